Background: an optimization exercise with open tools, aiming at small area, a short achievable clock period and few clock cycles per item. Do not read the settings as production practice. At most, simulation tests tie the RTL to the original design; equivalence was not proved. Order is by start time. A run may have started before the one above it ended, and the first run may already hold edits. The series may have gaps, and a smaller design here may also do less where the tests do not look. Function not checked in runs 3 to 7: the RTL went through the layout flow alone.

==> config.mk <==
export PLATFORM = sky130hd
export DESIGN_NAME = formant_peak_picker
export DESIGN_NICKNAME = formant_peak_picker
export VERILOG_FILES = /design/flow/design.v
export SDC_FILE = /design/flow/constraint.sdc
export NUM_CORES = 4
export LEC_CHECK = 0
export CAP_MARGIN = 20
export CORE_MARGIN = 2
export CORE_UTILIZATION = 40
export PLACE_DENSITY = 0.6
export SLEW_MARGIN = 20
==> constraint.sdc <==
create_clock -name core_clock -period 6.5 [get_ports {i_clk}]
set_input_delay 1.3000 -clock core_clock [delete_from_list [all_inputs] [get_ports {i_clk}]]
set_output_delay 1.3000 -clock core_clock [all_outputs]
set_load 0.01 [all_outputs]
==> design.v <==
`timescale 1ns / 1ps
package fpp_pkg;
    localparam int MAX_BINS          = 1024;
    localparam int MAX_FORMANT_SLOTS = 16;
    localparam int AMP_W   = 16;
    localparam int FD_W    = AMP_W + 1;
    localparam int SD_W    = AMP_W + 2;
    localparam int BIN_W   = $clog2(MAX_BINS + 1);
    localparam int IDX_W   = $clog2(MAX_BINS);
    localparam int COUNT_W = $clog2(MAX_FORMANT_SLOTS + 1);
    localparam int SLOT_W  = 4;
    localparam int START_W = 20;
    localparam int STEP_W  = 16;
    localparam int MAX_W   = 5;
    localparam int CFG_W   = 20;
    localparam int CFG_IDX_W = 2;
    localparam int FREQ_W  = 27;
    localparam int LIM_W  = (MAX_W > COUNT_W) ? MAX_W : COUNT_W;
    localparam int PROD_W = IDX_W + STEP_W;
    localparam int SUM_A_W = ((START_W > PROD_W) ? START_W : PROD_W) + 1;
    localparam int SUM_W  = (SUM_A_W > FREQ_W + 1) ? SUM_A_W : FREQ_W + 1;
    localparam logic [FREQ_W-1:0]  FREQ_MAX        = {FREQ_W{1'b1}};
    localparam logic [START_W-1:0] RST_FREQ_START  = START_W'(0);
    localparam logic [STEP_W-1:0]  RST_FREQ_STEP   = STEP_W'(16);
    localparam logic [MAX_W-1:0]   RST_MAX_FORMANT = MAX_W'(10);
    typedef enum logic [CFG_IDX_W-1:0] {
        CFG_FREQ_START   = 2'd0,
        CFG_FREQ_STEP    = 2'd1,
        CFG_MAX_FORMANTS = 2'd2
    } t_cfg_idx;
    typedef struct packed {
        logic [IDX_W-1:0]  index;
        logic [SLOT_W-1:0] slot;
        logic              overflow;
    } t_peak;
endpackage
`timescale 1ns / 1ps
import fpp_pkg::*;
module fpp_detect (
    input  logic             i_clk,
    input  logic             i_rst_n,
    input  logic             i_accept,
    input  logic [AMP_W-1:0] i_amplitude,
    input  logic             i_last_bin,
    input  logic [MAX_W-1:0] i_max_formants,
    output logic             o_peak_hit,
    output fpp_pkg::t_peak   o_peak
);
    logic [AMP_W-1:0]        r_prev_amp, n_prev_amp;
    logic signed [FD_W-1:0]  r_prev_fd, n_prev_fd;
    logic signed [SD_W-1:0]  r_prev_sd, n_prev_sd;
    logic                    r_lowering, n_lowering;
    logic [COUNT_W-1:0]      r_count, n_count;
    logic [BIN_W-1:0]        r_bin_pos, n_bin_pos;
    logic signed [FD_W-1:0]  fd;
    logic signed [SD_W-1:0]  sd;
    logic [LIM_W-1:0]        limit;
    logic                    active;
    always_comb begin
        n_prev_amp = r_prev_amp;
        n_prev_fd  = r_prev_fd;
        n_prev_sd  = r_prev_sd;
        n_lowering = r_lowering;
        n_count    = r_count;
        n_bin_pos  = r_bin_pos;
        fd         = '0;
        sd         = '0;
        o_peak_hit = 1'b0;
        o_peak     = '0;
        active     = r_bin_pos < BIN_W'(MAX_BINS);
        if (LIM_W'(i_max_formants) > LIM_W'(MAX_FORMANT_SLOTS)) begin
            limit = LIM_W'(MAX_FORMANT_SLOTS);
        end else begin
            limit = LIM_W'(i_max_formants);
        end
        if (i_accept) begin
            if (active) begin
                if (r_bin_pos >= BIN_W'(1)) begin
                    fd = $signed({1'b0, i_amplitude}) - $signed({1'b0, r_prev_amp});
                end
                if (r_bin_pos >= BIN_W'(2)) begin
                    sd = SD_W'(fd) - SD_W'(r_prev_fd);
                end
                if (r_bin_pos >= BIN_W'(3)) begin
                    if (sd < r_prev_sd) begin
                        n_lowering = 1'b1;
                    end else if (sd > r_prev_sd) begin
                        if (r_lowering) begin
                            o_peak_hit = 1'b1;
                            if (LIM_W'(r_count) < limit) begin
                                o_peak.index = IDX_W'(r_bin_pos - BIN_W'(3));
                                o_peak.slot  = SLOT_W'(r_count);
                                n_count      = r_count + COUNT_W'(1);
                            end else begin
                                o_peak.overflow = 1'b1;
                            end
                        end
                        n_lowering = 1'b0;
                    end
                end
                n_prev_amp = i_amplitude;
                if (r_bin_pos >= BIN_W'(1)) begin
                    n_prev_fd = fd;
                end
                if (r_bin_pos >= BIN_W'(2)) begin
                    n_prev_sd = sd;
                end
                n_bin_pos = r_bin_pos + BIN_W'(1);
            end
            if (i_last_bin) begin
                n_prev_amp = '0;
                n_prev_fd  = '0;
                n_prev_sd  = '0;
                n_lowering = 1'b0;
                n_count    = '0;
                n_bin_pos  = '0;
            end
        end
    end
    always_ff @(posedge i_clk) begin
        if (!i_rst_n) begin
            r_prev_amp <= '0;
            r_prev_fd  <= '0;
            r_prev_sd  <= '0;
            r_lowering <= 1'b0;
            r_count    <= '0;
            r_bin_pos  <= '0;
        end else begin
            r_prev_amp <= n_prev_amp;
            r_prev_fd  <= n_prev_fd;
            r_prev_sd  <= n_prev_sd;
            r_lowering <= n_lowering;
            r_count    <= n_count;
            r_bin_pos  <= n_bin_pos;
        end
    end
endmodule
`timescale 1ns / 1ps
import fpp_pkg::*;
module formant_peak_picker (
    input  logic                 i_clk,
    input  logic                 i_rst_n,
    input  logic                 i_cfg_we,
    input  logic [CFG_IDX_W-1:0] i_cfg_index,
    input  logic [CFG_W-1:0]     i_cfg_data,
    input  logic                 i_in_valid,
    output logic                 o_in_stall,
    input  logic [AMP_W-1:0]     i_amplitude,
    input  logic                 i_last_bin,
    output logic                 o_out_valid,
    input  logic                 i_out_stall,
    output logic [FREQ_W-1:0]    o_formant_frequency,
    output logic [SLOT_W-1:0]    o_formant_slot,
    output logic                 o_overflow
);
    logic [START_W-1:0] r_freq_start;
    logic [STEP_W-1:0]  r_freq_step;
    logic [MAX_W-1:0]   r_max_formants;
    logic               r_s1_valid;
    fpp_pkg::t_peak     r_s1;
    logic               r_out_valid;
    logic [FREQ_W-1:0]  r_freq;
    logic [SLOT_W-1:0]  r_slot;
    logic               r_ovf;
    logic               in_accept;
    logic               out_load;
    logic               s1_load;
    logic               peak_hit;
    fpp_pkg::t_peak     peak;
    logic [PROD_W-1:0]  prod;
    logic [SUM_W-1:0]   sum;
    logic [FREQ_W-1:0]  n_freq;
    assign out_load   = !r_out_valid || !i_out_stall;
    assign s1_load    = !r_s1_valid || out_load;
    assign o_in_stall = !s1_load;
    assign in_accept  = i_in_valid && s1_load;
    always_ff @(posedge i_clk) begin
        if (!i_rst_n) begin
            r_freq_start   <= RST_FREQ_START;
            r_freq_step    <= RST_FREQ_STEP;
            r_max_formants <= RST_MAX_FORMANT;
        end else if (i_cfg_we) begin
            case (i_cfg_index)
                CFG_FREQ_START:   r_freq_start   <= START_W'(i_cfg_data);
                CFG_FREQ_STEP:    r_freq_step    <= STEP_W'(i_cfg_data);
                CFG_MAX_FORMANTS: r_max_formants <= MAX_W'(i_cfg_data);
                default: begin
                end
            endcase
        end
    end
    fpp_detect u_detect (
        .i_clk          (i_clk),
        .i_rst_n        (i_rst_n),
        .i_accept       (in_accept),
        .i_amplitude    (i_amplitude),
        .i_last_bin     (i_last_bin),
        .i_max_formants (r_max_formants),
        .o_peak_hit     (peak_hit),
        .o_peak         (peak)
    );
    always_ff @(posedge i_clk) begin
        if (!i_rst_n) begin
            r_s1_valid <= 1'b0;
        end else if (s1_load) begin
            r_s1_valid <= peak_hit;
        end
    end
    always_ff @(posedge i_clk) begin
        if (s1_load) begin
            r_s1 <= peak;
        end
    end
    always_comb begin
        prod = PROD_W'(r_s1.index) * PROD_W'(r_freq_step);
        sum  = SUM_W'(r_freq_start) + SUM_W'(prod);
        if (r_s1.overflow) begin
            n_freq = '0;
        end else if (sum > SUM_W'(FREQ_MAX)) begin
            n_freq = FREQ_MAX;
        end else begin
            n_freq = FREQ_W'(sum);
        end
    end
    always_ff @(posedge i_clk) begin
        if (!i_rst_n) begin
            r_out_valid <= 1'b0;
        end else if (out_load) begin
            r_out_valid <= r_s1_valid;
        end
    end
    always_ff @(posedge i_clk) begin
        if (out_load) begin
            r_freq <= n_freq;
            r_slot <= r_s1.slot;
            r_ovf  <= r_s1.overflow;
        end
    end
    assign o_out_valid         = r_out_valid;
    assign o_formant_frequency = r_freq;
    assign o_formant_slot      = r_slot;
    assign o_overflow          = r_ovf;
endmodule
==> run.sh <==
#!/bin/bash
# synth_recipe.tcl (not shown) runs the flow's synth.tcl, then flattens the netlist and writes it again
# the make line also repeats each setting of config.mk as NAME=value (left out here)
make -C /OpenROAD-flow-scripts/flow DESIGN_CONFIG=/design/flow/config.mk WORK_HOME=/design/flow/orfs CLKGATE_MAP_FILE= SYNTH_SCRIPT=/design/flow/synth_recipe.tcl finish
==> results of run 1 <==
state kept, by name, indices dropped and copies added (netlist names):
signal	count
r_slot	4
r_freq_step	16
r_out_valid	1
u_detect.r_prev_amp	16
r_s1	15
u_detect.r_prev_sd	18
r_freq	27
u_detect.r_bin_pos	11
r_ovf	1
u_detect.r_prev_fd	17
r_s1_valid	1
r_freq_start	20
r_max_formants	5
u_detect.r_count	5
u_detect.r_lowering	1
timing repair:
| action | CTS | global route |
|---|---|---|
| resized for setup | 1 | 21 |
| setup buffers | 0 | 8 |
| setup endpoints to repair | 1 | 25 |
| pin swaps | 0 | 7 |
per-stage QoR:
stage | instance area, um^2 | cells | setup TNS (ps) | hold slack (ps) | setup slack, ps
global route | 16480 | 2206 | -760.7 | 485.1 | -89.92
floorplan | 14190 | 1635 | 0 | 400.3 | 595.4
finish | 16480 | 2206 | 0 | 457.9 | 329.9
CTS | 16320 | 2198 | 0 | 458.8 | 13.44
global placement | 15750 | 2166 | -5043 | 435.0 | -347.9
detailed placement | 15750 | 2166 | -7778 | 443.9 | -487.6
final timing paths:
check                         startpoint                      to  slack, ps  depth (start not counted)
setup reg to reg                r_s1[10]              r_freq[26]        360                         18
hold reg to reg   u_detect.r_prev_sd[15]  u_detect.r_prev_sd[15]        460                          2
setup / recovery          i_amplitude[2]     u_detect.r_count[2]        330                         26
hold / removal    u_detect.r_prev_sd[15]  u_detect.r_prev_sd[15]        460                          2
cells by family after synthesis:
logic type	Yosys count	synth area share, %
flops	158	25.61
xor+xnor	56	3.457
fa+ha+maj	258	29.79
compound gates	273	13.08
mux	6	0.4322
simple gates	559	18.70
buf+inv	325	8.926
synth_stat cells (29+ instances only):
library cell  number
and2_1            68
clkbuf_1          60
dfxtp_1          111
fa_1             133
o21ai_0           43
xor2_1            29
nor2b_1           50
nor2_1           104
a21oi_1           57
a21boi_0          39
edfxtp_1          47
ha_1             125
inv_1            253
nand2_1          232
worst max-delay path: stages:
cell,delay [ps]
clkdlybuf4s50_1,440
ha_1,340
nor2b_1,140
o21a_1,190
o21ai_2,190
nand2b_1,80
a21oi_1,170
xnor2_1,130
nor2b_4,190
ha_4,220
a21o_1,200
o41ai_4,440
buf_4,180
o21bai_1,70
a21oi_2,140
xor2_1,190
nor2_1,60
ha_1,310
and3_1,160
nand4_1,140
or4_4,580
nand2_2,80
nor2_1,60
nand3_2,120
nor2_1,80
a221o_1,320
final cells by class:
type	count	area share [%]
clock inverters	14	0.7592
inverters	253	5.763
clock buffers	18	2.665
well taps	455	3.455
repair buffers	156	8.283
flip-flops and latches	158	22.05
multi-input cells	1152	57.03
per-layer routing:
metal / part of all wire, % / global-route usage (%) / wire length, um / up-vias
li1: - / - / - / 5492
met1: 44 / 23.04 / 14640 / 5332
met2: 51 / 33.98 / 16690 / 169
met3: 2.6 / 2.546 / 860 / 43
met4: 2.3 / 6.753 / 770 / 0
met5: 0 / 0 / 0 / -
==> impl_metrics.ini, run 1 <==
[run_status]
status = finished clean

[cts]
clockBufferDepth = 2
cts.sinks = 158
cts_made_buffers = 17
ctsHoldBuffers = 0
cts-htree-levels = 4
clkLatencyLatePin_ps = 460
clkTransAtPathRegs_ps = 70
cts_tree = done
clk_root_buffer_cell = clkbuf_16

[finish]
num_antenna_cells = 0
fill_cells = 3374
area_delta_synth_final_pct = 16.17
final_common_cell = inv_1
utilization_pct = 47.47
multiInputGateArea_um2 = 9398
final_nets = 2040
drive_gt1_share_pct = 8.509
final_cell_mix = inv_1, nand2_1, fa_1
regArea_um2 = 3633

[route]
via_per_inst = 5.003
drt_pre_antenna_iters = 5
vias = 11036
drc = 0
routed_wl_um = 32960
initialDrtViolationCount = 457
ant_nets = 0
wl_per_cell_um = 14.94

[worst_setup_path]
crit_type = in -> reg
critPathCaptureType = register
path_max_fanout = 4
cp.arrival_ps = 6510
startpoint_type = input port
required_ps = 6840

[min_path]
hold_path_class = reg -> reg

[placed_design]
hpwlAfterDp_um = 25210
place.gp.congestion = 0.8830
port_buffers = 77

[grt]
grt.total_usage_pct = 18.89
grt_max_degree = 82
antenna_found_initial = 0
grt_pass1_wl_um = 55230
grt_pass1_vias = 11141
grt-ovfl-total = 0

[floorplan]
rows = 68
core_um2 = 34710
die-area_um2 = 36990
die_w_um = 192.3
die_h_um = 192.3
pin_count = 78
start_util_pct = 40.87

[flow_run]
maxCapViolCount = 0

[yosys]
ys_types = 70
synth_edf_count = 47
synth_area_leaders = fa_1, dfxtp_1, ha_1, edfxtp_1, inv_1
ys_ff_latch = 158
synthFlopType = dfxtp_1
ys_warn_count = 2
synth.cell_area_um2 = 14190
ys_seq_area_share_pct = 25.61
ys_async_sr_fraction_pct = 0
synth_area_per_cell_um2 = 8.677
synth.top_cell.area_share_pct = 18.77
syn_nets = 1937
yosys.area.top_type = fa_1
syn_inst = 1635

[timing]
fmaxAchievable_mhz = 162.1
finalHoldViolCount = 0
period_needed_ps = 6170
worst_pin_slew_ps = 995.1
skew_ps = 20.08
fin_crit_sh_pct = 94.92
setup_viol = 0
slew_viol_final = 0
slew_headroom_pct = 33.47
rsz0062_at_grt = yes
Testbench counts, summed over its fixed seeds: cycles 32,776, bins 32,768.
Power of run 1 is not shown: the default activity estimate is doubtful for this run.
==> run 2, diff against run 1 <==
==> design.v (replaced) <==
`timescale 1ns / 1ps
package fpp_pkg;
    localparam int AMP_W   = 16;
    localparam int FD_W    = AMP_W + 1;
    localparam int SD_W    = AMP_W + 2;
    localparam int TD_W    = AMP_W + 3;
    localparam int POS_W   = 11;           
    localparam int COUNT_W = 5;
    localparam int SLOT_W  = 4;
    localparam int START_W   = 20;
    localparam int STEP_W    = 16;
    localparam int MAX_W     = 5;
    localparam int CFG_W     = 20;
    localparam int CFG_IDX_W = 2;
    localparam int FREQ_W    = 27;
    localparam logic [START_W-1:0] RST_FREQ_START  = START_W'(0);
    localparam logic [STEP_W-1:0]  RST_FREQ_STEP   = STEP_W'(16);
    localparam logic [MAX_W-1:0]   RST_MAX_FORMANT = MAX_W'(10);
    localparam logic [CFG_IDX_W-1:0] CFG_FREQ_START   = 2'd0;
    localparam logic [CFG_IDX_W-1:0] CFG_FREQ_STEP    = 2'd1;
    localparam logic [CFG_IDX_W-1:0] CFG_MAX_FORMANTS = 2'd2;
endpackage
`timescale 1ns / 1ps
import fpp_pkg::*;
module fpp_detect (
    input  logic             i_clk,
    input  logic             i_valid,
    input  logic [AMP_W-1:0] i_amplitude,
    output logic             o_lt,         
    output logic             o_gt          
);
    logic [AMP_W-1:0]       r_prev_amp;
    logic signed [FD_W-1:0] r_prev_fd;
    logic signed [SD_W-1:0] r_prev_sd;
    logic signed [FD_W-1:0] fd;
    logic signed [SD_W-1:0] sd;
    logic signed [TD_W-1:0] td;
    always_comb begin
        fd   = $signed({1'b0, i_amplitude}) - $signed({1'b0, r_prev_amp});
        sd   = SD_W'(fd) - SD_W'(r_prev_fd);
        td   = TD_W'(sd) - TD_W'(r_prev_sd);
        o_lt = td[TD_W-1];
        o_gt = !td[TD_W-1] && (td != '0);
    end
    always_ff @(posedge i_clk) begin
        if (i_valid) begin
            r_prev_amp <= i_amplitude;
            r_prev_fd  <= fd;
            r_prev_sd  <= sd;
        end
    end
endmodule
`timescale 1ns / 1ps
import fpp_pkg::*;
module formant_peak_picker (
    input  logic                 i_clk,
    input  logic                 i_rst_n,
    input  logic                 i_cfg_we,
    input  logic [CFG_IDX_W-1:0] i_cfg_index,
    input  logic [CFG_W-1:0]     i_cfg_data,
    input  logic                 i_in_valid,
    output logic                 o_in_stall,
    input  logic [AMP_W-1:0]     i_amplitude,
    input  logic                 i_last_bin,
    output logic                 o_out_valid,
    input  logic                 i_out_stall,
    output logic [FREQ_W-1:0]    o_formant_frequency,
    output logic [SLOT_W-1:0]    o_formant_slot,
    output logic                 o_overflow
);
    localparam int QN = 3;
    logic [START_W-1:0] r_freq_start;
    logic [STEP_W-1:0]  r_freq_step;
    logic [MAX_W-1:0]   r_limit;         
    always_ff @(posedge i_clk) begin
        if (!i_rst_n) begin
            r_freq_start <= RST_FREQ_START;
            r_freq_step  <= RST_FREQ_STEP;
            r_limit      <= RST_MAX_FORMANT;
        end else if (i_cfg_we) begin
            case (i_cfg_index)
                CFG_FREQ_START:   r_freq_start <= START_W'(i_cfg_data);
                CFG_FREQ_STEP:    r_freq_step  <= STEP_W'(i_cfg_data);
                CFG_MAX_FORMANTS: r_limit      <= (MAX_W'(i_cfg_data) > MAX_W'(16)) ?
                                                  MAX_W'(16) : MAX_W'(i_cfg_data);
                default: begin
                end
            endcase
        end
    end
    logic               r_stall;
    logic               r_in_valid;
    logic [AMP_W-1:0]   r_amp;
    logic               r_last;
    logic               in_accept;
    assign in_accept = i_in_valid && !r_stall;
    always_ff @(posedge i_clk) begin
        r_amp  <= i_amplitude;
        r_last <= i_last_bin;
    end
    logic d_lt, d_gt;
    fpp_detect u_detect (
        .i_clk       (i_clk),
        .i_valid     (r_in_valid),
        .i_amplitude (r_amp),
        .o_lt        (d_lt),
        .o_gt        (d_gt)
    );
    logic [2:0]         r_q [QN];
    logic [1:0]         r_qn;
    logic               go;
    logic               pop;
    logic [1:0]         qn_pop;
    logic [1:0]         n_qn;
    logic               r_out_valid;
    assign go     = !(r_out_valid && i_out_stall);
    assign pop    = go && (r_qn != 2'd0);
    assign qn_pop = r_qn - 2'(pop);
    assign n_qn   = qn_pop + 2'(r_in_valid);
    always_ff @(posedge i_clk) begin
        for (int i = 0; i < QN; i++) begin
            if (r_in_valid && qn_pop == 2'(i)) begin
                r_q[i] <= {d_lt, d_gt, r_last};
            end else if (pop && i < QN - 1) begin
                r_q[i] <= r_q[i+1];
            end
        end
    end
    always_ff @(posedge i_clk) begin
        if (!i_rst_n) begin
            r_in_valid <= 1'b0;
            r_qn       <= 2'd0;
            r_stall    <= 1'b0;
        end else begin
            r_in_valid <= in_accept;
            r_qn       <= n_qn;
            r_stall    <= (3'(in_accept) + 3'(n_qn)) >= 3'(QN);
        end
    end
    logic [POS_W-1:0]   r_pos;
    logic               r_falling;
    logic [COUNT_W-1:0] r_count;
    logic [FREQ_W-1:0]  r_freq;
    logic [SLOT_W-1:0]  r_slot;
    logic               r_ovf;
    logic               h_lt, h_gt, h_last;
    logic               active, ge3, lt4, room, peak;
    assign {h_lt, h_gt, h_last} = r_q[0];
    assign active = !r_pos[POS_W-1];
    assign ge3    = r_pos >= POS_W'(3);
    assign lt4    = r_pos < POS_W'(4);
    assign room   = r_count < COUNT_W'(r_limit);
    assign peak   = active && ge3 && h_gt && r_falling;
    always_ff @(posedge i_clk) begin
        if (!i_rst_n) begin
            r_pos       <= '0;
            r_falling   <= 1'b0;
            r_count     <= '0;
            r_out_valid <= 1'b0;
        end else begin
            if (go) begin
                r_out_valid <= pop && peak;
            end
            if (pop) begin
                if (active) begin
                    r_pos <= r_pos + POS_W'(1);
                    if (ge3) begin
                        if (h_lt) begin
                            r_falling <= 1'b1;
                        end else if (h_gt) begin
                            r_falling <= 1'b0;
                        end
                    end
                    if (peak && room) begin
                        r_count <= r_count + COUNT_W'(1);
                    end
                end
                if (h_last) begin
                    r_pos     <= '0;
                    r_falling <= 1'b0;
                    r_count   <= '0;
                end
            end
        end
    end
    always_ff @(posedge i_clk) begin
        if (pop) begin
            if (!room) begin
                r_freq <= '0;
            end else if (lt4) begin
                r_freq <= FREQ_W'(r_freq_start);
            end else begin
                r_freq <= r_freq + FREQ_W'(r_freq_step);
            end
            if (peak) begin
                r_slot <= room ? SLOT_W'(r_count) : '0;
                r_ovf  <= !room;
            end
        end
    end
    assign o_in_stall          = r_stall;
    assign o_out_valid         = r_out_valid;
    assign o_formant_frequency = r_freq;
    assign o_formant_slot      = r_slot;
    assign o_overflow          = r_ovf;
endmodule
==> run 2 against run 1 <==
Against the previous run:
- core utilization grew 0.22 points
- clock skew shrank 6.1 ps
- setup slack gained 80 ps
- clock-buffer cell count is the same
- via count shrank 33%
- global-route usage shrank 2.8 points
- register-to-register slack gained 50 ps
- flip-flop and latch count grew 14
- synthesized area shrank 31%
- still clean on timing, DRC and antenna
- cell count shrank 35%
- die area shrank 31%
- routed wire length shrank 39%
==> impl_metrics.ini, run 2 <==
[worst_setup_path]
reg2regPathDepth = 31
startpoint_type = register
path_max_fanout = 7
crit_type = reg -> reg
timing.rr.end = r_q[1][1]
cp.arrival_ps = 6270
r2r-start = r_amp[0]
critPathCaptureType = register
required_ps = 6680
regToRegSetupSlack_ps = 410
slowest_stage = or4b_1
max_stage_delay_ps = 450

[finish]
drive_gt1_share_pct = 7.002
num_antenna_cells = 0
final_common_cell = nand2_1
final_cell_mix = nand2_1, inv_1, edfxtp_1
largest_reg_flops = 27
area_delta_synth_final_pct = 18.02
final_nets = 1227
fill_cells = 2352
regMostFlops = r_freq
reg_top3 = r_freq x27, r_freq_start x20, u_detect.r_prev_sd x18

[route]
routed_wl_um = 20160
ant_nets = 0
initialDrtViolationCount = 297
wl_per_cell_um = 14.02
drt_pre_antenna_iters = 5
vias = 7357
drc = 0
via_per_inst = 5.116

[cts]
ctsHoldBuffers = 0
cts_tree = done
cts.sinks = 172
clkTransAtPathRegs_ps = 80
clockBufferDepth = 2
clk_root_buffer_cell = clkbuf_16
cts-htree-levels = 4
cts_made_buffers = 17
clkLatencyLatePin_ps = 430

[grt]
antenna_found_initial = 0
grt_max_degree = 56
grt_pass1_vias = 7076
grt_pass1_wl_um = 33820
grt.total_usage_pct = 16.06
grt-ovfl-total = 0

[min_path]
hold_path_depth = 0
hold_path_class = reg -> reg
hp-start = r_amp[8]
holdPathEnd = u_detect.r_prev_amp[8]

[placed_design]
port_buffers = 77
place.gp.congestion = 0.8358
hpwlAfterDp_um = 14180

[yosys]
synthTopCellsByCount = nand2_1, inv_1, edfxtp_1
ys_seq_area_share_pct = 44.80
muxShareOfSynthArea_pct = 0.7835
synth_comb_area_leader = compound AO/OA/AOI/OAI gates
syn_nets = 1148
synth.cell_area_um2 = 9742
synth_area_leaders = edfxtp_1, dfxtp_1, ha_1, nand2_1, inv_1
synth.top_cell.area_share_pct = 28.36
ys_ff_latch = 172
ys_types = 76
synth_edf_count = 92
synthFlopType = edfxtp_1
ys_async_sr_fraction_pct = 0
synth.most_common_cell = nand2_1
synth_compound_area_share_pct = 17.48
synthXorXnorAreaFrac_pct = 4.675
ys_warn_count = 3
yosys.area.top_type = edfxtp_1
synthAdderAreaFrac_pct = 10.84
yosys.area_share.simple_pct = 16.66
syn_inst = 1022
synth_area_per_cell_um2 = 9.532

[run_status]
status = finished clean

[timing]
fmaxAchievable_mhz = 164.2
slew_viol_final = 0
skew_ps = 13.99
finalHoldViolCount = 0
setup_viol = 0
slew_headroom_pct = 33.30
worst_pin_slew_ps = 999.4
period_needed_ps = 6090
whs_ps = 446.4
fin_crit_sh_pct = 93.69

[flow_run]
maxCapViolCount = 0

[floorplan]
die_w_um = 160.1
die_h_um = 160.1
pin_count = 78
start_util_pct = 40.41
core_um2 = 24110
rows = 57
die-area_um2 = 25620
==> run 2: what timing repair did <==
item / 4_1_cts / 5_1_grt
setup buffers: 0 / 4
endpoints found under the setup margin: 0 / 3
resized for setup: 0 / 7
==> run 2: how the worst max path moves through the flow <==
stage                     depth (start not counted)  slack (ps)     start   endpoint
after floorplan                                  29         850  r_amp[0]  r_q[0][1]
after global placement                           30         330  r_amp[0]  r_q[0][1]
after detailed placement                         30         170  r_amp[0]  r_q[1][1]
after CTS                                        30         150  r_amp[0]  r_q[1][1]
after global routing                             30          -1  r_amp[0]  r_q[1][1]
final                                            31         410  r_amp[0]  r_q[1][1]
==> run 2: layer usage <==
metal | global-route usage [%] | part of all wire (%)
met1 | 20.56 | 48
met2 | 27.74 | 47
met3 | 3.091 | 3.6
met4 | 4.464 | 1.2
met5 | 0 | 0
==> run 2: logic make-up after synthesis <==
logic type,count (synthesis)
xor+xnor,52
compound gates,249
buf+inv,120
simple gates,340
flops,172
mux,7
fa+ha+maj,82
==> run 2: per-stage QoR <==
| stage | worst slack [ps] | instance area [um^2] | instances | TNS, ps | utilization, % |
|---|---|---|---|---|---|
| final | 409.9 | 11500 | 1438 | 0 | 47.70 |
| after CTS | 150.5 | 11440 | 1434 | 0 | 47.45 |
| after detailed placement | 168.3 | 10860 | 1402 | 0 | 45.04 |
| after global placement | 325.0 | 10860 | 1402 | 0 | 45.04 |
| after floorplan | 847.2 | 9742 | 1022 | 0 | - |
| after global routing | -0.9783 | 11500 | 1438 | -0.9783 | 47.70 |
==> run 2: final cells by class <==
type,count,area [um^2],share of cell area (%)
multi-input combinational,730,4954,43.08
sequential,172,4365,37.97
timing repair buffer,86,838.3,7.291
clock buffer,18,439.2,3.820
tap,324,405.4,3.526
inverter,94,352.8,3.069
clock inverter,14,142.6,1.241
==> run 2: worst max-delay path: cells and delay by family (launching register included) <==
kind                     cells  cell delay [ps]
XOR/XNOR                     1              190
buffers and inverters        2              100
AO/OA/AOI/OAI               16             2390
AND/OR/NAND/NOR              8             1650
adder cells (fa/ha/maj)      4             1170
flip-flops                   1              320
Testbench counts for the RTL of run 2, summed over its fixed seeds: cycles 32,783, bins 32,768.
Power of run 2 is not shown: the default activity estimate is doubtful for this run.
==> run 3, diff against run 2 <==
--- a/design.v
+++ b/design.v
@@ -35,11 +35,22 @@
     logic signed [FD_W-1:0] fd;
     logic signed [SD_W-1:0] sd;
-    logic signed [TD_W-1:0] td;
+    logic [TD_W-1:0]        x0, x1, x2, x3;
+    logic [TD_W-1:0]        s1, c1, s2, c2, td;
     always_comb begin
+        x0 = {3'b000, i_amplitude};
+        x1 = ~{3'b000, r_prev_amp};
+        x2 = ~{{2{r_prev_fd[FD_W-1]}}, r_prev_fd};
+        x3 = ~{r_prev_sd[SD_W-1], r_prev_sd};
+        s1 = x0 ^ x1 ^ x2;
+        c1 = {(x0[TD_W-2:0] & x1[TD_W-2:0]) | (x0[TD_W-2:0] & x2[TD_W-2:0]) |
+              (x1[TD_W-2:0] & x2[TD_W-2:0]), 1'b1};
+        s2 = s1 ^ c1 ^ x3;
+        c2 = {(s1[TD_W-2:0] & c1[TD_W-2:0]) | (s1[TD_W-2:0] & x3[TD_W-2:0]) |
+              (c1[TD_W-2:0] & x3[TD_W-2:0]), 1'b1};
         fd   = $signed({1'b0, i_amplitude}) - $signed({1'b0, r_prev_amp});
-        sd   = SD_W'(fd) - SD_W'(r_prev_fd);
-        td   = TD_W'(sd) - TD_W'(r_prev_sd);
+        sd   = s1[SD_W-1:0] + c1[SD_W-1:0] + 18'd1;
+        td   = s2 + c2 + TD_W'(1);
         o_lt = td[TD_W-1];
-        o_gt = !td[TD_W-1] && (td != '0);
+        o_gt = !o_lt && !(&(s2 ^ c2));
     end
     always_ff @(posedge i_clk) begin
--- a/config.mk
+++ b/config.mk
@@ -6,7 +6,9 @@
 export NUM_CORES = 4
 export LEC_CHECK = 0
+export ABC_CLOCK_PERIOD_IN_PS = 2200
 export CAP_MARGIN = 20
 export CORE_MARGIN = 2
 export CORE_UTILIZATION = 40
 export PLACE_DENSITY = 0.6
+export SETUP_SLACK_MARGIN = 4.3
 export SLEW_MARGIN = 20
==> run 3 against run 2 <==
Against the previous run:
- register-to-register slack gained 2900 ps
- critical endpoint is now u_detect.r_prev_sd[17]
- critical path depth is 18 lower
- worst hold slack improved by 17 ps
- core utilization increased by 6.7 points
- cell count increased by 5.6%
- largest cell class unchanged
- die area is 2.3% higher
- clock skew hardly changed
- clock-buffer cell count down 1
- global-route usage rose by 2.1 points
==> impl_metrics.ini, run 3 <==
[timing]
rsz0062_at_grt = yes
setup_viol = 0
finalHoldViolCount = 0
fin_crit_sh_pct = 49.21
skew_ps = 13.60
worst_pin_slew_ps = 957.8
setup_tns_ps = 0
period_needed_ps = 3199
slew_headroom_pct = 36.15
slew_viol_final = 0
fmaxAchievable_mhz = 312.6

[yosys]
synth.top_cell.area_share_pct = 27.69
muxShareOfSynthArea_pct = 0.7776
syn_inst = 1001
synth_comb_area_leader = adder cells
yosys.area.top_type = edfxtp_1
synth_area_leaders = edfxtp_1, dfxtp_1, ha_1, fa_1, nand2_1
synth_compound_area_share_pct = 16.18
synthFlopType = edfxtp_1
ys_warn_count = 3
synth.cell_area_um2 = 9976
synth.most_common_cell = nand2_1
synthTopCellsByCount = nand2_1, inv_1, edfxtp_1
synthXorXnorAreaFrac_pct = 3.687
ys_types = 57
ys_async_sr_fraction_pct = 0
synth_edf_count = 92
syn_nets = 1158
yosys.area_share.simple_pct = 13.80
synthAdderAreaFrac_pct = 16.81
ys_seq_area_share_pct = 43.75
synth_area_per_cell_um2 = 9.966
ys_ff_latch = 172

[finish]
largest_reg_flops = 27
drive_gt1_share_pct = 25.71
final_common_cell = nand2_1
final_nets = 1338
final_cell_mix = nand2_1, inv_1, edfxtp_1
reg_top3 = r_freq x27, r_freq_start x20, u_detect.r_prev_sd x18
num_antenna_cells = 0
area_delta_synth_final_pct = 32.92
fill_cells = 2173
regMostFlops = r_freq
final_area_um2 = 13260
regArea_um2 = 4379
multiInputGateArea_um2 = 5912

[cts]
cts_tree = done
cts_made_buffers = 17
cts-htree-levels = 4
clk_root_buffer_cell = clkbuf_16
cts.sinks = 172
ctsHoldBuffers = 0
clkTransAtPathRegs_ps = 70
clkLatencyLatePin_ps = 430
clockBufferDepth = 2

[flow_run]
maxCapViolCount = 0

[route]
drc = 0
ant_nets = 0
initialDrtViolationCount = 520
wl_per_cell_um = 15.41
via_per_inst = 5.080
drt_pre_antenna_iters = 6
routed_wl_um = 23400
vias = 7712

[floorplan]
start_util_pct = 40.90
core_um2 = 24390
pin_count = 78
die_h_um = 161.9
die_w_um = 161.9
rows = 57
die-area_um2 = 26220

[run_status]
status = finished clean

[worst_setup_path]
startpoint_type = register
cp.arrival_ps = 3470
path_max_fanout = 3
regToRegSetupSlack_ps = 3300
crit_type = reg -> reg
critPathCaptureType = register
required_ps = 6770

[placed_design]
port_buffers = 77
placed_cell_area_um2 = 11330
hpwlAfterDp_um = 14700
place.gp.congestion = 0.8924

[grt]
grt_max_degree = 59
antenna_found_initial = 0
grt_pass1_wl_um = 38160
grt.total_usage_pct = 18.13
grt-ovfl-total = 0
grt_pass1_vias = 7708

[min_path]
hold_path_class = reg -> reg
-- run 3: final cells by class --
type | instances | area share (%)
multi-input combinational | 701 | 44.58
sequential | 172 | 33.03
timing repair buffer | 179 | 11.59
clock buffer | 17 | 3.208
inverter | 108 | 3.208
tap | 324 | 3.057
clock inverter | 15 | 1.236
timing repair inverter | 2 | 0.09436
-- run 3: repair_timing --
item	in CTS	in global routing
pin swaps	61	53
gates resized for setup	223	86
hold endpoints to repair	0	0
gates cloned	5	0
setup buffers	52	47
setup endpoints to repair	184	116
-- run 3: critical path, cell delays in order (launching register included) --
cell and delay [ps]:
edfxtp_1 400, inv_2 90, fa_2 440, inv_2 80
ha_4 130, inv_2 30, fa_2 350, a21o_1 160
a21o_1 190, a311oi_4 310, a211oi_2 140, o31a_1 310
o2111a_1 250, a211oi_2 140
-- run 3: metal layers --
metal | GRT usage, % | routed length (um) | up-vias
li1 | - | - | 3862
met1 | 23.80 | 10530 | 3623
met2 | 30.95 | 11390 | 200
met3 | 2.937 | 1120 | 27
met4 | 5.310 | 357 | 0
met5 | 0 | 0 | -
-- run 3: cell families after synthesis --
kind of cell	count (synthesis)
compound gates	241
xor+xnor	42
fa+ha+maj	113
buf+inv	131
flops	172
mux	7
simple gates	295
-- run 3: per-stage QoR --
step           instances  hold slack [ps]  utilization (%)  setup slack [ps]
2_1_floorplan       1001            424.8                -              3370
3_3_place_gp        1382            453.9            46.43              2407
3_5_place_dp        1382            458.3            46.43              2396
4_1_cts             1471            466.7            51.21              3229
5_1_grt             1518            490.0            54.37              3186
6_report            1518            463.8            54.37              3301
-- run 3: worst paths after layout --
kind	start	to	depth (start not counted)
min	r_freq_start[11]	r_freq_start[11]	2
max reg2reg	u_detect.r_prev_amp[1]	u_detect.r_prev_sd[17]	13
min reg2reg	r_freq_start[11]	r_freq_start[11]	2
max	u_detect.r_prev_amp[1]	u_detect.r_prev_sd[17]	13
Power of run 3 is not shown: the default activity estimate is doubtful for this run.
==> run 4, diff against run 3 <==
--- a/config.mk
+++ b/config.mk
@@ -6,9 +6,9 @@
 export NUM_CORES = 4
 export LEC_CHECK = 0
-export ABC_CLOCK_PERIOD_IN_PS = 2200
+export ABC_CLOCK_PERIOD_IN_PS = 2500
 export CAP_MARGIN = 20
 export CORE_MARGIN = 2
 export CORE_UTILIZATION = 40
 export PLACE_DENSITY = 0.6
-export SETUP_SLACK_MARGIN = 4.3
+export SETUP_SLACK_MARGIN = 4.0
 export SLEW_MARGIN = 20
==> run 4 against run 3 <==
Against the previous run:
- still clean
- routed wire length is 5.6% lower
- setup slack worse by 38 ps
- die area did not move
- register-to-register slack lost 40 ps
- non-clock buffer count fell by 37
- cell count fell by 2.6%
- clock skew grew 2.9 ps
- cell area is 3.9% lower
- synthesized cell count unchanged
- critical path depth unchanged
- clock-buffer cell count unchanged
- core utilization fell by 2.1 points
- critical path type unchanged
- critical endpoint unchanged
==> impl_metrics.ini, run 4 <==
[route]
wl_per_cell_um = 14.94
via_per_inst = 5.101
vias = 7544
drt_pre_antenna_iters = 5
ant_nets = 0
routed_wl_um = 22100
drc = 0
initialDrtViolationCount = 417

[floorplan]
die_w_um = 161.9
core_um2 = 24390
die-area_um2 = 26220
rows = 57
die_h_um = 161.9
start_util_pct = 40.90
pin_count = 78

[yosys]
synthXorXnorAreaFrac_pct = 3.687
ys_seq_area_share_pct = 43.75
synth.most_common_cell = nand2_1
yosys.area.top_type = edfxtp_1
synth_comb_area_leader = adder cells
synth_compound_area_share_pct = 16.18
syn_inst = 1001
synth_edf_count = 92
synthAdderAreaFrac_pct = 16.81
yosys.area_share.simple_pct = 13.80
synth_area_per_cell_um2 = 9.966
ys_async_sr_fraction_pct = 0
ys_types = 57
ys_ff_latch = 172
synthTopCellsByCount = nand2_1, inv_1, edfxtp_1
ys_warn_count = 3
muxShareOfSynthArea_pct = 0.7776
synth.cell_area_um2 = 9976
syn_nets = 1158
synth_area_leaders = edfxtp_1, dfxtp_1, ha_1, fa_1, nand2_1
synth.top_cell.area_share_pct = 27.69
synthFlopType = edfxtp_1

[grt]
grt.total_usage_pct = 17.29
grt_pass1_vias = 7250
grt-ovfl-total = 0
grt_pass1_wl_um = 36270
grt_max_degree = 59
antenna_found_initial = 0

[timing]
worst_pin_slew_ps = 899.9
skew_ps = 16.50
rsz0062_at_grt = yes
period_needed_ps = 3236
slew_headroom_pct = 40.01
setup_tns_ps = 0
setup_viol = 0
slew_viol_final = 0
fin_crit_sh_pct = 49.79
finalHoldViolCount = 0
fmaxAchievable_mhz = 309.0

[worst_setup_path]
critPathCaptureType = register
startpoint_type = register
required_ps = 6780
cp.arrival_ps = 3510
crit_type = reg -> reg
path_max_fanout = 3

[finish]
fill_cells = 2226
area_delta_synth_final_pct = 27.74
largest_reg_flops = 27
final_area_um2 = 12740
final_nets = 1299
drive_gt1_share_pct = 16.71
stdcell_count = 1479
final_common_cell = nand2_1
num_antenna_cells = 0
utilization_pct = 52.25
final_cell_mix = nand2_1, inv_1, edfxtp_1
regMostFlops = r_freq
multiInputGateArea_um2 = 5649
regArea_um2 = 4372
reg_top3 = r_freq x27, r_freq_start x20, u_detect.r_prev_sd x18

[cts]
clkLatencyLatePin_ps = 440
cts_made_buffers = 17
clk_root_buffer_cell = clkbuf_16
clockBufferDepth = 2
cts.sinks = 172
clkTransAtPathRegs_ps = 80
cts-htree-levels = 4
cts_tree = done

[placed_design]
placed_cell_area_um2 = 11220
place.gp.congestion = 0.8419
place_inst = 1382
hpwlAfterDp_um = 14670
port_buffers = 77

[run_status]
status = finished clean

[min_path]
hold_path_class = reg -> reg

[flow_run]
maxCapViolCount = 0
==> run 4: cells by family after synthesis <==
kind of cell	after synthesis
simple gates	295
compound gates	241
flops	172
buf+inv	131
fa+ha+maj	113
xor+xnor	42
mux	7
==> run 4: timing repair <==
| action | in CTS | in global routing |
|---|---|---|
| hold buffers | 0 | 0 |
| cloned | 2 | 1 |
| endpoints found under the setup margin | 154 | 72 |
| pin swaps | 40 | 32 |
| setup buffers | 39 | 23 |
| gates resized for setup | 103 | 41 |
==> run 4: layer usage <==
| layer | GRT usage (%) | vias to the layer above | wire, um |
|---|---|---|---|
| met5 | 0 | - | 0 |
| met4 | 4.948 | 0 | 358 |
| met3 | 3.601 | 25 | 890 |
| met2 | 28.94 | 125 | 10570 |
| met1 | 22.74 | 3608 | 10280 |
| li1 | - | 3786 | - |
==> run 4: final timing paths <==
kind | startpoint | to | slack [ps] | depth (start not counted)
worst max-delay path | u_detect.r_prev_amp[1] | u_detect.r_prev_sd[17] | 3260 | 13
worst min-delay path | r_freq_start[12] | r_freq_start[12] | 470 | 2
worst max register to register | u_detect.r_prev_amp[1] | u_detect.r_prev_sd[17] | 3260 | 13
worst min register to register | r_freq_start[12] | r_freq_start[12] | 470 | 2
==> run 4: layout make-up <==
cell class / instances / area share (%)
multi-input cells: 700 / 44.33
flip-flops and latches: 172 / 34.31
repair buffers: 142 / 10.17
inverters: 108 / 3.446
clock buffers: 17 / 3.338
well taps: 324 / 3.181
clock inverters: 15 / 1.159
repair inverters: 1 / 0.06873
==> run 4: worst max-delay path, cell delays in order (launching register included) <==
cell	delay, ps
edfxtp_1	410
inv_2	90
fa_2	450
inv_2	90
ha_4	130
inv_2	40
fa_2	350
a21o_1	160
a21o_1	200
a311oi_4	310
a211oi_2	130
o31a_1	310
o2111a_1	260
a211oi_2	140
==> run 4: through the flow <==
step	hold slack, ps	worst slack (ps)
2_1_floorplan	424.8	3369
6_report	467.0	3264
4_1_cts	468.0	3232
5_1_grt	480.7	3182
3_3_place_gp	453.0	2424
3_5_place_dp	458.7	2377
Power of run 4 is not shown: the default activity estimate is doubtful for this run.
==> run 5, diff against run 4 <==
--- a/design.v
+++ b/design.v
@@ -4,5 +4,5 @@
     localparam int FD_W    = AMP_W + 1;
     localparam int SD_W    = AMP_W + 2;
-    localparam int TD_W    = AMP_W + 3;
+    localparam int U_W     = AMP_W + 3;
     localparam int POS_W   = 11;           
     localparam int COUNT_W = 5;
@@ -25,40 +25,49 @@
 module fpp_detect (
     input  logic             i_clk,
+    input  logic             i_rst_n,
     input  logic             i_valid,
     input  logic [AMP_W-1:0] i_amplitude,
+    input  logic             i_last_bin,
+    output logic             o_valid,
     output logic             o_lt,         
-    output logic             o_gt          
+    output logic             o_gt,         
+    output logic             o_last_bin
 );
     logic [AMP_W-1:0]       r_prev_amp;
-    logic signed [FD_W-1:0] r_prev_fd;
-    logic signed [SD_W-1:0] r_prev_sd;
     logic signed [FD_W-1:0] fd;
-    logic signed [SD_W-1:0] sd;
-    logic [TD_W-1:0]        x0, x1, x2, x3;
-    logic [TD_W-1:0]        s1, c1, s2, c2, td;
-    always_comb begin
-        x0 = {3'b000, i_amplitude};
-        x1 = ~{3'b000, r_prev_amp};
-        x2 = ~{{2{r_prev_fd[FD_W-1]}}, r_prev_fd};
-        x3 = ~{r_prev_sd[SD_W-1], r_prev_sd};
-        s1 = x0 ^ x1 ^ x2;
-        c1 = {(x0[TD_W-2:0] & x1[TD_W-2:0]) | (x0[TD_W-2:0] & x2[TD_W-2:0]) |
-              (x1[TD_W-2:0] & x2[TD_W-2:0]), 1'b1};
-        s2 = s1 ^ c1 ^ x3;
-        c2 = {(s1[TD_W-2:0] & c1[TD_W-2:0]) | (s1[TD_W-2:0] & x3[TD_W-2:0]) |
-              (c1[TD_W-2:0] & x3[TD_W-2:0]), 1'b1};
-        fd   = $signed({1'b0, i_amplitude}) - $signed({1'b0, r_prev_amp});
-        sd   = s1[SD_W-1:0] + c1[SD_W-1:0] + 18'd1;
-        td   = s2 + c2 + TD_W'(1);
-        o_lt = td[TD_W-1];
-        o_gt = !o_lt && !(&(s2 ^ c2));
-    end
+    assign fd = $signed({1'b0, i_amplitude}) - $signed({1'b0, r_prev_amp});
     always_ff @(posedge i_clk) begin
         if (i_valid) begin
             r_prev_amp <= i_amplitude;
-            r_prev_fd  <= fd;
-            r_prev_sd  <= sd;
-        end
-    end
+        end
+    end
+    logic                   r_valid;
+    logic signed [FD_W-1:0] r_fd;
+    logic                   r_last;
+    logic signed [FD_W-1:0] r_prev_fd;
+    logic signed [U_W-1:0]  r_u;
+    logic signed [U_W-1:0]  fd_w;
+    always_ff @(posedge i_clk) begin
+        if (!i_rst_n) begin
+            r_valid <= 1'b0;
+        end else begin
+            r_valid <= i_valid;
+        end
+    end
+    always_ff @(posedge i_clk) begin
+        r_fd   <= fd;
+        r_last <= i_last_bin;
+    end
+    assign fd_w = {{(U_W-FD_W){r_fd[FD_W-1]}}, r_fd};
+    always_ff @(posedge i_clk) begin
+        if (r_valid) begin
+            r_prev_fd <= r_fd;
+            r_u       <= (fd_w <<< 1) - {{(U_W-FD_W){r_prev_fd[FD_W-1]}}, r_prev_fd};
+        end
+    end
+    assign o_valid    = r_valid;
+    assign o_lt       = fd_w < r_u;
+    assign o_gt       = fd_w > r_u;
+    assign o_last_bin = r_last;
 endmodule
 `timescale 1ns / 1ps
@@ -80,5 +89,5 @@
     output logic                 o_overflow
 );
-    localparam int QN = 3;
+    localparam int QN = 4;
     logic [START_W-1:0] r_freq_start;
     logic [STEP_W-1:0]  r_freq_step;
@@ -110,27 +119,32 @@
         r_last <= i_last_bin;
     end
-    logic d_lt, d_gt;
+    logic d_valid, d_lt, d_gt, d_last;
     fpp_detect u_detect (
         .i_clk       (i_clk),
+        .i_rst_n     (i_rst_n),
         .i_valid     (r_in_valid),
         .i_amplitude (r_amp),
+        .i_last_bin  (r_last),
+        .o_valid     (d_valid),
         .o_lt        (d_lt),
-        .o_gt        (d_gt)
+        .o_gt        (d_gt),
+        .o_last_bin  (d_last)
     );
     logic [2:0]         r_q [QN];
-    logic [1:0]         r_qn;
+    logic [QN-1:0]      r_qv;
+    logic [QN-1:0]      qv_pop;
+    logic [QN-1:0]      q_wr;
     logic               go;
     logic               pop;
-    logic [1:0]         qn_pop;
-    logic [1:0]         n_qn;
     logic               r_out_valid;
+    logic               flight_1, flight_2, flight_3;
     assign go     = !(r_out_valid && i_out_stall);
-    assign pop    = go && (r_qn != 2'd0);
-    assign qn_pop = r_qn - 2'(pop);
-    assign n_qn   = qn_pop + 2'(r_in_valid);
+    assign pop    = go && r_qv[0];
+    assign qv_pop = pop ? {1'b0, r_qv[QN-1:1]} : r_qv;
+    assign q_wr   = {QN{d_valid}} & ~qv_pop & {qv_pop[QN-2:0], 1'b1};
     always_ff @(posedge i_clk) begin
         for (int i = 0; i < QN; i++) begin
-            if (r_in_valid && qn_pop == 2'(i)) begin
-                r_q[i] <= {d_lt, d_gt, r_last};
+            if (q_wr[i]) begin
+                r_q[i] <= {d_lt, d_gt, d_last};
             end else if (pop && i < QN - 1) begin
                 r_q[i] <= r_q[i+1];
@@ -138,13 +152,18 @@
         end
     end
+    assign flight_1 = in_accept || r_in_valid || d_valid;
+    assign flight_2 = (in_accept && r_in_valid) || (in_accept && d_valid) ||
+                      (r_in_valid && d_valid);
+    assign flight_3 = in_accept && r_in_valid && d_valid;
     always_ff @(posedge i_clk) begin
         if (!i_rst_n) begin
             r_in_valid <= 1'b0;
-            r_qn       <= 2'd0;
+            r_qv       <= '0;
             r_stall    <= 1'b0;
         end else begin
             r_in_valid <= in_accept;
-            r_qn       <= n_qn;
-            r_stall    <= (3'(in_accept) + 3'(n_qn)) >= 3'(QN);
+            r_qv       <= qv_pop | q_wr;
+            r_stall    <= qv_pop[3] || (qv_pop[2] && flight_1) ||
+                          (qv_pop[1] && flight_2) || (qv_pop[0] && flight_3);
         end
     end
--- a/config.mk
+++ b/config.mk
@@ -6,9 +6,8 @@
 export NUM_CORES = 4
 export LEC_CHECK = 0
-export ABC_CLOCK_PERIOD_IN_PS = 2500
 export CAP_MARGIN = 20
 export CORE_MARGIN = 2
 export CORE_UTILIZATION = 40
 export PLACE_DENSITY = 0.6
-export SETUP_SLACK_MARGIN = 4.0
+export SETUP_SLACK_MARGIN = 4.2
 export SLEW_MARGIN = 20
==> run 5 against run 4 <==
Against the previous run:
- synthesized area is 0.82% higher
- synthesized cell count is 0.60% higher
- still clean on timing, DRC and antenna
- highest routed layer unchanged
- register-to-register slack better by 570 ps
- critical path type unchanged
- worst hold slack worse by 85 ps
- clock skew is 1.1 ps higher
- maximum frequency is 21% higher
- core utilization is 0.69 points lower
- sequential share of layout area is 3.9 points higher
- cell count is 0.27% higher
- cell area is 0.99% higher
- die area is 0.80% higher
- via count is 4.7% higher
==> impl_metrics.ini, run 5 <==
[yosys]
ys_seq_area_share_pct = 48.77
synth_edf_count = 96
synth_area_per_cell_um2 = 9.987
synth_compound_area_share_pct = 16.55
ys_async_sr_fraction_pct = 0
synth_area_leaders = edfxtp_1, dfxtp_1, ha_1, nand2_1, a21oi_1
synth.most_common_cell = nand2_1
syn_inst = 1007
ys_warn_count = 3
muxShareOfSynthArea_pct = 1.406
synthFlopType = dfxtp_1
ys_ff_latch = 197
synthAdderAreaFrac_pct = 9.803
yosys.area_share.simple_pct = 15.53
synthXorXnorAreaFrac_pct = 3.745
synthTopCellsByCount = nand2_1, dfxtp_1, edfxtp_1
ys_types = 73
syn_nets = 1128
yosys.area.top_type = edfxtp_1
synth_comb_area_leader = compound AO/OA/AOI/OAI gates
synth.cell_area_um2 = 10060
synth.top_cell.area_share_pct = 28.66

[cts]
cts.sinks = 197
clk_root_buffer_cell = clkbuf_16
cts_tree = done
cts-htree-levels = 4
cts_made_buffers = 17
clockBufferDepth = 2
clkLatencyLatePin_ps = 440
clkTransAtPathRegs_ps = 80

[worst_setup_path]
max_stage_delay_ps = 440
crit_chain = ha_4 -> fa_2 -> a211oi_4 -> o21bai_2 -> o221ai_4 -> a21boi_4 -> buf_4 -> o21ai_1 -> xor2_1 -> nor2_1
cp.arrival_ps = 2830
startpoint_type = register
critPathCaptureType = register
crit_type = reg -> reg
path_buf_inv = 1
crit_family = compound AO/OA/AOI/OAI gates
required_ps = 6670
slowest_stage = edfxtp_1
path_max_fanout = 6

[flow_run]
maxCapViolCount = 0

[finish]
final_common_cell = nand2_1
final_nets = 1261
final_cell_mix = nand2_1, edfxtp_1, dfxtp_1
regArea_um2 = 4918
multiInputGateArea_um2 = 5480
num_antenna_cells = 0
area_delta_synth_final_pct = 27.97
reg_top3 = r_freq x27, r_freq_start x20, u_detect.r_u x19
regMostFlops = r_freq
largest_reg_flops = 27
drive_gt1_share_pct = 22.29
fill_cells = 2317

[floorplan]
pin_count = 78
rows = 58
start_util_pct = 40.29
die_h_um = 162.6
die-area_um2 = 26430
die_w_um = 162.6
core_um2 = 24960

[route]
wl_per_cell_um = 16.58
ant_nets = 0
drt_pre_antenna_iters = 5
drc = 0
vias = 7901
via_per_inst = 5.328
routed_wl_um = 24590
initialDrtViolationCount = 446

[placed_design]
port_buffers = 77
dp_slack_ps = 3142
place.gp.congestion = 0.8244
hpwlAfterDp_um = 15710

[timing]
period_needed_ps = 2668
worst_pin_slew_ps = 1031
layout_setup_ws_ps = 3832
setup_tns_ps = 0
slew_viol_final = 0
setup_viol = 0
fmaxAchievable_mhz = 374.8
slew_headroom_pct = 31.16
rsz0062_at_grt = yes
skew_ps = 17.58
finalHoldViolCount = 0
fin_crit_sh_pct = 41.05

[run_status]
status = finished clean

[grt]
antenna_found_initial = 0
grt_pass1_vias = 7715
grt_pass1_wl_um = 38770
grt.total_usage_pct = 18.36
grt-ovfl-total = 0
grt_max_degree = 56

[min_path]
hold_path_class = reg -> reg
[run 5: cell count changes after synthesis, moves of 6 or more]
cell	delta
a21o_1	-6
dfxtp_1	+21
fa_1	-32
inv_1	-29
nand2_1	+12
nor2_1	-14
nor2b_1	+8
nor3_1	+8
o211ai_1	-7
o21ai_0	-9
[run 5: kinds of logic (layout without fill, tap and decap cells)]
kind of cell,Yosys count,in the layout
compound gates,247,247
xor+xnor,43,43
fa+ha+maj,77,77
buf+inv,110,253
flops,197,197
mux,13,13
simple gates,320,323
[run 5: what timing repair did]
action,in CTS,in global routing
setup buffers,41,18
resized for setup,219,75
setup endpoints to repair,165,89
cloned,1,3
pin swaps,25,40
hold buffers,0,0
[run 5: final cells by class]
class	count	area share [%]
multi-input combinational	703	42.58
sequential	197	38.22
timing repair buffer	140	8.886
clock buffer	20	3.549
tap	330	3.208
inverter	80	2.576
clock inverter	12	0.8555
timing repair inverter	1	0.1264
[run 5: per-layer routing]
layer | vias to the layer above | track usage, % | routed length, um
met5 | - | 0 | 0
met2 | 173 | 30.72 | 11750
met1 | 3797 | 24.52 | 11450
met3 | 38 | 3.005 | 893
li1 | 3893 | - | -
met4 | 0 | 5.551 | 495
[run 5: worst paths after layout]
path	cells past startpoint	startpoint	slack (ps)	end
setup / recovery	10	r_freq[0]	3830	r_freq[20]
hold reg to reg	0	r_last	380	u_detect.r_last
hold / removal	0	r_last	380	u_detect.r_last
setup reg to reg	10	r_freq[0]	3830	r_freq[20]
[run 5: through the flow]
stage / hold WS [ps] / std cells / util, % / area [um^2]
3_5_place_dp: 361.9 / 1388 / 44.97 / 11230
6_report: 382.4 / 1483 / 51.55 / 12870
3_3_place_gp: 358.0 / 1388 / 44.97 / 11230
4_1_cts: 381.1 / 1462 / 49.51 / 12360
5_1_grt: 387.4 / 1483 / 51.55 / 12870
2_1_floorplan: 309.6 / 1007 / - / 10140
Power of run 5 is not shown: the default activity estimate is doubtful for this run.
==> run 6, diff against run 5 <==
--- a/config.mk
+++ b/config.mk
@@ -8,6 +8,6 @@
 export CAP_MARGIN = 20
 export CORE_MARGIN = 2
-export CORE_UTILIZATION = 40
-export PLACE_DENSITY = 0.6
+export CORE_UTILIZATION = 65
+export PLACE_DENSITY = 0.75
 export SETUP_SLACK_MARGIN = 4.2
 export SLEW_MARGIN = 20
==> run 6 against run 5 <==
Against the previous run:
- critical path depth fell by 1
- global-route usage increased by 11 points
- sequential share of layout area rose by 0.40 points
- cell area down 1.1%
- register-to-register slack improved by 120 ps
- maximum frequency grew 4.7%
- flip-flop and latch count did not move
- largest cell class unchanged
- synthesized cell count unchanged
- highest routed layer unchanged
- setup slack better by 120 ps
==> impl_metrics.ini, run 6 <==
[min_path]
holdPathEnd = u_detect.r_last
hold_path_depth = 0
hold_path_class = reg -> reg
hp-start = r_last

[worst_setup_path]
crit_chain = ha_4 -> fa_2 -> a211oi_4 -> o21bai_2 -> o221ai_2 -> a21boi_4 -> o21ai_2 -> xor2_1 -> nor2_1
cp.arrival_ps = 2730
crit_family = compound AO/OA/AOI/OAI gates
critPathCaptureType = register
required_ps = 6690
crit_type = reg -> reg
startpoint_type = register
timing.rr.end = r_freq[24]
reg2regPathDepth = 9
path_buf_inv = 0
r2r-start = r_freq[0]
path_max_fanout = 6
slowest_stage = edfxtp_1
regToRegSetupSlack_ps = 3950
max_stage_delay_ps = 430

[yosys]
syn_nets = 1128
ys_warn_count = 3
ys_types = 73
ys_seq_area_share_pct = 48.77
synth.cell_area_um2 = 10060
synth.most_common_cell = nand2_1
yosys.area.top_type = edfxtp_1
ys_ff_latch = 197
ys_async_sr_fraction_pct = 0
syn_inst = 1007
synth.top_cell.area_share_pct = 28.66
synthFlopType = dfxtp_1
synthTopCellsByCount = nand2_1, dfxtp_1, edfxtp_1
synth_edf_count = 96
synth_area_leaders = edfxtp_1, dfxtp_1, ha_1, nand2_1, a21oi_1
synth_area_per_cell_um2 = 9.987

[timing]
fmaxAchievable_mhz = 392.6
slew_headroom_pct = 33.69
whs_ps = 328.7
period_needed_ps = 2547
fin_crit_sh_pct = 39.19
rsz0062_at_grt = yes
skew_ps = 10.15
slew_viol_final = 0
setup_viol = 0
setup_tns_ps = 0
worst_pin_slew_ps = 993.2
finalHoldViolCount = 0

[placed_design]
port_buffers = 77
place.gp.congestion = 0.8799
hpwlAfterDp_um = 15120

[floorplan]
die-area_um2 = 16480
start_util_pct = 66.40
rows = 45
core_um2 = 15150
die_h_um = 128.4
pin_count = 78
die_w_um = 128.4

[finish]
num_antenna_cells = 0
largest_reg_flops = 27
reg_top3 = r_freq x27, r_freq_start x20, u_detect.r_u x19
final_cell_mix = nand2_1, edfxtp_1, dfxtp_1
area_delta_synth_final_pct = 26.59
drive_gt1_share_pct = 23.05
final_common_cell = nand2_1
final_nets = 1262
regMostFlops = r_freq

[cts]
cts_made_buffers = 17
clockBufferDepth = 2
clkTransAtPathRegs_ps = 80
clkLatencyLatePin_ps = 440
cts_tree = done
clk_root_buffer_cell = clkbuf_16
cts.sinks = 197
cts-htree-levels = 4

[run_status]
status = finished clean

[route]
routed_wl_um = 25000
vias = 8149
drc = 0
drt_pre_antenna_iters = 5
ant_nets = 0
via_per_inst = 6.072
wl_per_cell_um = 18.63
initialDrtViolationCount = 650

[grt]
grt_pass1_wl_um = 38060
antenna_found_initial = 0
grt_pass1_vias = 7689
grt_max_degree = 56
grt-ovfl-total = 0
grt.total_usage_pct = 29.47

[flow_run]
maxCapViolCount = 0
[run 6: per-stage QoR]
step	instances	setup slack, ps	area [um^2]	utilization, %
after global placement	1245	3226	11040	72.90
after CTS	1318	4022	12230	80.73
after detailed placement	1245	3145	11040	72.90
after global routing	1342	3850	12730	84.06
final	1342	3953	12730	84.06
after floorplan	1007	4003	10140	-
[run 6: kinds of logic after synthesis]
kind of cell | after synthesis | share of synthesized area [%]
AOI/OAI and AO/OA | 247 | 16.55
DFF | 197 | 48.77
xor gates and xnor gates | 43 | 3.745
adders and majority gates | 77 | 9.803
muxes | 13 | 1.406
buffers and inverters | 110 | 4.205
and+or+nand+nor | 320 | 15.53
[run 6: how the worst max path moves through the flow]
stage | startpoint | endpoint | slack, ps | cells past startpoint
CTS | r_freq[0] | r_freq[16] | 4020 | 9
global route | r_freq[0] | r_freq[26] | 3850 | 9
detailed placement | i_out_stall | r_stall | 3140 | 9
finish | r_freq[0] | r_freq[24] | 3950 | 9
global placement | i_out_stall | r_stall | 3230 | 9
floorplan | i_out_stall | r_q[2][0] | 4000 | 6
[run 6: per-layer routing]
| layer | global-route usage [%] | up-vias | share of wire (%) |
|---|---|---|---|
| met3 | 5.322 | 49 | 6.2 |
| met2 | 48.09 | 291 | 47 |
| li1 | - | 3884 | - |
| met5 | 0 | - | 0 |
| met1 | 40.53 | 3925 | 44 |
| met4 | 8.920 | 0 | 2.1 |
[run 6: what timing repair did]
item,4_1_cts,5_1_grt
endpoints found under the setup margin,149,116
pin swaps,32,46
cloned,0,2
hold buffers,0,0
resized for setup,226,77
setup buffers,41,22
[run 6: final cells by class]
type / instances / area, um^2
clock buffers: 17 / 425.4
fillers: 860 / 2415
flip-flops and latches: 197 / 4916
well taps: 188 / 235.2
inverters: 80 / 334.1
repair buffers: 144 / 1191
clock inverters: 15 / 165.2
multi-input cells: 701 / 5464
Power of run 6 is not shown: the default activity estimate is doubtful for this run.
==> run 7, diff against run 6 <==
--- a/design.v
+++ b/design.v
@@ -89,5 +89,5 @@
     output logic                 o_overflow
 );
-    localparam int QN = 4;
+    localparam int QN = 3;
     logic [START_W-1:0] r_freq_start;
     logic [STEP_W-1:0]  r_freq_step;
@@ -110,20 +110,13 @@
     end
     logic               r_stall;
-    logic               r_in_valid;
-    logic [AMP_W-1:0]   r_amp;
-    logic               r_last;
     logic               in_accept;
     assign in_accept = i_in_valid && !r_stall;
-    always_ff @(posedge i_clk) begin
-        r_amp  <= i_amplitude;
-        r_last <= i_last_bin;
-    end
     logic d_valid, d_lt, d_gt, d_last;
     fpp_detect u_detect (
         .i_clk       (i_clk),
         .i_rst_n     (i_rst_n),
-        .i_valid     (r_in_valid),
-        .i_amplitude (r_amp),
-        .i_last_bin  (r_last),
+        .i_valid     (in_accept),
+        .i_amplitude (i_amplitude),
+        .i_last_bin  (i_last_bin),
         .o_valid     (d_valid),
         .o_lt        (d_lt),
@@ -138,5 +131,4 @@
     logic               pop;
     logic               r_out_valid;
-    logic               flight_1, flight_2, flight_3;
     assign go     = !(r_out_valid && i_out_stall);
     assign pop    = go && r_qv[0];
@@ -152,18 +144,12 @@
         end
     end
-    assign flight_1 = in_accept || r_in_valid || d_valid;
-    assign flight_2 = (in_accept && r_in_valid) || (in_accept && d_valid) ||
-                      (r_in_valid && d_valid);
-    assign flight_3 = in_accept && r_in_valid && d_valid;
-    always_ff @(posedge i_clk) begin
-        if (!i_rst_n) begin
-            r_in_valid <= 1'b0;
-            r_qv       <= '0;
-            r_stall    <= 1'b0;
+    always_ff @(posedge i_clk) begin
+        if (!i_rst_n) begin
+            r_qv    <= '0;
+            r_stall <= 1'b0;
         end else begin
-            r_in_valid <= in_accept;
-            r_qv       <= qv_pop | q_wr;
-            r_stall    <= qv_pop[3] || (qv_pop[2] && flight_1) ||
-                          (qv_pop[1] && flight_2) || (qv_pop[0] && flight_3);
+            r_qv    <= qv_pop | q_wr;
+            r_stall <= qv_pop[2] || (qv_pop[1] && (in_accept || d_valid)) ||
+                       (qv_pop[0] && in_accept && d_valid);
         end
     end
--- a/config.mk
+++ b/config.mk
@@ -8,6 +8,6 @@
 export CAP_MARGIN = 20
 export CORE_MARGIN = 2
-export CORE_UTILIZATION = 65
-export PLACE_DENSITY = 0.75
+export CORE_UTILIZATION = 40
+export PLACE_DENSITY = 0.6
 export SETUP_SLACK_MARGIN = 4.2
 export SLEW_MARGIN = 20
==> run 7 against run 6 <==
Against the previous run:
- clock-buffer cell count stayed put
- cell count is 5.0% higher
- critical path depth stayed put
- first-iteration DRC count is 25% lower
- largest cell class unchanged
- highest routed layer unchanged
- setup slack worse by 310 ps
- via count is 10% lower
- global-route usage is 11 points lower
- routed wire length is 14% lower
==> impl_metrics.ini, run 7 <==
[worst_setup_path]
cp.arrival_ps = 3050
cpMostUsedCell = a211o_1
slowest_stage = edfxtp_1
required_ps = 6690
crit_chain = ha_2 -> fa_2 -> a211o_1 -> a211o_1 -> a41o_1 -> a221o_1 -> a21oi_2 -> nor4_1 -> a311o_1
crit_start = r_freq[0]
path_max_fanout = 3
crit_cells = 9
max_stage_delay_ps = 410
path_buf_inv = 0
reg2regPathDepth = 9
startpoint_type = register
crit_family = compound AO/OA/AOI/OAI gates
r2r-start = r_freq[0]
critPathCaptureType = register
crit_type = reg -> reg

[yosys]
yosys.area_share.simple_pct = 15.01
synth_compound_area_share_pct = 16.66
syn_inst = 940
ys_warn_count = 3
synth_comb_area_leader = compound AO/OA/AOI/OAI gates
ys_seq_area_share_pct = 48.13
ys_ff_latch = 175
ys_async_sr_fraction_pct = 0
synthAdderAreaFrac_pct = 10.70
synth_area_leaders = edfxtp_1, dfxtp_1, ha_1, nand2_1, a21oi_1
synth.cell_area_um2 = 9214
synth_edf_count = 93
synth.top_cell.area_share_pct = 30.31
synthFlopType = edfxtp_1
synth.most_common_cell = nand2_1
syn_nets = 1061
ys_types = 59
muxShareOfSynthArea_pct = 1.032
synthXorXnorAreaFrac_pct = 4.468
synth_area_per_cell_um2 = 9.802
yosys.area.top_type = edfxtp_1
synthTopCellsByCount = nand2_1, edfxtp_1, dfxtp_1

[grt]
antenna_found_initial = 0
grt_pass1_vias = 7136
grt_max_degree = 47
grt.total_usage_pct = 18.29
grt-ovfl-total = 0
grt_pass1_wl_um = 35040

[cts]
clk_root_buffer_cell = clkbuf_16
cts-htree-levels = 4
cts_tree = done
cts_made_buffers = 17
cts.sinks = 175
ctsHoldBuffers = 0
clkLatencyLatePin_ps = 440
clkTransAtPathRegs_ps = 70
clockBufferDepth = 2

[timing]
slew_viol_final = 0
fmaxAchievable_mhz = 349.5
worst_pin_slew_ps = 686.2
setup_viol = 0
rsz0062_at_grt = yes
period_needed_ps = 2861
fin_crit_sh_pct = 44.02
setup_tns_ps = 0
slew_headroom_pct = 53.88
finalHoldViolCount = 0
skew_ps = 17.79
layout_setup_ws_ps = 3639

[finish]
final_common_cell = nand2_1
stdcell_count = 1409
final_nets = 1232
regMostFlops = r_freq
num_antenna_cells = 0
reg_top3 = r_freq x27, r_freq_start x20, u_detect.r_u x19
fill_cells = 1982
area_delta_synth_final_pct = 33.96
drive_gt1_share_pct = 25.89
largest_reg_flops = 27
final_cell_mix = nand2_1, edfxtp_1, dfxtp_1

[placed_design]
port_buffers = 77
hpwlAfterDp_um = 13630
place.gp.congestion = 0.8772
dp_slack_ps = 2759
place_inst = 1282

[min_path]
hold_path_class = reg -> reg
hold_path_depth = 0
hp-start = u_detect.r_fd[0]

[floorplan]
die_w_um = 155.8
die-area_um2 = 24260
start_util_pct = 40.70
pin_count = 78
core_um2 = 22640
rows = 55
die_h_um = 155.8

[route]
routed_wl_um = 21620
wl_per_cell_um = 15.34
via_per_inst = 5.202
ant_nets = 0
drt_pre_antenna_iters = 6
initialDrtViolationCount = 485
drc = 0
vias = 7329

[run_status]
status = finished clean

[flow_run]
maxCapViolCount = 0
-- run 7: cell types whose count changed after synthesis, moves of 5 or more --
cell / change
dfxtp_1: -19
nor2_1: +14
o21ai_0: +12
nor3_1: -9
clkbuf_1: -8
a31oi_1: +6
a41oi_1: -6
nand3_1: -6
a21oi_1: +5
mux2_2: -5
nand2b_1: -5
nor2b_1: -5
-- run 7: per-layer routing --
layer / track usage (%) / share of wire (%) / vias up
met5: 0 / 0 / -
met4: 6.204 / 2.2 / 0
met3: 3.472 / 4.5 / 31
met2: 32.41 / 49 / 162
met1: 22.33 / 44 / 3444
li1: - / - / 3692
-- run 7: kinds of logic after synthesis --
group                    count (synthesis)
multiplexers                             9
AO/OA/AOI/OAI                          238
AND/OR/NAND/NOR                        298
flip-flops                             175
buffers and inverters                   96
adder cells (fa/ha/maj)                 77
XOR/XNOR                                47
-- run 7: cell type report --
cell class                 instances  area [um^2]  share of cell area, %
multi-input combinational        673         5184                  42.00
sequential                       175         4439                  35.97
timing repair buffer             168         1483                  12.01
clock buffer                      17        425.4                  3.447
tap                              285        356.6                  2.889
inverter                          74        300.3                  2.433
clock inverter                    15        140.1                  1.135
timing repair inverter             2        15.01                 0.1216
-- run 7: repair_timing --
item | in CTS | in global routing
pin swaps | 54 | 40
setup buffers | 70 | 19
endpoints found under the setup margin | 197 | 110
gates resized for setup | 267 | 62
gates cloned | 6 | 0
-- run 7: final timing paths --
kind | end | slack, ps
max | r_freq[14] | 3640
max reg2reg | r_freq[14] | 3640
min reg2reg | u_detect.r_prev_fd[0] | 450
min | u_detect.r_prev_fd[0] | 450
-- run 7: through the flow --
stage	utilization (%)	area, um^2	hold slack (ps)
5_1_grt	54.52	12340	474.8
4_1_cts	52.77	11950	463.7
2_1_floorplan	-	9509	430.6
3_5_place_dp	46.60	10550	454.6
6_report	54.52	12340	451.6
3_3_place_gp	46.60	10550	448.7
Power of run 7 is not shown: the default activity estimate is doubtful for this run.
==> run 8, diff against run 7 <==
--- a/design.v
+++ b/design.v
@@ -200,4 +200,10 @@
         end
     end
+    logic [STEP_W:0]          lo_sum;
+    logic [FREQ_W-STEP_W-1:0] hi_inc;
+    logic [FREQ_W-1:0]        freq_add;
+    assign lo_sum   = {1'b0, r_freq[STEP_W-1:0]} + {1'b0, r_freq_step};
+    assign hi_inc   = r_freq[FREQ_W-1:STEP_W] + 1'b1;
+    assign freq_add = {lo_sum[STEP_W] ? hi_inc : r_freq[FREQ_W-1:STEP_W], lo_sum[STEP_W-1:0]};
     always_ff @(posedge i_clk) begin
         if (pop) begin
@@ -207,5 +213,5 @@
                 r_freq <= FREQ_W'(r_freq_start);
             end else begin
-                r_freq <= r_freq + FREQ_W'(r_freq_step);
+                r_freq <= freq_add;
             end
             if (peak) begin
--- a/config.mk
+++ b/config.mk
@@ -8,6 +8,6 @@
 export CAP_MARGIN = 20
 export CORE_MARGIN = 2
-export CORE_UTILIZATION = 40
-export PLACE_DENSITY = 0.6
+export CORE_UTILIZATION = 65
+export PLACE_DENSITY = 0.75
 export SETUP_SLACK_MARGIN = 4.2
 export SLEW_MARGIN = 20
==> run 8 against run 7 <==
Against the previous run:
- synthesized cell count shrank 3.1%
- die area shrank 38%
- core utilization grew 34 points
- largest cell class unchanged
- global-route usage grew 12 points
- first-iteration DRC count grew 40%
- critical endpoint is now r_freq[22]
- worst hold slack gained 12 ps
- non-clock buffer count grew 19
- clock-buffer cell count grew 4
- routed wire length grew 16%
- cell area shrank 1.0%
- critical path depth grew 1
==> impl_metrics.ini, run 8 <==
[run_status]
status = finished clean

[yosys]
ys_ff_latch = 175
syn_inst = 911
ys_warn_count = 3
ys_types = 69
synth_area_per_cell_um2 = 10.09
synth.top_cell.area_share_pct = 30.38
synthTopCellsByCount = nand2_1, edfxtp_1, dfxtp_1
syn_nets = 1033
synth_area_leaders = edfxtp_1, dfxtp_1, ha_1, nand2_1, a21boi_0
synth.cell_area_um2 = 9191
ys_async_sr_fraction_pct = 0
synth.most_common_cell = nand2_1
synthFlopType = edfxtp_1
yosys.area.top_type = edfxtp_1
synth_edf_count = 93
ys_seq_area_share_pct = 48.24

[cts]
clockBufferDepth = 2
clkLatencyLatePin_ps = 430
clk_root_buffer_cell = clkbuf_16
cts.sinks = 175
clkTransAtPathRegs_ps = 60
cts_made_buffers = 17
cts-htree-levels = 4
cts_tree = done

[finish]
drive_gt1_share_pct = 26.64
num_antenna_cells = 0
final_nets = 1220
final_cell_mix = nand2_1, edfxtp_1, buf_4
largest_reg_flops = 27
fill_cells = 603
final_common_cell = nand2_1
utilization_pct = 88.36
reg_top3 = r_freq x27, r_freq_start x20, u_detect.r_u x19
area_delta_synth_final_pct = 32.93
regMostFlops = r_freq

[placed_design]
port_buffers = 77
place.gp.congestion = 0.8986
hpwlAfterDp_um = 13330

[timing]
fmaxAchievable_mhz = 350.3
setup_tns_ps = 0
rsz0062_at_grt = yes
fin_crit_sh_pct = 43.92
slew_headroom_pct = 57.03
skew_ps = 7.521
setup_viol = 0
worst_pin_slew_ps = 641.0
slew_viol_final = 0
finalHoldViolCount = 0
period_needed_ps = 2855

[route]
routed_wl_um = 25100
ant_nets = 0
via_per_inst = 6.101
drc = 0
vias = 7876
initialDrtViolationCount = 679
drt_pre_antenna_iters = 8
wl_per_cell_um = 19.44

[min_path]
hold_path_class = reg -> reg
hold_path_depth = 0

[grt]
antenna_found_initial = 0
grt_pass1_vias = 7535
grt-ovfl-total = 0
grt_max_degree = 52
grt_pass1_wl_um = 35230
grt.total_usage_pct = 30.08

[worst_setup_path]
crit_chain = ha_4 -> fa_2 -> a211oi_4 -> o211ai_2 -> nand4_1 -> a311oi_2 -> nand4_1 -> a21boi_2 -> buf_4 -> o31a_4
cpMostUsedCell = nand4_1
startpoint_type = register
critPathCaptureType = register
path_max_fanout = 6
slowest_stage = edfxtp_1
required_ps = 6680
reg2regPathDepth = 10
max_stage_delay_ps = 440
cp.arrival_ps = 3030
crit_type = reg -> reg

[floorplan]
start_util_pct = 66.47
rows = 43
pin_count = 78
die_w_um = 122.9
die-area_um2 = 15110
core_um2 = 13830
die_h_um = 122.9

[flow_run]
maxCapViolCount = 0
[run 8: layout make-up]
| class | count | area (um^2) | area share [%] |
|---|---|---|---|
| multi-input cells | 639 | 5041 | 41.26 |
| flip-flops and latches | 175 | 4439 | 36.33 |
| repair buffers | 187 | 1630 | 13.34 |
| clock buffers | 21 | 470.5 | 3.850 |
| inverters | 77 | 302.8 | 2.478 |
| well taps | 180 | 225.2 | 1.843 |
| clock inverters | 11 | 103.9 | 0.8500 |
| repair inverters | 1 | 5.005 | 0.04096 |
[run 8: critical path, delay by kind of cell (launching register included)]
kind / cells / cell delay [ps]
AOI/OAI and AO/OA: 5 / 1000
adders and majority gates: 2 / 630
and+or+nand+nor: 2 / 380
buffers and inverters: 1 / 140
DFF: 1 / 440
[run 8: metal layers]
| layer | up-vias | routed length [um] | global-route usage (%) | part of all wire [%] |
|---|---|---|---|---|
| met4 | 0 | 1160 | 13.15 | 4.6 |
| met1 | 3715 | 9338 | 34.39 | 37 |
| met3 | 124 | 1719 | 5.397 | 6.8 |
| li1 | 3622 | - | - | - |
| met2 | 415 | 12880 | 54.80 | 51 |
| met5 | - | 0 | 0 | 0 |
[run 8: worst paths after layout]
path / from / endpoint / slack (ps)
worst min register to register: u_detect.r_fd[0] / u_detect.r_prev_fd[0] / 460
worst min-delay path: u_detect.r_fd[0] / u_detect.r_prev_fd[0] / 460
worst max register to register: r_freq[0] / r_freq[22] / 3650
worst max-delay path: r_freq[0] / r_freq[22] / 3650
[run 8: metrics by stage]
| stage | setup slack, ps | std cells | hold WS [ps] | cell area (um^2) |
|---|---|---|---|---|
| 4_1_cts | 3641 | 1264 | 466.0 | 11720 |
| 3_3_place_gp | 2719 | 1152 | 452.0 | 10310 |
| 2_1_floorplan | 3488 | 911 | 430.6 | 9359 |
| 6_report | 3645 | 1291 | 463.8 | 12220 |
| 3_5_place_dp | 2654 | 1152 | 459.3 | 10310 |
| 5_1_grt | 3643 | 1291 | 473.6 | 12220 |
[run 8: kinds of logic (layout without fill, tap and decap cells)]
logic type                 count (synthesis)  in the layout  share of synthesized area [%]
muxes                                      8              8                         0.9529
AOI/OAI and AO/OA                        216            217                          16.19
and+or+nand+nor                          285            285                          14.81
buffers and inverters                     98            297                          4.084
adders and majority gates                 78             78                          10.86
xor gates and xnor gates                  51             51                          4.860
DFF                                      175            175                          48.24
[run 8: timing repair]
item / 4_1_cts / 5_1_grt
gates resized for setup: 231 / 66
hold buffers: 0 / 0
setup endpoints to repair: 169 / 100
setup buffers: 78 / 26
pin swaps: 58 / 60
cloned: 2 / 1
endpoints found under the hold margin: 0 / 0
Testbench counts for the RTL of run 8, summed over its fixed seeds: cycles 32,783, bins 32,768.
Power of run 8 is not shown: the default activity estimate is doubtful for this run.
==> run 9, diff against run 8 <==
--- a/config.mk
+++ b/config.mk
@@ -10,4 +10,4 @@
 export CORE_UTILIZATION = 65
 export PLACE_DENSITY = 0.75
-export SETUP_SLACK_MARGIN = 4.2
+export SETUP_SLACK_MARGIN = 4.0
 export SLEW_MARGIN = 20
==> run 9 against run 8 <==
Against the previous run:
- still clean on timing, DRC and antenna
- global-route usage decreased by 1.4 points
- clock-buffer cell count unchanged
- critical path depth down 1
- maximum frequency grew 4.7%
- synthesized cell count stayed put
- setup slack improved by 130 ps
- core utilization fell by 4.5 points
- via count decreased by 7.3%
- synthesized area is the same
==> impl_metrics.ini, run 9 <==
[run_status]
status = finished clean

[cts]
cts-htree-levels = 4
cts.sinks = 175
cts_made_buffers = 17
clk_root_buffer_cell = clkbuf_16
clkTransAtPathRegs_ps = 60
ctsHoldBuffers = 0
clockBufferDepth = 2
clkLatencyLatePin_ps = 430
cts_tree = done

[worst_setup_path]
slowest_stage = o41a_1
crit_type = in -> reg
max_stage_delay_ps = 390
required_ps = 6860
crit_chain = buf_8 -> ha_4 -> nor2b_4 -> o31a_1 -> o21ai_2 -> a21oi_2 -> o41a_1 -> o41ai_2 -> xnor2_1
startpoint_type = input port
crit_family = compound AO/OA/AOI/OAI gates
critPathCaptureType = register
cp.arrival_ps = 3080
path_max_fanout = 3
path_buf_inv = 1

[timing]
rsz0062_at_grt = yes
setup_tns_ps = 0
period_needed_ps = 2727
finalHoldViolCount = 0
fmaxAchievable_mhz = 366.8
worst_pin_slew_ps = 783.5
slew_headroom_pct = 47.77
skew_ps = 11.91
slew_viol_final = 0
setup_viol = 0
fin_crit_sh_pct = 41.95
whs_ps = 466.4

[route]
wl_per_cell_um = 17.34
routed_wl_um = 21520
initialDrtViolationCount = 480
drt_pre_antenna_iters = 5
vias = 7302
ant_nets = 0
drc = 0
via_per_inst = 5.884

[grt]
grt-busiest-layer = met2
grtUsageMet3_pct = 4.520
grt_max_degree = 43
grt_pass1_vias = 7114
grt-ovfl-total = 0
grt.total_usage_pct = 28.63
antenna_found_initial = 0
grt_pass1_wl_um = 33750
use_met2_pct = 52.94
grtUsageMet1_pct = 34.03

[yosys]
synth_edf_count = 93
ys_seq_area_share_pct = 48.24
synth_area_per_cell_um2 = 10.09
synth.most_common_cell = nand2_1
ys_warn_count = 3
ys_ff_latch = 175
synthTopCellsByCount = nand2_1, edfxtp_1, dfxtp_1
syn_inst = 911
synth_area_leaders = edfxtp_1, dfxtp_1, ha_1, nand2_1, a21boi_0
synth.top_cell.area_share_pct = 30.38
ys_async_sr_fraction_pct = 0
synthFlopType = edfxtp_1
synth.cell_area_um2 = 9191
yosys.area_share.simple_pct = 14.81
yosys.area.top_type = edfxtp_1
muxShareOfSynthArea_pct = 0.9529
synthXorXnorAreaFrac_pct = 4.860
synth_comb_area_leader = compound AO/OA/AOI/OAI gates
syn_nets = 1033
ys_types = 69
synthAdderAreaFrac_pct = 10.86
synth_compound_area_share_pct = 16.19

[floorplan]
die_w_um = 122.9
rows = 43
start_util_pct = 66.47
core_um2 = 13830
die-area_um2 = 15110
pin_count = 78
die_h_um = 122.9

[placed_design]
hpwlAfterDp_um = 13680
place.gp.congestion = 0.8697
port_buffers = 77

[finish]
regMostFlops = r_freq
drive_gt1_share_pct = 16.02
reg_top3 = r_freq x27, r_freq_start x20, u_detect.r_u x19
num_antenna_cells = 0
final_cell_mix = nand2_1, edfxtp_1, dfxtp_1
final_nets = 1170
largest_reg_flops = 27
area_delta_synth_final_pct = 26.12
final_common_cell = nand2_1

[flow_run]
maxCapViolCount = 0

[min_path]
hold_path_class = reg -> reg
-- run 9: cell counts after synthesis --
Identical to the previous run, type by type.
-- run 9: metal layers --
metal	wire [um]	share of wire (%)	vias up
met4	379	1.8	0
met2	11240	52	246
met1	8786	41	3489
met3	1115	5.2	41
li1	-	-	3526
met5	0	0	-
-- run 9: final cells by class --
class	instances	area (um^2)
inverter	77	300.3
fill	757	2235
clock inverter	11	165.2
timing repair inverter	1	5.005
timing repair buffer	137	1205
multi-input combinational	639	4805
tap	180	225.2
clock buffer	21	450.4
sequential	175	4437
-- run 9: tightest hold or removal path: cells and delay by family (launching register included) --
family / cells / cell delay (ps)
compound gates: 1 / 60
flops: 1 / 310
simple gates: 1 / 40
-- run 9: stage by stage --
stage                     util (%)  setup slack [ps]  cells  instance area [um^2]
final                        83.84              3773   1241                 11590
after global routing         83.84              3732   1241                 11590
after CTS                    82.26              3627   1223                 11370
after global placement       74.04              2708   1153                 10240
after floorplan                  -              3485    911                  9278
after detailed placement     74.04              2606   1153                 10240
-- run 9: cells by family after synthesis --
logic type	after synthesis
AO/OA/AOI/OAI	216
flip-flops	175
buffers and inverters	98
AND/OR/NAND/NOR	285
multiplexers	8
adder cells (fa/ha/maj)	78
XOR/XNOR	51
-- run 9: timing repair --
action,CTS,global route
resized for setup,101,27
pin swaps,46,25
setup buffers,36,18
gates cloned,2,0
endpoints found under the setup margin,131,55
hold endpoints to repair,0,0
-- run 9: path summary, 6_finish.rpt --
path,start,endpoint,slack (ps),cells after the start
setup / recovery,i_amplitude[1],u_detect.r_fd[13],3770,9
hold / removal,r_freq_start[17],r_freq_start[17],470,2
setup reg to reg,r_freq[0],r_freq[21],3930,9
hold reg to reg,r_freq_start[17],r_freq_start[17],470,2
Power of run 9 is not shown: the default activity estimate is doubtful for this run.
==> run 10, diff against run 9 <==
--- a/config.mk
+++ b/config.mk
@@ -6,4 +6,5 @@
 export NUM_CORES = 4
 export LEC_CHECK = 0
+export ABC_AREA = 1
 export CAP_MARGIN = 20
 export CORE_MARGIN = 2
==> run 10 against run 9 <==
Against the previous run:
- first-iteration DRC count is 49% higher
- routed wire length up 8.8%
- critical path depth is 4 lower
- core utilization fell by 3.2 points
- non-clock buffer count shrank 29
- critical path type unchanged
- critical endpoint is now r_limit[2]
==> impl_metrics.ini, run 10 <==
[route]
routed_wl_um = 23420
vias = 8176
initialDrtViolationCount = 713
drt_pre_antenna_iters = 5
wl_per_cell_um = 16.08
via_per_inst = 5.612
ant_nets = 0
drc = 0

[finish]
final_common_cell = nand2_1
drive_gt1_share_pct = 11.78
fill_cells = 976
final_cell_mix = nand2_1, inv_1, nor2_1
reg_top3 = r_freq x27, r_freq_start x20, u_detect.r_u x19
num_antenna_cells = 0
largest_reg_flops = 27
area_delta_synth_final_pct = 21.22
final_area_um2 = 11670
regMostFlops = r_freq
final_nets = 1382

[timing]
skew_ps = 11.07
worst_pin_slew_ps = 615.3
setup_tns_ps = 0
fmaxAchievable_mhz = 399.8
layout_setup_ws_ps = 3999
fin_crit_sh_pct = 38.48
slew_headroom_pct = 58.98
rsz0062_at_grt = yes
setup_viol = 0
period_needed_ps = 2501
finalHoldViolCount = 0
slew_viol_final = 0

[floorplan]
start_util_pct = 66.51
die_w_um = 125.7
pin_count = 78
rows = 44
die_h_um = 125.7
die-area_um2 = 15810
core_um2 = 14480

[cts]
clkLatencyLatePin_ps = 440
clockBufferDepth = 2
clkTransAtPathRegs_ps = 70
cts.sinks = 175
cts_tree = done
cts_made_buffers = 17
clk_root_buffer_cell = clkbuf_16
cts-htree-levels = 4

[worst_setup_path]
required_ps = 6870
crit_type = in -> reg
startpoint_type = input port
slowest_stage = clkdlybuf4s50_1
path_max_fanout = 6
cp.arrival_ps = 2870
path_buf_inv = 1
crit_family = simple AND/OR/NAND/NOR gates
max_stage_delay_ps = 720
crit_chain = clkdlybuf4s50_1 -> nand3_1 -> nor2_1 -> nand2_1 -> a21oi_1
critPathCaptureType = register

[min_path]
hold_path_class = reg -> reg

[placed_design]
port_buffers = 77
placed_cell_area_um2 = 10610
hpwlAfterDp_um = 16230
place.gp.congestion = 0.9195
dp_slack_ps = 2773

[yosys]
ys_async_sr_fraction_pct = 0
synth_area_leaders = edfxtp_1, dfxtp_1, ha_1, nand2_1, inv_1
synth.top_cell.area_share_pct = 29.00
synth_area_per_cell_um2 = 8.404
synth_edf_count = 93
synthXorXnorAreaFrac_pct = 3.092
synthFlopType = edfxtp_1
yosys.area_share.simple_pct = 20.32
ys_ff_latch = 175
synth.cell_area_um2 = 9630
synthAdderAreaFrac_pct = 10.37
ys_seq_area_share_pct = 46.04
synthTopCellsByCount = nand2_1, inv_1, nor2_1
synth.most_common_cell = nand2_1
syn_nets = 1268
ys_warn_count = 3
synth_comb_area_leader = simple AND/OR/NAND/NOR gates
syn_inst = 1146
ys_types = 49
synth_compound_area_share_pct = 13.06
yosys.area.top_type = edfxtp_1
muxShareOfSynthArea_pct = 0

[flow_run]
maxCapViolCount = 0

[grt]
grt.total_usage_pct = 29.17
grt_pass1_wl_um = 36710
grt_pass1_vias = 7784
grt_max_degree = 41
grt-ovfl-total = 0
antenna_found_initial = 0

[run_status]
status = finished clean
-- run 10: timing repair --
item | CTS | global route
setup buffers | 14 | 15
pin swaps | 7 | 6
gates cloned | 1 | 2
hold buffers | 0 | 0
resized for setup | 72 | 25
setup endpoints to repair | 134 | 77
-- run 10: cell families (layout without fill, tap and decap cells) --
family | after synthesis | in the layout
compound gates | 225 | 225
buf+inv | 179 | 305
flops | 175 | 175
xor+xnor | 34 | 34
simple gates | 455 | 456
fa+ha+maj | 78 | 78
-- run 10: path summary, 6_finish.rpt --
| check | startpoint | slack (ps) | endpoint | cells after the start |
|---|---|---|---|---|
| max reg2reg | r_freq[0] | 4170 | r_freq[17] | 10 |
| min reg2reg | u_detect.r_last | 440 | r_q[2][0] | 0 |
| max | i_cfg_index[1] | 4000 | r_limit[2] | 5 |
| min | u_detect.r_last | 440 | r_q[2][0] | 0 |
-- run 10: per-layer routing --
metal | vias to the layer above | routed length (um) | global-route usage (%)
met3 | 48 | 1211 | 5.268
met1 | 3798 | 9580 | 35.39
met4 | 0 | 716 | 12.16
met2 | 264 | 11920 | 51.26
li1 | 4066 | - | -
met5 | - | 0 | 0
-- run 10: layout make-up --
class                   count  area (um^2)  share of cell area (%)
repair buffers            108        983.4                   8.424
clock buffers              18        429.2                   3.676
flip-flops and latches    175         4434                   37.98
repair inverters            2        12.51                  0.1072
well taps                 184        230.2                   1.972
clock inverters            14        152.6                   1.308
multi-input cells         793         4801                   41.13
inverters                 163        630.6                   5.402
-- run 10: metrics by stage --
step	cells	utilization, %	hold WS (ps)
3_3_place_gp	1393	73.29	415.3
2_1_floorplan	1146	-	408.2
4_1_cts	1440	79.11	441.5
5_1_grt	1457	80.63	453.0
3_5_place_dp	1393	73.29	419.7
6_report	1457	80.63	438.3
Power of run 10 is not shown: the default activity estimate is doubtful for this run.
==> run 11, diff against run 10 <==
--- a/config.mk
+++ b/config.mk
@@ -11,4 +11,4 @@
 export CORE_UTILIZATION = 65
 export PLACE_DENSITY = 0.75
-export SETUP_SLACK_MARGIN = 4.0
+export SETUP_SLACK_MARGIN = 4.25
 export SLEW_MARGIN = 20
==> run 11 against run 10 <==
Against the previous run:
- clock skew is 1.4 ps lower
- setup slack better by 150 ps
- clock-buffer cell count stayed put
- sequential share of layout area is 1.5 points lower
- cell area is 4.3% higher
- register-to-register slack better by 120 ps
- core utilization is 3.5 points higher
- global-route usage is 2.0 points higher
- maximum frequency is 6.6% higher
- first-iteration DRC count is 16% higher
- via count is 5.2% higher
==> impl_metrics.ini, run 11 <==
[cts]
cts_tree = done
clkTransAtPathRegs_ps = 70
clockBufferDepth = 2
cts.sinks = 175
cts-htree-levels = 4
cts_made_buffers = 17
clk_root_buffer_cell = clkbuf_16
clkLatencyLatePin_ps = 430

[finish]
regMostFlops = r_freq
area_delta_synth_final_pct = 26.45
drive_gt1_share_pct = 21.49
final_common_cell = nand2_1
reg_top3 = r_freq x27, r_freq_start x20, u_detect.r_u x19
largest_reg_flops = 27
final_nets = 1421
final_cell_mix = nand2_1, inv_1, nor2_1
num_antenna_cells = 0

[timing]
slew_viol_final = 0
setup_tns_ps = 0
fmaxAchievable_mhz = 426.1
rsz0062_at_grt = yes
setup_viol = 0
finalHoldViolCount = 0
fin_crit_sh_pct = 36.11
skew_ps = 9.672
period_needed_ps = 2347
worst_pin_slew_ps = 540.2
slew_headroom_pct = 63.90

[worst_setup_path]
timing.rr.end = r_freq[24]
critPathCaptureType = register
crit_chain = buf_8 -> inv_8 -> ha_4 -> fa_2 -> o21ai_4 -> a21boi_4 -> o21ai_2 -> nand2_1 -> nand2_1 -> nand2_1 -> nand2_1
r2r-start = r_freq[0]
required_ps = 6880
cpMostUsedCell = nand2_1
regToRegSetupSlack_ps = 4290
startpoint_type = input port
crit_family = adder cells
cp.arrival_ps = 2730
max_stage_delay_ps = 360
slowest_stage = fa_2
reg2regPathDepth = 11
crit_type = in -> reg
path_buf_inv = 2
path_max_fanout = 3

[route]
vias = 8602
via_per_inst = 5.750
wl_per_cell_um = 17.08
drc = 0
drt_pre_antenna_iters = 7
ant_nets = 0
routed_wl_um = 25550
initialDrtViolationCount = 826

[yosys]
synth_area_per_cell_um2 = 8.404
synth_edf_count = 93
syn_inst = 1146
ys_ff_latch = 175
ys_async_sr_fraction_pct = 0
synth.cell_area_um2 = 9630
synth.most_common_cell = nand2_1
ys_seq_area_share_pct = 46.04
synth_area_leaders = edfxtp_1, dfxtp_1, ha_1, nand2_1, inv_1
synthTopCellsByCount = nand2_1, inv_1, nor2_1
syn_nets = 1268
yosys.area.top_type = edfxtp_1
synthFlopType = edfxtp_1
ys_types = 49
synth.top_cell.area_share_pct = 29.00
ys_warn_count = 3

[min_path]
hp-start = u_detect.r_last
hold_path_class = reg -> reg
holdPathEnd = r_q[2][0]
hold_path_depth = 0

[grt]
grt_pass1_vias = 8224
grt_pass1_wl_um = 39480
grt_max_degree = 41
grt-ovfl-total = 0
grt.total_usage_pct = 31.14
antenna_found_initial = 0

[floorplan]
start_util_pct = 66.51
die-area_um2 = 15810
pin_count = 78
die_h_um = 125.7
die_w_um = 125.7
core_um2 = 14480
rows = 44

[placed_design]
hpwlAfterDp_um = 16340
place.gp.congestion = 0.9172
port_buffers = 77

[run_status]
status = finished clean

[flow_run]
maxCapViolCount = 0
-- run 11: metrics by stage --
| step | std cells | hold slack [ps] | cell area (um^2) | util, % | worst slack, ps |
|---|---|---|---|---|---|
| final | 1496 | 436.5 | 12180 | 84.11 | 4153 |
| after global routing | 1496 | 449.8 | 12180 | 84.11 | 4082 |
| after CTS | 1483 | 436.6 | 11850 | 81.83 | 4178 |
| after detailed placement | 1393 | 421.1 | 10770 | 74.37 | 2934 |
| after global placement | 1393 | 414.4 | 10770 | 74.37 | 2979 |
| after floorplan | 1146 | 408.2 | 9826 | - | 3889 |
-- run 11: how the worst max path moves through the flow --
stage | startpoint | endpoint | slack (ps) | cells past startpoint
after global placement | i_rst_n | r_limit[3] | 2980 | 3
after global routing | i_amplitude[0] | u_detect.r_fd[10] | 4080 | 11
after CTS | r_freq[4] | o_formant_frequency[4] | 4180 | 1
final | i_amplitude[0] | u_detect.r_fd[10] | 4150 | 11
after detailed placement | i_cfg_we | r_freq_step[13] | 2930 | 6
after floorplan | i_amplitude[0] | u_detect.r_fd[10] | 3890 | 9
-- run 11: final cells by class --
type                    instances  area, um^2
multi-input cells             792        5130
flip-flops and latches        175        4439
fillers                       858        2301
repair buffers                147        1139
inverters                     163       638.1
clock buffers                  18       450.4
well taps                     184       230.2
clock inverters                14       128.9
repair inverters                3       22.52
-- run 11: timing repair --
action	4_1_cts	5_1_grt
hold buffers	0	0
setup buffers	54	13
setup endpoints to repair	177	121
gates cloned	4	0
pin swaps	27	44
gates resized for setup	218	73
-- run 11: layer usage --
layer  part of all wire, %  track usage (%)
met5                     0                0
met4                   3.7            12.16
met3                   5.3            5.140
met2                    52            56.12
met1                    39            37.23
-- run 11: logic make-up (layout without fill, tap and decap cells) --
family | count (synthesis) | count (layout) | synth area share [%]
buffers and inverters | 179 | 345 | 7.120
AND/OR/NAND/NOR | 455 | 455 | 20.32
XOR/XNOR | 34 | 34 | 3.092
adder cells (fa/ha/maj) | 78 | 78 | 10.37
flip-flops | 175 | 175 | 46.04
AO/OA/AOI/OAI | 225 | 225 | 13.06
Power of run 11 is not shown: the default activity estimate is doubtful for this run.
==> run 12, diff against run 11 <==
==> flow/run.sh (new file) <==
#!/bin/bash
# Standard layout (standard.sh), with the port buffers made as buf_1
# cells. The make output goes to standard.log; each tool's log is under orfs/logs.
export BUFFER_PORTS_ARGS="-buffer_cell sky130_fd_sc_hd__buf_1"
bash standard.sh > standard.log 2>&1
==> standard.sh (new file) <==
#!/bin/bash
# synth_recipe.tcl (not shown) runs the flow's synth.tcl, then flattens the netlist and writes it again
# the make line also repeats each setting of config.mk as NAME=value (left out here)
make -C /OpenROAD-flow-scripts/flow DESIGN_CONFIG=/design/flow/config.mk WORK_HOME=/design/flow/orfs CLKGATE_MAP_FILE= SYNTH_SCRIPT=/design/flow/synth_recipe.tcl "${@:-finish}"
removed: run.sh
==> run 12 against run 11 <==
Against the previous run:
- still clean on timing, DRC and antenna
- synthesized area unchanged
- setup slack worse by 61 ps
- global-route usage down 2.5 points
- non-clock buffer count down 19
- via count down 4.8%
- register-to-register slack better by 30 ps
- cell count down 1.3%
- critical path depth down 2
- worst hold slack better by 27 ps
- core utilization down 5.6 points
==> impl_metrics.ini, run 12 <==
[run_status]
status = finished clean

[floorplan]
rows = 44
die_h_um = 125.7
die_w_um = 125.7
core_um2 = 14480
die-area_um2 = 15810
start_util_pct = 66.51
pin_count = 78

[route]
drt_pre_antenna_iters = 5
initialDrtViolationCount = 586
ant_nets = 0
vias = 8188
drc = 0
routed_wl_um = 22940
via_per_inst = 5.547
wl_per_cell_um = 15.54

[timing]
slew_viol_final = 0
setup_tns_ps = 0
slew_headroom_pct = 38.53
fmaxAchievable_mhz = 415.2
skew_ps = 8.889
finalHoldViolCount = 0
setup_viol = 0
period_needed_ps = 2408
fin_crit_sh_pct = 37.05
worst_pin_slew_ps = 921.0
rsz0062_at_grt = yes

[worst_setup_path]
reg2regPathDepth = 11
regToRegSetupSlack_ps = 4320
crit_type = in -> reg
crit_start = i_amplitude[3]
crit_end = u_detect.r_fd[14]
path_max_fanout = 4
startpoint_type = input port
cp.arrival_ps = 2770
timing.rr.end = r_freq[26]
critPathCaptureType = register
required_ps = 6860
r2r-start = r_freq[17]

[finish]
final_cell_mix = nand2_1, inv_1, nor2_1
drive_gt1_share_pct = 15.40
area_delta_synth_final_pct = 18.09
reg_top3 = r_freq x27, r_freq_start x20, u_detect.r_u x19
stdcell_count = 1476
regArea_um2 = 4441
fill_cells = 1043
final_area_um2 = 11370
final_common_cell = nand2_1
num_antenna_cells = 0
multiInputGateArea_um2 = 4768
largest_reg_flops = 27
utilization_pct = 78.54
regMostFlops = r_freq
final_nets = 1401

[yosys]
ys_seq_area_share_pct = 46.04
syn_inst = 1146
ys_async_sr_fraction_pct = 0
syn_nets = 1268
ys_ff_latch = 175
synth_area_leaders = edfxtp_1, dfxtp_1, ha_1, nand2_1, inv_1
yosys.area.top_type = edfxtp_1
synth.most_common_cell = nand2_1
synth.top_cell.area_share_pct = 29.00
synth.cell_area_um2 = 9630
ys_warn_count = 3
synth_area_per_cell_um2 = 8.404
synthTopCellsByCount = nand2_1, inv_1, nor2_1
synthFlopType = edfxtp_1
ys_types = 49
synth_edf_count = 93

[placed_design]
hpwlAfterDp_um = 15830
place.gp.congestion = 0.9485
place_inst = 1394
port_buffers = 77
placed_cell_area_um2 = 10290

[cts]
cts_made_buffers = 17
ctsHoldBuffers = 0
clockBufferDepth = 2
clkLatencyLatePin_ps = 430
clkTransAtPathRegs_ps = 70
cts.sinks = 175
cts_tree = done
clk_root_buffer_cell = clkbuf_16
cts-htree-levels = 4

[grt]
grt.total_usage_pct = 28.64
grtUsageMet3_pct = 5.395
grt_pass1_vias = 7658
grt_pass1_wl_um = 36250
grtUsageMet1_pct = 35.99
antenna_found_initial = 0
use_met2_pct = 49.41
grt-busiest-layer = met2
grt_max_degree = 41
grt-ovfl-total = 0

[min_path]
hold_path_class = reg -> reg

[flow_run]
maxCapViolCount = 0
## run 12: worst min-delay path by stage
stage / to / slack, ps / start / cells after the start
final: r_q[2][0] / 460 / u_detect.r_last / 0
after global routing: u_detect.r_valid / 480 / r_stall / 1
after CTS: r_q[2][0] / 470 / u_detect.r_last / 0
after detailed placement: r_q[2][0] / 460 / u_detect.r_last / 0
after global placement: r_q[2][0] / 450 / u_detect.r_last / 0
after floorplan: r_q[2][0] / 410 / u_detect.r_last / 0
## run 12: cells by family after synthesis
family	share of synthesized area (%)
buffers and inverters	7.120
AO/OA/AOI/OAI	13.06
AND/OR/NAND/NOR	20.32
flip-flops	46.04
adder cells (fa/ha/maj)	10.37
XOR/XNOR	3.092
## run 12: routing by layer
layer	wire, um	vias to the layer above
li1	-	4098
met1	9568	3772
met2	11540	269
met3	1141	49
met4	693	0
met5	0	-
## run 12: repair_timing
item | 4_1_cts | 5_1_grt
pin swaps | 6 | 6
setup buffers | 29 | 19
resized for setup | 13 | 52
gates cloned | 0 | 2
endpoints found under the setup margin | 70 | 80
## run 12: layout make-up
type / instances / share of cell area (%)
multi-input cells: 792 / 41.93
flip-flops and latches: 175 / 39.05
repair buffers: 128 / 6.425
inverters: 163 / 5.611
clock buffers: 25 / 4.368
well taps: 184 / 2.024
clock inverters: 7 / 0.4621
repair inverters: 2 / 0.1320
## run 12: per-stage QoR
step                      hold slack [ps]  worst slack, ps
final                               463.7             4092
after global routing                484.5             3985
after CTS                           470.7             4189
after detailed placement            456.6             3337
after global placement              451.5             3387
after floorplan                     408.2             3889
## run 12: worst max-delay path, cell delays in order
cell     delay, ps
buf_1          100
ha_1           380
a21oi_2        210
o21ai_4         90
buf_4          140
nand3_2         60
nand3_2         90
a21oi_1        220
xor2_1         190
Power of run 12 is not shown: the default activity estimate is doubtful for this run.
==> run 13, diff against run 12 <==
==> flow/run.sh (replaced) <==
#!/bin/bash
# Standard layout (standard.sh) with two changes: the synthesis maps
# with flow/abc_map.script instead of ORFS's ABC script (flow/synth.tcl is
# synth_recipe.tcl with that one substitution), and the port buffers are buf_1
# cells. The make output goes to standard.log; each tool's log is under orfs/logs.
set -e
here=$(pwd)
export BUFFER_PORTS_ARGS="-buffer_cell sky130_fd_sc_hd__buf_1"
export MY_ABC_SCRIPT=$here/flow/abc_map.script
sed "s#SYNTH_SCRIPT=[^ ]*#SYNTH_SCRIPT=$here/flow/synth.tcl#" standard.sh > my_standard.sh
grep -q "SYNTH_SCRIPT=$here/flow/synth.tcl" my_standard.sh
bash my_standard.sh > standard.log 2>&1
==> flow/abc_map.script (new file) <==
&get -n
&st
&dch
&nf
&put
buffer -c
topo
stime -c
upsize -c
dnsize -c
==> flow/synth.tcl (new file) <==
proc synth {args} { yosys synth -nofsm -noshare {*}$args }
set f [open $::env(SCRIPTS_DIR)/synth.tcl]
set txt [read $f]
close $f
set n [string first {log_cmd abc {*}$abc_args} $txt]
if { $n < 0 } { error "abc call not found in synth.tcl" }
set txt [string map [list {log_cmd abc {*}$abc_args} {log_cmd abc {*}[lreplace $abc_args 1 1 $::env(MY_ABC_SCRIPT)]}] $txt]
eval $txt
# left out here: clear keep_hierarchy, flatten, clean up, hide names made inside functions, write 1_2_yosys.v
--- a/config.mk
+++ b/config.mk
@@ -6,5 +6,4 @@
 export NUM_CORES = 4
 export LEC_CHECK = 0
-export ABC_AREA = 1
 export CAP_MARGIN = 20
 export CORE_MARGIN = 2
==> run 13 against run 12 <==
Against the previous run:
- first-iteration DRC count unchanged
- global-route usage is 0.36 points higher
- largest cell class unchanged
- critical path type unchanged
- synthesized cell count decreased by 24%
- critical endpoint is now u_detect.r_fd[13]
- die area down 7.6%
- maximum frequency is 8.7% lower
- critical path depth unchanged
- cell area increased by 0.29%
- worst hold slack improved by 7.9 ps
- clock-buffer cell count down 1
- core utilization rose by 7.2 points
==> impl_metrics.ini, run 13 <==
[placed_design]
place.gp.congestion = 0.8213
placed_cell_area_um2 = 9613
hpwlAfterDp_um = 12730
port_buffers = 77
dp_slack_ps = 3251

[yosys]
ys_warn_count = 3
synth_edf_count = 93
synthTopCellsByCount = nor2_1, edfxtp_1, dfxtp_1
ys_async_sr_fraction_pct = 0
ys_ff_latch = 175
synth_area_per_cell_um2 = 10.17
ys_seq_area_share_pct = 49.94
synth.most_common_cell = nor2_1
yosys.area.top_type = edfxtp_1
ys_types = 60
synth_area_leaders = edfxtp_1, dfxtp_1, ha_1, nor2_1, o21ai_0
synthFlopType = edfxtp_1
syn_nets = 995
syn_inst = 873
synth.top_cell.area_share_pct = 31.45
synth.cell_area_um2 = 8880

[grt]
grt-ovfl-total = 0
grtUsageMet3_pct = 5.263
grt_pass1_wl_um = 33220
grt_max_degree = 53
use_met2_pct = 52.77
grt.total_usage_pct = 29.00
grtUsageMet1_pct = 33.62
antenna_found_initial = 0
grt_pass1_vias = 7079
grt-busiest-layer = met2

[timing]
slew_headroom_pct = 41.94
worst_pin_slew_ps = 868.9
setup_tns_ps = 0
setup_viol = 0
period_needed_ps = 2639
skew_ps = 10.10
slew_viol_final = 0
fmaxAchievable_mhz = 378.9
layout_setup_ws_ps = 3861
fin_crit_sh_pct = 40.60
rsz0062_at_grt = yes
finalHoldViolCount = 0

[cts]
clkTransAtPathRegs_ps = 60
clockBufferDepth = 2
cts_tree = done
cts-htree-levels = 4
clk_root_buffer_cell = clkbuf_16
clkLatencyLatePin_ps = 430
cts_made_buffers = 17
cts.sinks = 175

[route]
via_per_inst = 5.921
drc = 0
vias = 7182
drt_pre_antenna_iters = 5
ant_nets = 0
initialDrtViolationCount = 586
wl_per_cell_um = 18.06
routed_wl_um = 21910

[floorplan]
die_h_um = 120.9
pin_count = 78
start_util_pct = 66.79
die_w_um = 120.9
core_um2 = 13300
die-area_um2 = 14610
rows = 42

[worst_setup_path]
crit_type = in -> reg
startpoint_type = input port
critPathCaptureType = register
path_max_fanout = 3
required_ps = 6810
cp.arrival_ps = 2940

[finish]
final_cell_mix = nor2_1, edfxtp_1, dfxtp_1
largest_reg_flops = 27
final_area_um2 = 11400
num_antenna_cells = 0
final_nets = 1146
drive_gt1_share_pct = 27.10
utilization_pct = 85.78
reg_top3 = r_freq x27, r_freq_start x20, u_detect.r_u x19
regMostFlops = r_freq
final_common_cell = nor2_1
area_delta_synth_final_pct = 28.43

[run_status]
status = finished clean

[flow_run]
maxCapViolCount = 0

[min_path]
hold_path_class = reg -> reg
run 13: layer usage:
layer	wire, um	vias to the layer above	part of all wire, %
met5	0	-	0
met4	437	0	2.0
met3	1119	44	5.1
met2	11580	240	53
met1	8772	3497	40
li1	-	3401	-
run 13: layout make-up:
type,instances,area (um^2)
repair buffers,153,1012
multi-input cells,606,4855
well taps,176,220.2
clock inverters,8,45.04
flip-flops and latches,175,4443
fillers,688,1891
inverters,71,282.8
clock buffers,24,546.8
run 13: cells by family after synthesis:
family | share of synthesized area [%]
flip-flops | 49.94
AO/OA/AOI/OAI | 15.71
adder cells (fa/ha/maj) | 11.24
multiplexers | 1.085
AND/OR/NAND/NOR | 12.57
buffers and inverters | 4.044
XOR/XNOR | 5.411
run 13: what timing repair did:
| action | CTS | global route |
|---|---|---|
| cloned | 0 | 2 |
| gates resized for setup | 70 | 85 |
| hold buffers | 0 | 0 |
| setup buffers | 39 | 33 |
| pin swaps | 33 | 41 |
| setup endpoints to repair | 87 | 89 |
run 13: path summary, 6_finish.rpt:
check | startpoint | end | slack, ps | cells after the start
max reg2reg | r_freq[3] | r_freq[24] | 4040 | 9
min | u_detect.r_last | r_q[2][0] | 470 | 0
max | i_amplitude[2] | u_detect.r_fd[13] | 3860 | 9
min reg2reg | u_detect.r_last | r_q[2][0] | 470 | 0
run 13: through the flow:
| stage | hold slack (ps) | instances |
|---|---|---|
| floorplan | 426.5 | 873 |
| global placement | 452.4 | 1107 |
| detailed placement | 464.9 | 1107 |
| CTS | 480.0 | 1178 |
| global route | 495.6 | 1213 |
| finish | 471.6 | 1213 |
run 13: critical path, cell delays in order:
cell and delay [ps]:
buf_6 100, ha_4 210, and2b_2 210, a221oi_4 330
o31ai_4 100, a31o_4 240, a31oi_4 200, o21ai_1 90
xor2_1 160
Power of run 13 is not shown: the default activity estimate is doubtful for this run.
==> run 14, diff against run 13 <==
--- a/config.mk
+++ b/config.mk
@@ -10,4 +10,4 @@
 export CORE_UTILIZATION = 65
 export PLACE_DENSITY = 0.75
-export SETUP_SLACK_MARGIN = 4.25
+export SETUP_SLACK_MARGIN = 4.0
 export SLEW_MARGIN = 20
==> run 14 against run 13 <==
Against the previous run:
- register-to-register slack lost 20 ps
- flip-flop and latch count unchanged
- clock-buffer cell count down 2
- clock skew about the same
- synthesized cell count is the same
- global-route usage fell by 1.7 points
- setup slack better by 41 ps
- sequential share of layout area up 3.4 points
- synthesized area unchanged
- routed wire length is 12% lower
- core utilization fell by 6.9 points
- cell area shrank 8.1%
- critical endpoint is now u_detect.r_fd[15]
==> impl_metrics.ini, run 14 <==
[timing]
whs_ps = 475.5
setup_tns_ps = 0
slew_viol_final = 0
rsz0062_at_grt = yes
period_needed_ps = 2598
worst_pin_slew_ps = 947.7
slew_headroom_pct = 36.53
skew_ps = 10.06
fmaxAchievable_mhz = 385.0
setup_viol = 0
finalHoldViolCount = 0
fin_crit_sh_pct = 39.97

[worst_setup_path]
cp.arrival_ps = 2900
startpoint_type = input port
critPathCaptureType = register
required_ps = 6800
crit_type = in -> reg
path_max_fanout = 3
regToRegSetupSlack_ps = 4020

[finish]
fill_cells = 879
largest_reg_flops = 27
final_common_cell = nor2_1
area_delta_synth_final_pct = 18.06
drive_gt1_share_pct = 13.84
final_area_um2 = 10480
reg_top3 = r_freq x27, r_freq_start x20, u_detect.r_u x19
final_nets = 1099
regMostFlops = r_freq
num_antenna_cells = 0
final_cell_mix = nor2_1, edfxtp_1, dfxtp_1

[yosys]
synth_area_leaders = edfxtp_1, dfxtp_1, ha_1, nor2_1, o21ai_0
ys_ff_latch = 175
synth.cell_area_um2 = 8880
synth.most_common_cell = nor2_1
synth_edf_count = 93
synth.top_cell.area_share_pct = 31.45
synthTopCellsByCount = nor2_1, edfxtp_1, dfxtp_1
synthFlopType = edfxtp_1
ys_warn_count = 3
synth_area_per_cell_um2 = 10.17
ys_seq_area_share_pct = 49.94
syn_inst = 873
syn_nets = 995
ys_types = 60
ys_async_sr_fraction_pct = 0
yosys.area.top_type = edfxtp_1

[min_path]
hold_path_class = reg -> reg

[route]
ant_nets = 0
drc = 0
drt_pre_antenna_iters = 5
via_per_inst = 5.771
vias = 6729
initialDrtViolationCount = 464
wl_per_cell_um = 16.61
routed_wl_um = 19360

[cts]
clockBufferDepth = 2
ctsHoldBuffers = 0
clkTransAtPathRegs_ps = 60
cts_made_buffers = 17
cts.sinks = 175
cts-htree-levels = 4
clk_root_buffer_cell = clkbuf_16
cts_tree = done
clkLatencyLatePin_ps = 430

[placed_design]
port_buffers = 77
hpwlAfterDp_um = 12790
place.gp.congestion = 0.8434
placed_cell_area_um2 = 9532

[grt]
grt-busiest-layer = met2
grt_pass1_vias = 6726
grtUsageMet3_pct = 5.827
use_met2_pct = 49.12
grt_pass1_wl_um = 31410
grt-ovfl-total = 0
grtUsageMet1_pct = 32.34
grt_max_degree = 53
antenna_found_initial = 0
grt.total_usage_pct = 27.28

[floorplan]
die-area_um2 = 14610
core_um2 = 13300
rows = 42
die_h_um = 120.9
start_util_pct = 66.79
pin_count = 78
die_w_um = 120.9

[flow_run]
maxCapViolCount = 0

[run_status]
status = finished clean
-- run 14: worst paths after layout --
kind / from / endpoint / cells after the start
max: i_amplitude[2] / u_detect.r_fd[15] / 9
min: u_detect.r_last / r_q[2][0] / 0
max reg2reg: r_freq[0] / r_freq[26] / 10
min reg2reg: u_detect.r_last / r_q[2][0] / 0
-- run 14: kinds of logic (layout without fill, tap and decap cells) --
logic type	Yosys count	in the layout	synth area share [%]
AND/OR/NAND/NOR	251	251	12.57
AO/OA/AOI/OAI	213	213	15.71
flip-flops	175	175	49.94
buffers and inverters	93	210	4.044
adder cells (fa/ha/maj)	78	78	11.24
XOR/XNOR	54	54	5.411
multiplexers	9	9	1.085
-- run 14: cell type report --
cell class | instances | area (um^2) | area share (%)
inverters | 71 | 282.8 | 2.697
clock buffers | 22 | 444.2 | 4.237
repair buffers | 107 | 546.8 | 5.215
clock inverters | 10 | 95.09 | 0.9070
multi-input cells | 605 | 4459 | 42.53
well taps | 176 | 220.2 | 2.100
flip-flops and latches | 175 | 4436 | 42.31
-- run 14: per-layer routing --
layer	vias to the layer above	wire length [um]
li1	3304	-
met2	181	10170
met3	33	843
met5	-	0
met4	0	337
met1	3211	8018
-- run 14: metrics by stage --
step                      util, %  std cells  setup slack, ps
after global routing        78.85       1166             3823
after floorplan                 -        873             3623
after CTS                   77.25       1149             3870
final                       78.85       1166             3902
after detailed placement    71.69       1107             3241
after global placement      71.69       1107             3293
-- run 14: critical path: stages --
cell and delay [ps]:
buf_6 100, ha_4 210, and2b_1 180, a221oi_4 320
o31ai_4 100, a31o_4 240, a31oi_4 210, o31ai_2 80
xor2_1 150
-- run 14: repair_timing --
action / 4_1_cts / 5_1_grt
gates resized for setup: 21 / 20
pin swaps: 10 / 17
hold endpoints to repair: 0 / 0
setup buffers: 10 / 17
endpoints found under the setup margin: 33 / 36
Power of run 14 is not shown: the default activity estimate is doubtful for this run.
==> run 15, diff against run 14 <==
--- a/design.v
+++ b/design.v
@@ -68,5 +68,5 @@
     assign o_valid    = r_valid;
     assign o_lt       = fd_w < r_u;
-    assign o_gt       = fd_w > r_u;
+    assign o_gt       = !o_lt && (fd_w != r_u);
     assign o_last_bin = r_last;
 endmodule
==> flow/run.sh (replaced) <==
#!/bin/bash
# Standard layout (standard.sh), with the port buffers made as buf_1
# cells. The make output goes to standard.log; each tool's log is under orfs/logs.
export BUFFER_PORTS_ARGS="-buffer_cell sky130_fd_sc_hd__buf_1"
bash standard.sh > standard.log 2>&1
--- a/config.mk
+++ b/config.mk
@@ -6,8 +6,11 @@
 export NUM_CORES = 4
 export LEC_CHECK = 0
+export ABC_AREA = 1
 export CAP_MARGIN = 20
 export CORE_MARGIN = 2
-export CORE_UTILIZATION = 65
-export PLACE_DENSITY = 0.75
+export CORE_UTILIZATION = 75
+export CTS_CLUSTER_DIAMETER = 80
+export CTS_CLUSTER_SIZE = 30
+export PLACE_DENSITY = 0.85
 export SETUP_SLACK_MARGIN = 4.0
 export SLEW_MARGIN = 20
removed: flow/abc_map.script
removed: flow/synth.tcl
==> run 15 against run 14 <==
Against the previous run:
- critical path type unchanged
- cell count grew 22%
- synthesized area up 9.0%
- routed wire length is 16% higher
- maximum frequency grew 6.8%
- critical path depth is 2 higher
- worst hold slack worse by 31 ps
- clock-buffer cell count increased by 3
==> impl_metrics.ini, run 15 <==
[yosys]
ys_async_sr_fraction_pct = 0
ys_seq_area_share_pct = 45.83
synth.most_common_cell = nand2_1
synthTopCellsByCount = nand2_1, inv_1, a21oi_1
syn_nets = 1268
synth.cell_area_um2 = 9676
yosys.area.top_type = edfxtp_1
synthFlopType = edfxtp_1
synth.top_cell.area_share_pct = 28.86
syn_inst = 1146
ys_types = 50
ys_warn_count = 3
synth_area_per_cell_um2 = 8.443
synth_edf_count = 93
ys_ff_latch = 175
synth_area_leaders = edfxtp_1, dfxtp_1, ha_1, nand2_1, inv_1

[route]
ant_nets = 0
drt_pre_antenna_iters = 6
initialDrtViolationCount = 752
routed_wl_um = 22400
vias = 8132
via_per_inst = 5.727
drc = 0
wl_per_cell_um = 15.77

[placed_design]
place.gp.congestion = 0.9249
port_buffers = 77
hpwlAfterDp_um = 15890

[timing]
fin_crit_sh_pct = 37.43
finalHoldViolCount = 0
slew_viol_final = 0
setup_tns_ps = 0
slew_headroom_pct = 54.45
worst_pin_slew_ps = 681.0
fmaxAchievable_mhz = 411.0
whs_ps = 444.6
setup_viol = 0
skew_ps = 10.32
period_needed_ps = 2433
rsz0062_at_grt = yes

[floorplan]
core_um2 = 12620
die-area_um2 = 13830
die_h_um = 117.6
pin_count = 78
rows = 41
start_util_pct = 76.67
die_w_um = 117.6

[worst_setup_path]
crit_end = u_detect.r_fd[10]
regToRegSetupSlack_ps = 4180
required_ps = 6880
reg2regPathDepth = 10
crit_start = i_amplitude[0]
path_max_fanout = 3
cp.arrival_ps = 2810
crit_type = in -> reg
startpoint_type = input port
r2r-start = r_freq[0]
critPathCaptureType = register
timing.rr.end = r_freq[24]

[grt]
grt_max_degree = 38
antenna_found_initial = 0
grt_pass1_wl_um = 36510
grt.total_usage_pct = 32.94
grt-ovfl-total = 0
grt_pass1_vias = 7848

[cts]
cts.sinks = 175
cts_made_buffers = 17
cts-htree-levels = 4
clk_root_buffer_cell = clkbuf_16
clkTransAtPathRegs_ps = 70
cts_tree = done
clockBufferDepth = 2
clkLatencyLatePin_ps = 430

[finish]
drive_gt1_share_pct = 8.173
final_common_cell = nand2_1
reg_top3 = r_freq x27, r_freq_start x20, u_detect.r_u x19
final_nets = 1357
num_antenna_cells = 0
regMostFlops = r_freq
largest_reg_flops = 27
area_delta_synth_final_pct = 12.08
final_cell_mix = nand2_1, inv_1, a21oi_1
fill_cells = 719

[min_path]
hold_path_class = reg -> reg
hp-start = u_detect.r_last

[flow_run]
maxCapViolCount = 0

[run_status]
status = finished clean
==> run 15: cell types whose count changed in the layout (fill, tap and decap cells not counted), moves of 7 or more <==
cell	change
o21ai_1	+13
ha_1	+8
a211oi_1	-20
xnor2_1	-13
inv_2	+13
nand3_1	+51
nor2_1	-22
nand2_1	+179
a21oi_1	+62
inv_1	+79
buf_4	-20
xor2_1	-7
and3_1	-7
ha_4	-7
==> run 15: layout make-up <==
class,count,area (um^2),share of cell area [%]
Multi-Input combinational cell,790,4602,42.44
Sequential cell,175,4434,40.89
Inverter,166,640.6,5.907
Clock buffer,25,521.8,4.811
Timing Repair Buffer,85,357.8,3.300
Tap cell,172,215.2,1.985
Clock inverter,7,72.57,0.6692
==> run 15: metal layers <==
metal,GRT usage (%),wire [um]
met4,17.09,1038
met1,40.14,9005
met3,6.153,1419
met5,0,0
met2,55.96,10930
==> run 15: critical path: stages <==
cell      delay [ps]
buf_2            140
inv_8             30
ha_4             170
fa_2             420
o21ai_4          180
a21boi_2         100
o21ai_2          200
nand2_1           90
nand2_1           70
nand2_1           50
nand2_1           50
==> run 15: timing repair <==
action / 4_1_cts / 5_1_grt
endpoints found under the hold margin: 0 / 0
setup endpoints to repair: 47 / 22
resized for setup: 5 / 5
setup buffers: 0 / 6
hold buffers: 0 / 0
==> run 15: worst min path at each step <==
stage | slack (ps) | endpoint | cells past startpoint
final | 440 | r_q[2][0] | 0
after global routing | 490 | r_q[2][0] | 0
after CTS | 450 | r_q[2][0] | 0
after detailed placement | 440 | r_q[2][0] | 0
after global placement | 410 | r_q[2][0] | 0
after floorplan | 410 | r_q[2][0] | 0
==> run 15: kinds of logic after synthesis <==
logic type | after synthesis | share of synthesized area [%]
DFF | 175 | 45.83
AOI/OAI and AO/OA | 231 | 13.60
and+or+nand+nor | 448 | 20.15
buffers and inverters | 181 | 7.112
adders and majority gates | 78 | 10.32
xor gates and xnor gates | 33 | 2.987
==> run 15: metrics by stage <==
| stage | cell area [um^2] | setup slack, ps | std cells | utilization (%) |
|---|---|---|---|---|
| 2_1_floorplan | 9714 | 3887 | 1146 | - |
| 3_3_place_gp | 10170 | 2996 | 1382 | 80.58 |
| 3_5_place_dp | 10170 | 2884 | 1382 | 80.58 |
| 4_1_cts | 10780 | 4044 | 1414 | 85.42 |
| 5_1_grt | 10840 | 3990 | 1420 | 85.93 |
| 6_report | 10840 | 4067 | 1420 | 85.93 |
Testbench counts for the RTL of run 15, summed over its fixed seeds: cycles 32,783, bins 32,768.
Power of run 15 is not shown: the default activity estimate is doubtful for this run.
==> run 16, diff against run 15 <==
--- a/config.mk
+++ b/config.mk
@@ -9,8 +9,8 @@
 export CAP_MARGIN = 20
 export CORE_MARGIN = 2
-export CORE_UTILIZATION = 75
-export CTS_CLUSTER_DIAMETER = 80
-export CTS_CLUSTER_SIZE = 30
-export PLACE_DENSITY = 0.85
+export CORE_UTILIZATION = 65
+export CTS_CLUSTER_DIAMETER = 100
+export CTS_CLUSTER_SIZE = 40
+export PLACE_DENSITY = 0.75
 export SETUP_SLACK_MARGIN = 4.0
 export SLEW_MARGIN = 20
==> run 16 against run 15 <==
Against the previous run:
- via count down 3.9%
- global-route usage down 5.5 points
- synthesized area unchanged
- worst hold slack worse by 6.2 ps
==> impl_metrics.ini, run 16 <==
[run_status]
status = finished clean

[yosys]
synthFlopType = edfxtp_1
ys_ff_latch = 175
synth.most_common_cell = nand2_1
syn_inst = 1146
muxShareOfSynthArea_pct = 0
synthAdderAreaFrac_pct = 10.32
ys_async_sr_fraction_pct = 0
synth.cell_area_um2 = 9676
ys_warn_count = 3
synthTopCellsByCount = nand2_1, inv_1, a21oi_1
synth_compound_area_share_pct = 13.60
yosys.area_share.simple_pct = 20.15
synth.top_cell.area_share_pct = 28.86
ys_types = 50
synthXorXnorAreaFrac_pct = 2.987
synth_edf_count = 93
syn_nets = 1268
ys_seq_area_share_pct = 45.83
synth_comb_area_leader = simple AND/OR/NAND/NOR gates
synth_area_leaders = edfxtp_1, dfxtp_1, ha_1, nand2_1, inv_1
yosys.area.top_type = edfxtp_1
synth_area_per_cell_um2 = 8.443

[cts]
post-cts-setup-buffer-count = 0
clockBufferDepth = 2
ctsHoldBuffers = 0
cts_tree = done
clk_root_buffer_cell = clkbuf_16
clkLatencyLatePin_ps = 440
cts-htree-levels = 4
cts_made_buffers = 17
clkTransAtPathRegs_ps = 70
cts.sinks = 175

[floorplan]
die_w_um = 126.0
core_um2 = 14530
pin_count = 78
start_util_pct = 66.57
die_h_um = 126.0
die-area_um2 = 15880
rows = 44

[placed_design]
hpwlAfterDp_um = 15790
placed_cell_area_um2 = 10190
place.gp.congestion = 0.9093
dp_slack_ps = 3387
port_buffers = 77

[worst_setup_path]
path_buf_inv = 2
critPathCaptureType = register
regToRegSetupSlack_ps = 4190
max_stage_delay_ps = 420
path_max_fanout = 3
cpMostUsedCell = nand2_1
required_ps = 6830
slowest_stage = fa_2
cp.arrival_ps = 2750
crit_type = in -> reg
startpoint_type = input port
crit_chain = buf_2 -> inv_8 -> ha_4 -> fa_2 -> o21ai_4 -> a21boi_2 -> o21ai_2 -> nand2_1 -> nand3_1 -> nand2_1
crit_family = adder cells

[finish]
fill_cells = 1175
final_area_um2 = 10780
drive_gt1_share_pct = 7.562
area_delta_synth_final_pct = 11.43
num_antenna_cells = 0
final_common_cell = nand2_1
final_nets = 1352
final_cell_mix = nand2_1, inv_1, a21oi_1
regMostFlops = r_freq
reg_top3 = r_freq x27, r_freq_start x20, u_detect.r_u x19
largest_reg_flops = 27

[grt]
grt.total_usage_pct = 27.45
grt_pass1_vias = 7299
antenna_found_initial = 0
grt_pass1_wl_um = 34890
grt_max_degree = 38
grt-ovfl-total = 0

[timing]
period_needed_ps = 2420
fin_crit_sh_pct = 37.23
skew_ps = 9.983
setup_viol = 0
setup_tns_ps = 0
worst_pin_slew_ps = 724.2
whs_ps = 438.4
finalHoldViolCount = 0
layout_setup_ws_ps = 4080
slew_viol_final = 0
fmaxAchievable_mhz = 413.3
rsz0062_at_grt = no
slew_headroom_pct = 51.56

[route]
drt_pre_antenna_iters = 5
initialDrtViolationCount = 539
vias = 7813
routed_wl_um = 20840
drc = 0
via_per_inst = 5.475
ant_nets = 0
wl_per_cell_um = 14.60

[flow_run]
maxCapViolCount = 0

[min_path]
hold_path_class = reg -> reg
## run 16: changes by cell type in the layout (fill, tap and decap cells not counted), sizes merged
cell,change
buf,-4
bufinv,+1
clkbuf,-4
clkdlybuf4s15,-1
clkinv,+3
clkinvlp,+1
inv,-1
## run 16: worst paths after layout
| kind | from | end | cells after the start |
|---|---|---|---|
| setup / recovery | i_amplitude[0] | u_detect.r_fd[10] | 10 |
| hold / removal | u_detect.r_last | r_q[2][0] | 0 |
| setup reg to reg | r_freq[0] | r_freq[22] | 10 |
| hold reg to reg | u_detect.r_last | r_q[2][0] | 0 |
## run 16: area by class of cell
type / instances / area, um^2 / share of cell area [%]
sequential: 175 / 4434 / 41.13
clock inverter: 11 / 115.1 / 1.068
tap: 184 / 230.2 / 2.135
clock buffer: 21 / 450.4 / 4.178
multi-input combinational: 790 / 4599 / 42.66
timing repair buffer: 80 / 312.8 / 2.901
inverter: 166 / 639.4 / 5.930
## run 16: cells by family after synthesis
logic type / after synthesis
buf+inv: 181
flops: 175
simple gates: 448
compound gates: 231
xor+xnor: 33
fa+ha+maj: 78
## run 16: through the flow
step                      utilization (%)  cells
after floorplan                         -   1146
after global placement              70.12   1395
after detailed placement            70.12   1395
after CTS                           74.07   1427
after global routing                74.18   1427
final                               74.18   1427
## run 16: repair_timing
action / in CTS / in global routing
setup endpoints to repair: 21 / 14
pin swaps: 0 / 1
resized for setup: 3 / 3
cloned: 0 / 0
hold endpoints to repair: 0 / 0
## run 16: worst reg2reg max path: cells and delay by family, from the launching register on
| kind | cells | cell delay [ps] |
|---|---|---|
| flops | 1 | 400 |
| simple gates | 6 | 550 |
| compound gates | 1 | 190 |
| fa+ha+maj | 2 | 650 |
| buf+inv | 1 | 210 |
## run 16: routing by layer
layer,track usage (%),up-vias,part of all wire [%]
met4,7.757,0,1.7
met1,35.42,3582,44
li1,-,3997,-
met5,0,-,0
met3,4.545,33,4.2
met2,47.94,201,50
Power of run 16 is not shown: the default activity estimate is doubtful for this run.
==> run 17, diff against run 16 <==
==> flow/run.sh (replaced) <==
#!/bin/bash
# Standard layout (standard.sh), with the port buffers made as buf_1
# cells and no dummy loads in the clock tree. The make output goes to
# standard.log; each tool's log is under orfs/logs.
export BUFFER_PORTS_ARGS="-buffer_cell sky130_fd_sc_hd__buf_1"
export CTS_ARGS="-sink_clustering_enable -repair_clock_nets -dont_use_dummy_load -buf_list {sky130_fd_sc_hd__clkbuf_4 sky130_fd_sc_hd__clkbuf_8 sky130_fd_sc_hd__clkbuf_16}"
bash standard.sh > standard.log 2>&1
==> run 17 against run 16 <==
Against the previous run:
- cell count decreased by 1.1%
- critical endpoint unchanged
- clock skew increased by 6.1 ps
- first-iteration DRC count increased by 1.5%
- setup slack improved by 0.84 ps
- synthesized area unchanged
- die area unchanged
- critical path depth unchanged
- non-clock buffer count unchanged
- still clean on timing, DRC and antenna
- cell area decreased by 1.3%
- flip-flop and latch count unchanged
- via count decreased by 0.81%
==> impl_metrics.ini, run 17 <==
[run_status]
status = finished clean

[timing]
fmaxAchievable_mhz = 413.4
worst_pin_slew_ps = 725.6
setup_viol = 0
rsz0062_at_grt = no
finalHoldViolCount = 0
slew_headroom_pct = 51.47
period_needed_ps = 2419
fin_crit_sh_pct = 37.21
slew_viol_final = 0
setup_tns_ps = 0
skew_ps = 16.04

[worst_setup_path]
startpoint_type = input port
crit_chain = buf_2 -> inv_8 -> ha_4 -> fa_2 -> o21ai_4 -> a21boi_2 -> o21ai_2 -> nand2_1 -> nand3_1 -> nand2_1
cp.arrival_ps = 2740
crit_type = in -> reg
required_ps = 6820
cpMostUsedCell = nand2_1
path_max_fanout = 3
max_stage_delay_ps = 420
critPathCaptureType = register
slowest_stage = fa_2

[route]
initialDrtViolationCount = 547
routed_wl_um = 20550
drc = 0
vias = 7750
via_per_inst = 5.489
drt_pre_antenna_iters = 5
ant_nets = 0
wl_per_cell_um = 14.56

[finish]
regMostFlops = r_freq
drive_gt1_share_pct = 6.759
num_antenna_cells = 0
reg_top3 = r_freq x27, r_freq_start x20, u_detect.r_u x19
final_common_cell = nand2_1
final_area_um2 = 10640
largest_reg_flops = 27
final_cell_mix = nand2_1, inv_1, a21oi_1
final_nets = 1352
area_delta_synth_final_pct = 9.984

[cts]
cts-htree-levels = 4
post-cts-setup-buffer-count = 0
clk_root_buffer_cell = clkbuf_16
clkLatencyLatePin_ps = 430
clkTransAtPathRegs_ps = 60
clockBufferDepth = 2
cts_tree = done
cts.sinks = 175
cts_made_buffers = 17

[grt]
grt-ovfl-total = 0
grt_pass1_vias = 7252
grt_max_degree = 38
antenna_found_initial = 0
grt.total_usage_pct = 27.24
grt_pass1_wl_um = 34570

[yosys]
ys_types = 50
synth.most_common_cell = nand2_1
syn_nets = 1268
synth_area_leaders = edfxtp_1, dfxtp_1, ha_1, nand2_1, inv_1
ys_ff_latch = 175
ys_warn_count = 3
synth.top_cell.area_share_pct = 28.86
yosys.area.top_type = edfxtp_1
synth_area_per_cell_um2 = 8.443
synthTopCellsByCount = nand2_1, inv_1, a21oi_1
synth.cell_area_um2 = 9676
ys_seq_area_share_pct = 45.83
synth_edf_count = 93
synthFlopType = edfxtp_1
syn_inst = 1146
ys_async_sr_fraction_pct = 0

[placed_design]
placed_cell_area_um2 = 10190
hpwlAfterDp_um = 15790
place.gp.congestion = 0.9093
port_buffers = 77

[floorplan]
die-area_um2 = 15880
core_um2 = 14530
pin_count = 78
die_w_um = 126.0
die_h_um = 126.0
start_util_pct = 66.57
rows = 44

[min_path]
hold_path_class = reg -> reg

[flow_run]
maxCapViolCount = 0
==> run 17: cell types whose count changed in the layout (fill, tap and decap cells not counted), sizes merged <==
cell,delta
clkinv,-6
bufinv,-2
inv,-2
clkbuf,-4
clkinvlp,-1
==> run 17: worst paths after layout <==
check	startpoint	end	slack (ps)	cells past startpoint
worst min-delay path	u_detect.r_last	r_q[2][0]	440	0
worst max-delay path	i_amplitude[0]	u_detect.r_fd[10]	4080	10
worst min register to register	u_detect.r_last	r_q[2][0]	440	0
worst max register to register	r_freq[0]	r_freq[22]	4200	10
==> run 17: cell families (layout without fill, tap and decap cells) <==
kind of cell | after synthesis | in the layout | synth area share, %
flip-flops | 175 | 175 | 45.83
adder cells (fa/ha/maj) | 78 | 78 | 10.32
XOR/XNOR | 33 | 33 | 2.987
buffers and inverters | 181 | 263 | 7.112
AND/OR/NAND/NOR | 448 | 448 | 20.15
AO/OA/AOI/OAI | 231 | 231 | 13.60
==> run 17: metal layers <==
layer	wire length [um]	track usage, %
met1	9080	35.19
met2	10250	47.56
met3	914	4.206
met4	304	8.080
met5	0	0
==> run 17: timing repair <==
item / 4_1_cts / 5_1_grt
hold buffers: 0 / 0
endpoints found under the setup margin: 21 / 14
resized for setup: 3 / 3
pin swaps: 0 / 1
==> run 17: final cells by class <==
class | instances | area (um^2)
Sequential cell | 175 | 4434
Inverter | 166 | 639.4
Timing Repair Buffer | 80 | 312.8
Fill cell | 1190 | 3892
Tap cell | 184 | 230.2
Multi-Input combinational cell | 790 | 4599
Clock buffer | 17 | 425.4
==> run 17: worst max-delay path, delay by kind of cell <==
kind                       cells  cell delay [ps]
adders and majority gates      2              590
AOI/OAI and AO/OA              3              450
and+or+nand+nor                3              230
buffers and inverters          2              180
==> run 17: metrics by stage <==
step	worst slack [ps]	instances	hold slack [ps]	utilization [%]
3_3_place_gp	3467	1395	411.9	70.12
2_1_floorplan	3887	1146	408.2	-
5_1_grt	4009	1412	443.1	73.22
6_report	4081	1412	438.7	73.22
4_1_cts	4036	1412	440.8	73.11
3_5_place_dp	3387	1395	417.3	70.12
Power of run 17 is not shown: the default activity estimate is doubtful for this run.
==> run 18, diff against run 17 <==
==> flow/run.sh (replaced) <==
#!/bin/bash
# Standard layout (standard.sh), with the port buffers made as buf_1
# cells and no dummy loads in the clock tree. The make output goes to
# standard.log; each tool's log is under orfs/logs.
export BUFFER_PORTS_ARGS="-buffer_cell sky130_fd_sc_hd__buf_1"
export CTS_ARGS="-sink_clustering_enable -repair_clock_nets -dont_use_dummy_load"
bash standard.sh > standard.log 2>&1
==> run 18 against run 17 <==
Against the previous run:
- routed wire length unchanged
- cell count unchanged
- synthesized cell count unchanged
- via count did not move
- critical path type unchanged
- critical endpoint unchanged
==> impl_metrics.ini, run 18 <==
[placed_design]
hpwlAfterDp_um = 15790
place_inst = 1395
place.gp.congestion = 0.9093
port_buffers = 77
dp_slack_ps = 3387

[yosys]
synth_edf_count = 93
synthTopCellsByCount = nand2_1, inv_1, a21oi_1
synthFlopType = edfxtp_1
ys_types = 50
syn_inst = 1146
ys_ff_latch = 175
synth.most_common_cell = nand2_1
yosys.area.top_type = edfxtp_1
synth_area_per_cell_um2 = 8.443
ys_async_sr_fraction_pct = 0
synth.cell_area_um2 = 9676
synth_area_leaders = edfxtp_1, dfxtp_1, ha_1, nand2_1, inv_1
ys_seq_area_share_pct = 45.83
syn_nets = 1268
ys_warn_count = 3
synth.top_cell.area_share_pct = 28.86

[worst_setup_path]
crit_type = in -> reg
cpMostUsedCell = nand2_1
crit_family = adder cells
path_max_fanout = 3
startpoint_type = input port
crit_chain = buf_2 -> inv_8 -> ha_4 -> fa_2 -> o21ai_4 -> a21boi_2 -> o21ai_2 -> nand2_1 -> nand3_1 -> nand2_1
cp.arrival_ps = 2740
regToRegSetupSlack_ps = 4200
critPathCaptureType = register
slowest_stage = fa_2
path_buf_inv = 2
required_ps = 6820
max_stage_delay_ps = 420

[floorplan]
die_h_um = 126.0
start_util_pct = 66.57
pin_count = 78
die-area_um2 = 15880
die_w_um = 126.0
core_um2 = 14530
rows = 44

[finish]
final_common_cell = nand2_1
multiInputGateArea_um2 = 4599
final_cell_mix = nand2_1, inv_1, a21oi_1
largest_reg_flops = 27
stdcell_count = 1412
final_nets = 1352
regMostFlops = r_freq
regArea_um2 = 4434
reg_top3 = r_freq x27, r_freq_start x20, u_detect.r_u x19
drive_gt1_share_pct = 6.759
num_antenna_cells = 0
area_delta_synth_final_pct = 9.984
fill_cells = 1190

[timing]
slew_viol_final = 0
fmaxAchievable_mhz = 413.4
layout_setup_ws_ps = 4081
slew_headroom_pct = 51.47
worst_pin_slew_ps = 725.6
rsz0062_at_grt = no
setup_viol = 0
skew_ps = 16.04
setup_tns_ps = 0
fin_crit_sh_pct = 37.21
finalHoldViolCount = 0
period_needed_ps = 2419

[route]
vias = 7750
initialDrtViolationCount = 547
ant_nets = 0
wl_per_cell_um = 14.56
drc = 0
via_per_inst = 5.489
routed_wl_um = 20550
drt_pre_antenna_iters = 5

[cts]
clkTransAtPathRegs_ps = 60
cts-htree-levels = 4
cts_tree = done
clk_root_buffer_cell = clkbuf_16
clockBufferDepth = 2
ctsHoldBuffers = 0
cts_made_buffers = 17
cts.sinks = 175
clkLatencyLatePin_ps = 430

[flow_run]
maxCapViolCount = 0

[grt]
grt_max_degree = 38
antenna_found_initial = 0
grt_pass1_wl_um = 34570
grt-ovfl-total = 0
grt.total_usage_pct = 27.24
grt_pass1_vias = 7252

[run_status]
status = finished clean

[min_path]
hold_path_class = reg -> reg
## run 18: cell counts in the layout (fill, tap and decap cells not counted)
No cell type changed its count.
## run 18: logic make-up after synthesis
family	synth area share, %
AND/OR/NAND/NOR	20.15
adder cells (fa/ha/maj)	10.32
buffers and inverters	7.112
AO/OA/AOI/OAI	13.60
flip-flops	45.83
XOR/XNOR	2.987
## run 18: worst paths after layout
check,start,endpoint,cells past startpoint
max reg2reg,r_freq[0],r_freq[22],10
min,u_detect.r_last,r_q[2][0],0
max,i_amplitude[0],u_detect.r_fd[10],10
min reg2reg,u_detect.r_last,r_q[2][0],0
## run 18: layer usage
metal  global-route usage (%)  vias up  part of all wire [%]
met3                    4.206       26                   4.4
met5                        0        -                     0
met4                    8.080        0                   1.5
met2                    47.56      196                    50
met1                    35.19     3546                    44
li1                         -     3982                     -
## run 18: stage by stage
step / hold slack [ps] / utilization [%] / instance area [um^2]
3_3_place_gp: 411.9 / 70.12 / 10190
4_1_cts: 440.8 / 73.11 / 10630
6_report: 438.7 / 73.22 / 10640
2_1_floorplan: 408.2 / - / 9714
5_1_grt: 443.1 / 73.22 / 10640
3_5_place_dp: 417.3 / 70.12 / 10190
## run 18: final cells by class
type | instances | area share [%]
Multi-Input combinational cell | 790 | 43.22
Sequential cell | 175 | 41.67
Inverter | 166 | 6.008
Clock buffer | 17 | 3.998
Timing Repair Buffer | 80 | 2.939
Tap cell | 184 | 2.163
## run 18: repair_timing
action / CTS / global route
pin swaps: 0 / 1
resized for setup: 3 / 3
hold endpoints to repair: 0 / 0
endpoints found under the setup margin: 21 / 14
setup buffers: 0 / 0
Power of run 18 is not shown: the default activity estimate is doubtful for this run.
==> run 19, diff against run 18 <==
--- a/flow/run.sh
+++ b/flow/run.sh
@@ -4,4 +4,4 @@
 # standard.log; each tool's log is under orfs/logs.
 export BUFFER_PORTS_ARGS="-buffer_cell sky130_fd_sc_hd__buf_1"
-export CTS_ARGS="-sink_clustering_enable -repair_clock_nets -dont_use_dummy_load"
+export CTS_ARGS="-sink_clustering_enable -repair_clock_nets -dont_use_dummy_load -buf_list sky130_fd_sc_hd__clkbuf_8"
 bash standard.sh > standard.log 2>&1
==> run 19 against run 18 <==
Against the previous run:
- register-to-register slack hardly changed
- cell area shrank 1.9%
- routed wire length down 0.62%
- critical endpoint unchanged
- critical path depth unchanged
- synthesized cell count did not move
- largest cell class unchanged
- sequential share of layout area grew 0.79 points
- global-route usage fell by 0.18 points
==> impl_metrics.ini, run 19 <==
[min_path]
hold_path_class = reg -> reg

[timing]
slew_headroom_pct = 51.69
skew_ps = 23.26
setup_viol = 0
worst_pin_slew_ps = 722.3
period_needed_ps = 2432
fmaxAchievable_mhz = 411.2
fin_crit_sh_pct = 37.41
rsz0062_at_grt = no
setup_tns_ps = 0
finalHoldViolCount = 0
slew_viol_final = 0

[yosys]
ys_ff_latch = 175
synth.most_common_cell = nand2_1
ys_warn_count = 3
ys_types = 50
synth.top_cell.area_share_pct = 28.86
syn_inst = 1146
synth_area_per_cell_um2 = 8.443
syn_nets = 1268
synthTopCellsByCount = nand2_1, inv_1, a21oi_1
ys_seq_area_share_pct = 45.83
synth_area_leaders = edfxtp_1, dfxtp_1, ha_1, nand2_1, inv_1
synth.cell_area_um2 = 9676
yosys.area.top_type = edfxtp_1
ys_async_sr_fraction_pct = 0
synth_edf_count = 93
synthFlopType = edfxtp_1

[route]
wl_per_cell_um = 14.46
routed_wl_um = 20420
drt_pre_antenna_iters = 5
via_per_inst = 5.448
ant_nets = 0
drc = 0
vias = 7692
initialDrtViolationCount = 511

[finish]
reg_top3 = r_freq x27, r_freq_start x20, u_detect.r_u x19
regMostFlops = r_freq
fill_cells = 1217
regArea_um2 = 4434
num_antenna_cells = 0
drive_gt1_share_pct = 6.759
multiInputGateArea_um2 = 4592
area_delta_synth_final_pct = 7.927
final_cell_mix = nand2_1, inv_1, a21oi_1
final_common_cell = nand2_1
largest_reg_flops = 27
final_nets = 1352

[cts]
post-cts-setup-buffer-count = 0
cts.sinks = 175
cts_made_buffers = 17
clk_root_buffer_cell = clkbuf_8
cts-htree-levels = 4
clkTransAtPathRegs_ps = 90
clockBufferDepth = 2
cts_tree = done
clkLatencyLatePin_ps = 460

[floorplan]
die_w_um = 126.0
pin_count = 78
core_um2 = 14530
rows = 44
start_util_pct = 66.57
die-area_um2 = 15880
die_h_um = 126.0

[grt]
grt.total_usage_pct = 27.07
grt_pass1_vias = 7194
grt_max_degree = 38
antenna_found_initial = 0
grt_pass1_wl_um = 34380
grt-ovfl-total = 0

[worst_setup_path]
required_ps = 6850
startpoint_type = input port
path_max_fanout = 3
critPathCaptureType = register
crit_type = in -> reg
cp.arrival_ps = 2780

[placed_design]
place.gp.congestion = 0.9093
port_buffers = 77
hpwlAfterDp_um = 15790

[run_status]
status = finished clean

[flow_run]
maxCapViolCount = 0
## run 19: cell count changes in the layout (fill, tap and decap cells not counted)
cell | previous run | this run
o21ai_2 | 4 | 5
o21ai_4 | 2 | 1
clkbuf_16 | 17 | 0
clkbuf_8 | 0 | 17
## run 19: worst max-delay path: stages
cell	delay, ps
buf_2	140
inv_8	40
ha_4	170
fa_2	400
o21ai_2	200
a21boi_2	100
o21ai_2	210
nand2_1	100
nand3_1	80
nand2_1	50
## run 19: cell families (layout without fill, tap and decap cells)
| group | count (synthesis) | count (layout) | synth area share (%) |
|---|---|---|---|
| XOR/XNOR | 33 | 33 | 2.987 |
| adder cells (fa/ha/maj) | 78 | 78 | 10.32 |
| AO/OA/AOI/OAI | 231 | 231 | 13.60 |
| buffers and inverters | 181 | 263 | 7.112 |
| flip-flops | 175 | 175 | 45.83 |
| AND/OR/NAND/NOR | 448 | 448 | 20.15 |
## run 19: what timing repair did
item,4_1_cts,5_1_grt
endpoints found under the setup margin,21,12
hold buffers,0,0
resized for setup,3,2
gates cloned,0,0
## run 19: stage by stage
| step | hold slack (ps) | cell area [um^2] | worst slack [ps] | std cells | utilization (%) |
|---|---|---|---|---|---|
| after floorplan | 408.2 | 9714 | 3887 | 1146 | - |
| after global placement | 411.9 | 10190 | 3467 | 1395 | 70.12 |
| after detailed placement | 417.3 | 10190 | 3387 | 1395 | 70.12 |
| after CTS | 449.7 | 10430 | 4081 | 1412 | 71.79 |
| after global routing | 454.0 | 10440 | 4002 | 1412 | 71.85 |
| final | 450.6 | 10440 | 4068 | 1412 | 71.85 |
## run 19: area by class of cell
| type | instances | share of cell area [%] |
|---|---|---|
| Tap cell | 184 | 2.205 |
| Sequential cell | 175 | 42.46 |
| Multi-Input combinational cell | 790 | 43.97 |
| Inverter | 166 | 6.123 |
| Clock buffer | 17 | 2.241 |
| Timing Repair Buffer | 80 | 2.995 |
## run 19: path summary, 6_finish.rpt
kind	start	end	slack, ps	cells after the start
min reg2reg	u_detect.r_last	r_q[2][0]	450	0
max reg2reg	r_freq[0]	r_freq[22]	4190	10
min	u_detect.r_last	r_q[2][0]	450	0
max	i_amplitude[0]	u_detect.r_fd[10]	4070	10
## run 19: layer usage
metal	track usage, %	share of wire (%)	vias to the layer above
met5	0	0	-
met4	7.111	1.1	0
met3	4.460	4.0	22
met2	47.41	50	172
met1	35.05	45	3517
li1	-	-	3981
Power of run 19 is not shown: the default activity estimate is doubtful for this run.
==> run 20, diff against run 19 <==
==> flow/run.sh (replaced) <==
#!/bin/bash
# Standard layout (standard.sh), with the port buffers made as buf_1
# cells and no dummy loads in the clock tree. The make output goes to
# standard.log; each tool's log is under orfs/logs.
export BUFFER_PORTS_ARGS="-buffer_cell sky130_fd_sc_hd__buf_1"
export CTS_ARGS="-sink_clustering_enable -repair_clock_nets -dont_use_dummy_load"
bash standard.sh > standard.log 2>&1
--- a/config.mk
+++ b/config.mk
@@ -13,4 +13,4 @@
 export CTS_CLUSTER_SIZE = 40
 export PLACE_DENSITY = 0.75
-export SETUP_SLACK_MARGIN = 4.0
+export SETUP_SLACK_MARGIN = 4.12
 export SLEW_MARGIN = 20
==> run 20 against run 19 <==
Against the previous run:
- non-clock buffer count increased by 6
- cell area increased by 3.2%
- sequential share of layout area decreased by 1.3 points
- synthesized area unchanged
- worst hold slack improved by 25 ps
- via count increased by 2.2%
- core utilization increased by 2.3 points
- clock-buffer cell count unchanged
==> impl_metrics.ini, run 20 <==
[worst_setup_path]
crit_type = in -> reg
startpoint_type = input port
crit_chain = buf_4 -> inv_8 -> ha_4 -> fa_2 -> o21ai_4 -> a21boi_2 -> o21ai_2 -> nand2_2 -> nand2_1 -> nand2_1 -> nand2_1
max_stage_delay_ps = 370
path_max_fanout = 3
reg2regPathDepth = 10
slowest_stage = fa_2
cpMostUsedCell = nand2_1
regToRegSetupSlack_ps = 4210
critPathCaptureType = register
required_ps = 6860
cp.arrival_ps = 2710

[yosys]
synth_area_leaders = edfxtp_1, dfxtp_1, ha_1, nand2_1, inv_1
synth.cell_area_um2 = 9676
synth.most_common_cell = nand2_1
synthFlopType = edfxtp_1
ys_ff_latch = 175
ys_types = 50
ys_seq_area_share_pct = 45.83
synth.top_cell.area_share_pct = 28.86
synthTopCellsByCount = nand2_1, inv_1, a21oi_1
ys_async_sr_fraction_pct = 0
syn_nets = 1268
synth_edf_count = 93
syn_inst = 1146
ys_warn_count = 3
yosys.area.top_type = edfxtp_1
synth_area_per_cell_um2 = 8.443

[cts]
clkTransAtPathRegs_ps = 60
cts-htree-levels = 4
cts.sinks = 175
clockBufferDepth = 2
clk_root_buffer_cell = clkbuf_16
clkLatencyLatePin_ps = 420
cts_made_buffers = 17
cts_tree = done
ctsHoldBuffers = 0

[floorplan]
pin_count = 78
die_h_um = 126.0
start_util_pct = 66.57
rows = 44
core_um2 = 14530
die_w_um = 126.0
die-area_um2 = 15880

[min_path]
hold_path_class = reg -> reg
hold_path_depth = 0

[timing]
skew_ps = 14.10
fin_crit_sh_pct = 36.11
rsz0062_at_grt = yes
worst_pin_slew_ps = 745.9
finalHoldViolCount = 0
period_needed_ps = 2347
slew_viol_final = 0
setup_tns_ps = 0
setup_viol = 0
fmaxAchievable_mhz = 426.0
slew_headroom_pct = 50.22

[finish]
reg_top3 = r_freq x27, r_freq_start x20, u_detect.r_u x19
regMostFlops = r_freq
area_delta_synth_final_pct = 11.39
final_common_cell = nand2_1
largest_reg_flops = 27
final_nets = 1359
num_antenna_cells = 0
final_cell_mix = nand2_1, inv_1, nor2_1
drive_gt1_share_pct = 8.664
fill_cells = 1148

[route]
initialDrtViolationCount = 527
drc = 0
routed_wl_um = 20330
ant_nets = 0
drt_pre_antenna_iters = 5
vias = 7862
via_per_inst = 5.541
wl_per_cell_um = 14.33

[grt]
antenna_found_initial = 0
grt-ovfl-total = 0
grt.total_usage_pct = 26.18
grt_max_degree = 38
grt_pass1_wl_um = 33820
grt_pass1_vias = 7434

[flow_run]
maxCapViolCount = 0

[run_status]
status = finished clean

[placed_design]
port_buffers = 77
place.gp.congestion = 0.9565
hpwlAfterDp_um = 15450
run 20: cell count changes in the layout (fill, tap and decap cells not counted), sizes merged:
| cell | before | now |
|---|---|---|
| clkbuf | 17 | 18 |
| clkinvlp | 2 | 4 |
| buf | 80 | 85 |
| inv | 162 | 161 |
run 20: kinds of logic after synthesis:
logic type	Yosys count	share of synthesized area (%)
and+or+nand+nor	448	20.15
AOI/OAI and AO/OA	231	13.60
DFF	175	45.83
adders and majority gates	78	10.32
buffers and inverters	181	7.112
xor gates and xnor gates	33	2.987
run 20: cell type report:
type / instances / area, um^2 / area share, %
Timing Repair inverter: 1 / 7.507 / 0.06965
Multi-Input combinational cell: 790 / 4676 / 43.38
Clock buffer: 17 / 425.4 / 3.947
Sequential cell: 175 / 4434 / 41.14
Tap cell: 184 / 230.2 / 2.136
Timing Repair Buffer: 86 / 361.6 / 3.355
Inverter: 166 / 643.1 / 5.967
run 20: path summary, 6_finish.rpt:
check / startpoint / end
worst max-delay path: i_amplitude[0] / u_detect.r_fd[10]
worst min-delay path: u_detect.r_last / r_q[2][0]
worst max register to register: r_freq[0] / r_freq[20]
worst min register to register: u_detect.r_last / r_q[2][0]
run 20: layer usage:
metal	vias up	routed length, um	track usage, %	share of wire [%]
met5	-	0	0	0
met4	0	388	8.533	1.9
met3	32	909	4.545	4.5
met2	209	9833	44.75	48
met1	3608	9197	34.00	45
li1	4013	-	-	-
run 20: worst max-delay path: cells and delay by family:
kind	cells	cell delay (ps)
AOI/OAI and AO/OA	3	480
adders and majority gates	2	530
buffers and inverters	2	150
and+or+nand+nor	4	250
run 20: stage by stage:
step	instances	area (um^2)	setup WS (ps)	utilization, %	hold WS [ps]
after floorplan	1146	9761	3887	-	408.2
after global placement	1395	10240	3540	70.44	451.0
after detailed placement	1395	10240	3499	70.44	451.8
after CTS	1413	10680	4068	73.48	474.7
after global routing	1419	10780	4065	74.16	478.8
final	1419	10780	4153	74.16	475.3
run 20: timing repair:
action / 4_1_cts / 5_1_grt
setup buffers: 1 / 5
cloned: 0 / 1
pin swaps: 0 / 6
endpoints found under the setup margin: 20 / 33
gates resized for setup: 3 / 17
Power of run 20 is not shown: the default activity estimate is doubtful for this run.
==> run 21, diff against run 20 <==
--- a/flow/run.sh
+++ b/flow/run.sh
@@ -4,4 +4,4 @@
 # standard.log; each tool's log is under orfs/logs.
 export BUFFER_PORTS_ARGS="-buffer_cell sky130_fd_sc_hd__buf_1"
-export CTS_ARGS="-sink_clustering_enable -repair_clock_nets -dont_use_dummy_load"
+export CTS_ARGS="-sink_clustering_enable -repair_clock_nets -dont_use_dummy_load -buf_list sky130_fd_sc_hd__clkbuf_8"
 bash standard.sh > standard.log 2>&1
==> run 21 against run 20 <==
Against the previous run:
- critical path type unchanged
- clock-buffer cell count unchanged
- flip-flop and latch count unchanged
- clock skew increased by 9.0 ps
- highest routed layer unchanged
- setup slack got worse by 14 ps
==> impl_metrics.ini, run 21 <==
[cts]
cts-htree-levels = 4
clk_root_buffer_cell = clkbuf_8
cts.sinks = 175
cts_made_buffers = 17
cts_tree = done
clkTransAtPathRegs_ps = 90
clockBufferDepth = 2
clkLatencyLatePin_ps = 470

[floorplan]
die_w_um = 126.0
rows = 44
start_util_pct = 66.57
die_h_um = 126.0
pin_count = 78
core_um2 = 14530
die-area_um2 = 15880

[grt]
grt_pass1_wl_um = 33770
grt.total_usage_pct = 26.14
grt-ovfl-total = 0
grt_max_degree = 38
antenna_found_initial = 0
grt_pass1_vias = 7400

[placed_design]
placed_cell_area_um2 = 10240
hpwlAfterDp_um = 15450
place_inst = 1395
port_buffers = 77
place.gp.congestion = 0.9565

[finish]
final_area_um2 = 10600
multiInputGateArea_um2 = 4662
final_common_cell = nand2_1
largest_reg_flops = 27
regArea_um2 = 4434
reg_top3 = r_freq x27, r_freq_start x20, u_detect.r_u x19
num_antenna_cells = 0
final_cell_mix = nand2_1, inv_1, nor2_1, a21oi_1, edfxtp_1
final_nets = 1363
drive_gt1_share_pct = 8.797
fill_cells = 1175
regMostFlops = r_freq
area_delta_synth_final_pct = 9.583
stdcell_count = 1423

[worst_setup_path]
startpoint_type = input port
path_max_fanout = 3
critPathCaptureType = register
crit_type = in -> reg
cp.arrival_ps = 2720
required_ps = 6860

[timing]
setup_viol = 0
fmaxAchievable_mhz = 423.5
slew_viol_final = 0
period_needed_ps = 2361
rsz0062_at_grt = yes
setup_tns_ps = 0
finalHoldViolCount = 0
worst_pin_slew_ps = 749.4
slew_headroom_pct = 49.99
skew_ps = 23.13
fin_crit_sh_pct = 36.32

[yosys]
synth.top_cell.area_share_pct = 28.86
synth_edf_count = 93
ys_types = 50
synth_area_leaders = edfxtp_1, dfxtp_1, ha_1, nand2_1, inv_1
ys_ff_latch = 175
synth.most_common_cell = nand2_1
synthTopCellsByCount = nand2_1, inv_1, a21oi_1
ys_async_sr_fraction_pct = 0
ys_seq_area_share_pct = 45.83
synth_area_per_cell_um2 = 8.443
ys_warn_count = 3
syn_inst = 1146
synth.cell_area_um2 = 9676
yosys.area.top_type = edfxtp_1
synthFlopType = edfxtp_1
syn_nets = 1268

[route]
drc = 0
ant_nets = 0
routed_wl_um = 20370
drt_pre_antenna_iters = 5
initialDrtViolationCount = 493
wl_per_cell_um = 14.32
via_per_inst = 5.556
vias = 7906

[run_status]
status = finished clean

[min_path]
hold_path_class = reg -> reg

[flow_run]
maxCapViolCount = 0
## run 21: cell counts after synthesis
Identical to the previous run, type by type.
## run 21: layout make-up
type | instances | area share (%)
clock buffer | 17 | 2.207
inverter | 166 | 6.066
multi-input combinational | 790 | 43.97
sequential | 175 | 41.82
tap | 184 | 2.171
timing repair buffer | 90 | 3.694
timing repair inverter | 1 | 0.07080
## run 21: timing repair
item	in CTS	in global routing
setup buffers	7	3
cloned	0	1
endpoints found under the setup margin	16	27
hold buffers	0	0
pin swaps	0	2
gates resized for setup	2	14
## run 21: per-stage QoR
stage          setup WS (ps)  util (%)  hold WS (ps)
2_1_floorplan           3887         -         408.2
3_3_place_gp            3540     70.44         451.0
3_5_place_dp            3499     70.44         451.8
4_1_cts                 4082     72.43         473.1
5_1_grt                 4022     72.95         482.9
6_report                4139     72.95         475.7
## run 21: layer usage
layer / GRT usage (%) / vias to the layer above / wire length (um)
li1: - / 4015 / -
met1: 34.32 / 3641 / 9182
met2: 44.31 / 216 / 9751
met3: 4.843 / 34 / 1000
met4: 7.951 / 0 / 436
met5: 0 / - / 0
## run 21: path summary, 6_finish.rpt
path | from | to | slack, ps | cells after the start
setup / recovery | i_amplitude[0] | u_detect.r_fd[10] | 4140 | 10
hold reg to reg | u_detect.r_last | r_q[2][0] | 480 | 0
hold / removal | u_detect.r_last | r_q[2][0] | 480 | 0
setup reg to reg | r_freq[0] | r_freq[20] | 4200 | 10
## run 21: logic make-up after synthesis
family / Yosys count / synth area share, %
AND/OR/NAND/NOR: 448 / 20.15
AO/OA/AOI/OAI: 231 / 13.60
buffers and inverters: 181 / 7.112
flip-flops: 175 / 45.83
adder cells (fa/ha/maj): 78 / 10.32
XOR/XNOR: 33 / 2.987
## run 21: critical path: stages
cell      delay [ps]
buf_2            140
inv_8             30
ha_4             160
fa_2             420
o21ai_4          180
a21boi_2         100
o21ai_2          170
nand2_1           90
nand3_1           70
nand2_1           50
Power of run 21 is not shown: the default activity estimate is doubtful for this run.
==> run 22, diff against run 21 <==
==> flow/run.sh (replaced) <==
#!/bin/bash
# Standard layout (standard.sh) with these changes:
#  - synthesis maps with flow/abc_map.script (ORFS's area script with a
#    required time) instead of ORFS's ABC script; flow/synth.tcl is
#    synth_recipe.tcl with only that substitution;
#  - the port buffers are buf_1 cells;
#  - the clock tree uses clkbuf_8 and no dummy loads.
# The make output goes to standard.log; each tool's log is under orfs/logs.
set -e
here=$(pwd)
export BUFFER_PORTS_ARGS="-buffer_cell sky130_fd_sc_hd__buf_1"
export CTS_ARGS="-sink_clustering_enable -repair_clock_nets -dont_use_dummy_load -buf_list sky130_fd_sc_hd__clkbuf_8"
export MY_ABC_SCRIPT=$here/flow/abc_map.script
sed "s#SYNTH_SCRIPT=[^ ]*#SYNTH_SCRIPT=$here/flow/synth.tcl#" standard.sh > my_standard.sh
grep -q "SYNTH_SCRIPT=$here/flow/synth.tcl" my_standard.sh
bash my_standard.sh > standard.log 2>&1
==> flow/abc_map.script (new file) <==
strash
dch
map -B 0.9 -D 2200
topo
stime -c
buffer -c
upsize -c
dnsize -c
==> flow/synth.tcl (new file) <==
proc synth {args} { yosys synth -nofsm -noshare {*}$args }
set f [open $::env(SCRIPTS_DIR)/synth.tcl]
set txt [read $f]
close $f
set n [string first {log_cmd abc {*}$abc_args} $txt]
if { $n < 0 } { error "abc call not found in synth.tcl" }
set txt [string map [list {log_cmd abc {*}$abc_args} {log_cmd abc {*}[lreplace $abc_args 1 1 $::env(MY_ABC_SCRIPT)]}] $txt]
eval $txt
# left out here: clear keep_hierarchy, flatten, clean up, hide names made inside functions, write 1_2_yosys.v
==> run 22 against run 21 <==
Against the previous run:
- still clean
- clock skew increased by 1.2 ps
- non-clock buffer count increased by 1
- flip-flop and latch count unchanged
- synthesized cell count decreased by 10%
==> impl_metrics.ini, run 22 <==
[run_status]
status = finished clean

[floorplan]
die_h_um = 123.4
pin_count = 78
rows = 43
start_util_pct = 66.74
core_um2 = 13880
die-area_um2 = 15220
die_w_um = 123.4

[timing]
setup_viol = 0
rsz0062_at_grt = yes
skew_ps = 24.35
fin_crit_sh_pct = 38.27
slew_viol_final = 0
period_needed_ps = 2488
setup_tns_ps = 0
slew_headroom_pct = 44.18
worst_pin_slew_ps = 836.4
fmaxAchievable_mhz = 402.0
finalHoldViolCount = 0

[cts]
clkLatencyLatePin_ps = 440
cts-htree-levels = 4
clk_root_buffer_cell = clkbuf_8
clockBufferDepth = 2
cts_made_buffers = 17
ctsHoldBuffers = 0
cts_tree = done
cts.sinks = 175
clkTransAtPathRegs_ps = 80

[finish]
reg_top3 = r_freq x27, r_freq_start x20, u_detect.r_u x19
final_cell_mix = nand2_1, inv_1, a21oi_1
fill_cells = 1036
regMostFlops = r_freq
num_antenna_cells = 0
final_nets = 1248
regArea_um2 = 4434
final_common_cell = nand2_1
drive_gt1_share_pct = 11.03
multiInputGateArea_um2 = 4464
area_delta_synth_final_pct = 12.16
largest_reg_flops = 27

[worst_setup_path]
required_ps = 6820
cp.arrival_ps = 2810
critPathCaptureType = register
crit_type = in -> reg
startpoint_type = input port
path_max_fanout = 6

[yosys]
ys_ff_latch = 175
ys_seq_area_share_pct = 47.87
synth_area_leaders = edfxtp_1, dfxtp_1, ha_1, nand2_1, inv_1
ys_types = 52
ys_async_sr_fraction_pct = 0
syn_inst = 1030
synth_area_per_cell_um2 = 8.994
synth_edf_count = 93
synthFlopType = edfxtp_1
synthTopCellsByCount = nand2_1, inv_1, a21oi_1
synth.cell_area_um2 = 9264
syn_nets = 1152
yosys.area.top_type = edfxtp_1
ys_warn_count = 3
synth.top_cell.area_share_pct = 30.15
synth.most_common_cell = nand2_1

[grt]
grt.total_usage_pct = 24.66
grt_pass1_vias = 6461
grt_pass1_wl_um = 29220
grt-ovfl-total = 0
antenna_found_initial = 0
grt_max_degree = 37

[route]
initialDrtViolationCount = 548
ant_nets = 0
vias = 7199
drc = 0
via_per_inst = 5.521
wl_per_cell_um = 14.50
routed_wl_um = 18900
drt_pre_antenna_iters = 7

[flow_run]
maxCapViolCount = 0

[placed_design]
port_buffers = 77
hpwlAfterDp_um = 14040
place.gp.congestion = 0.8754

[min_path]
hold_path_class = reg -> reg
[run 22: cell count changes in the layout (fill, tap and decap cells not counted), sizes merged, moves of 3 or more]
cell and delta:
xnor2 +5, nand3 -20, a31oi +5, nor2 -10, and2 -3, inv -17
a21oi -4, xor2 +6, nand2 -70
[run 22: through the flow]
step                      instances  instance area [um^2]  worst slack (ps)  util [%]  hold slack [ps]
after global placement         1272                  9888              2896     71.24            442.5
after floorplan                1030                  9430              3832         -            408.2
final                          1304                 10390              4012     74.85            458.4
after global routing           1304                 10390              3937     74.85            469.8
after CTS                      1290                 10180              3954     73.35            468.0
after detailed placement       1272                  9888              2852     71.24            448.9
[run 22: kinds of logic (layout without fill, tap and decap cells)]
family	after synthesis	in the layout	share of synthesized area, %
xor+xnor	44	44	4.160
compound gates	228	228	14.15
flops	175	175	47.87
fa+ha+maj	78	78	10.78
buf+inv	164	257	6.767
simple gates	341	342	16.28
[run 22: path summary, 6_finish.rpt]
kind / to / cells past startpoint / slack, ps / start
worst max-delay path: r_limit[2] / 6 / 4010 / i_cfg_index[1]
worst min-delay path: r_q[2][0] / 0 / 460 / u_detect.r_last
worst max register to register: r_freq[14] / 9 / 4290 / r_limit[2]
worst min register to register: r_q[2][0] / 0 / 460 / u_detect.r_last
[run 22: layer usage]
metal / part of all wire (%) / vias to the layer above / GRT usage [%] / wire, um
met5: 0 / - / 0 / 0
met4: 2.4 / 0 / 7.599 / 447
met3: 4.5 / 33 / 4.889 / 844
met2: 50 / 195 / 42.38 / 9368
met1: 44 / 3296 / 31.41 / 8243
li1: - / 3675 / - / -
[run 22: area by class of cell]
class                           instances  share of cell area, %
Inverter                              148                  5.624
Sequential cell                       175                  42.68
Clock buffer                           17                  2.252
Timing Repair inverter                  1                0.07225
Timing Repair Buffer                   91                  4.239
Tap cell                              180                  2.168
Multi-Input combinational cell        692                  42.97
[run 22: critical path: stages]
cell and delay, ps:
buf_1 280, inv_1 150, nor3_1 560, inv_1 240, a21oi_1 210, a211oi_1 70
[run 22: what timing repair did]
item                       4_1_cts  5_1_grt
resized for setup               13       23
pin swaps                        4        9
setup buffers                    1       12
setup endpoints to repair       74       57
cloned                           0        2
Power of run 22 is not shown: the default activity estimate is doubtful for this run.
==> run 23, diff against run 22 <==
==> flow/abc_map.script (replaced) <==
strash
dch
map -B 0.9 -D 2000
topo
stime -c
buffer -c
upsize -c
dnsize -c
==> run 23 against run 22 <==
Against the previous run:
- critical path depth decreased by 5
- worst hold slack worse by 2.3 ps
- clock skew barely moved
- setup slack gained 130 ps
- sequential share of layout area decreased by 0.27 points
- synthesized area increased by 1.6%
- first-iteration DRC count is 0.55% lower
- routed wire length increased by 8.5%
- register-to-register slack about the same
- non-clock buffer count grew 1
- cell count rose by 3.9%
- critical endpoint is now o_formant_frequency[2]
- largest cell class unchanged
- highest routed layer unchanged
==> impl_metrics.ini, run 23 <==
[timing]
slew_viol_final = 0
period_needed_ps = 2358
setup_tns_ps = 0
finalHoldViolCount = 0
slew_headroom_pct = 35.80
fin_crit_sh_pct = 36.27
fmaxAchievable_mhz = 424.1
whs_ps = 456.1
skew_ps = 24.22
rsz0062_at_grt = yes
setup_viol = 0
worst_pin_slew_ps = 962.0

[yosys]
syn_nets = 1200
synth.most_common_cell = nand2_1
yosys.area.top_type = edfxtp_1
ys_async_sr_fraction_pct = 0
synth.top_cell.area_share_pct = 29.67
synth_edf_count = 93
synth_area_leaders = edfxtp_1, dfxtp_1, ha_1, nand2_1, inv_1
synthFlopType = edfxtp_1
ys_warn_count = 3
synth.cell_area_um2 = 9412
ys_types = 49
ys_ff_latch = 175
synth_area_per_cell_um2 = 8.731
ys_seq_area_share_pct = 47.12
syn_inst = 1078
synthTopCellsByCount = nand2_1, inv_1, a21oi_1, nor2_1, edfxtp_1

[worst_setup_path]
max_stage_delay_ps = 450
startpoint_type = register
timing.rr.end = u_detect.r_u[16]
r2r-start = u_detect.r_fd[0]
crit_chain = buf_1
path_max_fanout = 2
reg2regPathDepth = 8
path_buf_inv = 1
regToRegSetupSlack_ps = 4290
cp.arrival_ps = 1060
critPathCaptureType = primary output
required_ps = 5200
slowest_stage = edfxtp_1
crit_family = flip-flops
crit_type = reg -> out

[cts]
clkTransAtPathRegs_ps = 80
cts_tree = done
cts_made_buffers = 17
clkLatencyLatePin_ps = 450
cts-htree-levels = 4
clk_root_buffer_cell = clkbuf_8
cts.sinks = 175
clockBufferDepth = 2

[grt]
grt-ovfl-total = 0
grt.total_usage_pct = 26.42
antenna_found_initial = 0
grt_max_degree = 38
grt_pass1_vias = 7003
grt_pass1_wl_um = 33240

[placed_design]
hpwlAfterDp_um = 14850
placed_cell_area_um2 = 10010
place.gp.congestion = 0.9247
port_buffers = 77

[finish]
final_area_um2 = 10460
final_common_cell = nand2_1
largest_reg_flops = 27
final_cell_mix = nand2_1, inv_1, nor2_1
regArea_um2 = 4437
regMostFlops = r_freq
reg_top3 = r_freq x27, r_freq_start x20, u_detect.r_u x19
area_delta_synth_final_pct = 11.15
multiInputGateArea_um2 = 4536
drive_gt1_share_pct = 9.277
num_antenna_cells = 0
fill_cells = 1080
final_nets = 1299

[floorplan]
pin_count = 78
die_w_um = 124.3
rows = 43
start_util_pct = 67.28
die_h_um = 124.3
die-area_um2 = 15460
core_um2 = 13990

[min_path]
hp-start = u_detect.r_last
holdPathEnd = r_q[2][0]
hold_path_class = reg -> reg
hold_path_depth = 0

[route]
routed_wl_um = 20520
initialDrtViolationCount = 545
ant_nets = 0
drt_pre_antenna_iters = 5
wl_per_cell_um = 15.14
vias = 7672
drc = 0
via_per_inst = 5.662

[flow_run]
maxCapViolCount = 0

[run_status]
status = finished clean
-- run 23: cell types whose count changed in the layout (fill, tap and decap cells not counted), moves of 4 or more --
| cell | delta |
|---|---|
| nand2_1 | +21 |
| nor2_1 | +14 |
| nand3_1 | +12 |
| nand2_2 | +6 |
| inv_1 | +5 |
| a21oi_1 | +4 |
| buf_4 | +4 |
| ha_1 | +4 |
| nand2_4 | -4 |
| o21ai_2 | -4 |
| o21bai_1 | +4 |
-- run 23: stage by stage --
| stage | utilization [%] | worst slack (ps) | instances |
|---|---|---|---|
| 6_report | 74.79 | 4142 | 1355 |
| 5_1_grt | 74.79 | 4081 | 1355 |
| 4_1_cts | 73.71 | 4124 | 1341 |
| 3_5_place_dp | 71.57 | 3438 | 1321 |
| 3_3_place_gp | 71.57 | 3476 | 1321 |
| 2_1_floorplan | - | 3877 | 1078 |
-- run 23: worst max path at each step --
stage,start,endpoint,slack (ps),cells after the start
final,r_freq[2],o_formant_frequency[2],4140,1
after global routing,r_freq[25],o_formant_frequency[25],4080,1
after CTS,i_out_stall,r_q[2][0],4120,9
after detailed placement,i_cfg_index[0],r_freq_start[5],3440,5
after global placement,i_cfg_we,r_freq_start[6],3480,6
after floorplan,i_amplitude[0],u_detect.r_fd[10],3880,9
-- run 23: cells by family after synthesis --
group | Yosys count | synth area share (%)
AO/OA/AOI/OAI | 228 | 13.69
flip-flops | 175 | 47.12
adder cells (fa/ha/maj) | 78 | 10.61
AND/OR/NAND/NOR | 385 | 17.72
buffers and inverters | 169 | 6.860
XOR/XNOR | 43 | 4.002
-- run 23: repair_timing --
item,CTS,global route
setup endpoints to repair,78,46
gates resized for setup,11,12
setup buffers,2,12
cloned,1,2
pin swaps,2,7
hold buffers,0,0
-- run 23: area by class of cell --
type	instances	area share, %
inverter	154	5.813
sequential	175	42.41
multi-input combinational	736	43.36
timing repair inverter	1	0.07176
tap	180	2.153
clock buffer	17	2.237
timing repair buffer	92	3.959
-- run 23: metal layers --
metal	GRT usage, %	share of wire, %	vias to the layer above
li1	-	-	3812
met1	35.59	43	3581
met2	43.04	49	248
met3	5.842	6.8	31
met4	7.931	1.8	0
met5	0	0	-
Power of run 23 is not shown: the default activity estimate is doubtful for this run.
==> run 24, diff against run 23 <==
--- a/config.mk
+++ b/config.mk
@@ -13,4 +13,4 @@
 export CTS_CLUSTER_SIZE = 40
 export PLACE_DENSITY = 0.75
-export SETUP_SLACK_MARGIN = 4.12
+export SETUP_SLACK_MARGIN = 4.2
 export SLEW_MARGIN = 20
==> run 24 against run 23 <==
Against the previous run:
- still clean
- via count down 0.66%
- worst hold slack improved by 5.8 ps
- first-iteration DRC count is 0.37% lower
- flip-flop and latch count stayed put
- critical path depth unchanged
- critical path type unchanged
- highest routed layer unchanged
==> impl_metrics.ini, run 24 <==
[run_status]
status = finished clean

[route]
vias = 7621
initialDrtViolationCount = 543
wl_per_cell_um = 15.22
drc = 0
routed_wl_um = 20950
drt_pre_antenna_iters = 5
via_per_inst = 5.534
ant_nets = 0

[yosys]
synth.cell_area_um2 = 9412
syn_nets = 1200
synthTopCellsByCount = nand2_1, inv_1, a21oi_1, nor2_1, edfxtp_1
synth.most_common_cell = nand2_1
synthFlopType = edfxtp_1
ys_ff_latch = 175
ys_types = 49
synth.top_cell.area_share_pct = 29.67
synth_area_leaders = edfxtp_1, dfxtp_1, ha_1, nand2_1, inv_1
yosys.area.top_type = edfxtp_1
ys_async_sr_fraction_pct = 0
syn_inst = 1078
ys_seq_area_share_pct = 47.12
synth_area_per_cell_um2 = 8.731
synth_edf_count = 93
ys_warn_count = 3

[worst_setup_path]
crit_family = flip-flops
max_stage_delay_ps = 440
startpoint_type = register
crit_chain = buf_2
path_max_fanout = 2
required_ps = 5200
crit_type = reg -> out
slowest_stage = edfxtp_1
path_buf_inv = 1
cp.arrival_ps = 1070
critPathCaptureType = primary output

[cts]
clk_root_buffer_cell = clkbuf_8
clkLatencyLatePin_ps = 470
clockBufferDepth = 2
clkTransAtPathRegs_ps = 80
cts-htree-levels = 4
cts_made_buffers = 17
cts_tree = done
ctsHoldBuffers = 0
cts.sinks = 175

[floorplan]
rows = 43
die_h_um = 124.3
pin_count = 78
core_um2 = 13990
die_w_um = 124.3
start_util_pct = 67.28
die-area_um2 = 15460

[timing]
slew_headroom_pct = 37.07
setup_tns_ps = 0
fin_crit_sh_pct = 36.39
skew_ps = 22.23
setup_viol = 0
rsz0062_at_grt = yes
layout_setup_ws_ps = 4135
fmaxAchievable_mhz = 422.8
slew_viol_final = 0
period_needed_ps = 2365
finalHoldViolCount = 0
worst_pin_slew_ps = 943.0

[grt]
grt_max_degree = 38
grt-ovfl-total = 0
grtUsageMet3_pct = 6.100
grt-busiest-layer = met2
use_met2_pct = 49.28
grtUsageMet1_pct = 34.06
grt_pass1_vias = 7478
grt.total_usage_pct = 27.67
grt_pass1_wl_um = 34800
antenna_found_initial = 0

[finish]
stdcell_count = 1377
num_antenna_cells = 0
drive_gt1_share_pct = 13.62
fill_cells = 1076
largest_reg_flops = 27
area_delta_synth_final_pct = 13.21
final_nets = 1321
multiInputGateArea_um2 = 4531
final_common_cell = nand2_1
regArea_um2 = 4439
reg_top3 = r_freq x27, r_freq_start x20, u_detect.r_u x19
regMostFlops = r_freq
final_cell_mix = nand2_1, inv_1, nor2_1
final_area_um2 = 10660

[placed_design]
place.gp.congestion = 0.9634
placed_cell_area_um2 = 10030
hpwlAfterDp_um = 14620
place_inst = 1323
dp_slack_ps = 3478
port_buffers = 77

[flow_run]
maxCapViolCount = 0

[min_path]
hold_path_class = reg -> reg
## run 24: cell count changes in the layout (fill, tap and decap cells not counted), moves of 2 or more
cell / before / now
clkinvlp_4: 3 / 1
buf_4: 16 / 40
buf_1: 74 / 45
buf_2: 0 / 7
o21ai_2: 5 / 7
clkbuf_2: 1 / 24
inv_2: 6 / 8
## run 24: per-layer routing
| layer | vias up | part of all wire, % | wire, um |
|---|---|---|---|
| li1 | 3856 | - | - |
| met1 | 3521 | 43 | 8971 |
| met2 | 214 | 51 | 10630 |
| met3 | 30 | 4.8 | 1014 |
| met4 | 0 | 1.6 | 339 |
| met5 | - | 0 | 0 |
## run 24: path summary, 6_finish.rpt
kind / from / endpoint / slack [ps] / cells after the start
setup / recovery: r_freq[0] / o_formant_frequency[0] / 4130 / 1
hold / removal: r_stall / u_detect.r_valid / 460 / 1
setup reg to reg: r_freq[0] / r_freq[10] / 4220 / 11
hold reg to reg: r_stall / u_detect.r_valid / 460 / 1
## run 24: cells by family (layout without fill, tap and decap cells)
logic type      Yosys count  in the layout  synth area share [%]
fa+ha+maj                78             78                 10.61
buf+inv                 169            287                 6.860
flops                   175            175                 47.12
simple gates            385            386                 17.72
compound gates          228            228                 13.69
xor+xnor                 43             43                 4.002
## run 24: final cells by class
class                   count  share of cell area, %
well taps                 180                  2.114
flip-flops and latches    175                  41.66
clock buffers              17                  2.196
multi-input cells         735                  42.52
inverters                 154                  5.648
repair buffers            116                  5.860
## run 24: repair_timing
item                                   4_1_cts  5_1_grt
setup buffers                               25       11
setup endpoints to repair                   96       57
gates resized for setup                     14       39
endpoints found under the hold margin        0        0
pin swaps                                    5        3
cloned                                       1        0
## run 24: metrics by stage
step / hold WS [ps] / util (%)
6_report: 461.9 / 76.17
5_1_grt: 497.0 / 76.17
4_1_cts: 466.8 / 75.04
3_5_place_dp: 456.2 / 71.69
3_3_place_gp: 454.5 / 71.69
2_1_floorplan: 408.2 / -
Power of run 24 is not shown: the default activity estimate is doubtful for this run.
==> run 25, diff against run 24 <==
==> flow/abc_map.script (replaced) <==
strash
dch
map -B 0.9 -D 2100
topo
stime -c
buffer -c
upsize -c
dnsize -c
--- a/config.mk
+++ b/config.mk
@@ -13,4 +13,4 @@
 export CTS_CLUSTER_SIZE = 40
 export PLACE_DENSITY = 0.75
-export SETUP_SLACK_MARGIN = 4.2
+export SETUP_SLACK_MARGIN = 4.12
 export SLEW_MARGIN = 20
==> run 25 against run 24 <==
Against the previous run:
- first-iteration DRC count increased by 8.5%
- die area decreased by 0.80%
- cell count decreased by 3.2%
- routed wire length decreased by 6.0%
- maximum frequency decreased by 0.58%
- highest routed layer unchanged
- sequential share of layout area increased by 1.1 points
- flip-flop and latch count unchanged
- cell area decreased by 2.6%
- clock skew decreased by 1.1 ps
- still clean
- global-route usage decreased by 1.3 points
- via count decreased by 2.7%
==> impl_metrics.ini, run 25 <==
[timing]
finalHoldViolCount = 0
rsz0062_at_grt = yes
worst_pin_slew_ps = 847.6
skew_ps = 21.14
slew_headroom_pct = 43.44
fmaxAchievable_mhz = 420.4
setup_tns_ps = 0
period_needed_ps = 2379
slew_viol_final = 0
fin_crit_sh_pct = 36.60
setup_viol = 0

[placed_design]
place.gp.congestion = 0.8668
hpwlAfterDp_um = 14650
port_buffers = 77

[finish]
regMostFlops = r_freq
final_cell_mix = nand2_1, inv_1, a21oi_1
num_antenna_cells = 0
area_delta_synth_final_pct = 11.17
final_common_cell = nand2_1
reg_top3 = r_freq x27, r_freq_start x20, u_detect.r_u x19
largest_reg_flops = 27
final_nets = 1277
drive_gt1_share_pct = 9.974

[route]
via_per_inst = 5.560
initialDrtViolationCount = 589
vias = 7412
drt_pre_antenna_iters = 6
routed_wl_um = 19690
ant_nets = 0
drc = 0
wl_per_cell_um = 14.77

[cts]
cts_tree = done
cts.sinks = 175
clkTransAtPathRegs_ps = 60
cts_made_buffers = 17
clk_root_buffer_cell = clkbuf_8
clkLatencyLatePin_ps = 450
clockBufferDepth = 2
cts-htree-levels = 4

[floorplan]
pin_count = 78
die-area_um2 = 15330
core_um2 = 13930
die_w_um = 123.8
rows = 43
start_util_pct = 66.98
die_h_um = 123.8

[grt]
grt_pass1_wl_um = 30900
grt_max_degree = 38
grt_pass1_vias = 6717
grt.total_usage_pct = 26.33
antenna_found_initial = 0
grt-ovfl-total = 0

[worst_setup_path]
path_max_fanout = 4
max_stage_delay_ps = 240
crit_chain = buf_1 -> ha_4 -> a21oi_2 -> o21ai_1 -> nand3_1 -> nand4_1 -> buf_4 -> xor2_1
required_ps = 6820
crit_type = in -> reg
cp.arrival_ps = 2700
slowest_stage = ha_4
reg2regPathDepth = 10
startpoint_type = input port
critPathCaptureType = register

[yosys]
syn_nets = 1178
synthFlopType = edfxtp_1
synth.most_common_cell = nand2_1
synth.cell_area_um2 = 9334
synth.top_cell.area_share_pct = 29.92
synth_area_leaders = edfxtp_1, dfxtp_1, ha_1, nand2_1, inv_1
synth_area_per_cell_um2 = 8.839
ys_seq_area_share_pct = 47.51
ys_types = 48
yosys.area.top_type = edfxtp_1
syn_inst = 1056
ys_async_sr_fraction_pct = 0
synthTopCellsByCount = nand2_1, inv_1, a21oi_1
synth_edf_count = 93
ys_warn_count = 3
ys_ff_latch = 175

[min_path]
hold_path_class = reg -> reg
hold_path_depth = 0

[run_status]
status = finished clean

[flow_run]
maxCapViolCount = 0
run 25: cell types whose count changed after synthesis, sizes merged, moves of 3 or more:
cell    before  now
nand3       50   39
nand2      193  184
nor2       114  107
o22ai        0    4
a211oi       4    7
nor3         8   11
o21a         4    1
o21bai       9    6
run 25: through the flow:
step	setup slack, ps	hold slack, ps	util, %	area (um^2)	cells
detailed placement	3261	427.9	71.06	9902	1300
global route	4071	451.4	74.46	10380	1333
CTS	4125	444.1	73.68	10270	1327
floorplan	3868	408.2	-	9437	1056
finish	4121	438.6	74.46	10380	1333
global placement	3319	422.9	71.06	9902	1300
run 25: final timing paths:
path | startpoint | end | slack, ps
setup reg to reg | r_freq[0] | r_freq[10] | 4250
setup / recovery | i_amplitude[2] | u_detect.r_fd[11] | 4120
hold reg to reg | u_detect.r_last | r_q[2][0] | 440
hold / removal | u_detect.r_last | r_q[2][0] | 440
run 25: what timing repair did:
item                                    CTS  global route
resized for setup                        13            20
hold endpoints to repair                  0             0
setup buffers                             9             6
cloned                                    1             0
hold buffers                              0             0
endpoints found under the setup margin   75            26
pin swaps                                 4             6
run 25: layout make-up:
class,instances,area (um^2)
Sequential cell,175,4434
Tap cell,180,225.2
Fill cell,1077,3558
Multi-Input combinational cell,713,4414
Clock buffer,17,234.0
Timing Repair inverter,1,7.507
Inverter,153,600.6
Timing Repair Buffer,94,460.4
run 25: cells by family after synthesis:
| family | share of synthesized area [%] |
|---|---|
| xor+xnor | 4.129 |
| compound gates | 14.25 |
| fa+ha+maj | 10.70 |
| buf+inv | 6.837 |
| flops | 47.51 |
| simple gates | 16.58 |
run 25: layer usage:
| metal | GRT usage, % | vias up | wire length [um] |
|---|---|---|---|
| met5 | 0 | - | 0 |
| met4 | 9.517 | 0 | 397 |
| met3 | 4.029 | 29 | 895 |
| met2 | 46.26 | 203 | 9648 |
| met1 | 32.88 | 3434 | 8748 |
| li1 | - | 3746 | - |
run 25: critical path: cells and delay by family:
family                     cells  cell delay, ps
AOI/OAI and AO/OA              2             310
xor gates and xnor gates       1             130
adders and majority gates      1             240
buffers and inverters          2             360
and+or+nand+nor                2             340
Power of run 25 is not shown: the default activity estimate is doubtful for this run.
==> run 26, diff against run 25 <==
==> flow/abc_map.script (replaced) <==
strash
dch
map -B 0.9 -D 2000
topo
stime -c
buffer -c
upsize -c
dnsize -c
--- a/config.mk
+++ b/config.mk
@@ -9,8 +9,8 @@
 export CAP_MARGIN = 20
 export CORE_MARGIN = 2
-export CORE_UTILIZATION = 65
+export CORE_UTILIZATION = 55
 export CTS_CLUSTER_DIAMETER = 100
 export CTS_CLUSTER_SIZE = 40
-export PLACE_DENSITY = 0.75
+export PLACE_DENSITY = 0.7
 export SETUP_SLACK_MARGIN = 4.12
 export SLEW_MARGIN = 20
==> run 26 against run 25 <==
Against the previous run:
- still clean
- clock-buffer cell count did not move
- non-clock buffer count rose by 3
- die area rose by 19%
- first-iteration DRC count fell by 12%
- critical path depth fell by 7
- maximum frequency rose by 0.55%
- flip-flop and latch count did not move
- sequential share of layout area fell by 0.46 points
- synthesized area rose by 0.83%
- clock skew rose by 9.5 ps
- setup slack improved by 13 ps
- cell count rose by 4.9%
==> impl_metrics.ini, run 26 <==
[cts]
cts.sinks = 175
clkLatencyLatePin_ps = 460
cts_tree = done
clkTransAtPathRegs_ps = 100
cts-htree-levels = 4
cts_made_buffers = 17
ctsHoldBuffers = 0
clk_root_buffer_cell = clkbuf_8
clockBufferDepth = 2

[floorplan]
die_h_um = 134.8
core_um2 = 16640
die-area_um2 = 18170
pin_count = 78
start_util_pct = 56.55
rows = 47
die_w_um = 134.8

[grt]
grt_pass1_vias = 7146
grt-ovfl-total = 0
grt.total_usage_pct = 23.02
antenna_found_initial = 0
grt_max_degree = 37
grt_pass1_wl_um = 33630

[yosys]
syn_nets = 1200
synth.top_cell.area_share_pct = 29.67
synthFlopType = edfxtp_1
syn_inst = 1078
ys_seq_area_share_pct = 47.12
synth_area_per_cell_um2 = 8.731
synthTopCellsByCount = nand2_1, inv_1, a21oi_1, nor2_1, edfxtp_1
ys_types = 49
synth.most_common_cell = nand2_1
ys_ff_latch = 175
synth.cell_area_um2 = 9412
synth_edf_count = 93
yosys.area.top_type = edfxtp_1
synth_area_leaders = edfxtp_1, dfxtp_1, ha_1, nand2_1, inv_1
ys_async_sr_fraction_pct = 0
ys_warn_count = 3

[finish]
regMostFlops = r_freq
reg_top3 = r_freq x27, r_freq_start x20, u_detect.r_u x19
final_cell_mix = nand2_1, inv_1, nor2_1
final_common_cell = nand2_1
largest_reg_flops = 27
final_nets = 1302
fill_cells = 1441
drive_gt1_share_pct = 9.168
num_antenna_cells = 0
area_delta_synth_final_pct = 11.49
final_area_um2 = 10490

[placed_design]
placed_cell_area_um2 = 10080
place.gp.congestion = 0.9035
hpwlAfterDp_um = 14760
dp_slack_ps = 3390
port_buffers = 77

[timing]
slew_headroom_pct = 39.62
fmaxAchievable_mhz = 422.6
finalHoldViolCount = 0
slew_viol_final = 0
skew_ps = 30.63
worst_pin_slew_ps = 904.7
period_needed_ps = 2366
fin_crit_sh_pct = 36.40
rsz0062_at_grt = yes
setup_viol = 0
layout_setup_ws_ps = 4134
setup_tns_ps = 0

[worst_setup_path]
cp.arrival_ps = 1070
crit_type = reg -> out
crit_chain = clkbuf_2
path_max_fanout = 4
max_stage_delay_ps = 440
path_buf_inv = 1
crit_family = flip-flops
slowest_stage = edfxtp_1
startpoint_type = register
critPathCaptureType = primary output
required_ps = 5200

[route]
initialDrtViolationCount = 517
vias = 7404
drt_pre_antenna_iters = 5
drc = 0
ant_nets = 0
wl_per_cell_um = 14.40
via_per_inst = 5.296
routed_wl_um = 20140

[min_path]
hold_path_class = reg -> reg

[run_status]
status = finished clean

[flow_run]
maxCapViolCount = 0
[run 26: kinds of logic after synthesis]
| family | share of synthesized area (%) |
|---|---|
| AO/OA/AOI/OAI | 13.69 |
| adder cells (fa/ha/maj) | 10.61 |
| AND/OR/NAND/NOR | 17.72 |
| buffers and inverters | 6.860 |
| flip-flops | 47.12 |
| XOR/XNOR | 4.002 |
[run 26: routing by layer]
layer / routed length, um / global-route usage [%] / share of wire [%] / vias up
met5: 0 / 0 / 0 / -
met4: 393 / 6.959 / 2.0 / 0
met3: 933 / 4.542 / 4.6 / 32
met2: 9316 / 37.62 / 46 / 188
met1: 9495 / 31.11 / 47 / 3371
li1: - / - / - / 3813
[run 26: final timing paths]
path | startpoint | endpoint | slack [ps] | depth (start not counted)
worst max-delay path | r_freq[25] | o_formant_frequency[25] | 4130 | 1
worst min-delay path | u_detect.r_last | r_q[2][0] | 460 | 0
worst min register to register | u_detect.r_last | r_q[2][0] | 460 | 0
worst max register to register | r_freq[0] | r_freq[16] | 4190 | 8
[run 26: area by class of cell]
class / count / area, um^2 / share of cell area (%)
Clock buffer: 17 / 234.0 / 2.230
Inverter: 154 / 601.8 / 5.736
Sequential cell: 175 / 4436 / 42.27
Timing Repair Buffer: 97 / 447.9 / 4.269
Tap cell: 220 / 275.3 / 2.623
Multi-Input combinational cell: 735 / 4498 / 42.87
[run 26: repair_timing]
item	CTS	global route
setup buffers	6	11
pin swaps	2	5
setup endpoints to repair	55	30
gates resized for setup	6	10
gates cloned	1	0
[run 26: metrics by stage]
step                hold WS, ps  utilization [%]  cells
floorplan                 408.2                -   1078
global placement          431.3            60.54   1363
detailed placement        438.1            60.54   1363
CTS                       456.4            62.42   1387
global route              462.0            63.05   1398
finish                    455.1            63.05   1398
Power of run 26 is not shown: the default activity estimate is doubtful for this run.
==> run 27, diff against run 26 <==
--- a/config.mk
+++ b/config.mk
@@ -9,8 +9,8 @@
 export CAP_MARGIN = 20
 export CORE_MARGIN = 2
-export CORE_UTILIZATION = 55
+export CORE_UTILIZATION = 45
 export CTS_CLUSTER_DIAMETER = 100
 export CTS_CLUSTER_SIZE = 40
-export PLACE_DENSITY = 0.7
+export PLACE_DENSITY = 0.6
 export SETUP_SLACK_MARGIN = 4.12
 export SLEW_MARGIN = 20
==> run 27 against run 26 <==
Against the previous run:
- still clean on timing, DRC and antenna
- synthesized area unchanged
- maximum frequency up 0.35%
- setup slack better by 8.2 ps
- die area up 22%
- routed wire length up 2.4%
- via count down 1.4%
- critical path type is now in -> reg
- largest cell class unchanged
==> impl_metrics.ini, run 27 <==
[yosys]
synth_edf_count = 93
ys_warn_count = 3
synth_compound_area_share_pct = 13.69
ys_types = 49
ys_async_sr_fraction_pct = 0
synthXorXnorAreaFrac_pct = 4.002
muxShareOfSynthArea_pct = 0
synth.top_cell.area_share_pct = 29.67
synth_area_leaders = edfxtp_1, dfxtp_1, ha_1, nand2_1, inv_1
synth_comb_area_leader = simple AND/OR/NAND/NOR gates
synthTopCellsByCount = nand2_1, inv_1, a21oi_1, nor2_1, edfxtp_1
synth.cell_area_um2 = 9412
ys_ff_latch = 175
synthAdderAreaFrac_pct = 10.61
synth_area_per_cell_um2 = 8.731
synth.most_common_cell = nand2_1
ys_seq_area_share_pct = 47.12
yosys.area.top_type = edfxtp_1
syn_nets = 1200
syn_inst = 1078
synthFlopType = edfxtp_1
yosys.area_share.simple_pct = 17.72

[floorplan]
die_h_um = 148.6
die-area_um2 = 22090
pin_count = 78
start_util_pct = 46.22
core_um2 = 20360
die_w_um = 148.6
rows = 52

[timing]
fin_crit_sh_pct = 36.27
setup_viol = 0
slew_viol_final = 0
setup_tns_ps = 0
worst_pin_slew_ps = 960.6
slew_headroom_pct = 35.89
rsz0062_at_grt = yes
finalHoldViolCount = 0
skew_ps = 23.98
period_needed_ps = 2358
fmaxAchievable_mhz = 424.1

[worst_setup_path]
required_ps = 6880
startpoint_type = input port
critPathCaptureType = register
slowest_stage = fa_2
crit_type = in -> reg
max_stage_delay_ps = 420
cp.arrival_ps = 2730
path_max_fanout = 3
reg2regPathDepth = 9
cpMostUsedCell = nand2_1
crit_chain = buf_1 -> inv_1 -> fa_2 -> o21ai_4 -> a21oi_4 -> o21ai_2 -> nand2_1 -> nand2_1 -> xor2_1

[run_status]
status = finished clean

[route]
drc = 0
vias = 7300
routed_wl_um = 20610
ant_nets = 0
wl_per_cell_um = 14.23
via_per_inst = 5.041
initialDrtViolationCount = 401
drt_pre_antenna_iters = 7

[grt]
grt_pass1_wl_um = 34020
grt-ovfl-total = 0
antenna_found_initial = 0
grt_max_degree = 38
grt.total_usage_pct = 19.46
grt_pass1_vias = 7002

[finish]
drive_gt1_share_pct = 9.593
fill_cells = 1980
reg_top3 = r_freq x27, r_freq_start x20, u_detect.r_u x19
num_antenna_cells = 0
regMostFlops = r_freq
final_cell_mix = nand2_1, inv_1, nor2_1
area_delta_synth_final_pct = 12.58
final_common_cell = nand2_1
utilization_pct = 52.03
largest_reg_flops = 27
final_nets = 1302

[flow_run]
maxCapViolCount = 0

[placed_design]
place.gp.congestion = 0.8284
hpwlAfterDp_um = 15320
port_buffers = 77

[cts]
cts_tree = done
cts.sinks = 175
clkLatencyLatePin_ps = 460
cts-htree-levels = 4
clockBufferDepth = 2
cts_made_buffers = 17
clk_root_buffer_cell = clkbuf_8
clkTransAtPathRegs_ps = 70

[min_path]
hold_path_class = reg -> reg
hold_path_depth = 0
[run 27: cell counts after synthesis]
Identical to the previous run, type by type.
[run 27: path summary, 6_finish.rpt]
kind	from	to	slack, ps
min	u_detect.r_last	r_q[2][0]	450
max reg2reg	r_freq[0]	r_freq[19]	4210
max	i_amplitude[1]	u_detect.r_fd[10]	4140
min reg2reg	u_detect.r_last	r_q[2][0]	450
[run 27: repair_timing]
item,4_1_cts,5_1_grt
hold buffers,0,0
gates cloned,1,0
endpoints found under the setup margin,76,16
setup buffers,12,6
resized for setup,10,15
pin swaps,3,6
[run 27: logic make-up (layout without fill, tap and decap cells)]
group                      Yosys count  count (layout)
adders and majority gates           78              78
xor gates and xnor gates            43              43
and+or+nand+nor                    385             386
buffers and inverters              169             268
DFF                                175             175
AOI/OAI and AO/OA                  228             228
[run 27: area by class of cell]
class	instances	area [um^2]	share of cell area (%)
Clock buffer	17	234.0	2.208
Tap cell	270	337.8	3.188
Inverter	154	605.6	5.716
Timing Repair Buffer	97	475.5	4.487
Sequential cell	175	4436	41.86
Multi-Input combinational cell	735	4507	42.54
[run 27: per-stage QoR]
| stage | hold slack [ps] | std cells | setup WS [ps] | cell area, um^2 |
|---|---|---|---|---|
| after floorplan | 408.2 | 1078 | 3877 | 9549 |
| after global placement | 445.2 | 1412 | 3318 | 10130 |
| after detailed placement | 445.7 | 1412 | 3299 | 10130 |
| after CTS | 461.9 | 1442 | 4120 | 10510 |
| after global routing | 481.3 | 1448 | 4102 | 10600 |
| final | 452.7 | 1448 | 4142 | 10600 |
[run 27: per-layer routing]
metal	GRT usage, %	part of all wire (%)	vias up
met5	0	0	-
met4	5.000	1.1	0
met3	3.558	4.0	16
met2	32.52	47	125
met1	26.19	47	3340
li1	-	-	3819
[run 27: critical path, delay by kind of cell]
family                   cells  cell delay (ps)
buffers and inverters        2              220
AND/OR/NAND/NOR              2              140
XOR/XNOR                     1              140
AO/OA/AOI/OAI                3              510
adder cells (fa/ha/maj)      1              420
Power of run 27 is not shown: the default activity estimate is doubtful for this run.
==> run 28, diff against run 27 <==
--- a/config.mk
+++ b/config.mk
@@ -9,8 +9,8 @@
 export CAP_MARGIN = 20
 export CORE_MARGIN = 2
-export CORE_UTILIZATION = 45
+export CORE_UTILIZATION = 55
 export CTS_CLUSTER_DIAMETER = 100
 export CTS_CLUSTER_SIZE = 40
-export PLACE_DENSITY = 0.6
-export SETUP_SLACK_MARGIN = 4.12
+export PLACE_DENSITY = 0.7
+export SETUP_SLACK_MARGIN = 4.17
 export SLEW_MARGIN = 20
==> run 28 against run 27 <==
Against the previous run:
- flip-flop and latch count unchanged
- core utilization up 12 points
- maximum frequency about the same
- first-iteration DRC count up 15%
- critical path type unchanged
- sequential share of layout area down 0.40 points
- synthesized area unchanged
- cell area up 1.0%
- clock skew up 4.6 ps
- critical path depth up 1
- non-clock buffer count up 20
- setup slack better by 1.5 ps
==> impl_metrics.ini, run 28 <==
[yosys]
syn_nets = 1200
synth_edf_count = 93
yosys.area.top_type = edfxtp_1
synth.cell_area_um2 = 9412
ys_types = 49
ys_warn_count = 3
synth.most_common_cell = nand2_1
ys_async_sr_fraction_pct = 0
synthTopCellsByCount = nand2_1, inv_1, a21oi_1, nor2_1, edfxtp_1
synth_area_leaders = edfxtp_1, dfxtp_1, ha_1, nand2_1, inv_1
ys_seq_area_share_pct = 47.12
ys_ff_latch = 175
synth.top_cell.area_share_pct = 29.67
syn_inst = 1078
synth_area_per_cell_um2 = 8.731
synthFlopType = edfxtp_1

[cts]
cts_made_buffers = 17
clk_root_buffer_cell = clkbuf_8
cts-htree-levels = 4
clkTransAtPathRegs_ps = 90
ctsHoldBuffers = 0
cts_tree = done
clockBufferDepth = 2
cts.sinks = 175
clkLatencyLatePin_ps = 450

[route]
initialDrtViolationCount = 461
via_per_inst = 5.300
routed_wl_um = 20480
drc = 0
vias = 7516
top_layer = met4
drt_pre_antenna_iters = 7
met1_length_um = 9677
ant_nets = 0
wl_per_cell_um = 14.44
wl_met3_um = 838
met2_length_um = 9656

[timing]
skew_ps = 28.62
worst_pin_slew_ps = 943.6
period_needed_ps = 2356
finalHoldViolCount = 0
rsz0062_at_grt = yes
fin_crit_sh_pct = 36.25
fmaxAchievable_mhz = 424.4
setup_viol = 0
setup_tns_ps = 0
slew_viol_final = 0
slew_headroom_pct = 37.03

[worst_setup_path]
critPathCaptureType = register
path_max_fanout = 3
r2r-start = r_freq[2]
crit_start = i_amplitude[0]
timing.rr.end = r_freq[15]
required_ps = 6890
regToRegSetupSlack_ps = 4270
startpoint_type = input port
slowest_stage = fa_2
max_stage_delay_ps = 410
cpMostUsedCell = nand2_1
crit_chain = buf_8 -> inv_8 -> ha_4 -> fa_2 -> o21ai_4 -> a21oi_2 -> o21ai_2 -> nand2_1 -> nand2_1 -> xor2_1
crit_type = in -> reg
reg2regPathDepth = 15
cp.arrival_ps = 2750

[placed_design]
hpwlAfterDp_um = 14600
port_buffers = 77
placed_cell_area_um2 = 10080
place.gp.congestion = 0.9154

[finish]
fill_cells = 1472
final_common_cell = nand2_1
regArea_um2 = 4439
drive_gt1_share_pct = 12.60
num_antenna_cells = 0
multiInputGateArea_um2 = 4529
final_area_um2 = 10710
area_delta_synth_final_pct = 13.75
final_cell_mix = nand2_1, inv_1, nor2_1
largest_reg_flops = 27
final_nets = 1322
reg_top3 = r_freq x27, r_freq_start x20, u_detect.r_u x19
regMostFlops = r_freq

[grt]
grt_max_degree = 38
grt_pass1_vias = 7119
grt_pass1_wl_um = 33690
antenna_found_initial = 0
grt-ovfl-total = 0
grt.total_usage_pct = 23.15

[floorplan]
rows = 47
die_h_um = 134.8
core_um2 = 16640
pin_count = 78
die-area_um2 = 18170
die_w_um = 134.8
start_util_pct = 56.55

[min_path]
hp-start = u_detect.r_last
holdPathEnd = r_q[2][0]
hold_path_depth = 0
hold_path_class = reg -> reg

[run_status]
status = finished clean

[flow_run]
maxCapViolCount = 0
[run 28: what timing repair did]
action	4_1_cts	5_1_grt
setup buffers	22	15
cloned	1	0
gates resized for setup	9	33
setup endpoints to repair	81	50
pin swaps	5	5
[run 28: cell type report]
class / count / share of cell area, %
Clock buffer: 17 / 2.186
Inverter: 154 / 5.645
Multi-Input combinational cell: 735 / 42.31
Sequential cell: 175 / 41.47
Tap cell: 220 / 2.571
Timing Repair Buffer: 117 / 5.820
[run 28: cell families (layout without fill, tap and decap cells)]
group / Yosys count / count (layout) / share of synthesized area (%)
xor gates and xnor gates: 43 / 43 / 4.002
and+or+nand+nor: 385 / 386 / 17.72
AOI/OAI and AO/OA: 228 / 228 / 13.69
DFF: 175 / 175 / 47.12
buffers and inverters: 169 / 288 / 6.860
adders and majority gates: 78 / 78 / 10.61
[run 28: per-stage QoR]
stage	std cells	setup slack [ps]	hold slack (ps)	utilization [%]
2_1_floorplan	1078	3878	408.2	-
3_3_place_gp	1363	3511	429.3	60.54
3_5_place_dp	1363	3449	425.1	60.54
4_1_cts	1403	4125	443.0	63.18
5_1_grt	1418	4077	453.0	64.33
6_report	1418	4144	444.3	64.33
[run 28: how the worst max path moves through the flow]
stage / end / slack, ps / cells after the start
after floorplan: r_q[2][0] / 3880 / 8
after global placement: r_q[2][1] / 3510 / 9
after detailed placement: r_freq_step[1] / 3450 / 6
after CTS: o_formant_frequency[9] / 4130 / 1
after global routing: u_detect.r_fd[10] / 4080 / 10
final: u_detect.r_fd[10] / 4140 / 10
[run 28: per-layer routing]
| layer | GRT usage, % | vias to the layer above |
|---|---|---|
| met5 | 0 | - |
| met4 | 6.433 | 0 |
| met3 | 4.129 | 25 |
| met2 | 38.38 | 178 |
| met1 | 31.32 | 3454 |
| li1 | - | 3859 |
[run 28: critical path: cells and delay by family]
family / cells / cell delay (ps)
adder cells (fa/ha/maj): 2 / 560
AO/OA/AOI/OAI: 3 / 460
AND/OR/NAND/NOR: 2 / 180
buffers and inverters: 2 / 120
XOR/XNOR: 1 / 120
Power of run 28 is not shown: the default activity estimate is doubtful for this run.
==> run 29, diff against run 28 <==
==> flow/abc_map.script (replaced) <==
strash
dch
map -B 0.9 -D 1900
topo
stime -c
buffer -c
upsize -c
dnsize -c
--- a/config.mk
+++ b/config.mk
@@ -13,4 +13,4 @@
 export CTS_CLUSTER_SIZE = 40
 export PLACE_DENSITY = 0.7
-export SETUP_SLACK_MARGIN = 4.17
+export SETUP_SLACK_MARGIN = 4.12
 export SLEW_MARGIN = 20
==> run 29 against run 28 <==
Against the previous run:
- clock-buffer cell count is the same
- core utilization down 2.1 points
- sequential share of layout area down 0.10 points
- non-clock buffer count shrank 22
- die area rose by 2.3%
- critical endpoint is now o_formant_frequency[0]
- cell area is 0.14% higher
- still clean
- critical path depth shrank 8
==> impl_metrics.ini, run 29 <==
[yosys]
synth_edf_count = 93
ys_seq_area_share_pct = 46.03
synth.most_common_cell = nand2_1
ys_ff_latch = 175
ys_warn_count = 3
ys_async_sr_fraction_pct = 0
synthTopCellsByCount = nand2_1, inv_1, nor2_1
synth.cell_area_um2 = 9634
synth.top_cell.area_share_pct = 28.99
synth_area_per_cell_um2 = 8.526
syn_nets = 1252
ys_types = 51
yosys.area.top_type = edfxtp_1
synthFlopType = edfxtp_1
synth_area_leaders = edfxtp_1, dfxtp_1, ha_1, nand2_1, inv_1
syn_inst = 1130

[finish]
utilization_pct = 62.20
reg_top3 = r_freq x27, r_freq_start x20, u_detect.r_u x19
regMostFlops = r_freq
largest_reg_flops = 27
final_common_cell = nand2_1
area_delta_synth_final_pct = 11.27
final_nets = 1352
final_cell_mix = nand2_1, inv_1, nor2_1
stdcell_count = 1453
drive_gt1_share_pct = 10.34
num_antenna_cells = 0

[grt]
grt-ovfl-total = 0
grt_max_degree = 37
grt_pass1_wl_um = 33130
antenna_found_initial = 0
grt.total_usage_pct = 22.55
grt_pass1_vias = 7230

[placed_design]
place.gp.congestion = 0.8897
dp_slack_ps = 3493
hpwlAfterDp_um = 15410
place_inst = 1420
port_buffers = 77

[floorplan]
die_w_um = 136.4
pin_count = 78
die_h_um = 136.4
start_util_pct = 55.89
core_um2 = 17240
rows = 48
die-area_um2 = 18590

[worst_setup_path]
cpMostUsedCell = buf_6
cp.arrival_ps = 1120
regToRegSetupSlack_ps = 4220
critPathCaptureType = primary output
path_max_fanout = 2
crit_type = reg -> out
startpoint_type = register
max_stage_delay_ps = 420
path_buf_inv = 2
crit_family = flip-flops
slowest_stage = edfxtp_1
crit_chain = buf_6 -> buf_6
required_ps = 5200

[route]
ant_nets = 0
wl_per_cell_um = 13.92
vias = 7610
drt_pre_antenna_iters = 5
initialDrtViolationCount = 379
via_per_inst = 5.237
routed_wl_um = 20230
drc = 0

[cts]
cts-htree-levels = 4
clockBufferDepth = 2
clkTransAtPathRegs_ps = 90
cts_made_buffers = 17
ctsHoldBuffers = 0
cts.sinks = 175
cts_tree = done
clk_root_buffer_cell = clkbuf_8
clkLatencyLatePin_ps = 460

[timing]
setup_tns_ps = 0
period_needed_ps = 2423
slew_headroom_pct = 48.70
fin_crit_sh_pct = 37.28
worst_pin_slew_ps = 768.6
slew_viol_final = 0
layout_setup_ws_ps = 4077
fmaxAchievable_mhz = 412.7
setup_viol = 0
finalHoldViolCount = 0
skew_ps = 23.71
rsz0062_at_grt = yes

[min_path]
hold_path_class = reg -> reg

[run_status]
status = finished clean

[flow_run]
maxCapViolCount = 0
run 29: changes by cell type in the layout (fill, tap and decap cells not counted), sizes merged, moves of 4 or more:
cell / delta
nand2: +14
a21o: +5
xor2: -4
buf: -12
a21boi: +6
nor3: +7
nand3: +10
clkbuf: -10
inv: +16
nor2: +8
run 29: metal layers:
metal / routed length (um) / vias up / track usage, %
li1: - / 3960 / -
met1: 9306 / 3459 / 29.13
met2: 9695 / 160 / 38.22
met3: 808 / 31 / 3.766
met4: 414 / 0 / 7.928
met5: 0 / - / 0
run 29: kinds of logic (layout without fill, tap and decap cells):
family,count (synthesis),in the layout,synth area share [%]
simple gates,420,420,18.71
compound gates,228,228,13.77
buf+inv,188,286,7.403
flops,175,175,46.03
fa+ha+maj,78,78,10.36
xor+xnor,41,41,3.727
run 29: cell type report:
cell class | instances | area (um^2)
Timing Repair Buffer | 95 | 446.7
Clock buffer | 17 | 234.0
Sequential cell | 175 | 4434
Fill cell | 1544 | 6516
Tap cell | 225 | 281.5
Timing Repair inverter | 1 | 7.507
Multi-Input combinational cell | 767 | 4652
Inverter | 173 | 664.4
run 29: worst paths after layout:
path                                      start                endpoint  cells past startpoint
worst max-delay path                  r_freq[0]  o_formant_frequency[0]                      2
worst min-delay path            u_detect.r_last               r_q[2][0]                      0
worst max register to register        r_freq[0]              r_freq[21]                     12
worst min register to register  u_detect.r_last               r_q[2][0]                      0
run 29: stage by stage:
stage	instance area, um^2	hold slack [ps]
floorplan	9757	408.2
global placement	10290	420.3
detailed placement	10290	430.0
CTS	10630	448.3
global route	10720	453.0
finish	10720	442.9
run 29: timing repair:
action / CTS / global route
pin swaps: 0 / 5
cloned: 1 / 0
gates resized for setup: 10 / 17
setup buffers: 9 / 6
endpoints found under the setup margin: 23 / 41
Power of run 29 is not shown: the default activity estimate is doubtful for this run.

## static timing again, ports no longer ideal
The results above use ideal ports. As a check the final layouts listed here were re-extracted and re-timed, cells and wires unchanged. Step 1 sets driving cells, clkbuf_16 on the clock port and buf_2 on the other inputs (assumed; they add their load-dependent delay and slew). Step 2 moves the port delays by t, midway between the first and last clock arrival at a register: inputs arrive t later, outputs are due t later. That takes back most of the time a late clock gives input paths. Slacks: no drivers / after step 1 / after step 2; pairs: no drivers / after step 1.
run | t, ns | slack for setup (ns) | worst setup path at the end
run 1 | 0.498 | 0.330 / 0.356 / -0.142 | input to register
run 2 | 0.475 | 0.410 / 0.410 / 0.410 | register to register
run 3 | 0.472 | 3.301 / 3.301 / 3.301 | register to register
run 4 | 0.476 | 3.264 / 3.264 / 3.264 | register to register
run 5 | 0.483 | 3.832 / 3.832 / 3.764 | input to register
run 6 | 0.483 | 3.953 / 3.953 / 3.786 | input to register
run 7 | 0.477 | 3.639 / 3.639 / 3.409 | input to register
run 8 | 0.469 | 3.645 / 3.645 / 3.272 | input to register
run 9 | 0.464 | 3.773 / 3.778 / 3.315 | input to register
run 10 | 0.483 | 3.999 / 3.976 / 3.535 | input to register
run 11 | 0.471 | 4.153 / 4.130 / 3.668 | input to register
run 12 | 0.471 | 4.092 / 4.090 / 3.619 | input to register
run 13 | 0.469 | 3.861 / 3.861 / 3.392 | input to register
run 14 | 0.462 | 3.902 / 3.910 / 3.448 | input to register
run 15 | 0.470 | 4.067 / 4.085 / 3.616 | input to register
run 16 | 0.473 | 4.080 / 4.103 / 3.630 | input to register
run 17 | 0.464 | 4.081 / 4.103 / 3.639 | input to register
run 18 | 0.464 | 4.081 / 4.103 / 3.639 | input to register
run 19 | 0.486 | 4.068 / 4.086 / 3.600 | input to register
run 20 | 0.458 | 4.153 / 4.110 / 3.713 | input to register
run 21 | 0.489 | 4.139 / 4.119 / 3.666 | input to register
run 22 | 0.464 | 4.012 / 4.024 / 3.561 | input to register
run 23 | 0.481 | 4.142 / 4.103 / 3.709 | input to register
run 24 | 0.490 | 4.135 / 4.098 / 3.729 | input to register
run 25 | 0.483 | 4.121 / 4.093 / 3.657 | input to register
run 26 | 0.487 | 4.134 / 4.094 / 3.698 | input to register
run 27 | 0.483 | 4.142 / 4.113 / 3.663 | input to register
run 28 | 0.478 | 4.144 / 4.112 / 3.654 | input to register
run 29 | 0.482 | 4.077 / 4.041 / 3.694 | input to register
Met with ideal ports but missed after step 2: setup timing in run 1. The setup slack of run 28, which loses most, moves by -0.032 ns with the drivers and by -0.490 ns with both steps.
